This design comes from an exercise in tuning for small area and a short achievable clock period on the open sky130 flow, not from production work.
RTL that was checked went through simulation tests only; none was proved equivalent to the original.
Runs are listed by start time; runs that overlapped did not see each other's results, and the first one shown may already differ from the original design.
The series may have gaps, and a smaller design here may also do less where the tests do not look.
No functional check of the RTL was part of runs 4, 7 and 14.
Power is estimated from default activity; no workload was simulated.

==> flow/design.v <==
module vga_pixel_fifo #(
    parameter  int WIDTH     = 24,
    parameter  int DEPTH     = 64,
    parameter  int AF_THRESH = 48,
    localparam int AW        = $clog2(DEPTH),
    localparam int LW        = AW + 1
) (
    input  logic             clk,
    input  logic             rst,
    input  logic             flush,
    input  logic             wr_en,
    input  logic [WIDTH-1:0] wr_data,
    input  logic             rd_en,
    output logic [WIDTH-1:0] pixel_out,
    output logic             fifo_empty,
    output logic             fifo_full,
    output logic             almost_full,
    output logic [LW-1:0]    level,
    output logic             overflow,
    output logic             underflow
);
    logic [WIDTH-1:0] mem_r [DEPTH];
    logic [AW-1:0]    wr_ptr_r;
    logic [AW-1:0]    rd_ptr_r;
    logic [LW-1:0]    level_r;
    logic [WIDTH-1:0] pixel_out_r;
    logic             empty_r;
    logic             full_r;
    logic             almost_full_r;
    logic             overflow_r;
    logic             underflow_r;
    logic             pop_acc_s;
    logic             push_acc_s;
    logic             mem_we_s;
    logic [LW-1:0]    level_next_s;
    logic [WIDTH-1:0] head_next_s;
    logic             overflow_set_s;
    logic             underflow_set_s;
    always_comb begin
        pop_acc_s       = rd_en & ~empty_r;
        push_acc_s      = wr_en & (~full_r | pop_acc_s);
        mem_we_s        = push_acc_s & ~flush;
        overflow_set_s  = wr_en & full_r & ~pop_acc_s;
        underflow_set_s = rd_en & empty_r;
        level_next_s    = level_r + LW'(push_acc_s) - LW'(pop_acc_s);
        head_next_s     = pixel_out_r;
        if (pop_acc_s) begin
            if (level_r == LW'(1)) begin
                if (push_acc_s) begin
                    head_next_s = wr_data;
                end else begin
                    head_next_s = pixel_out_r;
                end
            end else begin
                head_next_s = mem_r[rd_ptr_r + AW'(1)];
            end
        end else if (push_acc_s && empty_r) begin
            head_next_s = wr_data;
        end else begin
            head_next_s = pixel_out_r;
        end
    end
    always_ff @(posedge clk) begin
        if (mem_we_s) begin
            mem_r[wr_ptr_r] <= wr_data;
        end else begin
            mem_r[wr_ptr_r] <= mem_r[wr_ptr_r];
        end
    end
    always_ff @(posedge clk or negedge rst) begin
        if (!rst) begin
            wr_ptr_r      <= {AW{1'b0}};
            rd_ptr_r      <= {AW{1'b0}};
            level_r       <= {LW{1'b0}};
            pixel_out_r   <= {WIDTH{1'b0}};
            empty_r       <= 1'b1;
            full_r        <= 1'b0;
            almost_full_r <= 1'b0;
            overflow_r    <= 1'b0;
            underflow_r   <= 1'b0;
        end else if (flush) begin
            wr_ptr_r      <= {AW{1'b0}};
            rd_ptr_r      <= {AW{1'b0}};
            level_r       <= {LW{1'b0}};
            pixel_out_r   <= {WIDTH{1'b0}};
            empty_r       <= 1'b1;
            full_r        <= 1'b0;
            almost_full_r <= 1'b0;
            overflow_r    <= 1'b0;
            underflow_r   <= 1'b0;
        end else begin
            if (push_acc_s) begin
                wr_ptr_r <= wr_ptr_r + AW'(1);
            end else begin
                wr_ptr_r <= wr_ptr_r;
            end
            if (pop_acc_s) begin
                rd_ptr_r <= rd_ptr_r + AW'(1);
            end else begin
                rd_ptr_r <= rd_ptr_r;
            end
            level_r       <= level_next_s;
            pixel_out_r   <= head_next_s;
            empty_r       <= (level_next_s == {LW{1'b0}});
            full_r        <= (level_next_s == LW'(DEPTH));
            almost_full_r <= (level_next_s >= LW'(AF_THRESH));
            overflow_r    <= overflow_r | overflow_set_s;
            underflow_r   <= underflow_r | underflow_set_s;
        end
    end
    assign pixel_out   = pixel_out_r;
    assign fifo_empty  = empty_r;
    assign fifo_full   = full_r;
    assign almost_full = almost_full_r;
    assign level       = level_r;
    assign overflow    = overflow_r;
    assign underflow   = underflow_r;
endmodule
==> flow/run.sh <==
#!/bin/bash
# synth_recipe.tcl (not shown) runs the flow's synth.tcl, then flattens the netlist and writes it again
# the make line also repeats each setting of config.mk as NAME=value (left out here)
make -C /OpenROAD-flow-scripts/flow DESIGN_CONFIG=/design/flow/config.mk WORK_HOME=/design/flow/orfs CLKGATE_MAP_FILE= SYNTH_SCRIPT=/design/flow/synth_recipe.tcl finish
==> flow/config.mk <==
export PLATFORM = sky130hd
export DESIGN_NAME = vga_pixel_fifo
export DESIGN_NICKNAME = vga_pixel_fifo
export VERILOG_FILES = /design/flow/design.v
export SDC_FILE = /design/flow/constraint.sdc
export NUM_CORES = 4
export LEC_CHECK = 0
export CAP_MARGIN = 20
export CORE_MARGIN = 2
export CORE_UTILIZATION = 50
export PLACE_DENSITY = 0.6
export SLEW_MARGIN = 20
==> flow/constraint.sdc <==
create_clock -name core_clock -period 3.3 [get_ports {clk}]
set_input_delay 0.6600 -clock core_clock [delete_from_list [all_inputs] [get_ports {clk}]]
set_output_delay 0.6600 -clock core_clock [all_outputs]
set_load 0.01 [all_outputs]
==> results of run 1 <==
cells by family (layout without fill, tap and decap cells):
kind of cell | Yosys count | in the layout | share of synthesized area, %
other | 0 | 5 | 0
adders and majority gates | 12 | 12 | 0.2549
DFF | 1584 | 1584 | 76.52
buffers and inverters | 207 | 626 | 1.620
muxes | 612 | 612 | 14.19
AOI/OAI and AO/OA | 326 | 326 | 3.860
and+or+nand+nor | 441 | 441 | 3.249
xor gates and xnor gates | 20 | 20 | 0.3075
flip-flops by register name (all words and copies together) (netlist names):
name and cells:
level_r 7, rd_ptr_r 6, wr_ptr_r 6, almost_full_r 1, overflow_r 1, pixel_out_r 24, underflow_r 1, mem_r 1536
empty_r 1, full_r 1
where the power goes:
part,total (mW),internal [mW],switching [mW]
clock network,17.4,9.85,7.52
logic,4.89,2.06,2.83
registers,22.4,22.2,0.164
final cells by class:
type / instances / area share [%]
multi-input cells: 1411 / 19.20
flip-flops and latches: 1584 / 65.76
diodes: 5 / 0.01738
well taps: 1637 / 2.846
inverters: 19 / 0.09908
clock inverters: 88 / 1.194
repair buffers: 315 / 5.093
clock buffers: 204 / 5.792
stage by stage:
step                instance area (um^2)  setup WS [ns]
global placement                   66920        -0.4338
global route                       71970       0.001385
CTS                                71950        0.02810
floorplan                          61860      -0.005741
finish                             71980        0.02151
detailed placement                 66920        -0.5040
worst min-delay path by stage:
stage / startpoint / to / slack (ns) / cells past startpoint
after CTS: wr_data[15] / mem_r[46][15] / 0.16 / 1
after floorplan: rst / almost_full_r / 0.36 / 0
after detailed placement: overflow_r / overflow_r / 0.50 / 2
after global routing: wr_data[15] / mem_r[46][15] / 0.18 / 1
after global placement: underflow_r / underflow_r / 0.49 / 2
final: wr_data[15] / mem_r[46][15] / 0.20 / 1
cells in the final DEF (no fill, tap or decap), types with 4 or more instances in the layout:
cell type / synthesis / routed
edfxtp_1: 1536 / 1536
mux2i_1: 400 / 400
mux4_2: 212 / 212
a22oi_1: 177 / 177
clkbuf_16: 0 / 160
buf_4: 11 / 149
nand2_1: 120 / 119
buf_12: 0 / 101
nand3_1: 94 / 94
nor2_1: 134 / 69
nor2_2: 1 / 65
dfrtp_1: 47 / 46
clkbuf_1: 80 / 44
clkinv_1: 1 / 40
clkdlybuf4s50_1: 0 / 39
a21oi_1: 39 / 38
nor3_1: 30 / 29
nand4_1: 27 / 27
buf_2: 69 / 25
a31oi_1: 24 / 24
o31a_1: 22 / 22
a221o_1: 22 / 22
o22ai_1: 22 / 21
clkinv_2: 0 / 20
inv_1: 18 / 18
bufinv_16: 0 / 11
ha_1: 11 / 10
xor2_1: 11 / 9
clkinv_8: 0 / 7
xnor2_1: 7 / 6
diode_2: 0 / 5
or3_1: 5 / 5
nand3b_1: 5 / 5
nand2b_1: 4 / 4
nor2b_1: 4 / 4
o31ai_1: 5 / 4
inv_6: 0 / 4
synth_stat cells (30+ instances only):
| cell type | instances | share of area (%) |
|---|---|---|
| edfxtp_1 | 1536 | 75 |
| nand3_1 | 94 | 0.76 |
| a21oi_1 | 39 | 0.32 |
| buf_2 | 69 | 0.56 |
| mux4_2 | 212 | 7.7 |
| dfrtp_1 | 47 | 1.9 |
| clkbuf_1 | 80 | 0.49 |
| nor2_1 | 134 | 0.81 |
| a22oi_1 | 177 | 2.1 |
| nor3_1 | 30 | 0.24 |
| mux2i_1 | 400 | 6.5 |
| nand2_1 | 120 | 0.73 |
what timing repair did:
action | CTS | global route
hold endpoints to repair | 23 | 0
endpoints found under the setup margin | 0 | 4
hold buffers | 1 | 0
resized for setup | 0 | 3
routing by layer:
metal / part of all wire [%] / global-route usage [%] / routed length (um) / vias up
met5: 0.0073 / 0 / 12 / -
met3: 7.9 / 4.594 / 12970 / 216
met2: 48 / 42.09 / 79130 / 1369
met1: 41 / 37.42 / 68250 / 17176
li1: - / - / - / 13672
met4: 2.7 / 8.110 / 4398 / 2
==> key figures, run 1 <==
Clock network
  • CTS Sinks: 1584
  • Clk buf depth: 3
  • Setup Fix Bufs, Post-CTS: 0
  • CTS Buf Count: 160
  • Root buf cell: clkbuf_16
  • Clock latency on the worst-skew pair: 0.79 ns
  • Clock transition at path regs: 0.06 ns
  • H-tree lvl count: 4
  • TritonCTS clock tree: built

Setup path
  • Worst Reg-to-Reg Cells: 8
  • Crit path capture type: register
  • Data required time of the worst path: 3.98 ns
  • WP data arrival: 3.96 ns
  • RR Endpoint: pixel_out_r[20]
  • Crit path cell chain: ha_4 -> buf_12 -> buf_4 -> mux4_2 -> mux2i_1 -> o22ai_1 -> o31a_1 -> a221o_1
  • CP max stage delay: 0.54 ns
  • Crit path max fanout: 29
  • CP Capture Point: pixel_out_r[20]
  • R2R Setup Slk: 0.02 ns
  • Delay-heaviest family, CP: compound AO/OA/AOI/OAI gates
  • Crit path from: rd_ptr_r[1]
  • Critical path class: reg -> reg
  • RR Startpoint: rd_ptr_r[1]
  • Crit start category: register
  • Critical path's slowest cell: ha_4
  • CP bufs+invs: 2
  • Crit path depth: 8

Placement
  • HPWL after detailed placement: 99.97 mm
  • Gp weighted congestion: 0.8598
  • Cells after DPL: 4965
  • Port-buffer cells: 64

Power and ir drop
  • Leakage: 22.53 nW
  • Worst vdd ir: 0.4870 mV
  • Power Density: 620.0 nW/um^2
  • Power Total: 44.63 mW

Final layout
  • Final nets: 3532
  • Share of cells above drive strength 1: 21.79%
  • Area of the multi-input gates: 13820 um^2
  • Register area: 47330 um^2
  • Core Util, Final: 58.45%
  • Filler cell count: 8997
  • Finished Layout Cells: 5263
  • Area Overhead vs Synth: 16.37%

Yosys
  • Mapped Cells: 3202
  • Total number of yosys warnings: 1
  • Cell area after synthesis: 61850 um^2
  • Synth cell types: 59
  • Post-synth EDFFs: 1536
  • Avg Inst Size Synth: 19.32 um^2
  • Ys flop type: edfxtp_1
  • Seq cells post-synth: 1584
  • Sequential-to-total area share from yosys stat: 76.52%
  • Async S/R FF share, synth: 3.030%

Route
  • DR vias: 32435
  • DRC violations left: 0
  • Drt total wl: 164.8 mm
  • Drt pass-1 iters: 5
  • WL/cell: 31.30 um
  • Via-to-Cell Ratio: 6.163
  • ANT nets after route: 0
  • Iter 0 DRT Violations: 3836

Global route
  • Vias in the first global route: 32405
  • First-pass GRT wire length: 235.4 mm
  • Initial antenna violation count: 6
  • Largest net degree at the start of global routing: 119
  • Remaining Overflow, GRT: 0
  • Global Route Usage Sum: 26.37%

STA
  • Tightest Pin Transition: 1.074 ns
  • Final min period: 3.278 ns
  • Slew Limit Fails: 0
  • Setup TNS: 0 ns
  • Fmax: 305.0 MHz
  • Finish-stage setup viols: 0
  • Final Skew: 0.02773 ns
  • Slew margin rel.: 28.40%
  • RSZ-0062 raised after global routing: no
  • Fin crit share: 99.35%
  • Min Hold Slack: 0.1960 ns
  • Fin. Hold Viols: 0

Job
  • Max Cap Violations: 0

Floorplanning
  • Die W: 355.7 um
  • # rows: 129
  • Die ar.: 126500 um^2
  • I/O pin count: 65
  • Die Y: 355.7 um
  • Initial Util: 50.22%
  • Core area: 123200 um^2

Worst hold path
  • Hold Path Class: in -> reg

Status
  • Status: no timing/DRC/antenna violations
==> inputs of run 2 (changes only) <==
==> flow/design.v (replaced) <==
module vga_pixel_fifo #(
    parameter  int WIDTH     = 24,
    parameter  int DEPTH     = 64,
    parameter  int AF_THRESH = 48,
    localparam int AW        = $clog2(DEPTH),
    localparam int LW        = AW + 1,
    localparam int NS        = DEPTH - 1
) (
    input  logic             clk,
    input  logic             rst,
    input  logic             flush,
    input  logic             wr_en,
    input  logic [WIDTH-1:0] wr_data,
    input  logic             rd_en,
    output logic [WIDTH-1:0] pixel_out,
    output logic             fifo_empty,
    output logic             fifo_full,
    output logic             almost_full,
    output logic [LW-1:0]    level,
    output logic             overflow,
    output logic             underflow
);
    logic [WIDTH-1:0] mem_r [NS];
    logic [AW-1:0]    wr_ptr_r;
    logic [NS-1:0]    rd_sel_r;      
    logic [LW-1:0]    level_r;
    logic [WIDTH-1:0] head_r;
    logic             empty_r;       
    logic             one_r;         
    logic             full_r;        
    logic             almost_full_r;
    logic             overflow_r;
    logic             underflow_r;
    logic             pop_s;
    logic             push_s;
    logic             mem_we_s;
    logic             head_we_s;
    logic             up_s;
    logic             dn_s;
    logic [LW-1:0]    level_next_s;
    logic [WIDTH-1:0] rd_data_s;
    always_comb begin
        pop_s     = rd_en & ~empty_r;
        push_s    = wr_en & (~full_r | rd_en);
        mem_we_s  = push_s & ~empty_r & ~(one_r & rd_en);
        head_we_s = pop_s | (wr_en & empty_r);
        up_s      = push_s & ~pop_s;
        dn_s      = pop_s & ~push_s;
        if (up_s)      level_next_s = level_r + LW'(1);
        else if (dn_s) level_next_s = level_r - LW'(1);
        else           level_next_s = level_r;
    end
    always_comb begin
        rd_data_s = {WIDTH{1'b0}};
        for (int i = 0; i < NS; i++) begin
            rd_data_s = rd_data_s | ({WIDTH{rd_sel_r[i]}} & mem_r[i]);
        end
    end
    always_ff @(posedge clk) begin
        for (int i = 0; i < NS; i++) begin
            if (mem_we_s && wr_ptr_r == AW'(i)) begin
                mem_r[i] <= wr_data;
            end
        end
    end
    always_ff @(posedge clk) begin
        if (head_we_s) begin
            head_r <= (empty_r | one_r) ? wr_data : rd_data_s;
        end
    end
    always_ff @(posedge clk or negedge rst) begin
        if (!rst) begin
            wr_ptr_r      <= {AW{1'b0}};
            rd_sel_r      <= NS'(1);
            level_r       <= {LW{1'b0}};
            empty_r       <= 1'b1;
            one_r         <= 1'b0;
            full_r        <= 1'b0;
            almost_full_r <= 1'b0;
            overflow_r    <= 1'b0;
            underflow_r   <= 1'b0;
        end else if (flush) begin
            wr_ptr_r      <= {AW{1'b0}};
            rd_sel_r      <= NS'(1);
            level_r       <= {LW{1'b0}};
            empty_r       <= 1'b1;
            one_r         <= 1'b0;
            full_r        <= 1'b0;
            almost_full_r <= 1'b0;
            overflow_r    <= 1'b0;
            underflow_r   <= 1'b0;
        end else begin
            if (mem_we_s) wr_ptr_r <= (wr_ptr_r == AW'(NS - 1)) ? {AW{1'b0}} : wr_ptr_r + AW'(1);
            if (pop_s & ~one_r) rd_sel_r <= {rd_sel_r[NS-2:0], rd_sel_r[NS-1]};
            level_r       <= level_next_s;
            empty_r       <= (level_next_s == LW'(0));
            one_r         <= (level_next_s == LW'(1));
            full_r        <= (level_next_s == LW'(DEPTH));
            almost_full_r <= (level_next_s >= LW'(AF_THRESH));
            overflow_r    <= overflow_r | (wr_en & full_r & ~rd_en);
            underflow_r   <= underflow_r | (rd_en & empty_r);
        end
    end
    assign pixel_out   = head_r;
    assign fifo_empty  = empty_r;
    assign fifo_full   = full_r;
    assign almost_full = almost_full_r;
    assign level       = level_r;
    assign overflow    = overflow_r;
    assign underflow   = underflow_r;
endmodule
==> run 2 against run 1 <==
Clock skew is 0.0066 ns higher. Area after synthesis shrank 5.8%. Clock power grew 6%. Highest routed layer unchanged. Critical endpoint is now head_r[21]. Register-to-register slack better by 0.12 ns. Count of clock-buffer cells in the layout is 3 higher. Core utilization up 1.7 points.
==> key figures, run 2 <==
Status
  • Status: no timing/DRC/antenna violations

Setup path
  • WP data arrival: 3.66 ns (-0.30 ns)
  • Crit start category: register
  • Crit path capture type: register
  • Crit path max fanout: 13 (-55%)
  • Data required time of the worst path: 3.80 ns (-0.18 ns)
  • Critical path class: reg -> reg

Route
  • WL met1: 81.24 mm (+19%)
  • Via-to-Cell Ratio: 7.664 (+24%)
  • Iter 0 DRT Violations: 8427 (+120%)
  • Met2 wire len: 105.6 mm (+33%)
  • Drt pass-1 iters: 11 (+6)
  • DRC violations left: 0 (unchanged)
  • DR vias: 39567 (+22%)
  • Metal3 WL: 46.02 mm (+250%)
  • ANT nets after route: 0 (unchanged)
  • Drt total wl: 256.0 mm (+55%)
  • WL/cell: 49.58 um (+58%)
  • Max layer used: met5

STA
  • Tightest Pin Transition: 1.384 ns (+0.3105 ns)
  • Slew margin rel.: 7.704% (-21 points)
  • Setup TNS: 0 ns (unchanged)
  • Final Skew: 0.03431 ns (+0.006578 ns)
  • Slew Limit Fails: 0 (unchanged)
  • Final min period: 3.158 ns (-0.1203 ns)
  • Fmax: 316.6 MHz (+3.8%)
  • Fin. Hold Viols: 0 (unchanged)
  • RSZ-0062 raised after global routing: no
  • Final WS setup: 0.1418 ns (+0.1203 ns)
  • Finish-stage setup viols: 0 (unchanged)
  • Fin crit share: 95.70% (-3.6 points)

Yosys
  • Dominant cells by area after synthesis: edfxtp_1 (79%), a22oi_1 (5.7%), dfrtp_1 (3.4%), a22o_1 (3.2%), a221oi_1 (2.3%)
  • Compound-cell area share of the yosys netlist: 11.86% (+8.0 points)
  • Avg Inst Size Synth: 18.53 um^2 (-4.1%)
  • Area leader, netlist: edfxtp_1
  • Ys flop type: edfxtp_1
  • Post-synth EDFFs: 1536 (unchanged)
  • Simple-gate share of the synthesized area: 3.737% (+0.49 points)
  • Sequential-to-total area share from yosys stat: 82.66% (+6.1 points)
  • Largest family of logic cells by synthesized area: compound AO/OA/AOI/OAI gates
  • Seq cells post-synth: 1618 (+2.1%)
  • Post-synthesis mux area share: 0.03649% (-14 points)
  • Top-area cell type share of the netlist area: 79.14% (+4.6 points)
  • Adder-cell area share of the yosys netlist: 0.1288% (-0.13 points)
  • Synth cell types: 55 (-6.8%)
  • XOR/XNOR Fraction of Synth Area: 0.01503% (-0.29 points)
  • Cell area after synthesis: 58280 um^2 (-5.8%)
  • Async S/R FF share, synth: 5.068% (+2.0 points)
  • Synth cell count leaders: edfxtp_1 (1536), a22oi_1 (443), clkbuf_1 (215)
  • Count leader, synth: edfxtp_1
  • Total number of yosys warnings: 2 (+1)
  • Mapped Cells: 3145 (-1.8%)

Global route
  • First-pass GRT wire length: 336.2 mm (+43%)
  • Vias in the first global route: 37523 (+16%)
  • Largest net degree at the start of global routing: 83 (-30%)
  • Remaining Overflow, GRT: 0 (unchanged)
  • Initial antenna violation count: 10 (+4)
  • Global Route Usage Sum: 42.56% (+16 points)

Clock network
  • Clk buf depth: 3 (unchanged)
  • TritonCTS clock tree: built
  • CTS Buf Count: 161 (+0.63%)
  • Clock latency on the worst-skew pair: 0.80 ns (about the same)
  • CTS Sinks: 1618 (+2.1%)
  • Setup Fix Bufs, Post-CTS: 0 (unchanged)
  • Clock transition at path regs: 0.07 ns (about the same)
  • H-tree lvl count: 4 (unchanged)
  • Root buf cell: clkbuf_16

Placement
  • Port-buffer cells: 64 (unchanged)
  • Cells after DPL: 4851 (-2.3%)
  • Placement Cell Area: 64420 um^2 (-3.7%)
  • Gp weighted congestion: 1.007 (+17%)
  • HPWL after detailed placement: 160.8 mm (+61%)
  • Dpl ws: 0.1349 ns (+0.6389 ns)

Floorplanning
  • Die Y: 345.4 um (-2.9%)
  • # rows: 125 (-3.1%)
  • Initial Util: 50.29% (+0.067 points)
  • I/O pin count: 65 (unchanged)
  • Die ar.: 119300 um^2 (-5.7%)
  • Core area: 115900 um^2 (-5.9%)
  • Die W: 345.4 um (-2.9%)

Power and ir drop
  • Worst vdd ir: 0.4352 mV (-11%)
  • Power Density: 623.1 nW/um^2 (+0.50%)
  • Leakage: 22.24 nW (-1.3%)
  • Power Total: 43.43 mW (-2.7%)

Final layout
  • Area Overhead vs Synth: 19.58%
  • Share of cells above drive strength 1: 20.36% (-1.4 points)
  • Biggest register: mem_r
  • Largest registers: mem_r x1512, rd_sel_r x63, head_r x24
  • Max FFs per register: 1512 (-1.6%)
  • Final nets: 3526 (-0.17%)
  • Most frequent cells in the layout: edfxtp_1 (1536), a22oi_1 (443), buf_4 (235)
  • Design Area, Final: 69700 um^2 (-3.2%)
  • Finished Layout Cells: 5163 (-1.9%)
  • Commonest non-fill, non-tap cell in the layout: edfxtp_1

Job
  • Max Cap Violations: 0 (unchanged)

Worst hold path
  • Hold Path Class: in -> reg
run 2: cell count changes after synthesis, moves of 115 or more:
cell,previous run,this run
clkbuf_1,80,215
a221oi_1,0,151
mux2i_1,400,1
a22o_1,0,213
nand4_1,27,142
a22oi_1,177,443
mux4_2,212,0
run 2: power by group:
part / internal, mW / total (mW) / switching, mW
clock: 10.4 / 18.4 / 8.02
combinational: 0.628 / 2.14 / 1.51
sequential: 22.7 / 22.9 / 0.190
run 2: worst paths after layout:
kind                                endpoint    startpoint  cells after the start  slack (ns)
worst max-delay path              head_r[21]  rd_sel_r[51]                      5        0.14
min in group asynchronous        underflow_r           rst                      2        0.47
worst min-delay path            mem_r[35][1]    wr_data[1]                      1        0.28
worst min register to register   underflow_r   underflow_r                      2        0.52
max in group asynchronous       rd_sel_r[46]           rst                      2        2.19
worst max register to register    head_r[21]  rd_sel_r[51]                      5        0.14
run 2: cells by family after synthesis:
group           count (synthesis)
buf+inv                       239
compound gates                864
xor+xnor                        1
simple gates                  415
mux                             2
flops                        1618
fa+ha+maj                       6
run 2: through the flow:
step | hold WS (ns) | util, %
2_1_floorplan | 0.3644 | -
5_1_grt | 0.2830 | 60.11
4_1_cts | 0.08085 | 60.09
3_3_place_gp | 0.5018 | 55.58
6_report | 0.2775 | 60.14
3_5_place_dp | 0.5010 | 55.58
run 2: layout make-up:
class	count	area [um^2]
Antenna cell	15	37.54
Clock buffer	207	4233
Clock inverter	89	987.2
Fill cell	8230	46190
Inverter	11	41.29
Multi-Input combinational cell	1288	9713
Sequential cell	1618	48260
Tap cell	1524	1907
Timing Repair Buffer	411	4518
run 2: layer usage:
metal | GRT usage [%] | vias to the layer above
met2 | 58.97 | 4703
li1 | - | 14019
met3 | 18.89 | 1114
met5 | 0.6403 | -
met4 | 30.65 | 12
met1 | 53.07 | 19719
run 2: repair_timing:
item                      4_1_cts  5_1_grt
hold endpoints to repair        0       20
resized for setup               0        0
hold buffers                    0        1
run 2: worst max-delay path: stages, from the launching register on:
cell,delay [ns]
dfrtp_2,0.67
buf_4,0.33
a22oi_1,0.33
nand4_1,0.58
nor4_1,0.76
a21oi_1,0.14
==> inputs of run 3 (changes only) <==
--- a/flow/config.mk
+++ b/flow/config.mk
@@ -5,8 +5,11 @@
 export SDC_FILE = /design/flow/constraint.sdc
 export NUM_CORES = 4
 export LEC_CHECK = 0
+export ABC_CLOCK_PERIOD_IN_PS = 1800
 export CAP_MARGIN = 20
 export CORE_MARGIN = 2
-export CORE_UTILIZATION = 50
-export PLACE_DENSITY = 0.6
+export CORE_UTILIZATION = 55
+export PLACE_DENSITY = 0.65
+export SETUP_SLACK_MARGIN = 1.3
 export SLEW_MARGIN = 20
+export TNS_END_PERCENT = 100
==> run 3 against run 2 <==
Final cell count up 7.8%. Largest cell class unchanged. Sequential cell count unchanged. Critical path type unchanged. Setup slack better by 0.52 ns. Worst hold slack worse by 0.0070 ns. Critical endpoint is now head_r[12]. Register-to-register slack better by 0.52 ns. Routed wire length up 25%. Global-route usage up 14 points. First-iteration DRC count up 36%. Non-clock buffer count up 515. Synthesized cell count unchanged. Sequential share of layout area down 8.6 points. Combinational power up about 70%.
==> key figures, run 3 <==
Final layout
  • Filler cell count: 5590 (-32%)
  • Finished Layout Cells: 5566 (+7.8%)
  • Largest registers: mem_r x1512, rd_sel_r x63, head_r x24
  • Biggest register: mem_r
  • Area Overhead vs Synth: 37.07%
  • Max FFs per register: 1512 (unchanged)
  • Area of the multi-input gates: 11940 um^2 (+23%)
  • Share of cells above drive strength 1: 38.66% (+18 points)
  • Core Util, Final: 75.89% (+16 points)
  • Final nets: 4042 (+15%)
  • Register area: 48410 um^2 (+0.32%)
  • Most frequent cells in the layout: edfxtp_1 (1536), buf_4 (370), a22oi_1 (363)
  • Commonest non-fill, non-tap cell in the layout: edfxtp_1

Yosys
  • Avg Inst Size Synth: 18.53 um^2 (unchanged)
  • Sequential-to-total area share from yosys stat: 82.66% (unchanged)
  • Synth cell types: 55 (unchanged)
  • Total number of yosys warnings: 2 (unchanged)
  • Top-area cell type share of the netlist area: 79.14% (unchanged)
  • Seq cells post-synth: 1618 (unchanged)
  • Mapped Cells: 3145 (unchanged)
  • Post-synth EDFFs: 1536 (unchanged)
  • Count leader, synth: edfxtp_1
  • Dominant cells by area after synthesis: edfxtp_1 (79%), a22oi_1 (5.7%), dfrtp_1 (3.4%), a22o_1 (3.2%), a221oi_1 (2.3%)
  • Ys flop type: edfxtp_1
  • Area leader, netlist: edfxtp_1
  • Async S/R FF share, synth: 5.068% (unchanged)
  • Cell area after synthesis: 58280 um^2 (unchanged)
  • Synth cell count leaders: edfxtp_1 (1536), a22oi_1 (443), clkbuf_1 (215)

Power and ir drop
  • Share of power burned in registers: 50.5% (-2.2 points)
  • Power Density: 565.3 nW/um^2 (-9.3%)
  • Worst vdd ir: 0.5639 mV (+30%)
  • Power Total: 45.16 mW (+4.0%)
  • Leakage: 26.68 nW (+20%)
  • Combinational share of power: 8.0% (+3.1 points)
  • P_int: 34.58 mW (+2.6%)
  • Switching power: 10.57 mW (+8.8%)
  • Clock power share: 41.4% (-1.0 points)
  • Switching share of power: 23.41% (+1.0 points)

STA
  • Final Skew: 0.03212 ns (-0.002187 ns)
  • Tightest Pin Transition: 1.142 ns (-0.2420 ns)
  • Fin crit share: 79.84% (-16 points)
  • Fmax: 379.5 MHz (+20%)
  • Setup TNS: 0 ns (unchanged)
  • Finish-stage setup viols: 0 (unchanged)
  • Slew Limit Fails: 0 (unchanged)
  • Final min period: 2.635 ns (-0.5233 ns)
  • Fin. Hold Viols: 0 (unchanged)
  • Slew margin rel.: 23.84% (+16 points)
  • RSZ-0062 raised after global routing: yes

Clock network
  • H-tree lvl count: 4 (unchanged)
  • CTS Sinks: 1618 (unchanged)
  • Clock transition at path regs: 0.06 ns (about the same)
  • CTS Buf Count: 161 (unchanged)
  • TritonCTS clock tree: built
  • Root buf cell: clkbuf_16
  • Clock latency on the worst-skew pair: 0.81 ns (about the same)
  • Clk buf depth: 3 (unchanged)

Setup path
  • Data required time of the worst path: 3.80 ns (about the same)
  • Crit path capture type: register
  • Crit path cell chain: buf_4 -> a22o_1 -> a221oi_1 -> nand4_1 -> nor3_2 -> a21oi_2
  • Crit path max fanout: 10 (-3)
  • CP bufs+invs: 1 (unchanged)
  • CP max stage delay: 0.67 ns (-0.09 ns)
  • WP data arrival: 3.14 ns (-0.52 ns)
  • Crit start category: register
  • Delay-heaviest family, CP: compound AO/OA/AOI/OAI gates
  • Critical path class: reg -> reg
  • Critical path's slowest cell: a221oi_1

Route
  • Drt pass-1 iters: 9 (-2)
  • DR vias: 46658 (+18%)
  • DRC violations left: 0 (unchanged)
  • ANT nets after route: 0 (unchanged)
  • WL/cell: 57.39 um (+16%)
  • Drt total wl: 319.4 mm (+25%)
  • Iter 0 DRT Violations: 11472 (+36%)
  • Via-to-Cell Ratio: 8.383 (+9.4%)

Floorplanning
  • I/O pin count: 65 (unchanged)
  • # rows: 119 (-4.8%)
  • Core area: 105300 um^2 (-9.2%)
  • Die W: 329.5 um (-4.6%)
  • Initial Util: 55.37% (+5.1 points)
  • Die ar.: 108600 um^2 (-9.0%)
  • Die Y: 329.5 um (-4.6%)

Placement
  • Gp weighted congestion: 1.029 (+2.2%)
  • HPWL after detailed placement: 172.4 mm (+7.3%)
  • Cells after DPL: 4713 (-2.8%)
  • Port-buffer cells: 64 (unchanged)

Status
  • Status: no timing/DRC/antenna violations

Job
  • Max Cap Violations: 0 (unchanged)

Worst hold path
  • Hold Path Class: in -> reg

Global route
  • Vias in the first global route: 40228 (+7.2%)
  • Remaining Overflow, GRT: 0 (unchanged)
  • Largest net degree at the start of global routing: 65 (-22%)
  • First-pass GRT wire length: 390.0 mm (+16%)
  • Global Route Usage Sum: 56.33% (+14 points)
  • Initial antenna violation count: 32 (+22)
## run 3: routing by layer
| layer | vias to the layer above | GRT usage [%] | part of all wire, % |
|---|---|---|---|
| met4 | 46 | 34.27 | 10 |
| li1 | 15129 | - | - |
| met1 | 22900 | 68.53 | 30 |
| met3 | 1849 | 38.88 | 23 |
| met2 | 6734 | 72.19 | 37 |
| met5 | - | 4.609 | 0.57 |
## run 3: cell families (layout without fill, tap and decap cells)
group	count (synthesis)	in the layout	synth area share [%]
XOR/XNOR	1	1	0.01503
AND/OR/NAND/NOR	415	416	3.738
buffers and inverters	239	1234	1.563
AO/OA/AOI/OAI	864	864	11.86
adder cells (fa/ha/maj)	6	6	0.1288
other	0	34	0
flip-flops	1618	1618	82.66
multiplexers	2	2	0.03649
## run 3: final cells by class
class,count,share of cell area (%)
Clock inverter,80,0.8160
Inverter,11,0.05169
Antenna cell,34,0.1065
Multi-Input combinational cell,1289,14.94
Tap cell,1391,2.179
Timing Repair Buffer,926,15.56
Sequential cell,1618,60.60
Clock buffer,217,5.739
## run 3: final timing paths
check / start / endpoint / slack [ns] / cells after the start
min in group asynchronous: rst / rd_sel_r[39] / 0.49 / 2
worst min-delay path: wr_en / overflow_r / 0.27 / 3
max in group asynchronous: rst / rd_sel_r[28] / 2.00 / 3
worst min register to register: underflow_r / underflow_r / 0.49 / 2
worst max-delay path: rd_sel_r[0] / head_r[12] / 0.67 / 6
worst max register to register: rd_sel_r[0] / head_r[12] / 0.67 / 6
## run 3: power by group through the flow
stage / combinational [mW] / sequential, mW / clock [mW]
after floorplan: 0.730 / 23.2 / 0
after global placement: 2.28 / 23.3 / 0
after detailed placement: 2.28 / 23.3 / 0
after CTS: 3.07 / 22.8 / 18.3
after global routing: 3.54 / 22.8 / 19.2
final: 3.63 / 22.8 / 18.7
## run 3: worst min-delay path: cells and delay by family
kind,cells,cell delay (ns)
buffers and inverters,1,0.16
AND/OR/NAND/NOR,1,0.08
AO/OA/AOI/OAI,1,0.11
## run 3: metrics by stage
stage	setup WS (ns)	area, um^2	hold slack [ns]
after floorplan	0.7996	59000	0.3644
after global placement	0.1641	64240	0.4919
after detailed placement	0.1879	64240	0.4871
after CTS	0.9503	77420	0.2706
after global routing	0.7651	79830	0.2931
final	0.6651	79890	0.2705
## run 3: repair_timing
item | CTS | global route
pin swaps | 132 | 114
hold buffers | 1 | 0
setup endpoints to repair | 1618 | 1621
setup buffers | 350 | 75
gates resized for setup | 753 | 186
gates cloned | 66 | 30
endpoints found under the hold margin | 45 | 0
==> inputs of run 4 (changes only) <==
--- a/flow/design.v
+++ b/flow/design.v
@@ -4,7 +4,9 @@
     parameter  int AF_THRESH = 48,
     localparam int AW        = $clog2(DEPTH),
     localparam int LW        = AW + 1,
-    localparam int NS        = DEPTH - 1
+    localparam int NS        = DEPTH - 1,
+    localparam int NA        = 7,
+    localparam int NB        = 9
 ) (
     input  logic             clk,
     input  logic             rst,
@@ -21,12 +23,13 @@
     output logic             underflow
 );
     logic [WIDTH-1:0] mem_r [NS];
-    logic [AW-1:0]    wr_ptr_r;
+    logic [NA-1:0]    wr_a_r;        
+    logic [NB-1:0]    wr_b_r;        
     logic [NS-1:0]    rd_sel_r;      
     logic [LW-1:0]    level_r;
     logic [WIDTH-1:0] head_r;
     logic             empty_r;       
-    logic             one_r;         
+    logic             low_r;         
     logic             full_r;        
     logic             almost_full_r;
     logic             overflow_r;
@@ -42,7 +45,7 @@
     always_comb begin
         pop_s     = rd_en & ~empty_r;
         push_s    = wr_en & (~full_r | rd_en);
-        mem_we_s  = push_s & ~empty_r & ~(one_r & rd_en);
+        mem_we_s  = wr_en & (rd_en ? ~low_r : (~empty_r & ~full_r));
         head_we_s = pop_s | (wr_en & empty_r);
         up_s      = push_s & ~pop_s;
         dn_s      = pop_s & ~push_s;
@@ -58,43 +61,48 @@
     end
     always_ff @(posedge clk) begin
         for (int i = 0; i < NS; i++) begin
-            if (mem_we_s && wr_ptr_r == AW'(i)) begin
+            if (mem_we_s && wr_a_r[i % NA] && wr_b_r[i % NB]) begin
                 mem_r[i] <= wr_data;
             end
         end
     end
     always_ff @(posedge clk) begin
         if (head_we_s) begin
-            head_r <= (empty_r | one_r) ? wr_data : rd_data_s;
+            head_r <= low_r ? wr_data : rd_data_s;
         end
     end
     always_ff @(posedge clk or negedge rst) begin
         if (!rst) begin
-            wr_ptr_r      <= {AW{1'b0}};
+            wr_a_r        <= NA'(1);
+            wr_b_r        <= NB'(1);
             rd_sel_r      <= NS'(1);
             level_r       <= {LW{1'b0}};
             empty_r       <= 1'b1;
-            one_r         <= 1'b0;
+            low_r         <= 1'b1;
             full_r        <= 1'b0;
             almost_full_r <= 1'b0;
             overflow_r    <= 1'b0;
             underflow_r   <= 1'b0;
         end else if (flush) begin
-            wr_ptr_r      <= {AW{1'b0}};
+            wr_a_r        <= NA'(1);
+            wr_b_r        <= NB'(1);
             rd_sel_r      <= NS'(1);
             level_r       <= {LW{1'b0}};
             empty_r       <= 1'b1;
-            one_r         <= 1'b0;
+            low_r         <= 1'b1;
             full_r        <= 1'b0;
             almost_full_r <= 1'b0;
             overflow_r    <= 1'b0;
             underflow_r   <= 1'b0;
         end else begin
-            if (mem_we_s) wr_ptr_r <= (wr_ptr_r == AW'(NS - 1)) ? {AW{1'b0}} : wr_ptr_r + AW'(1);
-            if (pop_s & ~one_r) rd_sel_r <= {rd_sel_r[NS-2:0], rd_sel_r[NS-1]};
+            if (mem_we_s) begin
+                wr_a_r <= {wr_a_r[NA-2:0], wr_a_r[NA-1]};
+                wr_b_r <= {wr_b_r[NB-2:0], wr_b_r[NB-1]};
+            end
+            if (pop_s & ~low_r) rd_sel_r <= {rd_sel_r[NS-2:0], rd_sel_r[NS-1]};
             level_r       <= level_next_s;
             empty_r       <= (level_next_s == LW'(0));
-            one_r         <= (level_next_s == LW'(1));
+            low_r         <= (level_next_s <= LW'(1));
             full_r        <= (level_next_s == LW'(DEPTH));
             almost_full_r <= (level_next_s >= LW'(AF_THRESH));
             overflow_r    <= overflow_r | (wr_en & full_r & ~rd_en);
--- a/flow/config.mk
+++ b/flow/config.mk
@@ -5,11 +5,11 @@
 export SDC_FILE = /design/flow/constraint.sdc
 export NUM_CORES = 4
 export LEC_CHECK = 0
-export ABC_CLOCK_PERIOD_IN_PS = 1800
+export ABC_CLOCK_PERIOD_IN_PS = 2200
 export CAP_MARGIN = 20
 export CORE_MARGIN = 2
 export CORE_UTILIZATION = 55
 export PLACE_DENSITY = 0.65
-export SETUP_SLACK_MARGIN = 1.3
+export SETUP_SLACK_MARGIN = 0.9
 export SLEW_MARGIN = 20
 export TNS_END_PERCENT = 100
==> run 4 against run 3 <==
Largest power group unchanged. Critical endpoint is now head_r[13]. Largest cell class unchanged. Maximum frequency is 0.52% lower. Critical path type unchanged. Clock skew is 0.0043 ns lower. Setup slack worse by 0.014 ns. First-iteration DRC count is 12% lower.
==> key figures, run 4 <==
Status
  • Status: no timing/DRC/antenna violations

Route
  • Iter 0 DRT Violations: 10123 (-12%)
  • Drt total wl: 268.0 mm (-16%)
  • ANT nets after route: 0 (unchanged)
  • Drt pass-1 iters: 10 (+1)
  • DR vias: 41905 (-10%)
  • DRC violations left: 0 (unchanged)
  • WL/cell: 50.69 um (-12%)
  • Via-to-Cell Ratio: 7.928 (-5.4%)

Floorplanning
  • Initial Util: 55.61% (+0.25 points)
  • Die ar.: 109400 um^2 (+0.72%)
  • # rows: 119 (unchanged)
  • Die W: 330.7 um (+0.36%)
  • I/O pin count: 65 (unchanged)
  • Die Y: 330.7 um (+0.36%)
  • Core area: 105600 um^2 (+0.28%)

Power and ir drop
  • P_int: 33.71 mW (-2.5%)
  • Switching power: 9.888 mW (-6.5%)
  • Worst vdd ir: 0.4797 mV (-15%)
  • Share of power burned in registers: 52.7% (+2.2 points)
  • Combinational share of power: 5.1% (-2.9 points)
  • Power Total: 43.60 mW (-3.4%)
  • Clock power share: 42.2% (+0.8 points)
  • Leakage: 23.07 nW (-14%)
  • Switching share of power: 22.68% (-0.74 points)
  • Power Density: 610.0 nW/um^2 (+7.9%)

Setup path
  • R2R Setup Slk: 0.65 ns (about the same)
  • Data required time of the worst path: 3.81 ns (about the same)
  • Critical path class: reg -> reg
  • Critical path's slowest cell: dfrtp_4
  • Crit path max fanout: 8 (-2)
  • Worst Reg-to-Reg Cells: 6 (unchanged)
  • RR Startpoint: rd_sel_r[16]
  • Crit start category: register
  • Crit path cell chain: buf_4 -> buf_12 -> a22oi_1 -> nand4_1 -> nor4_2 -> a21oi_2
  • CP max stage delay: 0.58 ns (-0.09 ns)
  • WP data arrival: 3.16 ns (+0.02 ns)
  • RR Endpoint: head_r[13]
  • Crit path capture type: register

Yosys
  • Total number of yosys warnings: 2 (unchanged)
  • Top-area cell type share of the netlist area: 78.57% (-0.57 points)
  • Area leader, netlist: edfxtp_1
  • Sequential-to-total area share from yosys stat: 82.50% (-0.16 points)
  • Count leader, synth: edfxtp_1
  • Avg Inst Size Synth: 17.82 um^2 (-3.9%)
  • Mapped Cells: 3295 (+4.8%)
  • Cell area after synthesis: 58710 um^2 (+0.73%)
  • Seq cells post-synth: 1628 (+0.62%)
  • Synth cell types: 43 (-22%)
  • Post-synth EDFFs: 1536 (unchanged)
  • Async S/R FF share, synth: 5.651% (+0.58 points)
  • Dominant cells by area after synthesis: edfxtp_1 (79%), a22oi_1 (8.9%), dfrtp_1 (3.7%), nand4_1 (1.8%), clkbuf_1 (1.5%)
  • Ys flop type: edfxtp_1
  • Synth cell count leaders: edfxtp_1 (1536), a22oi_1 (696), clkbuf_1 (233)

Worst hold path
  • Hold Path Class: in -> reg
  • Hold path startpoint: wr_data[1]
  • Hold Crit Endpoint: mem_r[41][1]
  • Worst Hold Depth: 1 (-2)

STA
  • Finish-stage setup viols: 0 (unchanged)
  • Fin crit share: 80.26% (+0.42 points)
  • Tightest Pin Transition: 1.029 ns (-0.1134 ns)
  • Min Hold Slack: 0.1166 ns (-0.1540 ns)
  • RSZ-0062 raised after global routing: yes
  • Final min period: 2.649 ns (+0.01385 ns)
  • Fin. Hold Viols: 0 (unchanged)
  • Final Skew: 0.02777 ns (-0.004348 ns)
  • Slew Limit Fails: 0 (unchanged)
  • Slew margin rel.: 31.40% (+7.6 points)
  • Setup TNS: 0 ns (unchanged)
  • Fmax: 377.5 MHz (-0.52%)

Global route
  • First-pass GRT wire length: 341.5 mm (-12%)
  • Global Route Usage Sum: 48.36% (-8.0 points)
  • Remaining Overflow, GRT: 0 (unchanged)
  • Initial antenna violation count: 29 (-9.4%)
  • Largest net degree at the start of global routing: 86 (+32%)
  • Vias in the first global route: 37546 (-6.7%)

Final layout
  • Largest registers: mem_r x1512, rd_sel_r x63, head_r x24
  • Max FFs per register: 1512 (unchanged)
  • Core Util, Final: 67.71% (-8.2 points)
  • Filler cell count: 6854 (+23%)
  • Most frequent cells in the layout: edfxtp_1 (1536), a22oi_1 (651), buf_4 (295)
  • Biggest register: mem_r
  • Commonest non-fill, non-tap cell in the layout: edfxtp_1
  • Area Overhead vs Synth: 21.75%
  • Share of cells above drive strength 1: 24.13% (-15 points)
  • Final nets: 3764 (-6.9%)
  • Finished Layout Cells: 5286 (-5.0%)

Clock network
  • CTS Sinks: 1628 (+0.62%)
  • CTS Buf Count: 163 (+1.2%)
  • H-tree lvl count: 4 (unchanged)
  • Clock latency on the worst-skew pair: 0.81 ns (about the same)
  • Clock transition at path regs: 0.06 ns (about the same)
  • Clk buf depth: 3 (unchanged)
  • TritonCTS clock tree: built
  • Root buf cell: clkbuf_16

Placement
  • Cells after DPL: 4817 (+2.2%)
  • Port-buffer cells: 64 (unchanged)
  • HPWL after detailed placement: 158.8 mm (-7.9%)
  • Gp weighted congestion: 1.053 (+2.3%)

Job
  • Max Cap Violations: 0 (unchanged)
==> run 4: power groups by stage <==
stage               combinational (mW)  sequential [mW]  clock (mW)
floorplan                        0.629             23.3           0
global placement                  1.98             23.4           0
detailed placement                2.00             23.4           0
CTS                               2.07             23.0        18.2
global route                      2.24             23.0        19.0
finish                            2.24             23.0        18.4
==> run 4: kinds of logic after synthesis <==
| kind of cell | count (synthesis) | synth area share (%) |
|---|---|---|
| DFF | 1628 | 82.50 |
| AOI/OAI and AO/OA | 886 | 10.88 |
| and+or+nand+nor | 532 | 4.923 |
| buffers and inverters | 241 | 1.558 |
| xor gates and xnor gates | 3 | 0.04476 |
| muxes | 3 | 0.05328 |
| adders and majority gates | 2 | 0.04262 |
==> run 4: layout make-up <==
type	instances	area [um^2]	area share, %
Clock inverter	102	957.2	1.339
Timing Repair Buffer	509	5713	7.993
Inverter	5	18.77	0.02626
Clock buffer	197	4249	5.945
Sequential cell	1628	48660	68.08
Multi-Input combinational cell	1426	10070	14.08
Antenna cell	28	70.07	0.09803
Tap cell	1391	1740	2.435
==> run 4: how the worst max path moves through the flow <==
| stage | start | to | slack, ns | cells past startpoint |
|---|---|---|---|---|
| floorplan | rd_en | mem_r[1][0] | 0.96 | 5 |
| global placement | rd_en | mem_r[57][18] | 0.17 | 6 |
| detailed placement | rd_en | mem_r[57][11] | 0.20 | 6 |
| CTS | rd_sel_r[45] | head_r[14] | 0.77 | 5 |
| global route | rd_sel_r[16] | head_r[8] | 0.70 | 6 |
| finish | rd_sel_r[16] | head_r[13] | 0.65 | 6 |
==> run 4: routing by layer <==
layer	share of wire [%]	track usage (%)
met3	21	27.36
met4	8.7	29.49
met2	40	65.01
met1	31	60.50
met5	0.34	0.9130
==> run 4: repair_timing <==
action,in CTS,in global routing
gates cloned,0,2
resized for setup,126,66
hold buffers,0,1
setup buffers,72,67
endpoints found under the hold margin,0,1
setup endpoints to repair,35,174
pin swaps,22,33
==> run 4: per-stage QoR <==
step	cell area [um^2]	worst slack, ns
after floorplan	58790	0.9588
after global placement	63780	0.1715
after detailed placement	63780	0.2010
after CTS	70250	0.7679
after global routing	71430	0.6974
final	71480	0.6513
==> run 4: worst max-delay path, delay by kind of cell (launching register included) <==
kind / cells / cell delay (ns)
buffers and inverters: 2 / 0.33
DFF: 1 / 0.58
AOI/OAI and AO/OA: 2 / 0.70
and+or+nand+nor: 2 / 0.72
==> inputs of run 5 (changes only) <==
==> flow/design.v: back to that of run 2 <==
==> run 5 against run 4 <==
Clock power about the same. Worst hold slack improved by 0.19 ns. Non-clock buffer count rose by 48. Global-route usage increased by 1.8 points. Via count fell by 1.9%. Final cell count is 2.0% lower. Area after synthesis is 0.72% lower. Core utilization up 0.98 points. Largest power group unchanged.
==> key figures, run 5 <==
Final layout
  • Finished Layout Cells: 5179 (-2.0%)
  • Filler cell count: 6773 (-1.2%)
  • Commonest non-fill, non-tap cell in the layout: edfxtp_1
  • Share of cells above drive strength 1: 28.27% (+4.1 points)
  • Most frequent cells in the layout: edfxtp_1 (1536), a22oi_1 (395), buf_4 (357)
  • Max FFs per register: 1512 (unchanged)
  • Largest registers: mem_r x1512, rd_sel_r x63, head_r x24
  • Final nets: 3672 (-2.4%)
  • Area Overhead vs Synth: 24.06%
  • Core Util, Final: 68.69% (+0.98 points)
  • Biggest register: mem_r

Yosys
  • Synth cell types: 55 (+28%)
  • Top-area cell type share of the netlist area: 79.14% (+0.57 points)
  • Post-synth EDFFs: 1536 (unchanged)
  • Synth cell count leaders: edfxtp_1 (1536), a22oi_1 (443), clkbuf_1 (215)
  • Total number of yosys warnings: 2 (unchanged)
  • Avg Inst Size Synth: 18.53 um^2 (+4.0%)
  • Count leader, synth: edfxtp_1
  • Cell area after synthesis: 58280 um^2 (-0.72%)
  • Area leader, netlist: edfxtp_1
  • Async S/R FF share, synth: 5.068% (-0.58 points)
  • Seq cells post-synth: 1618 (-0.61%)
  • Dominant cells by area after synthesis: edfxtp_1 (79%), a22oi_1 (5.7%), dfrtp_1 (3.4%), a22o_1 (3.2%), a221oi_1 (2.3%)
  • Ys flop type: edfxtp_1
  • Mapped Cells: 3145 (-4.6%)
  • Sequential-to-total area share from yosys stat: 82.66% (+0.16 points)

Clock network
  • CTS Buf Count: 161 (-1.2%)
  • CTS Sinks: 1618 (-0.61%)
  • TritonCTS clock tree: built
  • Root buf cell: clkbuf_16
  • H-tree lvl count: 4 (unchanged)
  • Clock transition at path regs: 0.06 ns (about the same)
  • Clk buf depth: 3 (unchanged)
  • Clock latency on the worst-skew pair: 0.79 ns (-0.02 ns)

Worst hold path
  • Hold path startpoint: wr_data[19]
  • Hold Crit Endpoint: mem_r[4][19]
  • Hold Path Class: in -> reg
  • Worst Hold Depth: 1 (unchanged)

STA
  • Fin crit share: 78.43% (-1.8 points)
  • Setup TNS: 0 ns (unchanged)
  • Min Hold Slack: 0.3052 ns (+0.1886 ns)
  • Fmax: 386.4 MHz (+2.3%)
  • Final min period: 2.588 ns (-0.06061 ns)
  • RSZ-0062 raised after global routing: yes
  • Finish-stage setup viols: 0 (unchanged)
  • Slew margin rel.: 19.13% (-12 points)
  • Final Skew: 0.02277 ns (-0.005001 ns)
  • Slew Limit Fails: 0 (unchanged)
  • Fin. Hold Viols: 0 (unchanged)
  • Tightest Pin Transition: 1.213 ns (+0.1841 ns)

Global route
  • Vias in the first global route: 36769 (-2.1%)
  • Initial antenna violation count: 25 (-14%)
  • First-pass GRT wire length: 350.4 mm (+2.6%)
  • Largest net degree at the start of global routing: 65 (-24%)
  • Remaining Overflow, GRT: 0 (unchanged)
  • Global Route Usage Sum: 50.18% (+1.8 points)

Setup path
  • Crit path depth: 7 (+1)
  • Crit path from: rd_sel_r[1]
  • Critical path's slowest cell: dfrtp_4
  • RR Endpoint: head_r[12]
  • CP bufs+invs: 2 (unchanged)
  • Critical path class: reg -> reg
  • R2R Setup Slk: 0.71 ns (+0.06 ns)
  • Crit path max fanout: 4 (-4)
  • Delay-heaviest family, CP: compound AO/OA/AOI/OAI gates
  • WP data arrival: 3.08 ns (-0.08 ns)
  • Worst Reg-to-Reg Cells: 7 (+1)
  • Crit path cell chain: buf_12 -> a22o_4 -> a221oi_4 -> buf_4 -> nand4_1 -> nor3_2 -> a21oi_2
  • Data required time of the worst path: 3.79 ns (-0.02 ns)
  • Crit path capture type: register
  • RR Startpoint: rd_sel_r[1]
  • CP max stage delay: 0.53 ns (-0.05 ns)
  • Crit start category: register

Route
  • WL/cell: 53.14 um (+4.8%)
  • ANT nets after route: 0 (unchanged)
  • Drt pass-1 iters: 7 (-3)
  • DRC violations left: 0 (unchanged)
  • DR vias: 41126 (-1.9%)
  • Iter 0 DRT Violations: 9661 (-4.6%)
  • Drt total wl: 275.2 mm (+2.7%)
  • Via-to-Cell Ratio: 7.941 (+0.17%)

Floorplanning
  • Die Y: 329.5 um (-0.36%)
  • Core area: 105300 um^2 (-0.28%)
  • I/O pin count: 65 (unchanged)
  • Die W: 329.5 um (-0.36%)
  • # rows: 119 (unchanged)
  • Initial Util: 55.37% (-0.25 points)
  • Die ar.: 108600 um^2 (-0.71%)

Power and ir drop
  • Switching power: 9.921 mW (+0.34%)
  • Clock power share: 41.9% (-0.3 points)
  • Combinational share of power: 6.3% (+1.2 points)
  • Switching share of power: 22.52% (-0.15 points)
  • P_int: 34.13 mW (+1.2%)
  • Leakage: 23.42 nW (+1.5%)
  • Worst vdd ir: 0.5893 mV (+23%)
  • Share of power burned in registers: 51.8% (-0.9 points)
  • Power Density: 609.2 nW/um^2 (-0.13%)
  • Power Total: 44.05 mW (+1.0%)

Status
  • Status: no timing/DRC/antenna violations

Placement
  • HPWL after detailed placement: 172.4 mm (+8.6%)
  • Cells after DPL: 4713 (-2.2%)
  • Port-buffer cells: 64 (unchanged)
  • Gp weighted congestion: 1.029 (-2.2%)

Job
  • Max Cap Violations: 0 (unchanged)
==> run 5: cell types whose count changed in the layout (fill, tap and decap cells not counted), sizes merged, moves of 24 or more <==
cell    before  now
nor2b       27    3
and3        63    2
buf        468  514
nand4      171  142
nor4        52   28
a21oi      127   30
nand3       27   54
nand2      163   35
a22o        24  213
nor2         9  100
a221oi      24  151
a22oi      696  443
nor3         8   32
==> run 5: power by group through the flow <==
stage	clock, mW	combinational [mW]	sequential (mW)
after CTS	18.3	2.50	22.8
after floorplan	0	0.730	23.2
final	18.5	2.76	22.8
after global placement	0	2.28	23.3
after detailed placement	0	2.28	23.3
after global routing	19.1	2.74	22.8
==> run 5: kinds of logic (layout without fill, tap and decap cells) <==
kind of cell	after synthesis	in the layout	synth area share, %
buffers and inverters	239	865	1.563
adder cells (fa/ha/maj)	6	6	0.1288
other	0	17	0
AND/OR/NAND/NOR	415	415	3.738
AO/OA/AOI/OAI	864	864	11.86
flip-flops	1618	1618	82.66
XOR/XNOR	1	1	0.01503
multiplexers	2	2	0.03649
==> run 5: how the worst max path moves through the flow <==
| stage | to | slack (ns) |
|---|---|---|
| floorplan | mem_r[8][0] | 0.80 |
| global placement | mem_r[15][6] | 0.16 |
| detailed placement | mem_r[15][6] | 0.19 |
| CTS | head_r[6] | 0.78 |
| global route | head_r[12] | 0.78 |
| finish | head_r[12] | 0.71 |
==> run 5: cell type report <==
type	count	area, um^2	share of cell area (%)
flip-flops and latches	1618	48400	66.94
clock inverters	80	651.9	0.9016
inverters	11	41.29	0.05711
diodes	17	42.54	0.05884
well taps	1391	1740	2.407
clock buffers	217	4584	6.340
repair buffers	557	5947	8.225
multi-input cells	1288	10890	15.07
==> run 5: metrics by stage <==
stage | cell area, um^2 | worst slack (ns)
2_1_floorplan | 59000 | 0.7996
3_3_place_gp | 64240 | 0.1641
3_5_place_dp | 64240 | 0.1879
4_1_cts | 70940 | 0.7812
5_1_grt | 72270 | 0.7840
6_report | 72300 | 0.7119
==> run 5: worst register-to-register path, stage by stage (launching register included) <==
cell      delay [ns]
dfrtp_4         0.53
buf_12          0.17
a22o_4          0.26
a221oi_4        0.36
buf_4           0.19
nand4_1         0.32
nor3_2          0.30
a21oi_2         0.16
==> run 5: per-layer routing <==
layer  up-vias  GRT usage [%]  wire length (um)
met5         -          1.522              1076
met1     20734          65.75             89630
met3       918          31.87             59910
met2      5144          66.23            108000
met4        34          20.68             16540
li1      14296              -                 -
==> run 5: what timing repair did <==
| action | CTS | global route |
|---|---|---|
| cloned | 1 | 1 |
| setup endpoints to repair | 203 | 384 |
| hold buffers | 1 | 0 |
| setup buffers | 82 | 67 |
| hold endpoints to repair | 45 | 0 |
| gates resized for setup | 146 | 114 |
| pin swaps | 22 | 53 |
==> inputs of run 6 (changes only) <==
==> flow/design.v (replaced) <==
module vga_pixel_fifo #(
    parameter  int WIDTH     = 24,
    parameter  int DEPTH     = 64,
    parameter  int AF_THRESH = 48,
    localparam int AW        = $clog2(DEPTH),
    localparam int LW        = AW + 1,
    localparam int NS        = DEPTH - 1,
    localparam int NA        = 7,
    localparam int NB        = 9
) (
    input  logic             clk,
    input  logic             rst,
    input  logic             flush,
    input  logic             wr_en,
    input  logic [WIDTH-1:0] wr_data,
    input  logic             rd_en,
    output logic [WIDTH-1:0] pixel_out,
    output logic             fifo_empty,
    output logic             fifo_full,
    output logic             almost_full,
    output logic [LW-1:0]    level,
    output logic             overflow,
    output logic             underflow
);
    logic [WIDTH-1:0] mem_r [NS];
    logic [NA-1:0]    wr_a_r;        
    logic [NB-1:0]    wr_b_r;        
    logic [NS-1:0]    rd_sel_r;      
    logic [LW-1:0]    level_r;
    logic [WIDTH-1:0] head_r;
    logic             empty_r;       
    logic             low_r;         
    logic             full_r;        
    logic             almost_full_r;
    logic             overflow_r;
    logic             underflow_r;
    logic             pop_s;
    logic             push_s;
    logic             mem_we_s;
    logic             head_we_s;
    logic             up_s;
    logic             dn_s;
    logic [LW-1:0]    level_next_s;
    logic [WIDTH-1:0] rd_data_s;
    always_comb begin
        pop_s     = rd_en & ~empty_r;
        push_s    = wr_en & (~full_r | rd_en);
        mem_we_s  = wr_en & (rd_en ? ~low_r : (~empty_r & ~full_r));
        head_we_s = pop_s | (wr_en & empty_r);
        up_s      = push_s & ~pop_s;
        dn_s      = pop_s & ~push_s;
        if (up_s)      level_next_s = level_r + LW'(1);
        else if (dn_s) level_next_s = level_r - LW'(1);
        else           level_next_s = level_r;
    end
    logic [NS:0] rd_sel_x;
    assign rd_sel_x = {1'b0, rd_sel_r};
    for (genvar b = 0; b < WIDTH; b++) begin : g_rd
        logic [NS:0] d_x;
        logic [7:0]  l2;             
        logic [3:0]  l3_n;           
        for (genvar k = 0; k < NS; k++) begin : g_d
            assign d_x[k] = mem_r[k][b];
        end
        assign d_x[NS] = 1'b0;
        for (genvar j = 0; j < 8; j++) begin : g_l2
            vga_pixel_fifo_ao8 u_ao (.s(rd_sel_x[8*j +: 8]), .d(d_x[8*j +: 8]), .y(l2[j]));
        end
        for (genvar j = 0; j < 4; j++) begin : g_l3
            vga_pixel_fifo_nor2 u_nor (.a(l2[2*j]), .b(l2[2*j+1]), .y(l3_n[j]));
        end
        vga_pixel_fifo_nand4 u_l4 (
            .a(l3_n[0]), .b(l3_n[1]), .c(l3_n[2]), .d(l3_n[3]), .y(rd_data_s[b]));
    end
    always_ff @(posedge clk) begin
        for (int i = 0; i < NS; i++) begin
            if (mem_we_s && wr_a_r[i % NA] && wr_b_r[i % NB]) begin
                mem_r[i] <= wr_data;
            end
        end
    end
    always_ff @(posedge clk or negedge rst) begin
        if (!rst) begin
            head_r <= {WIDTH{1'b0}};
        end else if (head_we_s) begin
            head_r <= low_r ? wr_data : rd_data_s;
        end
    end
    always_ff @(posedge clk or negedge rst) begin
        if (!rst) begin
            wr_a_r        <= NA'(1);
            wr_b_r        <= NB'(1);
            rd_sel_r      <= NS'(1);
            level_r       <= {LW{1'b0}};
            empty_r       <= 1'b1;
            low_r         <= 1'b1;
            full_r        <= 1'b0;
            almost_full_r <= 1'b0;
            overflow_r    <= 1'b0;
            underflow_r   <= 1'b0;
        end else if (flush) begin
            wr_a_r        <= NA'(1);
            wr_b_r        <= NB'(1);
            rd_sel_r      <= NS'(1);
            level_r       <= {LW{1'b0}};
            empty_r       <= 1'b1;
            low_r         <= 1'b1;
            full_r        <= 1'b0;
            almost_full_r <= 1'b0;
            overflow_r    <= 1'b0;
            underflow_r   <= 1'b0;
        end else begin
            if (mem_we_s) begin
                wr_a_r <= {wr_a_r[NA-2:0], wr_a_r[NA-1]};
                wr_b_r <= {wr_b_r[NB-2:0], wr_b_r[NB-1]};
            end
            if (pop_s & ~low_r) rd_sel_r <= {rd_sel_r[NS-2:0], rd_sel_r[NS-1]};
            level_r       <= level_next_s;
            empty_r       <= (level_next_s == LW'(0));
            low_r         <= (level_next_s <= LW'(1));
            full_r        <= (level_next_s == LW'(DEPTH));
            almost_full_r <= (level_next_s >= LW'(AF_THRESH));
            overflow_r    <= overflow_r | (wr_en & full_r & ~rd_en);
            underflow_r   <= underflow_r | (rd_en & empty_r);
        end
    end
    assign pixel_out   = head_r;
    assign fifo_empty  = empty_r;
    assign fifo_full   = full_r;
    assign almost_full = almost_full_r;
    assign level       = level_r;
    assign overflow    = overflow_r;
    assign underflow   = underflow_r;
endmodule
module vga_pixel_fifo_ao8 (
    input  logic [7:0] s,
    input  logic [7:0] d,
    output logic       y
);
    assign y = |(s & d);
endmodule
module vga_pixel_fifo_nand4 (
    input  logic a, b, c, d,
    output logic y
);
    assign y = ~(a & b & c & d);
endmodule
module vga_pixel_fifo_nor2 (
    input  logic a, b,
    output logic y
);
    assign y = ~(a | b);
endmodule
==> flow/flow/run.sh (new file) <==
#!/bin/bash
# Standard ORFS layout, with two changes:
#  - clock tree: no dummy loads, sink clusters of 25 within 80 um;
#  - port buffers: buf_4, not the default pick (a slow delay buffer).
set -euo pipefail
export CTS_ARGS="-sink_clustering_enable -repair_clock_nets -dont_use_dummy_load -sink_clustering_size 25 -sink_clustering_max_diameter 80"
export BUFFER_PORTS_ARGS="-buffer_cell sky130_fd_sc_hd__buf_4"
bash standard.sh > standard.log 2>&1
==> flow/standard.sh (new file) <==
#!/bin/bash
# synth_recipe.tcl (not shown) runs the flow's synth.tcl, then flattens the netlist and writes it again
# the make line also repeats each setting of config.mk as NAME=value (left out here)
make -C /OpenROAD-flow-scripts/flow DESIGN_CONFIG=/design/flow/config.mk WORK_HOME=/design/flow/orfs CLKGATE_MAP_FILE= SYNTH_SCRIPT=/design/flow/synth_recipe.tcl "${@:-finish}"
==> flow/config.mk (replaced) <==
export PLATFORM = sky130hd
export DESIGN_NAME = vga_pixel_fifo
export DESIGN_NICKNAME = vga_pixel_fifo
export VERILOG_FILES = /design/flow/design.v
export SDC_FILE = /design/flow/constraint.sdc
export NUM_CORES = 4
export LEC_CHECK = 0
export CAP_MARGIN = 20
export CORE_MARGIN = 2
export CORE_UTILIZATION = 55
export PLACE_DENSITY = 0.65
export SETUP_SLACK_MARGIN = 1.6
export SLEW_MARGIN = 20
export SYNTH_HIERARCHICAL = 1
export SYNTH_MINIMUM_KEEP_SIZE = 0
removed: flow/run.sh
==> run 6 against run 5 <==
Still clean on timing, DRC and antenna. Register-to-register slack improved by 0.35 ns. Sequential share of layout area increased by 0.76 points. Critical path depth stayed put. Sequential cell count grew 10. Count of clock-buffer cells in the layout shrank 142. Via count fell by 3.9%. Critical path type unchanged. Largest power group unchanged.
==> key figures, run 6 <==
STA
  • RSZ-0062 raised after global routing: yes
  • Fin. Hold Viols: 0 (unchanged)
  • Tightest Pin Transition: 1.264 ns (+0.05092 ns)
  • Slew margin rel.: 15.73% (-3.4 points)
  • Setup TNS: 0 ns (unchanged)
  • Finish-stage setup viols: 0 (unchanged)
  • Min Hold Slack: 0.01774 ns (-0.2874 ns)
  • Fin crit share: 67.96% (-10 points)
  • Slew Limit Fails: 0 (unchanged)
  • Final Skew: 0.02978 ns (+0.007006 ns)
  • Fmax: 445.9 MHz (+15%)
  • Final min period: 2.243 ns (-0.3454 ns)
  • Final WS setup: 1.057 ns (+0.3454 ns)

Final layout
  • Area Overhead vs Synth: 22.68%
  • Finished Layout Cells: 5296 (+2.3%)
  • Biggest register: mem_r
  • Share of cells above drive strength 1: 32.23% (+4.0 points)
  • Commonest non-fill, non-tap cell in the layout: edfxtp_1
  • Filler cell count: 6592 (-2.7%)
  • Largest registers: mem_r x1512, rd_sel_r x63, head_r x24
  • Area of the multi-input gates: 14600 um^2 (+34%)
  • Register area: 48500 um^2 (+0.20%)
  • Max FFs per register: 1512 (unchanged)
  • Most frequent cells in the layout: edfxtp_1 (1512), a22oi_1 (629), and3_4 (252)
  • Final nets: 3933 (+7.1%)

Setup path
  • Crit path from: rd_sel_r[29]
  • RR Endpoint: head_r[16]
  • R2R Setup Slk: 1.06 ns (+0.35 ns)
  • Worst Reg-to-Reg Cells: 7 (unchanged)
  • CP Capture Point: head_r[16]
  • Crit path capture type: register
  • Critical path class: reg -> reg
  • Critical path's slowest cell: dfrtp_2
  • Data required time of the worst path: 3.85 ns (+0.06 ns)
  • Crit path max fanout: 7 (+3)
  • Most used cell, CP: nand4_1
  • Crit start category: register
  • RR Startpoint: rd_sel_r[29]
  • CP bufs+invs: 1 (-1)
  • WP data arrival: 2.80 ns (-0.28 ns)
  • Crit path cell chain: buf_6 -> a22oi_2 -> nand4_1 -> nor2_4 -> nand4_1 -> mux2i_1 -> o21ai_1
  • CP max stage delay: 0.48 ns (-0.05 ns)
  • Crit path depth: 7 (unchanged)
  • Delay-heaviest family, CP: simple AND/OR/NAND/NOR gates

Power and ir drop
  • Leakage: 22.55 nW (-3.7%)
  • Share of power burned in registers: 62.6% (+11 points)
  • Power Total: 37.31 mW (-15%)
  • Switching power: 8.945 mW (-9.8%)
  • Switching share of power: 23.98% (+1.5 points)
  • Worst vdd ir: 0.4356 mV (-26%)
  • Power Density: 520.8 nW/um^2 (-15%)
  • Combinational share of power: 10.3% (+4.0 points)
  • Clock power share: 27.1% (-15 points)
  • P_int: 28.36 mW (-17%)

Yosys
  • Avg Inst Size Synth: 18.17 um^2 (-2.0%)
  • Top-area cell type share of the netlist area: 77.76% (-1.4 points)
  • Sequential-to-total area share from yosys stat: 82.74% (about the same)
  • Seq cells post-synth: 1628 (+0.62%)
  • Ys flop type: edfxtp_1
  • Dominant cells by area after synthesis: edfxtp_1 (78%), a22oi_1 (9.9%), dfrtp_1 (4.8%), nand4_1 (2.4%), nand2_1 (1.2%)
  • Count leader, synth: edfxtp_1
  • Async S/R FF share, synth: 7.125% (+2.1 points)
  • Total number of yosys warnings: 8 (+6)
  • Mapped Cells: 3214 (+2.2%)
  • Post-synth EDFFs: 1512 (-1.6%)
  • Area leader, netlist: edfxtp_1
  • Synth cell types: 45 (-18%)
  • Cell area after synthesis: 58390 um^2 (+0.18%)
  • Synth cell count leaders: edfxtp_1 (1512), a22oi_1 (768), nand4_1 (220)

Floorplanning
  • Initial Util: 55.47% (+0.10 points)
  • # rows: 119 (unchanged)
  • Die W: 329.8 um (about the same)
  • Die Y: 329.8 um (about the same)
  • Die ar.: 108800 um^2 (+0.18%)
  • I/O pin count: 65 (unchanged)
  • Core area: 105300 um^2 (unchanged)

Clock network
  • CTS Hold Bufs: 0 (-1)
  • Clock transition at path regs: 0.10 ns (+0.04 ns)
  • Clk buf depth: 3 (unchanged)
  • CTS Sinks: 1628 (+0.62%)
  • CTS Buf Count: 75 (-53%)
  • Clock latency on the worst-skew pair: 0.69 ns (-0.10 ns)
  • Root buf cell: clkbuf_16
  • H-tree lvl count: 3 (-1)
  • TritonCTS clock tree: built

Route
  • DRC violations left: 0 (unchanged)
  • Drt pass-1 iters: 8 (+1)
  • DR vias: 39520 (-3.9%)
  • Iter 0 DRT Violations: 8243 (-15%)
  • ANT nets after route: 0 (unchanged)
  • Via-to-Cell Ratio: 7.462 (-6.0%)
  • Drt total wl: 214.3 mm (-22%)
  • WL/cell: 40.47 um (-24%)

Global route
  • Initial antenna violation count: 8 (-68%)
  • Largest net degree at the start of global routing: 65 (unchanged)
  • Vias in the first global route: 34911 (-5.1%)
  • Remaining Overflow, GRT: 0 (unchanged)
  • Global routing's busiest layer: met2
  • Met1 usage: 51.01% (-15 points)
  • Met3 usage: 10.91% (-21 points)
  • First-pass GRT wire length: 272.5 mm (-22%)
  • Met2 Use GR: 54.14% (-12 points)
  • Global Route Usage Sum: 36.80% (-13 points)

Placement
  • Gp weighted congestion: 0.9847 (-4.3%)
  • HPWL after detailed placement: 114.4 mm (-34%)
  • Cells after DPL: 4778 (+1.4%)
  • Dpl ws: 0.6161 ns (+0.4282 ns)
  • Port-buffer cells: 64 (unchanged)

Status
  • Status: no timing/DRC/antenna violations

Job
  • Max Cap Violations: 0 (unchanged)

Worst hold path
  • Hold Path Class: in -> async
run 6: cell types whose count changed in the layout (fill, tap and decap cells not counted), moves of 62 or more:
cell / delta
and3_4: +251
a22o_1: -209
nand2_1: +78
a21oi_2: +62
buf_12: -85
nand4_1: +78
a22oi_1: +234
a221oi_1: -109
buf_6: +81
nand2_4: +63
a22oi_2: +91
clkbuf_16: -74
buf_4: -127
run 6: how the worst min path moves through the flow:
stage | from | endpoint | slack (ns) | depth (start not counted)
5_1_grt | rst | rd_sel_r[40] | 0.07 | 1
6_report | rst | rd_sel_r[40] | 0.02 | 1
3_5_place_dp | underflow_r | underflow_r | 0.51 | 2
2_1_floorplan | rst | almost_full_r | 0.36 | 0
3_3_place_gp | overflow_r | overflow_r | 0.50 | 2
4_1_cts | rst | rd_sel_r[40] | 0.09 | 1
run 6: layer usage:
metal,vias up,routed length (um)
li1,15190,-
met1,19646,71970
met2,3935,92790
met3,745,35460
met4,4,14080
met5,-,23
run 6: cell families (layout without fill, tap and decap cells):
family / after synthesis / after routing / synth area share [%]
multiplexers: 27 / 27 / 0.4650
buffers and inverters: 56 / 504 / 0.3771
flip-flops: 1628 / 1628 / 82.74
AND/OR/NAND/NOR: 609 / 799 / 5.344
XOR/XNOR: 3 / 3 / 0.04501
AO/OA/AOI/OAI: 888 / 889 / 10.98
adder cells (fa/ha/maj): 2 / 2 / 0.04285
other: 1 / 53 / 0.006422
run 6: through the flow:
step                util (%)  instance area (um^2)
floorplan                  -                 59020
global placement       58.85                 61950
detailed placement     58.85                 61950
CTS                    64.63                 68030
global route           68.04                 71620
finish                 68.05                 71630
run 6: layout make-up:
| cell class | instances | area share, % |
|---|---|---|
| sequential | 1628 | 67.70 |
| multi-input combinational | 1768 | 20.38 |
| timing repair buffer | 425 | 6.823 |
| clock buffer | 75 | 2.620 |
| tap | 1391 | 2.430 |
| inverter | 4 | 0.02096 |
| antenna | 5 | 0.01747 |
run 6: modules after synthesis (local to each module, per instance):
module | flip-flops and latches | cells | times used
vga_pixel_fifo | 1628 | 2134 | 1
vga_pixel_fifo_nand4 | 0 | 1 | 24
vga_pixel_fifo_nor2 | 0 | 1 | 96
vga_pixel_fifo_ao8 | 0 | 5 | 192
run 6: power by group through the flow:
stage / sequential (mW) / combinational (mW) / clock (mW)
after global routing: 23.3 / 3.84 / 10.7
after CTS: 23.2 / 2.83 / 10.0
final: 23.4 / 3.83 / 10.1
after global placement: 23.6 / 1.99 / 0
after detailed placement: 23.6 / 2.02 / 0
after floorplan: 23.4 / 0.699 / 0
run 6: repair_timing:
item                        CTS  global route
hold endpoints to repair      0             0
gates resized for setup     596           401
gates cloned                121           118
pin swaps                   153           167
setup buffers               118            81
setup endpoints to repair  1657          1659
==> inputs of run 7 (changes only) <==
--- a/flow/design.v
+++ b/flow/design.v
@@ -4,9 +4,9 @@
     parameter  int AF_THRESH = 48,
     localparam int AW        = $clog2(DEPTH),
     localparam int LW        = AW + 1,
-    localparam int NS        = DEPTH - 1,
-    localparam int NA        = 7,
-    localparam int NB        = 9
+    localparam int NS        = DEPTH,
+    localparam int NA        = 8,
+    localparam int NB        = NS / NA
 ) (
     input  logic             clk,
     input  logic             rst,
@@ -29,8 +29,12 @@
     logic [LW-1:0]    level_r;
     logic [WIDTH-1:0] head_r;
     logic             empty_r;       
+    logic             full_r;        
+    logic             ne_r;          
+    logic             nf_r;          
     logic             low_r;         
-    logic             full_r;        
+    logic             ge2_r;         
+    logic             mid_r;         
     logic             almost_full_r;
     logic             overflow_r;
     logic             underflow_r;
@@ -43,28 +47,25 @@
     logic [LW-1:0]    level_next_s;
     logic [WIDTH-1:0] rd_data_s;
     always_comb begin
-        pop_s     = rd_en & ~empty_r;
-        push_s    = wr_en & (~full_r | rd_en);
-        mem_we_s  = wr_en & (rd_en ? ~low_r : (~empty_r & ~full_r));
-        head_we_s = pop_s | (wr_en & empty_r);
+        pop_s     = rd_en & ne_r;
+        push_s    = wr_en & (nf_r | rd_en);
+        mem_we_s  = wr_en & (rd_en ? ge2_r : mid_r);
+        head_we_s = ne_r ? rd_en : wr_en;
         up_s      = push_s & ~pop_s;
         dn_s      = pop_s & ~push_s;
         if (up_s)      level_next_s = level_r + LW'(1);
         else if (dn_s) level_next_s = level_r - LW'(1);
         else           level_next_s = level_r;
     end
-    logic [NS:0] rd_sel_x;
-    assign rd_sel_x = {1'b0, rd_sel_r};
     for (genvar b = 0; b < WIDTH; b++) begin : g_rd
-        logic [NS:0] d_x;
-        logic [7:0]  l2;             
-        logic [3:0]  l3_n;           
+        logic [NS-1:0] d_x;
+        logic [7:0]    l2;           
+        logic [3:0]    l3_n;         
         for (genvar k = 0; k < NS; k++) begin : g_d
             assign d_x[k] = mem_r[k][b];
         end
-        assign d_x[NS] = 1'b0;
         for (genvar j = 0; j < 8; j++) begin : g_l2
-            vga_pixel_fifo_ao8 u_ao (.s(rd_sel_x[8*j +: 8]), .d(d_x[8*j +: 8]), .y(l2[j]));
+            vga_pixel_fifo_ao8 u_ao (.s(rd_sel_r[8*j +: 8]), .d(d_x[8*j +: 8]), .y(l2[j]));
         end
         for (genvar j = 0; j < 4; j++) begin : g_l3
             vga_pixel_fifo_nor2 u_nor (.a(l2[2*j]), .b(l2[2*j+1]), .y(l3_n[j]));
@@ -74,7 +75,7 @@
     end
     always_ff @(posedge clk) begin
         for (int i = 0; i < NS; i++) begin
-            if (mem_we_s && wr_a_r[i % NA] && wr_b_r[i % NB]) begin
+            if (wr_a_r[i % NA] && wr_b_r[i / NA]) begin
                 mem_r[i] <= wr_data;
             end
         end
@@ -93,8 +94,12 @@
             rd_sel_r      <= NS'(1);
             level_r       <= {LW{1'b0}};
             empty_r       <= 1'b1;
+            full_r        <= 1'b0;
+            ne_r          <= 1'b0;
+            nf_r          <= 1'b1;
             low_r         <= 1'b1;
-            full_r        <= 1'b0;
+            ge2_r         <= 1'b0;
+            mid_r         <= 1'b0;
             almost_full_r <= 1'b0;
             overflow_r    <= 1'b0;
             underflow_r   <= 1'b0;
@@ -104,24 +109,32 @@
             rd_sel_r      <= NS'(1);
             level_r       <= {LW{1'b0}};
             empty_r       <= 1'b1;
+            full_r        <= 1'b0;
+            ne_r          <= 1'b0;
+            nf_r          <= 1'b1;
             low_r         <= 1'b1;
-            full_r        <= 1'b0;
+            ge2_r         <= 1'b0;
+            mid_r         <= 1'b0;
             almost_full_r <= 1'b0;
             overflow_r    <= 1'b0;
             underflow_r   <= 1'b0;
         end else begin
             if (mem_we_s) begin
                 wr_a_r <= {wr_a_r[NA-2:0], wr_a_r[NA-1]};
-                wr_b_r <= {wr_b_r[NB-2:0], wr_b_r[NB-1]};
+                if (wr_a_r[NA-1]) wr_b_r <= {wr_b_r[NB-2:0], wr_b_r[NB-1]};
             end
-            if (pop_s & ~low_r) rd_sel_r <= {rd_sel_r[NS-2:0], rd_sel_r[NS-1]};
+            if (rd_en & ge2_r) rd_sel_r <= {rd_sel_r[NS-2:0], rd_sel_r[NS-1]};
             level_r       <= level_next_s;
             empty_r       <= (level_next_s == LW'(0));
+            full_r        <= (level_next_s == LW'(DEPTH));
+            ne_r          <= (level_next_s != LW'(0));
+            nf_r          <= (level_next_s != LW'(DEPTH));
             low_r         <= (level_next_s <= LW'(1));
-            full_r        <= (level_next_s == LW'(DEPTH));
+            ge2_r         <= (level_next_s >= LW'(2));
+            mid_r         <= (level_next_s != LW'(0)) && (level_next_s != LW'(DEPTH));
             almost_full_r <= (level_next_s >= LW'(AF_THRESH));
-            overflow_r    <= overflow_r | (wr_en & full_r & ~rd_en);
-            underflow_r   <= underflow_r | (rd_en & empty_r);
+            overflow_r    <= overflow_r | (wr_en & ~nf_r & ~rd_en);
+            underflow_r   <= underflow_r | (rd_en & ~ne_r);
         end
     end
     assign pixel_out   = head_r;
==> run 7 against run 6 <==
Maximum frequency increased by 1.8%. Critical path depth stayed put. Still clean. Setup slack improved by 0.039 ns. Core utilization shrank 4.7 points. Area after synthesis rose by 1.4%. Cell area decreased by 5.4%.
==> key figures, run 7 <==
Final layout
  • Share of cells above drive strength 1: 20.37% (-12 points)
  • Area Overhead vs Synth: 14.41%
  • Design Area, Final: 67770 um^2 (-5.4%)
  • Most frequent cells in the layout: edfxtp_1 (1536), a22oi_1 (702), buf_4 (277)
  • Biggest register: mem_r
  • Commonest non-fill, non-tap cell in the layout: edfxtp_1
  • Final nets: 3695 (-6.1%)
  • Largest registers: mem_r x1536, rd_sel_r x64, head_r x24
  • Max FFs per register: 1536 (+1.6%)

Power and ir drop
  • Worst vdd ir: 0.3891 mV (-11%)
  • Leakage: 21.38 nW (-5.2%)
  • P_int: 28.22 mW (-0.51%)
  • Switching power: 7.912 mW (-12%)
  • Clock power share: 28.1% (+1.0 points)
  • Share of power burned in registers: 65.6% (+3.0 points)
  • Power Density: 533.2 nW/um^2 (+2.4%)
  • Switching share of power: 21.90% (-2.1 points)
  • Combinational share of power: 6.3% (-4.0 points)

Clock network
  • H-tree lvl count: 3 (unchanged)
  • CTS Buf Count: 77 (+2.7%)
  • Clk buf depth: 3 (unchanged)
  • Clock transition at path regs: 0.09 ns (about the same)
  • Clock latency on the worst-skew pair: 0.68 ns (about the same)
  • TritonCTS clock tree: built
  • CTS Sinks: 1657 (+1.8%)
  • Root buf cell: clkbuf_16

Yosys
  • Async S/R FF share, synth: 7.302% (+0.18 points)
  • Total number of yosys warnings: 8 (unchanged)
  • Top-area cell type share of the netlist area: 77.87% (+0.11 points)
  • Synth cell types: 53 (+18%)
  • Post-synth EDFFs: 1536 (+1.6%)
  • Avg Inst Size Synth: 18.44 um^2 (+1.5%)
  • Sequential-to-total area share from yosys stat: 83.00% (+0.25 points)
  • Mapped Cells: 3212 (-0.062%)
  • Seq cells post-synth: 1657 (+1.8%)
  • Synth cell count leaders: edfxtp_1 (1536), a22oi_1 (768), nand4_1 (218)
  • Cell area after synthesis: 59230 um^2 (+1.4%)
  • Ys flop type: edfxtp_1
  • Area leader, netlist: edfxtp_1
  • Dominant cells by area after synthesis: edfxtp_1 (78%), a22oi_1 (9.7%), dfrtp_1 (4.9%), nand4_1 (2.3%), nand2_1 (0.99%)
  • Count leader, synth: edfxtp_1

Setup path
  • Most used cell, CP: nand4_1
  • Critical path's slowest cell: dfrtp_4
  • R2R Setup Slk: 1.10 ns (+0.04 ns)
  • Data required time of the worst path: 3.78 ns (-0.07 ns)
  • Critical path class: reg -> reg
  • Crit path cell chain: buf_4 -> a22oi_2 -> nand4_1 -> nor2_4 -> nand4_1 -> mux2i_1 -> o21ai_1
  • Crit path capture type: register
  • Crit start category: register
  • Worst Reg-to-Reg Cells: 7 (unchanged)
  • CP max stage delay: 0.55 ns (+0.07 ns)
  • WP data arrival: 2.68 ns (-0.12 ns)
  • RR Startpoint: rd_sel_r[24]
  • Crit path max fanout: 4 (-3)
  • RR Endpoint: head_r[3]

STA
  • RSZ-0062 raised after global routing: yes
  • Fin. Hold Viols: 0 (unchanged)
  • Finish-stage setup viols: 0 (unchanged)
  • Slew Limit Fails: 0 (unchanged)
  • Slew margin rel.: 35.91% (+20 points)
  • Tightest Pin Transition: 0.9614 ns (-0.3026 ns)
  • Setup TNS: 0 ns (unchanged)
  • Final min period: 2.204 ns (-0.03887 ns)
  • Fin crit share: 66.78% (-1.2 points)
  • Final Skew: 0.06052 ns (+0.03074 ns)
  • Fmax: 453.8 MHz (+1.8%)

Route
  • WL/cell: 33.90 um (-16%)
  • DRC violations left: 0 (unchanged)
  • DR vias: 34585 (-12%)
  • ANT nets after route: 0 (unchanged)
  • Drt pass-1 iters: 8 (unchanged)
  • Drt total wl: 171.9 mm (-20%)
  • Iter 0 DRT Violations: 5079 (-38%)
  • Via-to-Cell Ratio: 6.820 (-8.6%)

Placement
  • Placement Cell Area: 62510 um^2 (+0.90%)
  • HPWL after detailed placement: 94.71 mm (-17%)
  • Port-buffer cells: 64 (unchanged)
  • Gp weighted congestion: 0.8385 (-15%)

Global route
  • Initial antenna violation count: 13 (+5)
  • Largest net degree at the start of global routing: 66 (+1.5%)
  • Vias in the first global route: 33182 (-5.0%)
  • First-pass GRT wire length: 241.7 mm (-11%)
  • Remaining Overflow, GRT: 0 (unchanged)
  • Global Route Usage Sum: 30.75% (-6.1 points)

Floorplanning
  • Die ar.: 110300 um^2 (+1.4%)
  • Core area: 106900 um^2 (+1.6%)
  • Initial Util: 55.41% (-0.060 points)
  • Die W: 332.2 um (+0.71%)
  • # rows: 120 (+0.84%)
  • I/O pin count: 65 (unchanged)
  • Die Y: 332.2 um (+0.71%)

Worst hold path
  • Hold Path Class: in -> reg
  • Worst Hold Depth: 3
  • Hold path startpoint: wr_en
  • Hold Crit Endpoint: overflow_r

Job
  • Max Cap Violations: 0 (unchanged)

Status
  • Status: no timing/DRC/antenna violations
## run 7: cell families after synthesis
family	Yosys count	synth area share [%]
buf+inv	40	0.2915
mux	40	0.6760
simple gates	586	5.101
xor+xnor	4	0.05916
compound gates	883	10.83
fa+ha+maj	2	0.04224
flops	1657	83.00
## run 7: layer usage
metal | vias to the layer above | part of all wire [%] | GRT usage [%]
met5 | - | 0.034 | 0
li1 | 14299 | - | -
met3 | 284 | 12 | 6.305
met1 | 17820 | 38 | 43.41
met4 | 8 | 3.4 | 9.275
met2 | 2174 | 47 | 48.90
## run 7: area by class of cell
| cell class | instances | area [um^2] |
|---|---|---|
| Tap cell | 1403 | 1755 |
| Fill cell | 7331 | 39130 |
| Sequential cell | 1657 | 49380 |
| Clock buffer | 77 | 1927 |
| Inverter | 3 | 11.26 |
| Antenna cell | 6 | 15.01 |
| Multi-Input combinational cell | 1516 | 10840 |
| Timing Repair Buffer | 409 | 3841 |
## run 7: repair_timing
item                                    CTS  global route
hold buffers                              1             0
endpoints found under the hold margin    32             0
cloned                                    1             1
endpoints found under the setup margin  125           428
resized for setup                       357            94
pin swaps                               130            82
setup buffers                           154            43
## run 7: power groups by stage
| stage | clock (mW) | combinational [mW] | sequential (mW) |
|---|---|---|---|
| finish | 10.2 | 2.28 | 23.7 |
| global route | 10.9 | 2.39 | 23.7 |
| CTS | 10.2 | 2.14 | 23.7 |
| detailed placement | 0 | 1.84 | 24.1 |
| global placement | 0 | 1.82 | 24.1 |
| floorplan | 0 | 0.714 | 23.8 |
## run 7: through the flow
step           util, %  power, mW  instances  hold WS (ns)  worst slack, ns
2_1_floorplan        -      24.56       3212        0.3644            1.351
3_3_place_gp     58.47      25.91       4788        0.4732           0.4001
3_5_place_dp     58.48      25.95       4788        0.4874           0.4372
4_1_cts          62.70      36.04       5021        0.3918            1.182
5_1_grt          63.38      36.98       5066        0.4223            1.095
6_report         63.39      36.13       5071        0.4301            1.096
## run 7: worst max path at each step
stage,from,endpoint,slack [ns],cells past startpoint
after floorplan,wr_en,ge2_r,1.35,6
after global placement,rd_sel_r[56],head_r[19],0.40,7
after detailed placement,rd_sel_r[56],head_r[19],0.44,7
after CTS,head_r[4],pixel_out[4],1.18,1
after global routing,rd_sel_r[11],head_r[17],1.09,7
final,rd_sel_r[24],head_r[3],1.10,7
## run 7: Yosys stat by module, one instance, submodules excluded
module                area (um^2)  times used  cells
vga_pixel_fifo              51750           1   2132
vga_pixel_fifo_ao8          36.28         192      5
vga_pixel_fifo_nand4        6.256          24      1
vga_pixel_fifo_nor2         3.754          96      1
## run 7: critical path, delay by kind of cell, from the launching register on
family          cells  cell delay (ns)
compound gates      2             0.28
simple gates        3             0.85
mux                 1             0.19
flops               1             0.55
buf+inv             1             0.18
==> inputs of run 8 (changes only) <==
--- a/flow/design.v
+++ b/flow/design.v
@@ -45,12 +45,16 @@
     logic             up_s;
     logic             dn_s;
     logic [LW-1:0]    level_next_s;
-    logic [WIDTH-1:0] rd_data_s;
+    logic             head_rd_s;     
+    logic [WIDTH-1:0] head_oth_s;    
+    logic [WIDTH-1:0] head_next_s;
     always_comb begin
         pop_s     = rd_en & ne_r;
         push_s    = wr_en & (nf_r | rd_en);
         mem_we_s  = wr_en & (rd_en ? ge2_r : mid_r);
         head_we_s = ne_r ? rd_en : wr_en;
+        head_rd_s = rd_en & ge2_r;
+        head_oth_s = (head_we_s & low_r) ? wr_data : head_r;
         up_s      = push_s & ~pop_s;
         dn_s      = pop_s & ~push_s;
         if (up_s)      level_next_s = level_r + LW'(1);
@@ -70,8 +74,8 @@
         for (genvar j = 0; j < 4; j++) begin : g_l3
             vga_pixel_fifo_nor2 u_nor (.a(l2[2*j]), .b(l2[2*j+1]), .y(l3_n[j]));
         end
-        vga_pixel_fifo_nand4 u_l4 (
-            .a(l3_n[0]), .b(l3_n[1]), .c(l3_n[2]), .d(l3_n[3]), .y(rd_data_s[b]));
+        vga_pixel_fifo_hmux u_l4 (
+            .a(l3_n), .s(head_rd_s), .o(head_oth_s[b]), .y(head_next_s[b]));
     end
     always_ff @(posedge clk) begin
         for (int i = 0; i < NS; i++) begin
@@ -83,8 +87,8 @@
     always_ff @(posedge clk or negedge rst) begin
         if (!rst) begin
             head_r <= {WIDTH{1'b0}};
-        end else if (head_we_s) begin
-            head_r <= low_r ? wr_data : rd_data_s;
+        end else begin
+            head_r <= head_next_s;
         end
     end
     always_ff @(posedge clk or negedge rst) begin
@@ -152,15 +156,17 @@
 );
     assign y = |(s & d);
 endmodule
-module vga_pixel_fifo_nand4 (
-    input  logic a, b, c, d,
-    output logic y
-);
-    assign y = ~(a & b & c & d);
-endmodule
 module vga_pixel_fifo_nor2 (
     input  logic a, b,
     output logic y
 );
     assign y = ~(a | b);
 endmodule
+module vga_pixel_fifo_hmux (
+    input  logic [3:0] a,
+    input  logic       s,
+    input  logic       o,
+    output logic       y
+);
+    assign y = s ? ~(&a) : o;
+endmodule
--- a/flow/config.mk
+++ b/flow/config.mk
@@ -7,8 +7,8 @@
 export LEC_CHECK = 0
 export CAP_MARGIN = 20
 export CORE_MARGIN = 2
-export CORE_UTILIZATION = 55
-export PLACE_DENSITY = 0.65
+export CORE_UTILIZATION = 68
+export PLACE_DENSITY = 0.78
 export SETUP_SLACK_MARGIN = 1.6
 export SLEW_MARGIN = 20
 export SYNTH_HIERARCHICAL = 1
==> run 8 against run 7 <==
Largest power group unchanged. Still clean. Routed wire length decreased by 0.73%. Cell area about the same. Critical endpoint is now head_r[10]. Count of clock-buffer cells in the layout decreased by 1. Critical path type unchanged.
==> key figures, run 8 <==
STA
  • Slew margin rel.: 40.27% (+4.4 points)
  • Setup TNS: 0 ns (unchanged)
  • Final Skew: 0.02996 ns (-0.03056 ns)
  • Finish-stage setup viols: 0 (unchanged)
  • Slew Limit Fails: 0 (unchanged)
  • Fmax: 478.7 MHz (+5.5%)
  • Final min period: 2.089 ns (-0.1150 ns)
  • Fin crit share: 63.30% (-3.5 points)
  • Fin. Hold Viols: 0 (unchanged)
  • RSZ-0062 raised after global routing: yes
  • Tightest Pin Transition: 0.8960 ns (-0.06541 ns)

Global route
  • Global Route Usage Sum: 37.62% (+6.9 points)
  • Remaining Overflow, GRT: 0 (unchanged)
  • Largest net degree at the start of global routing: 113 (+71%)
  • Initial antenna violation count: 12 (-1)
  • First-pass GRT wire length: 239.1 mm (-1.1%)
  • Vias in the first global route: 34196 (+3.1%)

Route
  • Iter 0 DRT Violations: 6413 (+26%)
  • DR vias: 35651 (+3.1%)
  • DRC violations left: 0 (unchanged)
  • Drt pass-1 iters: 7 (-1)
  • WL/cell: 35.77 um (+5.5%)
  • Via-to-Cell Ratio: 7.474 (+9.6%)
  • ANT nets after route: 0 (unchanged)
  • Drt total wl: 170.6 mm (-0.73%)

Setup path
  • CP bufs+invs: 2 (+1)
  • Data required time of the worst path: 3.83 ns (+0.05 ns)
  • Critical path's slowest cell: dfrtp_4
  • Delay-heaviest family, CP: simple AND/OR/NAND/NOR gates
  • Crit path cell chain: buf_6 -> buf_16 -> a22oi_2 -> nand4_1 -> nor2_4 -> and4_4 -> a21oi_2
  • WP data arrival: 2.62 ns (-0.06 ns)
  • CP max stage delay: 0.58 ns (+0.03 ns)
  • Critical path class: reg -> reg
  • Crit start category: register
  • Crit path max fanout: 7 (+3)
  • Crit path capture type: register

Job
  • Max Cap Violations: 0 (unchanged)

Yosys
  • Top-area cell type share of the netlist area: 77.71% (-0.16 points)
  • Post-synth EDFFs: 1536 (unchanged)
  • Async S/R FF share, synth: 7.302% (unchanged)
  • Sequential-to-total area share from yosys stat: 82.83% (-0.17 points)
  • Avg Inst Size Synth: 18.51 um^2 (+0.36%)
  • Count leader, synth: edfxtp_1
  • Mapped Cells: 3207 (-0.16%)
  • Cell area after synthesis: 59350 um^2 (+0.20%)
  • Ys flop type: edfxtp_1
  • Synth cell count leaders: edfxtp_1 (1536), a22oi_1 (769), nand4_1 (195)
  • Area leader, netlist: edfxtp_1
  • Dominant cells by area after synthesis: edfxtp_1 (78%), a22oi_1 (9.7%), dfrtp_1 (4.8%), nand4_1 (2.1%), nor2_1 (0.91%)
  • Total number of yosys warnings: 8 (unchanged)
  • Synth cell types: 45 (-15%)
  • Seq cells post-synth: 1657 (unchanged)

Floorplanning
  • Die ar.: 89660 um^2 (-19%)
  • I/O pin count: 65 (unchanged)
  • Core area: 86620 um^2 (-19%)
  • Die Y: 299.4 um (-9.9%)
  • Initial Util: 68.52% (+13 points)
  • # rows: 108 (-10%)
  • Die W: 299.4 um (-9.9%)

Clock network
  • TritonCTS clock tree: built
  • Root buf cell: clkbuf_16
  • Clock latency on the worst-skew pair: 0.66 ns (-0.02 ns)
  • Clock transition at path regs: 0.10 ns (about the same)
  • Clk buf depth: 3 (unchanged)
  • CTS Hold Bufs: 0 (-1)
  • H-tree lvl count: 3 (unchanged)
  • CTS Sinks: 1657 (unchanged)
  • CTS Buf Count: 76 (-1.3%)

Power and ir drop
  • Worst vdd ir: 0.5186 mV (+33%)
  • Power Density: 540.9 nW/um^2 (+1.5%)
  • Power Total: 36.67 mW (+1.5%)
  • Leakage: 21.20 nW (-0.85%)

Final layout
  • Commonest non-fill, non-tap cell in the layout: edfxtp_1
  • Largest registers: mem_r x1536, rd_sel_r x64, head_r x24
  • Max FFs per register: 1536 (unchanged)
  • Share of cells above drive strength 1: 22.71% (+2.3 points)
  • Final nets: 3643 (-1.4%)
  • Area Overhead vs Synth: 14.23%
  • Biggest register: mem_r
  • Core Util, Final: 78.27% (+15 points)
  • Most frequent cells in the layout: edfxtp_1 (1536), a22oi_1 (663), buf_4 (209)

Placement
  • HPWL after detailed placement: 85.93 mm (-9.3%)
  • Port-buffer cells: 64 (unchanged)
  • Gp weighted congestion: 0.8565 (+2.1%)

Status
  • Status: no timing/DRC/antenna violations

Worst hold path
  • Hold Path Class: in -> async
## run 8: cells by family after synthesis
family                     synth area share, %
DFF                                      82.83
AOI/OAI and AO/OA                        10.95
xor gates and xnor gates               0.05904
muxes                                   0.7294
and+or+nand+nor                          5.140
adders and majority gates              0.04216
buffers and inverters                   0.2508
## run 8: cell type report
type | instances | area, um^2
Sequential cell | 1657 | 49390
Fill cell | 4216 | 18820
Multi-Input combinational cell | 1514 | 11290
Timing Repair Buffer | 358 | 3739
Clock buffer | 76 | 1902
Tap cell | 1155 | 1445
Inverter | 5 | 21.27
Antenna cell | 5 | 12.51
## run 8: through the flow
| stage | instance area (um^2) | setup slack, ns | hold WS (ns) | std cells |
|---|---|---|---|---|
| finish | 67800 | 1.211 | 0.03535 | 4770 |
| global route | 67790 | 1.165 | 0.09325 | 4765 |
| CTS | 66800 | 1.267 | 0.05110 | 4723 |
| detailed placement | 62170 | 0.7102 | 0.5091 | 4492 |
| global placement | 62140 | 0.7288 | 0.4835 | 4491 |
| floorplan | 59630 | 1.410 | 0.3644 | 3207 |
## run 8: worst register-to-register path: cells and delay by family, from the launching register on
kind / cells / cell delay, ns
AO/OA/AOI/OAI: 2 / 0.23
buffers and inverters: 2 / 0.28
flip-flops: 1 / 0.58
AND/OR/NAND/NOR: 3 / 0.85
## run 8: timing repair
| item | CTS | global route |
|---|---|---|
| gates resized for setup | 383 | 116 |
| pin swaps | 131 | 140 |
| gates cloned | 5 | 2 |
| setup endpoints to repair | 788 | 164 |
| setup buffers | 150 | 40 |
## run 8: where the power goes
| part | total (mW) | switching (mW) | internal, mW |
|---|---|---|---|
| clock | 10.0 | 5.91 | 4.14 |
| sequential | 23.8 | 0.577 | 23.2 |
| combinational | 2.81 | 1.69 | 1.12 |
| total | 36.7 | 8.17 | 28.5 |
## run 8: final timing paths
kind	start	cells after the start	endpoint	slack, ns
max	rd_sel_r[53]	7	head_r[10]	1.21
min	rst	1	full_r	0.04
max reg2reg	rd_sel_r[53]	7	head_r[10]	1.21
min reg2reg	wr_a_r[4]	2	wr_a_r[4]	0.59
max in group asynchronous	rst	2	rd_sel_r[16]	2.28
min in group core_clock	wr_en	3	overflow_r	0.40
## run 8: routing by layer
layer | track usage, % | part of all wire, % | wire length [um]
met1 | 53.37 | 33 | 56070
met4 | 16.19 | 5.1 | 8719
met5 | 0 | 0.042 | 72
met3 | 8.618 | 16 | 26890
met2 | 57.55 | 46 | 78880
## run 8: per-module statistics from Yosys, one instance, submodules excluded
module	cell area, um^2	times used
vga_pixel_fifo_ao8	36.28	192
vga_pixel_fifo_hmux	21.27	24
vga_pixel_fifo	51510	1
vga_pixel_fifo_nor2	3.754	96
==> inputs of run 9 (changes only) <==
--- a/flow/config.mk
+++ b/flow/config.mk
@@ -7,9 +7,9 @@
 export LEC_CHECK = 0
 export CAP_MARGIN = 20
 export CORE_MARGIN = 2
-export CORE_UTILIZATION = 68
-export PLACE_DENSITY = 0.78
-export SETUP_SLACK_MARGIN = 1.6
+export CORE_UTILIZATION = 62
+export PLACE_DENSITY = 0.72
+export SETUP_SLACK_MARGIN = 1.7
 export SLEW_MARGIN = 20
 export SYNTH_HIERARCHICAL = 1
 export SYNTH_MINIMUM_KEEP_SIZE = 0
==> run 9 against run 8 <==
Area after synthesis is the same. Core utilization shrank 6.0 points. Largest power group unchanged. Non-clock buffer count grew 38. Die area grew 9.5%. Maximum frequency shrank 0.63%. Worst hold slack lost 0.032 ns. Clock power is essentially flat. Still clean. Critical path depth is the same. Via count shrank 0.47%. Combinational power is essentially flat. Global-route usage shrank 3.5 points.
==> key figures, run 9 <==
STA
  • Min Hold Slack: 0.003759 ns (-0.03159 ns)
  • Slew Limit Fails: 0 (unchanged)
  • Tightest Pin Transition: 1.177 ns (+0.2813 ns)
  • RSZ-0062 raised after global routing: yes
  • Finish-stage setup viols: 0 (unchanged)
  • Slew margin rel.: 21.51% (-19 points)
  • Fin. Hold Viols: 0 (unchanged)
  • Final min period: 2.102 ns (+0.01317 ns)
  • Fmax: 475.7 MHz (-0.63%)
  • Final WS setup: 1.198 ns (-0.01317 ns)
  • Final Skew: 0.06253 ns (+0.03257 ns)
  • Setup TNS: 0 ns (unchanged)
  • Fin crit share: 63.70% (+0.40 points)

Setup path
  • Data required time of the worst path: 3.85 ns (+0.02 ns)
  • WP data arrival: 2.65 ns (+0.03 ns)
  • Crit path cell chain: buf_4 -> clkbuf_16 -> a22oi_2 -> nand4_1 -> nor2_4 -> and4_1 -> a21oi_2
  • Delay-heaviest family, CP: simple AND/OR/NAND/NOR gates
  • RR Endpoint: head_r[4]
  • Critical path's slowest cell: dfrtp_4
  • CP max stage delay: 0.58 ns (about the same)
  • CP bufs+invs: 2 (unchanged)
  • RR Startpoint: rd_sel_r[32]
  • Crit start category: register
  • Critical path class: reg -> reg
  • R2R Setup Slk: 1.20 ns (about the same)
  • Worst Reg-to-Reg Cells: 7 (unchanged)
  • Crit path capture type: register
  • Crit path max fanout: 5 (-2)

Clock network
  • CTS Sinks: 1657 (unchanged)
  • Clock transition at path regs: 0.10 ns (about the same)
  • Root buf cell: clkbuf_16
  • Clk buf depth: 3 (unchanged)
  • TritonCTS clock tree: built
  • H-tree lvl count: 3 (unchanged)
  • Clock latency on the worst-skew pair: 0.67 ns (about the same)
  • CTS Buf Count: 77 (+1.3%)

Yosys
  • Synth cell types: 45 (unchanged)
  • Mapped Cells: 3207 (unchanged)
  • Cell area after synthesis: 59350 um^2 (unchanged)
  • Ys flop type: edfxtp_1
  • Total number of yosys warnings: 8 (unchanged)
  • Count leader, synth: edfxtp_1
  • Avg Inst Size Synth: 18.51 um^2 (unchanged)
  • Post-synth EDFFs: 1536 (unchanged)
  • Area leader, netlist: edfxtp_1
  • Synth cell count leaders: edfxtp_1 (1536), a22oi_1 (769), nand4_1 (195)
  • Top-area cell type share of the netlist area: 77.71% (unchanged)
  • Async S/R FF share, synth: 7.302% (unchanged)
  • Dominant cells by area after synthesis: edfxtp_1 (78%), a22oi_1 (9.7%), dfrtp_1 (4.8%), nand4_1 (2.1%), nor2_1 (0.91%)
  • Seq cells post-synth: 1657 (unchanged)
  • Sequential-to-total area share from yosys stat: 82.83% (unchanged)

Final layout
  • Most frequent cells in the layout: edfxtp_1 (1536), a22oi_1 (647), buf_4 (219)
  • Largest registers: mem_r x1536, rd_sel_r x64, head_r x24
  • Final nets: 3685 (+1.2%)
  • Biggest register: mem_r
  • Area Overhead vs Synth: 15.46%
  • Max FFs per register: 1536 (unchanged)
  • Filler cell count: 5448 (+29%)
  • Design Area, Final: 68530 um^2 (+1.1%)
  • Commonest non-fill, non-tap cell in the layout: edfxtp_1
  • Share of cells above drive strength 1: 24.10% (+1.4 points)
  • Register area: 49410 um^2 (about the same)
  • Finished Layout Cells: 4920 (+3.1%)
  • Area of the multi-input gates: 11440 um^2 (+1.4%)
  • Core Util, Final: 72.23% (-6.0 points)

Global route
  • First-pass GRT wire length: 237.6 mm (-0.63%)
  • Initial antenna violation count: 18 (+6)
  • Largest net degree at the start of global routing: 83 (-27%)
  • Vias in the first global route: 33497 (-2.0%)
  • Remaining Overflow, GRT: 0 (unchanged)
  • Global Route Usage Sum: 34.15% (-3.5 points)

Route
  • DRC violations left: 0 (unchanged)
  • WL/cell: 35.00 um (-2.2%)
  • ANT nets after route: 0 (unchanged)
  • Drt pass-1 iters: 8 (+1)
  • Iter 0 DRT Violations: 5897 (-8.0%)
  • Drt total wl: 172.2 mm (+0.90%)
  • Via-to-Cell Ratio: 7.212 (-3.5%)
  • DR vias: 35482 (-0.47%)

Placement
  • Dpl ws: 0.6287 ns (-0.08145 ns)
  • Gp weighted congestion: 0.8744 (+2.1%)
  • HPWL after detailed placement: 90.45 mm (+5.3%)
  • Cells after DPL: 4618 (+2.8%)
  • Placement Cell Area: 62460 um^2 (+0.46%)
  • Port-buffer cells: 64 (unchanged)

Floorplanning
  • I/O pin count: 65 (unchanged)
  • Die W: 313.4 um (+4.7%)
  • # rows: 113 (+4.6%)
  • Die ar.: 98220 um^2 (+9.5%)
  • Initial Util: 62.56% (-6.0 points)
  • Die Y: 313.4 um (+4.7%)
  • Core area: 94870 um^2 (+9.5%)

Job
  • Max Cap Violations: 0 (unchanged)

Power and ir drop
  • Power Density: 536.5 nW/um^2 (-0.82%)
  • Worst vdd ir: 0.5801 mV (+12%)
  • Power Total: 36.77 mW (+0.25%)
  • Leakage: 21.46 nW (+1.2%)

Status
  • Status: no timing/DRC/antenna violations

Worst hold path
  • Hold Path Class: in -> async
[run 9: changes by cell type in the layout (fill, tap and decap cells not counted), sizes merged]
cell,change
buf,+36
clkbuf,+4
diode,-2
bufbuf,-1
clkinv,+1
inv,+1
nand2,+1
[run 9: kinds of logic (layout without fill, tap and decap cells)]
kind of cell,Yosys count,after routing,synth area share (%)
AOI/OAI and AO/OA,884,884,10.95
xor gates and xnor gates,4,4,0.05904
adders and majority gates,2,2,0.04216
buffers and inverters,36,480,0.2508
DFF,1657,1657,82.83
muxes,40,40,0.7294
other,0,3,0
and+or+nand+nor,584,585,5.140
[run 9: report_power, final]
part	switching, mW	total [mW]	internal (mW)
Combinational	1.66	2.80	1.14
Sequential	0.563	23.8	23.2
Clock	5.97	10.2	4.19
[run 9: worst reg2reg max path, stage by stage (launching register included)]
cell and delay (ns):
dfrtp_4 0.58, buf_4 0.18, clkbuf_16 0.16, a22oi_2 0.22, nand4_1 0.23, nor2_4 0.29, and4_1 0.26, a21oi_2 0.06
[run 9: per-module statistics from Yosys (local to each module, per instance)]
module               cell area [um^2]  times used  flip-flops and latches
vga_pixel_fifo                  51510           1                    1657
vga_pixel_fifo_ao8              36.28         192                       0
vga_pixel_fifo_hmux             21.27          24                       0
vga_pixel_fifo_nor2             3.754          96                       0
[run 9: cell type report]
cell class / instances / share of cell area (%)
diodes: 3 / 0.01096
clock buffers: 77 / 2.812
inverters: 5 / 0.06573
multi-input cells: 1515 / 16.70
flip-flops and latches: 1657 / 72.10
well taps: 1265 / 2.310
repair buffers: 396 / 5.969
repair inverters: 2 / 0.03287
[run 9: layer usage]
layer / GRT usage [%] / vias to the layer above / routed length (um)
li1: - / 14262 / -
met2: 52.87 / 2714 / 80710
met3: 7.791 / 437 / 23070
met5: 0 / - / 146
met4: 13.33 / 18 / 8083
met1: 48.18 / 18051 / 60170
[run 9: worst max path at each step]
stage | cells after the start | slack [ns] | start | endpoint
final | 7 | 1.20 | rd_sel_r[32] | head_r[4]
after global routing | 7 | 1.17 | level_r[1] | ne_r
after CTS | 1 | 1.28 | head_r[19] | pixel_out[19]
after detailed placement | 5 | 0.63 | rd_sel_r[61] | head_r[21]
after global placement | 5 | 0.66 | rd_sel_r[59] | head_r[21]
after floorplan | 5 | 1.41 | wr_en | full_r
[run 9: timing repair]
action                                  4_1_cts  5_1_grt
setup buffers                               166       47
pin swaps                                   147      147
hold buffers                                  0        0
gates cloned                                  3        6
endpoints found under the setup margin     1135      196
resized for setup                           397      162
==> inputs of run 10 (changes only) <==
--- a/flow/design.v
+++ b/flow/design.v
@@ -26,6 +26,7 @@
     logic [NA-1:0]    wr_a_r;        
     logic [NB-1:0]    wr_b_r;        
     logic [NS-1:0]    rd_sel_r;      
+    logic [NS-1:0]    rd_sel2_r;     
     logic [LW-1:0]    level_r;
     logic [WIDTH-1:0] head_r;
     logic             empty_r;       
@@ -62,6 +63,8 @@
         else           level_next_s = level_r;
     end
     for (genvar b = 0; b < WIDTH; b++) begin : g_rd
+        logic [NS-1:0] s_x;
+        assign s_x = (b < WIDTH / 2) ? rd_sel_r : rd_sel2_r;
         logic [NS-1:0] d_x;
         logic [7:0]    l2;           
         logic [3:0]    l3_n;         
@@ -69,7 +72,7 @@
             assign d_x[k] = mem_r[k][b];
         end
         for (genvar j = 0; j < 8; j++) begin : g_l2
-            vga_pixel_fifo_ao8 u_ao (.s(rd_sel_r[8*j +: 8]), .d(d_x[8*j +: 8]), .y(l2[j]));
+            vga_pixel_fifo_ao8 u_ao (.s(s_x[8*j +: 8]), .d(d_x[8*j +: 8]), .y(l2[j]));
         end
         for (genvar j = 0; j < 4; j++) begin : g_l3
             vga_pixel_fifo_nor2 u_nor (.a(l2[2*j]), .b(l2[2*j+1]), .y(l3_n[j]));
@@ -96,6 +99,7 @@
             wr_a_r        <= NA'(1);
             wr_b_r        <= NB'(1);
             rd_sel_r      <= NS'(1);
+            rd_sel2_r     <= NS'(1);
             level_r       <= {LW{1'b0}};
             empty_r       <= 1'b1;
             full_r        <= 1'b0;
@@ -111,6 +115,7 @@
             wr_a_r        <= NA'(1);
             wr_b_r        <= NB'(1);
             rd_sel_r      <= NS'(1);
+            rd_sel2_r     <= NS'(1);
             level_r       <= {LW{1'b0}};
             empty_r       <= 1'b1;
             full_r        <= 1'b0;
@@ -127,7 +132,10 @@
                 wr_a_r <= {wr_a_r[NA-2:0], wr_a_r[NA-1]};
                 if (wr_a_r[NA-1]) wr_b_r <= {wr_b_r[NB-2:0], wr_b_r[NB-1]};
             end
-            if (rd_en & ge2_r) rd_sel_r <= {rd_sel_r[NS-2:0], rd_sel_r[NS-1]};
+            if (rd_en & ge2_r) begin
+                rd_sel_r  <= {rd_sel_r[NS-2:0], rd_sel_r[NS-1]};
+                rd_sel2_r <= {rd_sel2_r[NS-2:0], rd_sel2_r[NS-1]};
+            end
             level_r       <= level_next_s;
             empty_r       <= (level_next_s == LW'(0));
             full_r        <= (level_next_s == LW'(DEPTH));
--- a/flow/config.mk
+++ b/flow/config.mk
@@ -7,9 +7,9 @@
 export LEC_CHECK = 0
 export CAP_MARGIN = 20
 export CORE_MARGIN = 2
-export CORE_UTILIZATION = 62
-export PLACE_DENSITY = 0.72
-export SETUP_SLACK_MARGIN = 1.7
+export CORE_UTILIZATION = 55
+export PLACE_DENSITY = 0.65
+export SETUP_SLACK_MARGIN = 1.6
 export SLEW_MARGIN = 20
 export SYNTH_HIERARCHICAL = 1
 export SYNTH_MINIMUM_KEEP_SIZE = 0
==> run 10 against run 9 <==
Critical path type is now reg -> out. Synthesized cell count rose by 8.7%. Sequential cell count rose by 64. Largest power group unchanged. Routed wire length fell by 2.8%. Worst hold slack improved by 0.39 ns. Clock skew fell by 0.023 ns. Setup slack improved by 0.11 ns.
==> key figures, run 10 <==
Status
  • Status: no timing/DRC/antenna violations

Yosys
  • Synth cell types: 55 (+22%)
  • Count leader, synth: edfxtp_1
  • Seq cells post-synth: 1721 (+3.9%)
  • Async S/R FF share, synth: 10.75% (+3.4 points)
  • Ys flop type: edfxtp_1
  • Post-synth EDFFs: 1536 (unchanged)
  • Synth cell count leaders: edfxtp_1 (1536), a22oi_1 (768), nand2_1 (262)
  • Sequential-to-total area share from yosys stat: 82.02% (-0.81 points)
  • Cell area after synthesis: 61890 um^2 (+4.3%)
  • Total number of yosys warnings: 8 (unchanged)
  • Avg Inst Size Synth: 17.76 um^2 (-4.0%)
  • Top-area cell type share of the netlist area: 74.52% (-3.2 points)
  • Area leader, netlist: edfxtp_1
  • Mapped Cells: 3485 (+8.7%)
  • Dominant cells by area after synthesis: edfxtp_1 (75%), a22oi_1 (9.3%), dfrtp_1 (7.2%), nand4_1 (2.0%), nand2_1 (1.6%)

Final layout
  • Commonest non-fill, non-tap cell in the layout: edfxtp_1
  • Biggest register: mem_r
  • Final nets: 3912 (+6.2%)
  • Filler cell count: 7917 (+45%)
  • Largest registers: mem_r x1536, rd_sel2_r x64, rd_sel_r x64
  • Most frequent cells in the layout: edfxtp_1 (1536), a22oi_1 (642), nand2_1 (260)
  • Area Overhead vs Synth: 14.26%
  • Share of cells above drive strength 1: 23.54% (-0.56 points)
  • Max FFs per register: 1536 (unchanged)
  • Design Area, Final: 70720 um^2 (+3.2%)
  • Register area: 51010 um^2 (+3.2%)
  • Area of the multi-input gates: 12340 um^2 (+7.9%)

Route
  • WL/cell: 31.09 um (-11%)
  • ANT nets after route: 0 (unchanged)
  • WL met1: 65.78 mm (+9.3%)
  • Max layer used: met5
  • Metal3 WL: 14.56 mm (-37%)
  • DRC violations left: 0 (unchanged)
  • Via-to-Cell Ratio: 6.596 (-8.5%)
  • Drt pass-1 iters: 5 (-3)
  • Met2 wire len: 81.55 mm (+1.0%)
  • DR vias: 35499 (+0.048%)
  • Drt total wl: 167.3 mm (-2.8%)
  • Iter 0 DRT Violations: 4666 (-21%)

Floorplanning
  • Die W: 339.5 um (+8.3%)
  • # rows: 123 (+8.8%)
  • I/O pin count: 65 (unchanged)
  • Die Y: 339.5 um (+8.3%)
  • Core area: 112000 um^2 (+18%)
  • Initial Util: 55.24% (-7.3 points)
  • Die ar.: 115200 um^2 (+17%)

Placement
  • Gp weighted congestion: 0.8021 (-8.3%)
  • HPWL after detailed placement: 88.80 mm (-1.8%)
  • Port-buffer cells: 64 (unchanged)
  • Placement Cell Area: 64860 um^2 (+3.8%)

Setup path
  • CP max stage delay: 0.55 ns (-0.03 ns)
  • Crit path cell chain: buf_6
  • Crit path max fanout: 1 (-4)
  • Crit start category: register
  • RR Startpoint: level_r[1]
  • CP Capture Point: fifo_empty
  • Crit path depth: 1 (-6)
  • CP bufs+invs: 1 (-1)
  • Critical path class: reg -> out
  • Data required time of the worst path: 2.64 ns (-1.21 ns)
  • Delay-heaviest family, CP: flip-flops
  • R2R Setup Slk: 1.32 ns (+0.12 ns)
  • Worst Reg-to-Reg Cells: 6 (-1)
  • Crit path from: empty_r
  • Critical path's slowest cell: dfstp_2
  • WP data arrival: 1.33 ns (-1.32 ns)
  • RR Endpoint: low_r
  • Crit path capture type: output port

Clock network
  • CTS Sinks: 1721 (+3.9%)
  • Clock latency on the worst-skew pair: 0.69 ns (+0.02 ns)
  • Root buf cell: clkbuf_16
  • Clk buf depth: 3 (unchanged)
  • TritonCTS clock tree: built
  • H-tree lvl count: 3 (unchanged)
  • Clock transition at path regs: 0.09 ns (about the same)
  • CTS Buf Count: 78 (+1.3%)

Power and ir drop
  • Leakage: 22.15 nW (+3.2%)
  • Power Density: 537.3 nW/um^2 (+0.14%)
  • Switching share of power: 22.34% (+0.025 points)
  • Clock power share: 27.6% (about the same)
  • Switching power: 8.486 mW (+3.5%)
  • P_int: 29.51 mW (+3.3%)
  • Worst vdd ir: 0.4785 mV (-18%)
  • Share of power burned in registers: 64.3% (-0.4 points)
  • Combinational share of power: 8.1% (+0.5 points)

Global route
  • First-pass GRT wire length: 239.7 mm (+0.88%)
  • Initial antenna violation count: 13 (-5)
  • Largest net degree at the start of global routing: 74 (-11%)
  • Remaining Overflow, GRT: 0 (unchanged)
  • Global Route Usage Sum: 28.65% (-5.5 points)
  • Vias in the first global route: 33745 (+0.74%)

STA
  • Slew Limit Fails: 0 (unchanged)
  • Fin. Hold Viols: 0 (unchanged)
  • RSZ-0062 raised after global routing: yes
  • Min Hold Slack: 0.3958 ns (+0.3920 ns)
  • Final min period: 1.988 ns (-0.1136 ns)
  • Fmax: 502.9 MHz (+5.7%)
  • Final Skew: 0.03955 ns (-0.02299 ns)
  • Fin crit share: 60.25% (-3.4 points)
  • Setup TNS: 0 ns (unchanged)
  • Slew margin rel.: 43.68% (+22 points)
  • Tightest Pin Transition: 0.8448 ns (-0.3325 ns)
  • Finish-stage setup viols: 0 (unchanged)

Worst hold path
  • Hold Path Class: in -> reg

Job
  • Max Cap Violations: 0 (unchanged)
-- run 10: cell types whose count changed after synthesis, moves of 2 or more --
| cell | before | now |
|---|---|---|
| nand3b_1 | 1 | 3 |
| buf_4 | 2 | 0 |
| buf_1 | 6 | 2 |
| clkbuf_1 | 18 | 39 |
| or2b_4 | 0 | 2 |
| or3_1 | 3 | 1 |
| buf_2 | 5 | 9 |
| a21oi_1 | 74 | 133 |
| buf_6 | 0 | 3 |
| nand3_1 | 1 | 4 |
| dfrtp_1 | 115 | 178 |
| inv_1 | 5 | 3 |
| nand2_1 | 137 | 262 |
-- run 10: cell type report --
cell class / count / share of cell area (%)
sequential: 1721 / 72.14
inverter: 4 / 0.04423
antenna: 3 / 0.01062
clock buffer: 78 / 2.760
timing repair buffer: 363 / 4.929
tap: 1500 / 2.654
timing repair inverter: 1 / 0.01239
multi-input combinational: 1712 / 17.45
-- run 10: metrics by stage --
stage | utilization [%] | std cells | total power [mW] | worst slack [ns]
2_1_floorplan | - | 3485 | 25.91 | 1.310
4_1_cts | 62.35 | 5337 | 37.92 | 1.271
6_report | 63.12 | 5382 | 38.00 | 1.312
5_1_grt | 63.11 | 5379 | 38.97 | 1.273
3_5_place_dp | 57.90 | 5075 | 27.21 | 0.7904
3_3_place_gp | 57.90 | 5075 | 27.15 | 0.8741
-- run 10: Yosys stat by module (local to each module, per instance) --
module,cells,copies in the design
vga_pixel_fifo_nor2,1,96
vga_pixel_fifo_hmux,3,24
vga_pixel_fifo,2357,1
vga_pixel_fifo_ao8,5,192
-- run 10: worst min-delay path by stage --
stage / start / end / slack [ns] / cells past startpoint
after floorplan: rst / almost_full_r / 0.36 / 0
after global placement: underflow_r / underflow_r / 0.48 / 2
after detailed placement: underflow_r / underflow_r / 0.50 / 2
after CTS: wr_en / overflow_r / 0.38 / 3
after global routing: flush / level_r[0] / 0.40 / 2
final: flush / level_r[0] / 0.40 / 2
-- run 10: cell families after synthesis --
group,count (synthesis),share of synthesized area [%]
compound gates,946,11.02
xor+xnor,4,0.05661
fa+ha+maj,2,0.04043
buf+inv,57,0.4003
flops,1721,82.02
mux,40,0.6974
simple gates,715,5.764
-- run 10: power by group through the flow --
| stage | combinational (mW) | sequential (mW) | clock, mW |
|---|---|---|---|
| 6_report | 3.08 | 24.4 | 10.5 |
| 3_5_place_dp | 2.37 | 24.8 | 0 |
| 4_1_cts | 2.92 | 24.4 | 10.6 |
| 5_1_grt | 3.23 | 24.4 | 11.3 |
| 3_3_place_gp | 2.31 | 24.8 | 0 |
| 2_1_floorplan | 1.19 | 24.7 | 0 |
-- run 10: what timing repair did --
action / CTS / global route
resized for setup: 437 / 137
endpoints found under the setup margin: 500 / 80
hold endpoints to repair: 55 / 0
pin swaps: 194 / 145
gates cloned: 6 / 1
hold buffers: 1 / 0
setup buffers: 177 / 41
-- run 10: routing by layer --
metal | vias up | global-route usage, %
li1 | 15069 | -
met1 | 18452 | 41.30
met2 | 1699 | 46.47
met3 | 265 | 3.887
met4 | 14 | 8.048
met5 | - | 0
==> inputs of run 11 (changes only) <==
--- a/flow/config.mk
+++ b/flow/config.mk
@@ -6,9 +6,10 @@
 export NUM_CORES = 4
 export LEC_CHECK = 0
 export CAP_MARGIN = 20
+export CORE_ASPECT_RATIO = 0.5
 export CORE_MARGIN = 2
-export CORE_UTILIZATION = 55
-export PLACE_DENSITY = 0.65
+export CORE_UTILIZATION = 62
+export PLACE_DENSITY = 0.72
 export SETUP_SLACK_MARGIN = 1.6
 export SLEW_MARGIN = 20
 export SYNTH_HIERARCHICAL = 1
==> run 11 against run 10 <==
Still clean on timing, DRC and antenna. Combinational power is 2% lower. Non-clock buffer count shrank 74. Die area fell by 11%. Maximum frequency down 2.2%. Critical path depth increased by 5. Global-route usage increased by 1.4 points. First-iteration DRC count increased by 9.3%.
==> key figures, run 11 <==
Status
  • Status: no timing/DRC/antenna violations

Final layout
  • Biggest register: mem_r
  • Largest registers: mem_r x1536, rd_sel2_r x64, rd_sel_r x64
  • Finished Layout Cells: 5136 (-4.6%)
  • Final nets: 3837 (-1.9%)
  • Share of cells above drive strength 1: 19.19% (-4.3 points)
  • Area of the multi-input gates: 12080 um^2 (-2.1%)
  • Register area: 50930 um^2 (-0.16%)
  • Commonest non-fill, non-tap cell in the layout: edfxtp_1
  • Max FFs per register: 1536 (unchanged)
  • Filler cell count: 6036 (-24%)
  • Most frequent cells in the layout: edfxtp_1 (1536), a22oi_1 (706), nand2_1 (260)
  • Area Overhead vs Synth: 12.25%

Yosys
  • Synth cell count leaders: edfxtp_1 (1536), a22oi_1 (768), nand2_1 (262)
  • Post-synth EDFFs: 1536 (unchanged)
  • Total number of yosys warnings: 8 (unchanged)
  • Mapped Cells: 3485 (unchanged)
  • Avg Inst Size Synth: 17.76 um^2 (unchanged)
  • Seq cells post-synth: 1721 (unchanged)
  • Top-area cell type share of the netlist area: 74.52% (unchanged)
  • Count leader, synth: edfxtp_1
  • Cell area after synthesis: 61890 um^2 (unchanged)
  • Sequential-to-total area share from yosys stat: 82.02% (unchanged)
  • Async S/R FF share, synth: 10.75% (unchanged)
  • Ys flop type: edfxtp_1
  • Synth cell types: 55 (unchanged)
  • Area leader, netlist: edfxtp_1
  • Dominant cells by area after synthesis: edfxtp_1 (75%), a22oi_1 (9.3%), dfrtp_1 (7.2%), nand4_1 (2.0%), nand2_1 (1.6%)

STA
  • Final min period: 2.033 ns (+0.04510 ns)
  • Finish-stage setup viols: 0 (unchanged)
  • Slew Limit Fails: 0 (unchanged)
  • Setup TNS: 0 ns (unchanged)
  • Fmax: 491.8 MHz (-2.2%)
  • RSZ-0062 raised after global routing: yes
  • Tightest Pin Transition: 0.7867 ns (-0.05816 ns)
  • Fin. Hold Viols: 0 (unchanged)
  • Slew margin rel.: 47.56% (+3.9 points)
  • Fin crit share: 61.62% (+1.4 points)
  • Final WS setup: 1.267 ns (-0.04510 ns)
  • Final Skew: 0.03104 ns (-0.008508 ns)

Power and ir drop
  • Power Density: 544.1 nW/um^2 (+1.3%)
  • Leakage: 21.80 nW (-1.6%)
  • Worst vdd ir: 0.4290 mV (-10%)

Floorplanning
  • Die ar.: 102500 um^2 (-11%)
  • Core area: 98310 um^2 (-12%)
  • # rows: 81 (-34%)
  • Die W: 450.8 um (+33%)
  • I/O pin count: 65 (unchanged)
  • Die Y: 227.4 um (-33%)
  • Initial Util: 62.96% (+7.7 points)

Setup path
  • Crit path max fanout: 7 (+6)
  • Crit path cell chain: inv_2 -> ha_4 -> nor3b_4 -> or3_4 -> a221oi_4 -> and4bb_1
  • Critical path class: reg -> reg
  • Data required time of the worst path: 3.91 ns (+1.27 ns)
  • Crit start category: register
  • Crit path capture type: register
  • Delay-heaviest family, CP: simple AND/OR/NAND/NOR gates
  • Critical path's slowest cell: dfrtp_2
  • R2R Setup Slk: 1.27 ns (-0.05 ns)
  • CP max stage delay: 0.48 ns (-0.07 ns)
  • WP data arrival: 2.65 ns (+1.32 ns)
  • CP bufs+invs: 1 (unchanged)

Global route
  • Initial antenna violation count: 12 (-1)
  • Vias in the first global route: 33562 (-0.54%)
  • First-pass GRT wire length: 222.8 mm (-7.1%)
  • Largest net degree at the start of global routing: 76 (+2.7%)
  • Remaining Overflow, GRT: 0 (unchanged)
  • Global Route Usage Sum: 30.07% (+1.4 points)

Clock network
  • Clock transition at path regs: 0.10 ns (about the same)
  • H-tree lvl count: 3 (unchanged)
  • CTS Buf Count: 78 (unchanged)
  • Root buf cell: clkbuf_16
  • Clock latency on the worst-skew pair: 0.69 ns (about the same)
  • CTS Sinks: 1721 (unchanged)
  • TritonCTS clock tree: built
  • Clk buf depth: 3 (unchanged)

Route
  • ANT nets after route: 0 (unchanged)
  • DRC violations left: 0 (unchanged)
  • Drt pass-1 iters: 6 (+1)
  • DR vias: 35333 (-0.47%)
  • Via-to-Cell Ratio: 6.879 (+4.3%)
  • Drt total wl: 155.8 mm (-6.9%)
  • Iter 0 DRT Violations: 5101 (+9.3%)
  • WL/cell: 30.34 um (-2.4%)

Placement
  • Dpl ws: 0.8541 ns (+0.06365 ns)
  • Gp weighted congestion: 0.8553 (+6.6%)
  • Port-buffer cells: 64 (unchanged)
  • Cells after DPL: 4910 (-3.3%)
  • HPWL after detailed placement: 87.82 mm (-1.1%)

Worst hold path
  • Hold Path Class: in -> reg

Job
  • Max Cap Violations: 0 (unchanged)
[run 11: cell counts after synthesis]
No cell type changed its count.
[run 11: modules after synthesis, one instance, submodules excluded]
module / cells / flops+latches
vga_pixel_fifo_nor2: 1 / 0
vga_pixel_fifo_hmux: 3 / 0
vga_pixel_fifo_ao8: 5 / 0
vga_pixel_fifo: 2357 / 1721
[run 11: per-layer routing]
| layer | GRT usage [%] | vias up | wire (um) |
|---|---|---|---|
| met4 | 6.646 | 6 | 3299 |
| met2 | 45.99 | 2009 | 71980 |
| met1 | 43.04 | 18197 | 60330 |
| met3 | 9.619 | 216 | 20170 |
| met5 | 0 | - | 46 |
| li1 | - | 14905 | - |
[run 11: cell families (layout without fill, tap and decap cells)]
logic type	after synthesis	in the layout	synth area share, %
other cells	0	4	0
xor+xnor	4	4	0.05661
buf+inv	57	371	0.4003
flops	1721	1721	82.02
compound gates	946	946	11.02
simple gates	715	720	5.764
fa+ha+maj	2	2	0.04043
mux	40	40	0.6974
[run 11: worst paths after layout]
path                              from            end  depth (start not counted)
max                         level_r[1]         full_r                          6
min                              wr_en     overflow_r                          3
max reg2reg                 level_r[1]         full_r                          6
min reg2reg                underflow_r    underflow_r                          2
max in group asynchronous          rst  rd_sel2_r[16]                          3
min in group asynchronous          rst   rd_sel_r[17]                          2
[run 11: through the flow]
step           hold WS (ns)  power, mW  utilization [%]  area [um^2]
5_1_grt              0.3852      38.70            70.67        69470
4_1_cts              0.3459      37.60            69.94        68750
3_3_place_gp         0.4814      26.92            65.85        64740
6_report             0.3935      37.80            70.67        69470
2_1_floorplan        0.3644      25.91                -        62130
3_5_place_dp         0.4999      27.00            65.85        64740
[run 11: layout make-up]
class / count / area share, %
Multi-Input combinational cell: 1712 / 17.39
Timing Repair Buffer: 289 / 4.038
Sequential cell: 1721 / 73.31
Antenna cell: 4 / 0.01441
Tap cell: 1328 / 2.392
Clock buffer: 78 / 2.809
Inverter: 4 / 0.04502
[run 11: repair_timing]
action | CTS | global route
endpoints found under the hold margin | 24 | 0
pin swaps | 105 | 92
cloned | 6 | 0
hold buffers | 1 | 0
gates resized for setup | 355 | 90
setup endpoints to repair | 620 | 327
setup buffers | 104 | 33
[run 11: power breakdown]
group          internal [mW]  switching, mW
clock                   4.25           6.18
combinational           1.30           1.73
sequential              24.0          0.335
total                   29.6           8.25
[run 11: worst reg2reg max path: stages, from the launching register on]
cell	delay [ns]
dfrtp_2	0.48
inv_2	0.09
ha_4	0.18
nor3b_4	0.16
or3_4	0.36
a221oi_4	0.44
and4bb_1	0.26
==> inputs of run 12 (changes only) <==
--- a/flow/design.v
+++ b/flow/design.v
@@ -46,21 +46,45 @@
     logic             up_s;
     logic             dn_s;
     logic [LW-1:0]    level_next_s;
+    logic             empty_next_s;
+    logic             low_next_s;
+    logic             full_next_s;
+    logic             mid_next_s;
+    logic             af_next_s;
     logic             head_rd_s;     
     logic [WIDTH-1:0] head_oth_s;    
     logic [WIDTH-1:0] head_next_s;
     always_comb begin
-        pop_s     = rd_en & ne_r;
+        pop_s     = rd_en & ~empty_r;
         push_s    = wr_en & (nf_r | rd_en);
         mem_we_s  = wr_en & (rd_en ? ge2_r : mid_r);
-        head_we_s = ne_r ? rd_en : wr_en;
+        head_we_s = empty_r ? wr_en : rd_en;
         head_rd_s = rd_en & ge2_r;
         head_oth_s = (head_we_s & low_r) ? wr_data : head_r;
-        up_s      = push_s & ~pop_s;
-        dn_s      = pop_s & ~push_s;
-        if (up_s)      level_next_s = level_r + LW'(1);
-        else if (dn_s) level_next_s = level_r - LW'(1);
-        else           level_next_s = level_r;
+        up_s      = wr_en & (rd_en ? empty_r : nf_r);
+        dn_s      = rd_en & ~empty_r & ~wr_en;
+        if (up_s) begin
+            level_next_s = level_r + LW'(1);
+            empty_next_s = 1'b0;
+            low_next_s   = empty_r;
+            full_next_s  = (level_r == LW'(DEPTH - 1));
+            mid_next_s   = (level_r != LW'(DEPTH - 1));
+            af_next_s    = (level_r >= LW'(AF_THRESH - 1));
+        end else if (dn_s) begin
+            level_next_s = level_r - LW'(1);
+            empty_next_s = (level_r == LW'(1));
+            low_next_s   = (level_r <= LW'(2));
+            full_next_s  = 1'b0;
+            mid_next_s   = (level_r >= LW'(2));
+            af_next_s    = (level_r >= LW'(AF_THRESH + 1));
+        end else begin
+            level_next_s = level_r;
+            empty_next_s = empty_r;
+            low_next_s   = low_r;
+            full_next_s  = full_r;
+            mid_next_s   = mid_r;
+            af_next_s    = almost_full_r;
+        end
     end
     for (genvar b = 0; b < WIDTH; b++) begin : g_rd
         logic [NS-1:0] s_x;
@@ -137,20 +161,20 @@
                 rd_sel2_r <= {rd_sel2_r[NS-2:0], rd_sel2_r[NS-1]};
             end
             level_r       <= level_next_s;
-            empty_r       <= (level_next_s == LW'(0));
-            full_r        <= (level_next_s == LW'(DEPTH));
-            ne_r          <= (level_next_s != LW'(0));
-            nf_r          <= (level_next_s != LW'(DEPTH));
-            low_r         <= (level_next_s <= LW'(1));
-            ge2_r         <= (level_next_s >= LW'(2));
-            mid_r         <= (level_next_s != LW'(0)) && (level_next_s != LW'(DEPTH));
-            almost_full_r <= (level_next_s >= LW'(AF_THRESH));
-            overflow_r    <= overflow_r | (wr_en & ~nf_r & ~rd_en);
-            underflow_r   <= underflow_r | (rd_en & ~ne_r);
+            empty_r       <= empty_next_s;
+            full_r        <= full_next_s;
+            ne_r          <= ~empty_next_s;
+            nf_r          <= ~full_next_s;
+            low_r         <= low_next_s;
+            ge2_r         <= ~low_next_s;
+            mid_r         <= mid_next_s;
+            almost_full_r <= af_next_s;
+            overflow_r    <= overflow_r | (wr_en & full_r & ~rd_en);
+            underflow_r   <= underflow_r | (rd_en & empty_r);
         end
     end
     assign pixel_out   = head_r;
-    assign fifo_empty  = empty_r;
+    assign fifo_empty  = ~ne_r;
     assign fifo_full   = full_r;
     assign almost_full = almost_full_r;
     assign level       = level_r;
==> flow/config.mk (replaced) <==
export PLATFORM = sky130hd
export DESIGN_NAME = vga_pixel_fifo
export DESIGN_NICKNAME = vga_pixel_fifo
export VERILOG_FILES = /design/flow/design.v
export SDC_FILE = /design/flow/constraint.sdc
export NUM_CORES = 4
export LEC_CHECK = 0
export CAP_MARGIN = 20
export CORE_MARGIN = 2
export CORE_UTILIZATION = 55
export PLACE_DENSITY = 0.65
export SETUP_SLACK_MARGIN = 1.8
export SLEW_MARGIN = 20
export SYNTH_HIERARCHICAL = 1
export SYNTH_MINIMUM_KEEP_SIZE = 0
==> run 12 against run 11 <==
Still clean on timing, DRC and antenna. Final cell count grew 5.3%. Maximum frequency is 2.2% higher. Clock power about the same. Clock skew up 0.032 ns. Total power shrank 4.2%. Area after synthesis hardly changed. Synthesized cell count grew 0.52%. Die area is 12% higher. Register-to-register slack improved by 0.05 ns. Global-route usage shrank 0.30 points. Routed wire length increased by 13%. Critical endpoint is now pixel_out[20].
==> key figures, run 12 <==
Placement
  • Gp weighted congestion: 0.8245 (-3.6%)
  • Cells after DPL: 5076 (+3.4%)
  • Port-buffer cells: 64 (unchanged)
  • Dpl ws: 0.8504 ns (-0.003718 ns)
  • HPWL after detailed placement: 90.90 mm (+3.5%)

Route
  • ANT nets after route: 0 (unchanged)
  • WL/cell: 32.47 um (+7.0%)
  • DR vias: 36499 (+3.3%)
  • Iter 0 DRT Violations: 5510 (+8.0%)
  • Drt total wl: 175.6 mm (+13%)
  • Drt pass-1 iters: 6 (unchanged)
  • Via-to-Cell Ratio: 6.748 (-1.9%)
  • DRC violations left: 0 (unchanged)

Global route
  • Remaining Overflow, GRT: 0 (unchanged)
  • Largest net degree at the start of global routing: 162 (+110%)
  • First-pass GRT wire length: 247.7 mm (+11%)
  • Initial antenna violation count: 5 (-7)
  • Vias in the first global route: 34297 (+2.2%)
  • Global Route Usage Sum: 29.76% (-0.30 points)

Setup path
  • Delay-heaviest family, CP: flip-flops
  • WP data arrival: 1.33 ns (-1.32 ns)
  • Critical path's slowest cell: dfrtp_2
  • Worst Reg-to-Reg Cells: 6 (unchanged)
  • Crit start category: register
  • Critical path class: reg -> out
  • CP bufs+invs: 1 (unchanged)
  • Crit path capture type: output port
  • Crit path max fanout: 2 (-5)
  • RR Startpoint: rd_sel2_r[62]
  • R2R Setup Slk: 1.32 ns (+0.05 ns)
  • Data required time of the worst path: 2.64 ns (-1.27 ns)
  • CP max stage delay: 0.50 ns (+0.02 ns)
  • Crit path cell chain: buf_6
  • RR Endpoint: head_r[17]

STA
  • Fmax: 502.6 MHz (+2.2%)
  • Fin. Hold Viols: 0 (unchanged)
  • Slew margin rel.: 32.51% (-15 points)
  • Slew Limit Fails: 0 (unchanged)
  • Finish-stage setup viols: 0 (unchanged)
  • Final WS setup: 1.310 ns (+0.04374 ns)
  • Final min period: 1.990 ns (-0.04374 ns)
  • Final Skew: 0.06347 ns (+0.03243 ns)
  • Setup TNS: 0 ns (unchanged)
  • Tightest Pin Transition: 1.012 ns (+0.2257 ns)
  • RSZ-0062 raised after global routing: yes
  • Fin crit share: 60.29% (-1.3 points)
  • Min Hold Slack: 0.0008489 ns (-0.3927 ns)

Floorplanning
  • Core area: 112000 um^2 (+14%)
  • Die ar.: 115300 um^2 (+12%)
  • Initial Util: 55.29% (-7.7 points)
  • # rows: 123 (+52%)
  • Die W: 339.6 um (-25%)
  • Die Y: 339.6 um (+49%)
  • I/O pin count: 65 (unchanged)

Final layout
  • Most frequent cells in the layout: edfxtp_1 (1536), a22oi_1 (679), nand2_1 (253)
  • Finished Layout Cells: 5409 (+5.3%)
  • Final nets: 3942 (+2.7%)
  • Commonest non-fill, non-tap cell in the layout: edfxtp_1
  • Share of cells above drive strength 1: 24.03% (+4.8 points)
  • Register area: 51020 um^2 (+0.17%)
  • Filler cell count: 7818 (+30%)
  • Max FFs per register: 1536 (unchanged)
  • Area Overhead vs Synth: 14.80%
  • Largest registers: mem_r x1536, rd_sel2_r x64, rd_sel_r x64
  • Biggest register: mem_r
  • Area of the multi-input gates: 12360 um^2 (+2.3%)

Yosys
  • Ys flop type: edfxtp_1
  • Count leader, synth: edfxtp_1
  • Synth cell types: 49 (-11%)
  • Avg Inst Size Synth: 17.68 um^2 (-0.42%)
  • Cell area after synthesis: 61950 um^2 (about the same)
  • Total number of yosys warnings: 8 (unchanged)
  • Seq cells post-synth: 1721 (unchanged)
  • Sequential-to-total area share from yosys stat: 81.94% (about the same)
  • Top-area cell type share of the netlist area: 74.45% (about the same)
  • Mapped Cells: 3503 (+0.52%)
  • Area leader, netlist: edfxtp_1
  • Async S/R FF share, synth: 10.75% (unchanged)
  • Synth cell count leaders: edfxtp_1 (1536), a22oi_1 (769), nand2_1 (262)
  • Dominant cells by area after synthesis: edfxtp_1 (74%), a22oi_1 (9.3%), dfrtp_1 (7.2%), nand4_1 (1.9%), nand2_1 (1.6%)
  • Post-synth EDFFs: 1536 (unchanged)

Power and ir drop
  • Power Total: 36.20 mW (-4.2%)
  • Power Density: 509.0 nW/um^2 (-6.5%)
  • Leakage: 22.33 nW (+2.5%)
  • Worst vdd ir: 0.3411 mV (-20%)

Clock network
  • Clk buf depth: 3 (unchanged)
  • H-tree lvl count: 3 (unchanged)
  • CTS Sinks: 1721 (unchanged)
  • Clock transition at path regs: 0.10 ns (about the same)
  • TritonCTS clock tree: built
  • Clock latency on the worst-skew pair: 0.69 ns (about the same)
  • CTS Buf Count: 79 (+1.3%)
  • Root buf cell: clkbuf_16

Status
  • Status: no timing/DRC/antenna violations

Worst hold path
  • Hold Path Class: in -> async

Job
  • Max Cap Violations: 0 (unchanged)
==> run 12: stage by stage <==
stage	instance area (um^2)	util (%)
final	71120	63.48
after detailed placement	64760	57.80
after CTS	69800	62.30
after floorplan	62310	-
after global routing	71110	63.47
after global placement	64760	57.80
==> run 12: modules after synthesis, one instance, submodules excluded <==
| module | cells inside | cell area, um^2 | flip-flops and latches | copies in the design |
|---|---|---|---|---|
| vga_pixel_fifo_hmux | 3 | 21.27 | 0 | 24 |
| vga_pixel_fifo_ao8 | 5 | 36.28 | 0 | 192 |
| vga_pixel_fifo | 2375 | 54110 | 1721 | 1 |
| vga_pixel_fifo_nor2 | 1 | 3.754 | 0 | 96 |
==> run 12: layer usage <==
layer  global-route usage (%)  vias to the layer above  part of all wire [%]
li1                         -                    15155                     -
met1                    44.64                    18928                    40
met2                    45.19                     2135                    46
met3                    5.292                      275                    11
met4                    8.951                        6                   3.2
met5                        0                        -                 0.022
==> run 12: how the worst max path moves through the flow <==
stage	startpoint	end	slack, ns	depth (start not counted)
finish	head_r[20]	pixel_out[20]	1.31	1
global route	head_r[11]	pixel_out[11]	1.29	1
CTS	head_r[11]	pixel_out[11]	1.29	1
detailed placement	wr_en	head_r[6]	0.85	6
floorplan	rd_en	level_r[3]	1.29	6
global placement	wr_en	head_r[0]	0.87	6
==> run 12: logic make-up (layout without fill, tap and decap cells) <==
| group | Yosys count | after routing | share of synthesized area [%] |
|---|---|---|---|
| other cells | 0 | 2 | 0 |
| simple gates | 720 | 742 | 5.722 |
| fa+ha+maj | 4 | 4 | 0.08079 |
| mux | 46 | 46 | 0.8099 |
| flops | 1721 | 1721 | 81.94 |
| buf+inv | 66 | 447 | 0.4342 |
| compound gates | 945 | 946 | 11.00 |
| xor+xnor | 1 | 1 | 0.01414 |
==> run 12: power breakdown <==
part	internal, mW	leakage (nW)	switching [mW]
sequential	23.8	16.1	0.204
clock	4.30	0.974	6.30
combinational	0.530	5.29	1.02
total	28.7	22.3	7.52
==> run 12: cell type report <==
type | instances | share of cell area [%]
inverters | 10 | 0.07565
flip-flops and latches | 1721 | 71.74
diodes | 2 | 0.007037
clock buffers | 79 | 2.780
multi-input cells | 1739 | 17.37
repair buffers | 356 | 5.357
well taps | 1500 | 2.639
repair inverters | 2 | 0.02815
==> run 12: repair_timing <==
| item | in CTS | in global routing |
|---|---|---|
| pin swaps | 163 | 116 |
| cloned | 25 | 4 |
| setup endpoints to repair | 1675 | 514 |
| setup buffers | 149 | 74 |
| hold buffers | 0 | 0 |
| resized for setup | 527 | 139 |
==> inputs of run 13 (changes only) <==
--- a/flow/config.mk
+++ b/flow/config.mk
@@ -9,7 +9,7 @@
 export CORE_MARGIN = 2
 export CORE_UTILIZATION = 55
 export PLACE_DENSITY = 0.65
-export SETUP_SLACK_MARGIN = 1.8
+export SETUP_SLACK_MARGIN = 1.6
 export SLEW_MARGIN = 20
 export SYNTH_HIERARCHICAL = 1
 export SYNTH_MINIMUM_KEEP_SIZE = 0
==> run 13 against run 12 <==
Via count fell by 3.2%. Critical path depth did not move. Final cell count fell by 0.68%. Synthesized cell count did not move. Sequential cell count did not move. Count of clock-buffer cells in the layout did not move. Largest power group unchanged.
==> key figures, run 13 <==
Yosys
  • Area leader, netlist: edfxtp_1
  • Mapped Cells: 3503 (unchanged)
  • Sequential-to-total area share from yosys stat: 81.94% (unchanged)
  • Avg Inst Size Synth: 17.68 um^2 (unchanged)
  • Cell area after synthesis: 61950 um^2 (unchanged)
  • Largest family of logic cells by synthesized area: compound AO/OA/AOI/OAI gates
  • Simple-gate share of the synthesized area: 5.722% (unchanged)
  • Post-synth EDFFs: 1536 (unchanged)
  • Seq cells post-synth: 1721 (unchanged)
  • Post-synthesis mux area share: 0.8099% (unchanged)
  • Dominant cells by area after synthesis: edfxtp_1 (74%), a22oi_1 (9.3%), dfrtp_1 (7.2%), nand4_1 (1.9%), nand2_1 (1.6%)
  • XOR/XNOR Fraction of Synth Area: 0.01414% (unchanged)
  • Top-area cell type share of the netlist area: 74.45% (unchanged)
  • Async S/R FF share, synth: 10.75% (unchanged)
  • Adder-cell area share of the yosys netlist: 0.08079% (unchanged)
  • Synth cell count leaders: edfxtp_1 (1536), a22oi_1 (769), nand2_1 (262)
  • Total number of yosys warnings: 8 (unchanged)
  • Ys flop type: edfxtp_1
  • Synth cell types: 49 (unchanged)
  • Count leader, synth: edfxtp_1
  • Compound-cell area share of the yosys netlist: 11.00% (unchanged)

Setup path
  • R2R Setup Slk: 1.39 ns (+0.07 ns)
  • Critical path's slowest cell: dfrtp_2
  • Data required time of the worst path: 2.64 ns (about the same)
  • Crit start category: register
  • Delay-heaviest family, CP: flip-flops
  • Critical path class: reg -> out
  • Crit path max fanout: 2 (unchanged)
  • RR Startpoint: rd_sel2_r[61]
  • CP bufs+invs: 1 (unchanged)
  • CP max stage delay: 0.49 ns (about the same)
  • WP data arrival: 1.33 ns (about the same)
  • Crit path cell chain: buf_6
  • Crit path from: head_r[8]
  • Crit path capture type: output port

Placement
  • Placement Cell Area: 64900 um^2 (+0.23%)
  • Port-buffer cells: 64 (unchanged)
  • Gp weighted congestion: 0.7981 (-3.2%)
  • HPWL after detailed placement: 90.67 mm (-0.26%)

Final layout
  • Biggest register: mem_r
  • Share of cells above drive strength 1: 22.33% (-1.7 points)
  • Commonest non-fill, non-tap cell in the layout: edfxtp_1
  • Register area: 50980 um^2 (about the same)
  • Final nets: 3905 (-0.94%)
  • Max FFs per register: 1536 (unchanged)
  • Area of the multi-input gates: 12150 um^2 (-1.7%)
  • Design Area, Final: 70380 um^2 (-1.0%)
  • Largest registers: mem_r x1536, rd_sel2_r x64, rd_sel_r x64
  • Area Overhead vs Synth: 13.60%
  • Most frequent cells in the layout: edfxtp_1 (1536), a22oi_1 (672), nand2_1 (260)
  • Filler cell count: 7956 (+1.8%)

STA
  • Slew Limit Fails: 0 (unchanged)
  • Fin. Hold Viols: 0 (unchanged)
  • Tightest Pin Transition: 1.032 ns (+0.01991 ns)
  • Final Skew: 0.05071 ns (-0.01276 ns)
  • Fmax: 502.0 MHz (-0.12%)
  • Final min period: 1.992 ns (+0.002330 ns)
  • Slew margin rel.: 31.18% (-1.3 points)
  • Fin crit share: 60.37% (+0.071 points)
  • Finish-stage setup viols: 0 (unchanged)
  • Setup TNS: 0 ns (unchanged)
  • RSZ-0062 raised after global routing: yes

Clock network
  • TritonCTS clock tree: built
  • H-tree lvl count: 3 (unchanged)
  • CTS Buf Count: 79 (unchanged)
  • Clock latency on the worst-skew pair: 0.69 ns (about the same)
  • CTS Sinks: 1721 (unchanged)
  • Clk buf depth: 3 (unchanged)
  • Root buf cell: clkbuf_16
  • Clock transition at path regs: 0.10 ns (about the same)

Route
  • ANT nets after route: 0 (unchanged)
  • DRC violations left: 0 (unchanged)
  • Drt pass-1 iters: 6 (unchanged)
  • DR vias: 35344 (-3.2%)
  • WL/cell: 30.71 um (-5.4%)
  • Via-to-Cell Ratio: 6.579 (-2.5%)
  • Drt total wl: 165.0 mm (-6.1%)
  • Iter 0 DRT Violations: 4520 (-18%)

Power and ir drop
  • Worst vdd ir: 0.4427 mV (+30%)
  • Power Total: 35.95 mW (-0.70%)
  • Power Density: 510.8 nW/um^2 (+0.35%)
  • Leakage: 22.09 nW (-1.1%)

Status
  • Status: no timing/DRC/antenna violations

Floorplanning
  • Initial Util: 55.29% (unchanged)
  • Die W: 339.6 um (unchanged)
  • Core area: 112000 um^2 (unchanged)
  • # rows: 123 (unchanged)
  • Die ar.: 115300 um^2 (unchanged)
  • I/O pin count: 65 (unchanged)
  • Die Y: 339.6 um (unchanged)

Global route
  • Largest net degree at the start of global routing: 162 (unchanged)
  • Initial antenna violation count: 13 (+8)
  • Remaining Overflow, GRT: 0 (unchanged)
  • Global Route Usage Sum: 28.05% (-1.7 points)
  • Vias in the first global route: 33545 (-2.2%)
  • First-pass GRT wire length: 234.6 mm (-5.3%)

Job
  • Max Cap Violations: 0 (unchanged)

Worst hold path
  • Hold path startpoint: rd_en
  • Hold Path Class: in -> reg
-- run 13: cell counts after synthesis --
No cell type changed its count.
-- run 13: worst register-to-register path: cells and delay by family (launching register included) --
| kind | cells | cell delay, ns |
|---|---|---|
| AO/OA/AOI/OAI | 2 | 0.28 |
| flip-flops | 1 | 0.51 |
| buffers and inverters | 1 | 0.22 |
| AND/OR/NAND/NOR | 3 | 0.80 |
-- run 13: layout make-up --
class	count	area share, %
well taps	1500	2.667
flip-flops and latches	1721	72.44
clock buffers	79	2.809
multi-input cells	1719	17.26
repair buffers	341	4.733
diodes	2	0.007111
inverters	10	0.07645
-- run 13: final timing paths --
| check | to | cells past startpoint |
|---|---|---|
| setup / recovery | pixel_out[8] | 1 |
| hold / removal | underflow_r | 3 |
| setup reg to reg | head_r[23] | 6 |
| hold reg to reg | wr_b_r[0] | 2 |
| max in group asynchronous | rd_sel_r[38] | 3 |
| min in group asynchronous | level_r[3] | 2 |
-- run 13: power by group --
group	switching (mW)	leakage, nW	internal [mW]
Sequential	0.197	16.1	23.8
Combinational	0.927	5.01	0.472
Clock	6.21	0.974	4.30
-- run 13: metrics by stage --
stage / util, % / setup WS (ns) / cells / hold slack [ns]
global route: 62.81 / 1.272 / 5370 / 0.3633
global placement: 57.93 / 0.9553 / 5095 / 0.4834
CTS: 61.98 / 1.263 / 5303 / 0.3186
finish: 62.82 / 1.308 / 5372 / 0.3512
detailed placement: 57.93 / 0.9790 / 5095 / 0.4984
floorplan: - / 1.287 / 3503 / 0.3644
-- run 13: per-layer routing --
layer / GRT usage [%] / wire length (um) / vias to the layer above
li1: - / - / 15052
met1: 41.35 / 66780 / 18382
met2: 44.23 / 78340 / 1693
met3: 4.189 / 14880 / 213
met4: 7.836 / 4938 / 4
met5: 0 / 27 / -
-- run 13: cells by family after synthesis --
| family | Yosys count |
|---|---|
| fa+ha+maj | 4 |
| mux | 46 |
| simple gates | 720 |
| flops | 1721 |
| xor+xnor | 1 |
| compound gates | 945 |
| buf+inv | 66 |
-- run 13: per-module statistics from Yosys (local to each module, per instance) --
module | cells | flops+latches | area [um^2]
vga_pixel_fifo_hmux | 3 | 0 | 21.27
vga_pixel_fifo_ao8 | 5 | 0 | 36.28
vga_pixel_fifo_nor2 | 1 | 0 | 3.754
vga_pixel_fifo | 2375 | 1721 | 54110
-- run 13: what timing repair did --
item	CTS	global route
hold buffers	1	0
hold endpoints to repair	28	0
setup buffers	125	65
setup endpoints to repair	606	127
gates cloned	3	2
resized for setup	439	94
pin swaps	176	86
==> inputs of run 14 (changes only) <==
--- a/flow/design.v
+++ b/flow/design.v
@@ -111,12 +111,8 @@
             end
         end
     end
-    always_ff @(posedge clk or negedge rst) begin
-        if (!rst) begin
-            head_r <= {WIDTH{1'b0}};
-        end else begin
-            head_r <= head_next_s;
-        end
+    always_ff @(posedge clk) begin
+        head_r <= head_next_s;
     end
     always_ff @(posedge clk or negedge rst) begin
         if (!rst) begin
==> run 14 against run 13 <==
Combinational power is 4% higher. Clock skew is 0.0068 ns lower. Cell area is 0.76% lower. Final cell count is 0.69% lower. Maximum frequency is 0.55% lower. Count of clock-buffer cells in the layout stayed put. Sequential power hardly changed. Synthesized cell count stayed put. Critical path depth is 4 higher. Largest power group unchanged.
==> key figures, run 14 <==
Status
  • Status: no timing/DRC/antenna violations

Yosys
  • Avg Inst Size Synth: 17.65 um^2 (-0.19%)
  • Top-area cell type share of the netlist area: 74.60% (+0.14 points)
  • Seq cells post-synth: 1721 (unchanged)
  • Synth cell types: 50 (+2.0%)
  • Area leader, netlist: edfxtp_1
  • Mapped Cells: 3503 (unchanged)
  • Cell area after synthesis: 61830 um^2 (-0.19%)
  • Post-synth EDFFs: 1536 (unchanged)
  • Sequential-to-total area share from yosys stat: 81.91% (about the same)
  • Count leader, synth: edfxtp_1
  • Async S/R FF share, synth: 9.355% (-1.4 points)
  • Synth cell count leaders: edfxtp_1 (1536), a22oi_1 (769), nand2_1 (262)
  • Ys flop type: edfxtp_1
  • Dominant cells by area after synthesis: edfxtp_1 (75%), a22oi_1 (9.3%), dfrtp_1 (6.2%), nand4_1 (1.9%), nand2_1 (1.6%)
  • Total number of yosys warnings: 8 (unchanged)

Final layout
  • Biggest register: mem_r
  • Core Util, Final: 62.34% (-0.48 points)
  • Design Area, Final: 69840 um^2 (-0.76%)
  • Most frequent cells in the layout: edfxtp_1 (1536), a22oi_1 (675), nand2_1 (260)
  • Max FFs per register: 1536 (unchanged)
  • Final nets: 3867 (-0.97%)
  • Area Overhead vs Synth: 12.96%
  • Share of cells above drive strength 1: 21.14% (-1.2 points)
  • Largest registers: mem_r x1536, rd_sel2_r x64, rd_sel_r x64
  • Commonest non-fill, non-tap cell in the layout: edfxtp_1

Setup path
  • R2R Setup Slk: 1.30 ns (-0.09 ns)
  • Crit path capture type: register
  • WP data arrival: 2.57 ns (+1.24 ns)
  • Worst Reg-to-Reg Cells: 5 (-1)
  • Data required time of the worst path: 3.86 ns (+1.22 ns)
  • Crit path max fanout: 8 (+6)
  • Crit start category: register
  • RR Endpoint: head_r[22]
  • Critical path class: reg -> reg
  • RR Startpoint: rd_sel2_r[18]

Power and ir drop
  • Power Density: 516.4 nW/um^2 (+1.1%)
  • Worst vdd ir: 0.4048 mV (-8.6%)
  • Leakage: 21.79 nW (-1.3%)
  • Combinational share of power: 4.0% (about the same)
  • Switching power: 7.406 mW (+0.99%)
  • Switching share of power: 20.53% (+0.13 points)
  • P_int: 28.66 mW (+0.16%)
  • Clock power share: 29.2% (about the same)
  • Share of power burned in registers: 66.7% (-0.2 points)

Global route
  • Remaining Overflow, GRT: 0 (unchanged)
  • Vias in the first global route: 34055 (+1.5%)
  • First-pass GRT wire length: 240.4 mm (+2.5%)
  • Largest net degree at the start of global routing: 129 (-20%)
  • Initial antenna violation count: 7 (-6)
  • Global Route Usage Sum: 28.94% (+0.89 points)

Route
  • Via-to-Cell Ratio: 6.690 (+1.7%)
  • Iter 0 DRT Violations: 5136 (+14%)
  • WL/cell: 31.59 um (+2.9%)
  • Drt total wl: 168.5 mm (+2.2%)
  • DRC violations left: 0 (unchanged)
  • DR vias: 35692 (+0.98%)
  • ANT nets after route: 0 (unchanged)
  • Drt pass-1 iters: 6 (unchanged)

Worst hold path
  • Hold Path Class: in -> reg
  • Hold path startpoint: flush
  • Worst Hold Depth: 2 (-1)
  • Hold Crit Endpoint: level_r[1]

Floorplanning
  • Die Y: 339.3 um (about the same)
  • I/O pin count: 65 (unchanged)
  • Die ar.: 115100 um^2 (-0.19%)
  • Die W: 339.3 um (about the same)
  • Core area: 112000 um^2 (unchanged)
  • # rows: 123 (unchanged)
  • Initial Util: 55.19% (-0.11 points)

Placement
  • Port-buffer cells: 64 (unchanged)
  • Gp weighted congestion: 0.8192 (+2.6%)
  • HPWL after detailed placement: 90.76 mm (+0.11%)
  • Placement Cell Area: 64680 um^2 (-0.34%)

Clock network
  • Clock latency on the worst-skew pair: 0.70 ns (about the same)
  • CTS Buf Count: 79 (unchanged)
  • H-tree lvl count: 3 (unchanged)
  • Root buf cell: clkbuf_16
  • CTS Sinks: 1721 (unchanged)
  • Clk buf depth: 3 (unchanged)
  • Clock transition at path regs: 0.10 ns (about the same)
  • TritonCTS clock tree: built

STA
  • Final Skew: 0.04390 ns (-0.006805 ns)
  • Tightest Pin Transition: 0.9828 ns (-0.04949 ns)
  • Fmax: 499.3 MHz (-0.55%)
  • Fin crit share: 60.70% (+0.33 points)
  • Slew margin rel.: 34.48% (+3.3 points)
  • Setup TNS: 0 ns (unchanged)
  • Finish-stage setup viols: 0 (unchanged)
  • RSZ-0062 raised after global routing: yes
  • Fin. Hold Viols: 0 (unchanged)
  • Final min period: 2.003 ns (+0.01092 ns)
  • Min Hold Slack: 0.2244 ns (-0.1268 ns)
  • Slew Limit Fails: 0 (unchanged)

Job
  • Max Cap Violations: 0 (unchanged)
-- run 14: worst max-delay path, stage by stage (launching register included) --
cell and delay, ns:
dfrtp_4 0.58, a22oi_2 0.19, nand4_1 0.38, nor2_4 0.38, and4_4 0.29, a21oi_2 0.05
-- run 14: cell type report --
cell class / instances / area [um^2]
clock buffers: 79 / 1977
diodes: 3 / 7.507
repair buffers: 303 / 2922
inverters: 10 / 50.05
multi-input cells: 1719 / 12080
flip-flops and latches: 1721 / 50930
well taps: 1500 / 1877
fillers: 7994 / 42200
-- run 14: repair_timing --
action                                 4_1_cts  5_1_grt
resized for setup                          464       82
pin swaps                                  169      108
endpoints found under the hold margin       26        0
gates cloned                                 4        1
hold buffers                                 1        0
setup endpoints to repair                  398      229
setup buffers                              128       31
-- run 14: power groups by stage --
stage | registers [mW] | clock network, mW | logic (mW)
6_report | 24.1 | 10.5 | 1.45
5_1_grt | 24.1 | 11.4 | 1.53
4_1_cts | 24.1 | 10.7 | 1.41
3_5_place_dp | 24.5 | 0 | 1.21
3_3_place_gp | 24.5 | 0 | 1.17
2_1_floorplan | 24.4 | 0 | 0.436
-- run 14: worst max-delay path by stage --
stage / slack (ns) / to / startpoint
global route: 1.34 / head_r[18] / rd_sel2_r[20]
detailed placement: 0.88 / head_r[22] / rd_sel2_r[16]
floorplan: 1.29 / level_r[3] / rd_en
finish: 1.30 / head_r[22] / rd_sel2_r[18]
global placement: 0.87 / head_r[22] / rd_sel2_r[16]
CTS: 1.36 / level[0] / level_r[0]
-- run 14: cell families after synthesis --
| logic type | Yosys count | share of synthesized area (%) |
|---|---|---|
| AOI/OAI and AO/OA | 945 | 11.02 |
| xor gates and xnor gates | 1 | 0.01417 |
| adders and majority gates | 4 | 0.08095 |
| buffers and inverters | 66 | 0.4351 |
| DFF | 1721 | 81.91 |
| muxes | 46 | 0.8115 |
| and+or+nand+nor | 720 | 5.733 |
-- run 14: per-module statistics from Yosys, one instance, submodules excluded --
| module | cells | flops+latches | cell area (um^2) | copies in the design |
|---|---|---|---|---|
| vga_pixel_fifo | 2375 | 1721 | 53990 | 1 |
| vga_pixel_fifo_ao8 | 5 | 0 | 36.28 | 192 |
| vga_pixel_fifo_nor2 | 1 | 0 | 3.754 | 96 |
| vga_pixel_fifo_hmux | 3 | 0 | 21.27 | 24 |
-- run 14: metrics by stage --
stage / power, mW / setup slack, ns / instances
6_report: 36.06 / 1.297 / 5335
5_1_grt: 36.97 / 1.339 / 5333
4_1_cts: 36.13 / 1.359 / 5300
3_5_place_dp: 25.72 / 0.8845 / 5088
3_3_place_gp: 25.68 / 0.8683 / 5088
2_1_floorplan: 24.86 / 1.287 / 3503
-- run 14: routing by layer --
metal	share of wire, %	global-route usage, %	vias up
met1	40	43.37	18561
met3	11	4.547	198
met4	2.4	6.960	6
li1	-	-	14988
met5	0.026	0	-
met2	47	45.31	1939
==> inputs of run 15 (changes only) <==
--- a/flow/design.v
+++ b/flow/design.v
@@ -111,8 +111,12 @@
             end
         end
     end
-    always_ff @(posedge clk) begin
-        head_r <= head_next_s;
+    always_ff @(posedge clk or negedge rst) begin
+        if (!rst) begin
+            head_r <= {WIDTH{1'b0}};
+        end else begin
+            head_r <= head_next_s;
+        end
     end
     always_ff @(posedge clk or negedge rst) begin
         if (!rst) begin
--- a/flow/config.mk
+++ b/flow/config.mk
@@ -9,7 +9,7 @@
 export CORE_MARGIN = 2
 export CORE_UTILIZATION = 55
 export PLACE_DENSITY = 0.65
-export SETUP_SLACK_MARGIN = 1.6
+export SETUP_SLACK_MARGIN = 1.45
 export SLEW_MARGIN = 20
 export SYNTH_HIERARCHICAL = 1
 export SYNTH_MINIMUM_KEEP_SIZE = 0
==> run 15 against run 14 <==
Clock skew rose by 0.0031 ns. Final cell count fell by 2.0%. Sequential share of layout area rose by 1.6 points. Register-to-register slack got worse by 0.02 ns. Critical path type unchanged. Critical endpoint is now head_r[7]. Highest routed layer unchanged.
==> key figures, run 15 <==
Status
  • Status: no timing/DRC/antenna violations

Route
  • Via-to-Cell Ratio: 6.658 (-0.48%)
  • ANT nets after route: 0 (unchanged)
  • DRC violations left: 0 (unchanged)
  • Iter 0 DRT Violations: 4699 (-8.5%)
  • Drt total wl: 164.0 mm (-2.7%)
  • WL/cell: 31.37 um (-0.71%)
  • Drt pass-1 iters: 6 (unchanged)
  • WL met1: 65.93 mm (-2.9%)
  • Max layer used: met5
  • DR vias: 34803 (-2.5%)
  • Met2 wire len: 78.83 mm (about the same)
  • Metal3 WL: 14.92 mm (-16%)

STA
  • Final WS setup: 1.280 ns (-0.01746 ns)
  • RSZ-0062 raised after global routing: yes
  • Fmax: 494.9 MHz (-0.86%)
  • Setup TNS: 0 ns (unchanged)
  • Slew Limit Fails: 0 (unchanged)
  • Finish-stage setup viols: 0 (unchanged)
  • Final Skew: 0.04700 ns (+0.003097 ns)
  • Slew margin rel.: 42.39% (+7.9 points)
  • Fin. Hold Viols: 0 (unchanged)
  • Fin crit share: 61.23% (+0.53 points)
  • Final min period: 2.020 ns (+0.01746 ns)
  • Tightest Pin Transition: 0.8641 ns (-0.1187 ns)

Clock network
  • H-tree lvl count: 3 (unchanged)
  • TritonCTS clock tree: built
  • Clock latency on the worst-skew pair: 0.69 ns (about the same)
  • CTS Buf Count: 79 (unchanged)
  • CTS Sinks: 1721 (unchanged)
  • Root buf cell: clkbuf_16
  • Clock transition at path regs: 0.10 ns (about the same)
  • Clk buf depth: 3 (unchanged)

Floorplanning
  • Die ar.: 115300 um^2 (+0.19%)
  • # rows: 123 (unchanged)
  • I/O pin count: 65 (unchanged)
  • Core area: 112000 um^2 (unchanged)
  • Initial Util: 55.29% (+0.11 points)
  • Die W: 339.6 um (about the same)
  • Die Y: 339.6 um (about the same)

Placement
  • Placement Cell Area: 64940 um^2 (+0.40%)
  • Gp weighted congestion: 0.7875 (-3.9%)
  • Cells after DPL: 5099 (+0.22%)
  • Port-buffer cells: 64 (unchanged)
  • Dpl ws: 0.9207 ns (+0.03619 ns)
  • HPWL after detailed placement: 90.87 mm (+0.12%)

Setup path
  • Crit path capture type: register
  • Crit path max fanout: 6 (-2)
  • WP data arrival: 2.56 ns (about the same)
  • Critical path class: reg -> reg
  • Crit start category: register
  • Data required time of the worst path: 3.84 ns (-0.02 ns)

Yosys
  • Count leader, synth: edfxtp_1
  • Area leader, netlist: edfxtp_1
  • Ys flop type: edfxtp_1
  • Post-synth EDFFs: 1536 (unchanged)
  • Dominant cells by area after synthesis: edfxtp_1 (74%), a22oi_1 (9.3%), dfrtp_1 (7.2%), nand4_1 (1.9%), nand2_1 (1.6%)
  • Top-area cell type share of the netlist area: 74.45% (-0.14 points)
  • Total number of yosys warnings: 8 (unchanged)
  • Synth cell types: 49 (-2.0%)
  • Sequential-to-total area share from yosys stat: 81.94% (about the same)
  • Async S/R FF share, synth: 10.75% (+1.4 points)
  • Avg Inst Size Synth: 17.68 um^2 (+0.19%)
  • Synth cell count leaders: edfxtp_1 (1536), a22oi_1 (769), nand2_1 (262)
  • Mapped Cells: 3503 (unchanged)
  • Cell area after synthesis: 61950 um^2 (+0.19%)
  • Seq cells post-synth: 1721 (unchanged)

Final layout
  • Commonest non-fill, non-tap cell in the layout: edfxtp_1
  • Final nets: 3762 (-2.7%)
  • # diodes: 0 (-3)
  • Register area: 50950 um^2 (about the same)
  • Area Overhead vs Synth: 10.44%
  • Most frequent cells in the layout: edfxtp_1 (1536), a22oi_1 (751), nand2_1 (260)
  • Area of the multi-input gates: 11670 um^2 (-3.4%)
  • Max FFs per register: 1536 (unchanged)
  • Design Area, Final: 68420 um^2 (-2.0%)
  • Biggest register: mem_r
  • Filler cell count: 8152 (+2.0%)
  • Share of cells above drive strength 1: 16.07% (-5.1 points)
  • Core Util, Final: 61.07% (-1.3 points)
  • Largest registers: mem_r x1536, rd_sel2_r x64, rd_sel_r x64
  • Finished Layout Cells: 5227 (-2.0%)

Global route
  • First-pass GRT wire length: 232.1 mm (-3.5%)
  • Vias in the first global route: 32721 (-3.9%)
  • Global Route Usage Sum: 27.78% (-1.2 points)
  • Remaining Overflow, GRT: 0 (unchanged)
  • Largest net degree at the start of global routing: 129 (unchanged)
  • Initial antenna violation count: 9 (+2)

Worst hold path
  • Hold Path Class: in -> reg

Power and ir drop
  • Power Density: 526.6 nW/um^2 (+2.0%)
  • Leakage: 21.23 nW (-2.5%)
  • Worst vdd ir: 0.3983 mV (-1.6%)

Job
  • Max Cap Violations: 0 (unchanged)
==> run 15: cell count changes in the layout (fill, tap and decap cells not counted), sizes merged <==
| cell | previous run | this run |
|---|---|---|
| dfrtp | 154 | 178 |
| buf | 297 | 195 |
| clkbuf | 83 | 82 |
| bufbuf | 1 | 0 |
| dfxtp | 24 | 0 |
| diode | 3 | 0 |
| and2 | 68 | 67 |
==> run 15: modules after synthesis (local to each module, per instance) <==
| module | flops+latches | copies in the design | cell area (um^2) |
|---|---|---|---|
| vga_pixel_fifo_hmux | 0 | 24 | 21.27 |
| vga_pixel_fifo_nor2 | 0 | 96 | 3.754 |
| vga_pixel_fifo_ao8 | 0 | 192 | 36.28 |
| vga_pixel_fifo | 1721 | 1 | 54110 |
==> run 15: stage by stage <==
stage / hold WS (ns) / power (mW)
3_3_place_gp: 0.4809 / 25.69
6_report: 0.1909 / 36.03
3_5_place_dp: 0.4903 / 25.72
2_1_floorplan: 0.3644 / 24.86
4_1_cts: 0.1598 / 36.00
5_1_grt: 0.1697 / 36.94
==> run 15: cells by family (layout without fill, tap and decap cells) <==
kind of cell | count (synthesis) | in the layout | share of synthesized area [%]
flip-flops | 1721 | 1721 | 81.94
AO/OA/AOI/OAI | 945 | 947 | 11.00
AND/OR/NAND/NOR | 720 | 720 | 5.722
buffers and inverters | 66 | 288 | 0.4342
multiplexers | 46 | 46 | 0.8099
adder cells (fa/ha/maj) | 4 | 4 | 0.08079
XOR/XNOR | 1 | 1 | 0.01414
==> run 15: where the power goes <==
group          switching, mW  internal, mW
Clock                   6.24          4.30
Sequential             0.202          23.8
Combinational          0.962         0.488
==> run 15: final timing paths <==
path / slack (ns) / from / depth (start not counted) / end
hold reg to reg: 0.54 / overflow_r / 2 / overflow_r
max in group asynchronous: 1.87 / rst / 3 / rd_sel_r[38]
setup / recovery: 1.28 / rd_sel_r[32] / 6 / head_r[7]
min in group asynchronous: 0.55 / rst / 2 / level_r[0]
hold / removal: 0.19 / flush / 2 / underflow_r
setup reg to reg: 1.28 / rd_sel_r[32] / 6 / head_r[7]
==> run 15: layout make-up <==
class                           instances  share of cell area (%)
Sequential cell                      1721                   74.47
Multi-Input combinational cell       1718                   17.06
Clock buffer                           79                   2.890
Timing Repair Buffer                  199                   2.774
Tap cell                             1500                   2.743
Inverter                               10                 0.06584
==> run 15: critical path, stage by stage (launching register included) <==
cell	delay, ns
dfrtp_4	0.51
buf_12	0.16
a22oi_1	0.19
nand4_1	0.22
nor2_1	0.30
and4_1	0.39
a21oi_2	0.09
==> run 15: routing by layer <==
metal	track usage [%]	vias to the layer above
li1	-	14759
met1	41.30	18046
met2	44.76	1785
met3	3.405	211
met4	6.158	2
met5	0	-
==> run 15: timing repair <==
action	4_1_cts	5_1_grt
setup buffers	17	27
cloned	1	3
resized for setup	219	154
endpoints found under the hold margin	17	0
pin swaps	5	54
endpoints found under the setup margin	171	97
hold buffers	1	0

==> separate check: timing with driven ports <==
In the flow no input, the clock included, has a driving cell. The finished layouts below were timed again as built, in two steps. Step 1 sets driving cells, clkbuf_16 on the clock port and buf_2 on the other inputs (assumed; they add their load-dependent delay and slew). Step 2 also shifts input and output timing later by t, the mid clock arrival at the registers, as if the neighbouring blocks saw the same clock. Slacks: ideal ports / drivers / drivers and shift; pairs: ideal ports / drivers.
run	t, ns	setup slack, ns	worst hold slack (ns)	worst setup path at the end	worst data-port slew with drivers (ns)
run 1	0.861	0.022 / 0.022 / -0.534	0.196 / 0.159 / 0.510	input to register	0.06
run 2	0.867	0.142 / 0.142 / 0.061	0.278 / 0.218 / 0.521	input to register	0.25
run 3	0.871	0.665 / 0.665 / 0.102	0.271 / 0.214 / 0.489	input to register	0.25
run 4	0.874	0.651 / 0.651 / 0.077	0.117 / 0.096 / 0.508	input to register	0.16
run 5	0.852	0.712 / 0.712 / 0.179	0.305 / 0.260 / 0.497	input to register	0.19
run 6	0.758	1.057 / 1.057 / 0.734	0.018 / -0.025 / 0.559	input to register	0.04
run 7	0.728	1.096 / 1.096 / 0.964	0.430 / 0.379 / 0.530	input to register	0.08
run 8	0.722	1.211 / 1.205 / 0.962	0.035 / 0.006 / 0.593	input to register	0.12
run 9	0.716	1.198 / 1.198 / 0.910	0.004 / -0.017 / 0.649	input to register	0.06
run 10	0.748	1.312 / 1.238 / 0.804	0.396 / 0.352 / 0.537	input to register	0.05
run 11	0.740	1.267 / 1.253 / 0.808	0.394 / 0.354 / 0.542	input to register	0.14
run 12	0.737	1.310 / 1.232 / 1.056	0.001 / -0.027 / 0.556	input to register	0.06
run 13	0.736	1.308 / 1.235 / 1.054	0.351 / 0.309 / 0.606	input to register	0.08
run 14	0.756	1.297 / 1.297 / 1.045	0.224 / 0.184 / 0.587	input to register	0.05
run 15	0.742	1.280 / 1.217 / 1.046	0.191 / 0.159 / 0.536	input to register	0.06
Met with ideal ports but missed after step 2: setup timing in run 1. The setup slack of run 4, which loses most, moves by 0.000 ns with the drivers and by -0.574 ns with both steps.
